Source: an optimization exercise on an open RTL-to-GDS flow (aim: small area, a short achievable clock period and few clock cycles per item). Production flows keep margins and buffers that such runs may drop. Where RTL was checked, it was by simulation tests only, not by an equivalence proof against the original. Runs are listed by start time; runs that overlapped did not see each other's results, and the first one shown may already differ from the original design. Not every run is shown, and edits may drop behaviour that the tests do not exercise. Only the layout flow was run in run 3; the RTL was not checked for function there.

<file path="flow/config.mk">
export PLATFORM = sky130hd
export DESIGN_NAME = riscv_muldiv_unit
export DESIGN_NICKNAME = riscv_muldiv_unit
export VERILOG_FILES = /design/flow/design.v
export SDC_FILE = /design/flow/constraint.sdc
export NUM_CORES = 4
export LEC_CHECK = 0
export CAP_MARGIN = 20
export CORE_MARGIN = 2
export CORE_UTILIZATION = 40
export SLEW_MARGIN = 20
</file>
<file path="flow/constraint.sdc">
create_clock -name core_clock -period 11.0 [get_ports {clk}]
set_input_delay 2.2000 -clock core_clock [delete_from_list [all_inputs] [get_ports {clk}]]
set_output_delay 2.2000 -clock core_clock [all_outputs]
set_load 0.01 [all_outputs]
</file>
<file path="flow/design.v">
module riscv_muldiv_unit #(
    parameter int XLEN = 32
) (
    input  logic            clk,
    input  logic            rst,
    input  logic            start_i,
    input  logic [2:0]      op_i,
    input  logic [XLEN-1:0] a_i,
    input  logic [XLEN-1:0] b_i,
    input  logic            kill_i,
    output logic            freeze_pipe,
    output logic            busy_o,
    output logic            done_o,
    output logic [XLEN-1:0] result_o,
    output logic            div_zero_o
);
    localparam int CNT_W = $clog2(XLEN + 1);
    localparam logic [CNT_W-1:0] CNT_LAST = CNT_W'(XLEN);
    localparam logic [XLEN-1:0] MIN_NEG = {1'b1, {(XLEN-1){1'b0}}};
    typedef enum logic [1:0] {
        S_IDLE,
        S_MUL,
        S_DIV,
        S_DONE
    } state_t;
    state_t state, state_n;
    logic [1:0]      op_q;
    logic [XLEN-1:0] a_q;
    logic [XLEN-1:0] b_q;
    logic [XLEN-1:0] dvd;
    logic [XLEN-1:0] dsr;
    logic [XLEN-1:0] rem;
    logic [CNT_W-1:0] cnt;
    logic            neg_a;
    logic            neg_b;
    logic            dz_q;
    logic            ovf_q;
    logic            accept;
    logic            div_sgn;
    logic            a_neg;
    logic            b_neg;
    logic            b_zero;
    logic            ovf;
    logic [XLEN-1:0] a_mag;
    logic [XLEN-1:0] b_mag;
    assign accept  = (state == S_IDLE) & start_i & ~kill_i;
    assign div_sgn = op_i[2] & ~op_i[0];
    assign a_neg   = div_sgn & a_i[XLEN-1];
    assign b_neg   = div_sgn & b_i[XLEN-1];
    assign a_mag   = a_neg ? -a_i : a_i;
    assign b_mag   = b_neg ? -b_i : b_i;
    assign b_zero  = (b_i == '0);
    assign ovf     = div_sgn & (a_i == MIN_NEG) & (b_i == '1);
    logic            mul_sa;
    logic            mul_sb;
    logic [2*XLEN-1:0] prod;
    logic [XLEN-1:0] mul_res;
    assign mul_sa  = (op_q == 2'd1 || op_q == 2'd2) & a_q[XLEN-1];
    assign mul_sb  = (op_q == 2'd1) & b_q[XLEN-1];
    assign prod    = {{XLEN{mul_sa}}, a_q} * {{XLEN{mul_sb}}, b_q};
    assign mul_res = (op_q == 2'd0) ? prod[XLEN-1:0]
                                    : prod[2*XLEN-1:XLEN];
    logic [XLEN:0]   shifted;
    logic            ge;
    logic [XLEN-1:0] diff;
    logic [XLEN-1:0] rem_nx;
    logic [XLEN-1:0] dvd_nx;
    assign shifted = {rem, dvd[XLEN-1]};
    assign ge      = shifted >= {1'b0, dsr};
    assign diff    = shifted[XLEN-1:0] - dsr;
    assign rem_nx  = ge ? diff : shifted[XLEN-1:0];
    assign dvd_nx  = {dvd[XLEN-2:0], ge};
    logic [XLEN-1:0] div_res;
    always_comb begin
        div_res = '0;
        if (dz_q) begin
            div_res = op_q[1] ? a_q : '1;
        end else if (ovf_q) begin
            div_res = op_q[1] ? '0 : a_q;
        end else if (op_q[1]) begin
            div_res = neg_a ? -rem : rem;
        end else begin
            div_res = (neg_a ^ neg_b) ? -dvd : dvd;
        end
    end
    always_ff @(posedge clk or negedge rst) begin
        if (!rst) begin
            state <= S_IDLE;
        end else begin
            state <= state_n;
        end
    end
    always_comb begin
        state_n     = state;
        freeze_pipe = 1'b0;
        busy_o      = (state != S_IDLE);
        done_o      = 1'b0;
        div_zero_o  = 1'b0;
        unique case (state)
            S_IDLE: begin
                freeze_pipe = start_i & ~kill_i;
                if (accept) begin
                    state_n = op_i[2] ? S_DIV : S_MUL;
                end
            end
            S_MUL: begin
                freeze_pipe = 1'b1;
                state_n     = kill_i ? S_IDLE : S_DONE;
            end
            S_DIV: begin
                freeze_pipe = 1'b1;
                if (kill_i) begin
                    state_n = S_IDLE;
                end else if (cnt == CNT_LAST) begin
                    state_n = S_DONE;
                end
            end
            S_DONE: begin
                done_o     = ~kill_i;
                div_zero_o = dz_q & ~kill_i;
                state_n    = S_IDLE;
            end
            default: begin
                state_n = S_IDLE;
            end
        endcase
    end
    always_ff @(posedge clk or negedge rst) begin
        if (!rst) begin
            op_q     <= '0;
            a_q      <= '0;
            b_q      <= '0;
            dvd      <= '0;
            dsr      <= '0;
            rem      <= '0;
            cnt      <= '0;
            neg_a    <= 1'b0;
            neg_b    <= 1'b0;
            dz_q     <= 1'b0;
            ovf_q    <= 1'b0;
            result_o <= '0;
        end else begin
            if (accept) begin
                op_q  <= op_i[1:0];
                a_q   <= a_i;
                b_q   <= b_i;
                dvd   <= a_mag;
                dsr   <= b_mag;
                rem   <= '0;
                cnt   <= '0;
                neg_a <= a_neg;
                neg_b <= b_neg;
                dz_q  <= op_i[2] & b_zero;
                ovf_q <= ovf;
            end
            if (state == S_MUL && !kill_i) begin
                result_o <= mul_res;
            end
            if (state == S_DIV && !kill_i) begin
                if (cnt == CNT_LAST) begin
                    result_o <= div_res;
                end else begin
                    rem <= rem_nx;
                    dvd <= dvd_nx;
                    cnt <= cnt + CNT_W'(1);
                end
            end
        end
    end
endmodule
</file>
<file path="flow/run.sh">
#!/bin/bash
# synth_recipe.tcl (not shown) runs the flow's synth.tcl, then flattens the netlist and writes it again
# the make line also repeats each setting of config.mk as NAME=value (left out here)
make -C /OpenROAD-flow-scripts/flow DESIGN_CONFIG=/design/flow/config.mk WORK_HOME=/design/flow/orfs CLKGATE_MAP_FILE= SYNTH_SCRIPT=/design/flow/synth_recipe.tcl finish
</file>
==> impl_metrics.toml, run 1 <==
[status]
status = "timing/DRC/antenna clean"

[critical_path]
slowest_stage = "and2_1"
r2r_slack_ns = 1.67
r2r-end = "result_o[31]"
crit_start = "op_q[1]"
crit_type = "reg2reg"
critPathRequiredTime_ns = 11.46
arrival_ns = 9.78
slowest_delay_ns = 0.64
crit_top_cell = "fa_1"
reg2reg_from = "op_q[1]"
crit_end = "result_o[31]"
crit_path_end_kind = "flip-flop"
worstSetupStartpointType = "flip-flop"
critical_path.max_fanout = 18
reg2regPathDepth = 27

[timing]
setup_viol = 0
period_share_pct = 84.8
rsz0062_at_grt = "false"
layout_min_cycle_time_ns = 9.33
finalSetupTns_ns = 0
finalHoldViolations = 0
slew_headroom_pct = 18.8
finClkSkew_ns = 0.0247
setup_slack_ns = 1.67
hold_ws_ns = 0.478
worst_pin_slew_ns = 1.22
fmax_ghz = 0.107
slew_violations = 0

[logic_synthesis]
synthesis.area_um2 = 52200
ys.warnings.count = 1
syn_nets = 7517
synth_common_cells = "inv_1, nand2_1, fa_1, clkbuf_1, and2_1"
synth_top_cell_area_share_pct = 43.2
synth.largest_area_cell = "fa_1"
yosys-top-cells-area = "fa_1, dfrtp_1, inv_1"
ys_types = 77
async_reset_ff_share_pct = 100
synth_top_flop_cell = "dfrtp_1"
synth_most_common_cell = "inv_1"
synth-edff-count = 0
seq_area_frac_synth_pct = 9.84
syn_inst = 6062
syn-mean-instance-area_um2 = 8.60
synth_seq_cells = 205

[finish]
utilization_pct = 43.0
n_fill_cell = 13000
fin_nets = 7380
syn_to_final_growth_pct = 6.67
drive_gt1_share_pct = 3.26

[global_routing]
grt_start_max_net_pins = 109
grt_pass1_wl_um = 253000
grt_pass1_vias = 43300
antenna_found_initial = 5
grt-ovfl-total = 0
grt_use_total_pct = 24.4

[clock_network]
cts_sinks = 205
clk_pin_slew_ns = 0.06
clock_latency_ns = 0.57
root_buffer = "clkbuf_16"
cts_resized = 0
hold_buffers = 0
cts_post_setup_buffers_inserted = 0
htree_levels = 1
clk_path_buf_depth = 3
cts_tree = "done"
cts_made_buffers = 26

[placement]
detailedPlacementHpwl_um = 129000
routabilityCongestion = 0.947
post-place-ws_ns = 1.79
io_buffers = 106

[floorplan]
die_w_um = 365
num_rows = 132
ioPinCount = 107
die_h_um = 365
fp.dieArea_um2 = 133000
start_util_pct = 40.3
core_um2 = 129000

[detailed_routing]
routed_via_density = 5.34
drc = 0
drtIter0Drc = 2841
dr_wl_met2_um = 76700
drt_pass1_iterations = 6
wl_per_cell_um = 20.5
ant_nets = 0
vias = 41000
wl_met3_um = 9090
top_layer = "met4"
wl_met1_um = 66900
wirelength_um = 158000

[hold_path]
hp-class = "reg2reg"

[job]
drv_cap = 0
how the worst min path moves through the flow:
stage / from / to / slack [ns] / cells past startpoint
after global placement: b_q[21] / b_q[21] / 0.46 / 2
after CTS: b_q[27] / b_q[27] / 0.48 / 2
after global routing: a_q[26] / a_q[26] / 0.51 / 2
after floorplan: dsr[10] / dsr[10] / 0.45 / 2
after detailed placement: b_q[27] / b_q[27] / 0.47 / 2
final: dsr[20] / dsr[20] / 0.48 / 2
per-stage QoR:
| stage | instances | cell area (µm²) |
|---|---|---|
| after global placement | 7639 | 54800 |
| after detailed placement | 7639 | 54800 |
| final | 7688 | 55600 |
| after CTS | 7685 | 55600 |
| after global routing | 7685 | 55600 |
| after floorplan | 6062 | 52200 |
routing by layer:
metal / global-route usage (%) / vias to the layer above
met5: 0 / -
met4: 6.52 / 0
met3: 2.24 / 223
met2: 41.6 / 1212
met1: 33.3 / 21500
li1: - / 18000
cell usage in the layout, fill, tap and decap left out, drive strengths merged, types with 11 or more instances in the layout:
master,netlist,final
nand4,23,23
a21o,46,46
inv,1264,1265
clkdlybuf4s50,0,105
or2,12,12
ha,258,258
a211oi,23,23
xor2,76,76
and2,289,289
dfrtp,205,205
nand2,1155,1155
nor2b,21,21
buf,25,94
nand3,71,71
mux2i,38,38
a31oi,29,29
fa,1126,1126
o22ai,18,18
clkinv,0,11
o41ai,12,12
clkbuf,339,32
o21a,11,11
nor3,50,50
or3,23,23
o211ai,22,22
and3,29,29
nand2b,11,11
o21bai,18,18
nor2,138,138
a21oi,191,191
xnor2,122,122
nor4,21,21
o31ai,34,34
o211a,11,11
o21ai,236,236
worst max-delay path: cells and delay by family (launching register included):
| kind | cells | cell delay, ns |
|---|---|---|
| buffers and inverters | 6 | 0.82 |
| AOI/OAI and AO/OA | 4 | 1.50 |
| DFF | 1 | 0.36 |
| and+or+nand+nor | 6 | 1.32 |
| muxes | 1 | 0.17 |
| adders and majority gates | 10 | 5.01 |
cells by family after synthesis:
kind of cell / after synthesis / share of synthesized area [%]
simple gates: 1872 / 16.1
buf+inv: 1628 / 11.8
fa+ha+maj: 1384 / 49.4
compound gates: 732 / 8.73
flops: 205 / 9.84
xor+xnor: 198 / 3.33
mux: 43 / 0.837
final cells by class:
| cell class | instances | area [µm²] | area share [%] |
|---|---|---|---|
| multi-input cells | 4229 | 41000 | 73.6 |
| flip-flops and latches | 205 | 5140 | 9.25 |
| inverters | 1264 | 4740 | 8.53 |
| well taps | 1742 | 2180 | 3.92 |
| repair buffers | 199 | 1760 | 3.17 |
| clock buffers | 32 | 713 | 1.28 |
| clock inverters | 14 | 116 | 0.209 |
| diodes | 3 | 7.51 | 0.0135 |
flip-flops by register name, summed over array words and instances (netlist names):
| register | count |
|---|---|
| dvd | 32 |
| cnt | 6 |
| b_q | 31 |
| dsr | 32 |
| state | 2 |
| ovf_q | 1 |
| result_o | 32 |
| neg_b | 1 |
| rem | 32 |
| dz_q | 1 |
| neg_a | 1 |
| a_q | 32 |
| op_q | 2 |
Testbench counts, summed over its fixed seeds: cycles 45,696, ops 3,200.
Power of run 1 is not shown: default switching activity piles up to over one toggle a cycle in this logic, so the estimate is an artifact.
==> inputs of run 2 (changes only) <==
==> flow/design.v (replaced) <==
module riscv_muldiv_unit #(
    parameter int XLEN = 32
) (
    input  logic            clk,
    input  logic            rst,
    input  logic            start_i,
    input  logic [2:0]      op_i,
    input  logic [XLEN-1:0] a_i,
    input  logic [XLEN-1:0] b_i,
    input  logic            kill_i,
    output logic            freeze_pipe,
    output logic            busy_o,
    output logic            done_o,
    output logic [XLEN-1:0] result_o,
    output logic            div_zero_o
);
    localparam int K    = 8;             
    localparam int ND   = 32 / K;        
    localparam int TW   = $clog2(ND);    
    typedef enum logic [2:0] {
        S_IDLE = 3'd0,
        S_MUL  = 3'd1,
        S_PREP = 3'd2,
        S_DIV  = 3'd3,
        S_DONE = 3'd4
    } state_t;
    state_t state;
    logic [1:0]  op_q;       
    logic [32:0] xr;         
    logic [31:0] br;         
    logic        bneg;       
    logic        first;      
    logic [63:0] pr;         
    logic [3:0]  cnt;        
    logic        sa_q;       
    logic        sb_q;       
    logic        dz_q;       
    logic [31:0] res_q;      
    logic        neg_q;      
    logic accept;
    assign accept = (state == S_IDLE) & start_i & ~kill_i;
    logic is_div, div_sgn, mul_sga, mul_sgb;
    assign is_div  = op_i[2];
    assign div_sgn = op_i[2] & ~op_i[0];
    assign mul_sga = ~op_i[2] & (op_i[1:0] != 2'd3);
    assign mul_sgb = ~op_i[2] & ~op_i[1];
    function automatic logic [TW-1:0] top_digit(input logic [31:0] v, input logic sg);
        logic [31:0]   w;
        logic [TW-1:0] t;
        w = (sg & v[31]) ? ~v : v;
        t = '0;
        for (int i = 1; i < ND; i++) begin
            if (w[i*K +: K] != '0) t = TW'(i);
        end
        top_digit = t;
    endfunction
    logic [TW-1:0] ta, tb;
    logic          swap;
    assign ta   = top_digit(a_i, mul_sga);
    assign tb   = top_digit(b_i, mul_sgb);
    assign swap = ta < tb;
    logic [31:0] a_abs, b_abs;
    logic        a_neg, b_neg;
    assign a_neg = div_sgn & a_i[31];
    assign b_neg = div_sgn & b_i[31];
    assign a_abs = a_neg ? -a_i : a_i;
    assign b_abs = b_neg ? -b_i : b_i;
    logic [K-1:0]   dig;
    logic [K+31:0]  mlo;
    logic [63:0]    mcor;
    logic [63:0]    pr_mul;
    assign dig    = br[cnt[TW-1:0] * K +: K];
    assign mlo    = xr[31:0] * dig;
    assign mcor   = xr[32] ? {{(32-K){1'b0}}, dig, 32'd0} : 64'd0;
    assign pr_mul = {pr[63-K:0], {K{1'b0}}} + {{(32-K){1'b0}}, mlo}
                  - mcor + {{(63-K){1'b0}}, first & bneg, {K{1'b0}}};
    function automatic logic [5:0] lzc32(input logic [31:0] v);
        logic [5:0] n;
        n = 6'd32;
        for (int i = 0; i < 32; i++) begin
            if (v[i]) n = 6'(31 - i);
        end
        lzc32 = n;
    endfunction
    logic [5:0]  lza, lzb;
    logic [6:0]  sdiff;
    logic        b_zero, q_zero;
    logic [4:0]  sh;
    logic [32:0] d_al;
    assign lza    = lzc32(pr[63:32]);
    assign lzb    = lzc32(xr[31:0]);
    assign sdiff  = {1'b0, lzb} - {1'b0, lza};
    assign b_zero = (xr[31:0] == 32'd0);
    assign q_zero = sdiff[6];                    
    assign sh     = sdiff[4:0] | 5'd1;
    assign d_al   = {1'b0, xr[31:0]} << sh;
    logic [33:0] df1, df2;
    logic        ge1, ge2;
    logic [31:0] r1, r2;
    logic [31:0] q2;
    assign df1 = {2'b0, pr[63:32]} - {1'b0, xr};
    assign ge1 = ~df1[33];
    assign r1  = ge1 ? df1[31:0] : pr[63:32];
    assign df2 = {2'b0, r1} - {2'b0, xr[32:1]};
    assign ge2 = ~df2[33];
    assign r2  = ge2 ? df2[31:0] : r1;
    assign q2  = {pr[29:0], ge1, ge2};
    assign busy_o      = (state != S_IDLE);
    assign done_o      = (state == S_DONE) & ~kill_i;
    assign div_zero_o  = (state == S_DONE) & dz_q & ~kill_i;
    assign freeze_pipe = busy_o ? (state != S_DONE) : (start_i & ~kill_i);
    assign result_o    = neg_q ? -res_q : res_q;
    always_ff @(posedge clk or negedge rst) begin
        if (!rst) begin
            state <= S_IDLE;
            res_q <= '0;
            neg_q <= 1'b0;
        end else begin
            unique case (state)
                S_IDLE: begin
                    if (accept) state <= is_div ? S_PREP : S_MUL;
                end
                S_MUL: begin
                    if (kill_i) begin
                        state <= S_IDLE;
                    end else if (cnt[TW-1:0] == '0) begin
                        res_q <= (op_q == 2'd0) ? pr_mul[31:0] : pr_mul[63:32];
                        neg_q <= 1'b0;
                        state <= S_DONE;
                    end
                end
                S_PREP: begin
                    if (kill_i) begin
                        state <= S_IDLE;
                    end else if (b_zero | q_zero) begin
                        res_q <= op_q[1] ? pr[63:32] : {32{b_zero}};
                        neg_q <= op_q[1] & sa_q;
                        state <= S_DONE;
                    end else begin
                        state <= S_DIV;
                    end
                end
                S_DIV: begin
                    if (kill_i) begin
                        state <= S_IDLE;
                    end else if (cnt == 4'd0) begin
                        res_q <= op_q[1] ? r2 : q2;
                        neg_q <= op_q[1] ? sa_q : (sa_q ^ sb_q);
                        state <= S_DONE;
                    end
                end
                S_DONE: begin
                    state <= S_IDLE;
                end
                default: begin
                    state <= S_IDLE;
                end
            endcase
        end
    end
    always_ff @(posedge clk) begin
        unique case (state)
            S_IDLE: begin
                if (accept) begin
                    op_q  <= op_i[1:0];
                    sa_q  <= a_neg;
                    sb_q  <= b_neg;
                    dz_q  <= is_div & (b_i == 32'd0);
                    first <= 1'b1;
                    if (is_div) begin
                        xr         <= {1'b0, b_abs};
                        pr         <= {a_abs, 32'd0};
                    end else if (swap) begin
                        xr         <= {mul_sgb & b_i[31], b_i};
                        br         <= a_i;
                        bneg       <= mul_sga & a_i[31];
                        cnt        <= {{(4-TW){1'b0}}, ta};
                        pr         <= (mul_sga & a_i[31]) ? ~{{31{mul_sgb & b_i[31]}}, mul_sgb & b_i[31], b_i} : 64'd0;
                    end else begin
                        xr         <= {mul_sga & a_i[31], a_i};
                        br         <= b_i;
                        bneg       <= mul_sgb & b_i[31];
                        cnt        <= {{(4-TW){1'b0}}, tb};
                        pr         <= (mul_sgb & b_i[31]) ? ~{{31{mul_sga & a_i[31]}}, mul_sga & a_i[31], a_i} : 64'd0;
                    end
                end
            end
            S_MUL: begin
                pr    <= pr_mul;
                cnt   <= cnt - 4'd1;
                first <= 1'b0;
            end
            S_PREP: begin
                xr  <= d_al;
                cnt <= sdiff[4:1];
            end
            S_DIV: begin
                pr  <= {r2, q2};
                xr  <= {2'b0, xr[32:2]};
                cnt <= cnt - 4'd1;
            end
            default: ;
        endcase
    end
endmodule
==> run 2 against run 1 <==
Against the previous run:
- highest routed layer is now met5
- non-clock buffer count down 31
- register-to-register slack better by 0.33 ns
- worst hold slack better by 0.10 ns
- still clean
- clock-buffer cell count down 15
- critical path type unchanged
- global-route usage up 8.5 points
- synthesized cell count down 39%
==> impl_metrics.toml, run 2 <==
[finish]
fin_nets = 4161
layout_commonest_cell = "nand2_1"
reg.largest.list = "pr x64, xr x33"
syn_to_final_growth_pct = 8.40
drive_gt1_share_pct = 6.07
final_cell_mix = "nand2_1, inv_1, a21oi_1"
largest_reg_flops = 64
utilization_pct = 43.8
top_register = "pr"

[detailed_routing]
vias = 29500
ant_nets = 0
routed_via_density = 6.39
drc = 0
drtIter0Drc = 3884
drt_pass1_iterations = 6
wirelength_um = 129000
wl_per_cell_um = 28.0

[clock_network]
cts_resized = 0
root_buffer = "clkbuf_16"
clk_pin_slew_ns = 0.10
cts_tree = "done"
cts_made_buffers = 17
clock_latency_ns = 0.52
hold_buffers = 0
cts_sinks = 176
cts_post_setup_buffers_inserted = 0
clk_path_buf_depth = 2
htree_levels = 4

[logic_synthesis]
yosys-top-cells-area = "fa_1, edfxtp_1, ha_1"
synth-xor-area-share_pct = 5.60
synthesis.area_um2 = 30000
synth_seq_cells = 176
syn-mean-instance-area_um2 = 8.17
synth.largest_area_cell = "fa_1"
synth_top_flop_cell = "edfxtp_1"
synth_compound_area_share_pct = 21.5
synth-edff-count = 140
yosys.area_share.simple_pct = 17.4
async_reset_ff_share_pct = 20.5
seq_area_frac_synth_pct = 17.0
syn_nets = 4210
synth_common_cells = "nand2_1, inv_1, a21oi_1, nor2_1, ha_1"
synth_comb_area_leader = "adder cells"
synth_most_common_cell = "nand2_1"
syn_inst = 3676
ys.warnings.count = 1
ys_types = 94
synth_top_cell_area_share_pct = 15.2
synthAdderAreaFrac_pct = 25.0
synthMuxAreaShare_pct = 6.24

[critical_path]
slowest_delay_ns = 0.93
crit_family = "adder cells"
crit_path_end_kind = "flip-flop"
crit_top_cell = "fa_1"
reg2regPathDepth = 22
critical_path.max_fanout = 33
crit_type = "reg2reg"
crit_cells = 22
arrival_ns = 9.23
crit_chain = "mux4_2 -> and2_1 -> fa_1 -> inv_1 -> fa_1 -> fa_1 -> fa_1 -> inv_1 -> fa_1 -> ha_1 -> nand3_1 -> nor4b_1 -> o41ai_1 -> buf_4 -> a21o_1 -> o21ai_2 -> a41oi_1 -> o31ai_1 -> a21oi_1 -> or4b_1 -> o211ai_1 -> a211oi_1"
slowest_stage = "mux4_2"
cp_num_buf_inv = 3
worstSetupStartpointType = "flip-flop"
critPathRequiredTime_ns = 11.23

[floorplan]
die_w_um = 278
die_h_um = 278
core_um2 = 74400
start_util_pct = 40.4
num_rows = 100
ioPinCount = 107
fp.dieArea_um2 = 77300

[timing]
worst_pin_slew_ns = 1.11
finalHoldViolations = 0
finalSetupTns_ns = 0
period_share_pct = 81.8
setup_viol = 0
fmax_ghz = 0.111
slew_headroom_pct = 25.3
layout_min_cycle_time_ns = 9.00
slew_violations = 0
rsz0062_at_grt = "false"
finClkSkew_ns = 0.0221

[hold_path]
holdPathStages = 2
hp-class = "reg2reg"

[global_routing]
grt-ovfl-total = 0
grt_pass1_wl_um = 188000
antenna_found_initial = 6
grt_pass1_vias = 27800
grt_start_max_net_pins = 107
grt_use_total_pct = 32.9

[placement]
routabilityCongestion = 1.08
io_buffers = 106
detailedPlacementHpwl_um = 102000

[job]
drv_cap = 0

[status]
status = "timing/DRC/antenna clean"
-- run 2: per-layer routing --
| layer | vias up | routed length, µm | global-route usage [%] |
|---|---|---|---|
| li1 | 12900 | - | - |
| met1 | 14300 | 51600 | 44.0 |
| met2 | 1846 | 53700 | 48.0 |
| met3 | 392 | 14000 | 8.07 |
| met4 | 4 | 9670 | 20.1 |
| met5 | - | 58 | 0 |
-- run 2: per-stage QoR --
stage / hold WS, ns / std cells / instance area [µm²] / setup WS (ns)
final: 0.578 / 4611 / 32600 / 2.00
after global routing: 0.624 / 4609 / 32600 / 1.71
after CTS: 0.583 / 4609 / 32600 / 2.12
after detailed placement: 0.563 / 4577 / 31900 / 2.15
after global placement: 0.555 / 4577 / 31900 / 2.17
after floorplan: 0.498 / 3676 / 30000 / 3.64
-- run 2: worst register-to-register path: cells and delay by family (launching register included) --
kind	cells	cell delay [ns]
AND/OR/NAND/NOR	4	1.46
AO/OA/AOI/OAI	8	2.34
buffers and inverters	3	0.30
multiplexers	1	0.93
flip-flops	1	0.79
adder cells (fa/ha/maj)	6	2.89
-- run 2: layout make-up --
type | count | area [µm²]
fillers | 7440 | 41900
multi-input cells | 2930 | 22800
flip-flops and latches | 176 | 5110
repair buffers | 168 | 1520
inverters | 334 | 1250
well taps | 969 | 1210
clock buffers | 17 | 425
clock inverters | 15 | 214
diodes | 2 | 5.00
-- run 2: path summary, 6_finish.rpt --
path | start | to | slack (ns)
worst max-delay path | cnt[0] | pr[61] | 2.00
worst max register to register | cnt[0] | pr[61] | 2.00
worst min register to register | res_q[14] | res_q[14] | 0.58
min in group asynchronous | rst | res_q[22] | 1.70
max in group asynchronous | rst | state[1] | 8.83
worst min-delay path | res_q[14] | res_q[14] | 0.58
-- run 2: cells by family (layout without fill, tap and decap cells) --
logic type	count (synthesis)	in the layout
muxes	160	160
DFF	176	176
AOI/OAI and AO/OA	1008	1008
and+or+nand+nor	1107	1107
xor gates and xnor gates	192	192
other	0	2
adders and majority gates	463	463
buffers and inverters	570	534
Testbench counts for the RTL of run 2, summed over its fixed seeds: cycles 14,860, ops 3,200.
Power of run 2 is left out for the same reason.
==> inputs of run 3 (changes only) <==
--- a/flow/design.v
+++ b/flow/design.v
@@ -29,6 +29,4 @@
     logic [32:0] xr;         
     logic [31:0] br;         
-    logic        bneg;       
-    logic        first;      
     logic [63:0] pr;         
     logic [3:0]  cnt;        
@@ -49,15 +47,32 @@
         logic [TW-1:0] t;
         w = (sg & v[31]) ? ~v : v;
-        t = '0;
+        t = TW'(ND - 1);
+        for (int i = ND - 2; i >= 0; i--) begin
+            if ((w >> (i * K + K - 1)) == 32'd0) t = TW'(i);
+        end
+        top_digit = t;
+    endfunction
+    function automatic logic [K:0] group_sel(input logic [31:0] v, input logic [TW-1:0] t);
+        logic [K:0] g;
+        g = {v[K-1:0], 1'b0};
         for (int i = 1; i < ND; i++) begin
-            if (w[i*K +: K] != '0) t = TW'(i);
-        end
-        top_digit = t;
-    endfunction
-    logic [TW-1:0] ta, tb;
+            if (t == TW'(i)) g = v[i*K-1 +: K+1];
+        end
+        group_sel = g;
+    endfunction
+    logic [TW-1:0] ta, tb, tsel;
     logic          swap;
+    logic [31:0]   m_op, c_op;
+    logic          m_sg, c_sg;
     assign ta   = top_digit(a_i, mul_sga);
     assign tb   = top_digit(b_i, mul_sgb);
     assign swap = ta < tb;
+    assign tsel = swap ? ta : tb;
+    assign m_op = swap ? a_i : b_i;           
+    assign c_op = swap ? b_i : a_i;           
+    assign m_sg = swap ? mul_sga : mul_sgb;
+    assign c_sg = swap ? mul_sgb : mul_sga;
+    logic [32:0] x_new;
+    assign x_new = {c_sg & c_op[31], c_op};
     logic [31:0] a_abs, b_abs;
     logic        a_neg, b_neg;
@@ -66,13 +81,40 @@
     assign a_abs = a_neg ? -a_i : a_i;
     assign b_abs = b_neg ? -b_i : b_i;
-    logic [K-1:0]   dig;
-    logic [K+31:0]  mlo;
-    logic [63:0]    mcor;
-    logic [63:0]    pr_mul;
-    assign dig    = br[cnt[TW-1:0] * K +: K];
-    assign mlo    = xr[31:0] * dig;
-    assign mcor   = xr[32] ? {{(32-K){1'b0}}, dig, 32'd0} : 64'd0;
-    assign pr_mul = {pr[63-K:0], {K{1'b0}}} + {{(32-K){1'b0}}, mlo}
-                  - mcor + {{(63-K){1'b0}}, first & bneg, {K{1'b0}}};
+    logic [K:0]  dq;         
+    logic [63:0] rows [0:5];
+    logic [63:0] s1a, c1a, s1b, c1b, s2, c2, s3, c3;
+    logic [63:0] pr_mul;
+    logic [3:0]  bneg;
+    localparam logic [63:0] BCONST = 64'd0 - (64'd85 << 33);
+    always_comb begin
+        logic one, two, ng;
+        logic [33:0] r;
+        for (int j = 0; j < 4; j++) begin
+            ng  = dq[2*j+2];
+            one = dq[2*j+1] ^ dq[2*j];
+            two = (dq[2*j+2] & ~dq[2*j+1] & ~dq[2*j]) | (~dq[2*j+2] & dq[2*j+1] & dq[2*j]);
+            r   = ({34{one}} & {xr[32], xr}) | ({34{two}} & {xr, 1'b0});
+            r   = r ^ {34{ng}};
+            bneg[j] = ng;
+            rows[j] = {30'd0, ~r[33], r[32:0]} << (2 * j);
+        end
+        rows[4] = {pr[55:0], 1'b0, bneg[3], 1'b0, bneg[2], 1'b0, bneg[1], 1'b0, bneg[0]};
+        rows[5] = BCONST;
+    end
+    function automatic logic [63:0] csa_s(input logic [63:0] a, input logic [63:0] b, input logic [63:0] c);
+        csa_s = a ^ b ^ c;
+    endfunction
+    function automatic logic [63:0] csa_c(input logic [63:0] a, input logic [63:0] b, input logic [63:0] c);
+        csa_c = {(a[62:0] & b[62:0]) | (a[62:0] & c[62:0]) | (b[62:0] & c[62:0]), 1'b0};
+    endfunction
+    assign s1a    = csa_s(rows[0], rows[1], rows[2]);
+    assign c1a    = csa_c(rows[0], rows[1], rows[2]);
+    assign s1b    = csa_s(rows[3], rows[4], rows[5]);
+    assign c1b    = csa_c(rows[3], rows[4], rows[5]);
+    assign s2     = csa_s(s1a, c1a, s1b);
+    assign c2     = csa_c(s1a, c1a, s1b);
+    assign s3     = csa_s(s2, c2, c1b);
+    assign c3     = csa_c(s2, c2, c1b);
+    assign pr_mul = s3 + c3;
     function automatic logic [5:0] lzc32(input logic [31:0] v);
         logic [5:0] n;
@@ -167,20 +209,13 @@
                     sb_q  <= b_neg;
                     dz_q  <= is_div & (b_i == 32'd0);
-                    first <= 1'b1;
                     if (is_div) begin
-                        xr         <= {1'b0, b_abs};
-                        pr         <= {a_abs, 32'd0};
-                    end else if (swap) begin
-                        xr         <= {mul_sgb & b_i[31], b_i};
-                        br         <= a_i;
-                        bneg       <= mul_sga & a_i[31];
-                        cnt        <= {{(4-TW){1'b0}}, ta};
-                        pr         <= (mul_sga & a_i[31]) ? ~{{31{mul_sgb & b_i[31]}}, mul_sgb & b_i[31], b_i} : 64'd0;
+                        xr  <= {1'b0, b_abs};
+                        pr  <= {a_abs, 32'd0};
                     end else begin
-                        xr         <= {mul_sga & a_i[31], a_i};
-                        br         <= b_i;
-                        bneg       <= mul_sgb & b_i[31];
-                        cnt        <= {{(4-TW){1'b0}}, tb};
-                        pr         <= (mul_sgb & b_i[31]) ? ~{{31{mul_sga & a_i[31]}}, mul_sga & a_i[31], a_i} : 64'd0;
+                        xr  <= x_new;
+                        br  <= m_op;
+                        cnt <= {{(4-TW){1'b0}}, tsel};
+                        dq  <= group_sel(m_op, tsel);
+                        pr  <= (~m_sg & m_op[31]) ? {{31{x_new[32]}}, x_new} : 64'd0;
                     end
                 end
@@ -189,5 +224,5 @@
                 pr    <= pr_mul;
                 cnt   <= cnt - 4'd1;
-                first <= 1'b0;
+                dq    <= group_sel(br, cnt[TW-1:0] - TW'(1));
             end
             S_PREP: begin
--- a/flow/config.mk
+++ b/flow/config.mk
@@ -6,6 +6,9 @@
 export NUM_CORES = 4
 export LEC_CHECK = 0
+export ABC_AREA = 1
 export CAP_MARGIN = 20
 export CORE_MARGIN = 2
-export CORE_UTILIZATION = 40
+export CORE_UTILIZATION = 55
+export PLACE_DENSITY = 0.7
+export SETUP_SLACK_MARGIN = 5
 export SLEW_MARGIN = 20
==> run 3 against run 2 <==
Against the previous run:
- worst hold slack better by 0.010 ns
- clock skew up 0.00084 ns
- global-route usage up 17 points
- first-iteration DRC count up 29%
- sequential cell count up 7
- clock-buffer cell count up 4
- via count up 14%
- final cell count up 9.7%
- area after synthesis down 6.1%
- cell area up 7.8%
- critical path depth up 17
- routed wire length up 7.8%
- critical endpoint unchanged
- highest routed layer unchanged
==> impl_metrics.toml, run 3 <==
[floorplan]
ioPinCount = 107
fp.dieArea_um2 = 53100
start_util_pct = 55.3
core_um2 = 51000
num_rows = 83
die_w_um = 230
die_h_um = 230

[finish]
utilization_pct = 68.8
regArea_um2 = 5320
final_cell_mix = "nand2_1, inv_1, a21oi_1"
drive_gt1_share_pct = 17.5
multi_input_area_um2 = 22000
fin_nets = 4736
top_register = "pr"
n_fill_cell = 4351
layout_commonest_cell = "nand2_1"
final_cell_area_um2 = 35100
syn_to_final_growth_pct = 24.4
largest_reg_flops = 64
reg.largest.list = "pr x64, xr x33"

[logic_synthesis]
syn-mean-instance-area_um2 = 6.81
async_reset_ff_share_pct = 19.7
synth_top_cell_area_share_pct = 15.6
synth_top_flop_cell = "edfxtp_1"
syn_inst = 4144
syn_nets = 4523
ys.warnings.count = 2
synthesis.area_um2 = 28200
ys_types = 71
synth.largest_area_cell = "edfxtp_1"
seq_area_frac_synth_pct = 18.8
synth_common_cells = "nand2_1, inv_1, a21oi_1, o21ai_0, nor2_1"
yosys-top-cells-area = "edfxtp_1, nand2_1, ha_1"
synth_seq_cells = 183
synth_most_common_cell = "nand2_1"
synth-edff-count = 147

[detailed_routing]
drtIter0Drc = 5005
wirelength_um = 139000
drc = 0
ant_nets = 0
routed_via_density = 6.65
vias = 33600
drt_pass1_iterations = 8
wl_per_cell_um = 27.5

[critical_path]
critPathRequiredTime_ns = 11.22
cp_num_buf_inv = 7
crit_start = "pr[36]"
crit_cells = 39
crit_top_cell = "a21oi_4"
crit_type = "reg2reg"
reg2reg_from = "pr[36]"
crit_path_end_kind = "flip-flop"
r2r_slack_ns = 4.71
arrival_ns = 6.52
crit_family = "compound AO/OA/AOI/OAI gates"
critical_path.max_fanout = 4
slowest_delay_ns = 0.59
slowest_stage = "edfxtp_1"
worstSetupStartpointType = "flip-flop"
r2r-end = "pr[61]"
reg2regPathDepth = 39

[clock_network]
cts_tree = "done"
cts_sinks = 183
htree_levels = 4
cts_made_buffers = 17
clock_latency_ns = 0.52
root_buffer = "clkbuf_16"
clk_path_buf_depth = 2
clk_pin_slew_ns = 0.09

[global_routing]
grt-ovfl-total = 0
grt_start_max_net_pins = 69
antenna_found_initial = 11
grt_use_total_pct = 49.9
grt_pass1_vias = 31100
grt_pass1_wl_um = 196000

[timing]
slew_headroom_pct = 6.58
finClkSkew_ns = 0.0229
slew_violations = 0
worst_pin_slew_ns = 1.39
layout_min_cycle_time_ns = 6.29
setup_viol = 0
finalSetupTns_ns = 0
fmax_ghz = 0.159
period_share_pct = 57.2
finalHoldViolations = 0
rsz0062_at_grt = "true"

[hold_path]
hold_start = "res_q[29]"
hp-class = "reg2reg"
min_to = "res_q[29]"
holdPathStages = 2

[placement]
detailedPlacementHpwl_um = 96800
io_buffers = 106
routabilityCongestion = 1.15
dpl-instance-area_um2 = 29800

[job]
drv_cap = 0

[status]
status = "timing/DRC/antenna clean"
run 3: changes by cell type after synthesis, moves of 46 or more:
| cell | previous run | this run |
|---|---|---|
| a211oi_1 | 79 | 9 |
| a21oi_1 | 294 | 340 |
| and2_1 | 119 | 1 |
| fa_1 | 228 | 96 |
| inv_1 | 330 | 605 |
| mux2_2 | 55 | 0 |
| mux2i_1 | 85 | 0 |
| nand2_1 | 416 | 787 |
| nand3_1 | 42 | 171 |
| o21ai_0 | 214 | 299 |
| o21ai_1 | 7 | 75 |
| o22ai_1 | 45 | 133 |
| xnor2_1 | 124 | 56 |
| xor2_1 | 68 | 213 |
run 3: cells by family after synthesis:
kind of cell	after synthesis	share of synthesized area (%)
simple gates	1399	20.9
xor+xnor	269	8.35
compound gates	1155	24.4
buf+inv	830	11.3
flops	183	18.8
fa+ha+maj	308	16.2
run 3: metrics by stage:
stage / setup WS, ns / std cells / hold WS, ns
after detailed placement: 2.98 / 4790 / 0.551
after floorplan: 5.05 / 4144 / 0.503
after CTS: 4.92 / 4984 / 0.568
after global routing: 4.54 / 5050 / 0.587
final: 4.71 / 5058 / 0.588
after global placement: 2.97 / 4790 / 0.555
run 3: area by class of cell:
type                    count  share of cell area, %
flip-flops and latches    183                   15.2
clock inverters            11                  0.296
clock buffers              21                   1.32
inverters                 627                   6.97
repair inverters            3                 0.0927
well taps                 680                   2.42
repair buffers            386                   10.9
multi-input cells        3139                   62.8
diodes                      8                 0.0570
run 3: how the worst max path moves through the flow:
stage                endpoint
floorplan              pr[53]
global placement    res_q[20]
detailed placement  res_q[20]
CTS                 res_q[20]
global route         res_q[7]
finish                 pr[61]
run 3: repair_timing:
| action | 4_1_cts | 5_1_grt |
|---|---|---|
| gates resized for setup | 283 | 302 |
| cloned | 19 | 2 |
| pin swaps | 92 | 160 |
| hold buffers | 0 | 0 |
| endpoints found under the setup margin | 141 | 143 |
| setup buffers | 143 | 63 |
run 3: per-layer routing:
| layer | routed length (µm) | GRT usage (%) |
|---|---|---|
| met1 | 46500 | 57.7 |
| met2 | 57600 | 73.4 |
| met4 | 15700 | 45.1 |
| met3 | 19200 | 16.5 |
| met5 | 46 | 0 |
run 3: worst min-delay path, stage by stage (launching register included):
cell     delay (ns)
dfrtp_1        0.38
nor2_1         0.06
a21oi_1        0.11
Power of run 3 is left out for the same reason.
==> inputs of run 4 (changes only) <==
==> flow/design.v (replaced) <==
module riscv_muldiv_unit #(
    parameter int XLEN = 32
) (
    input  logic            clk,
    input  logic            rst,
    input  logic            start_i,
    input  logic [2:0]      op_i,
    input  logic [XLEN-1:0] a_i,
    input  logic [XLEN-1:0] b_i,
    input  logic            kill_i,
    output logic            freeze_pipe,
    output logic            busy_o,
    output logic            done_o,
    output logic [XLEN-1:0] result_o,
    output logic            div_zero_o
);
    localparam int K  = 8;                   
    localparam int NB = K / 2;               
    localparam int ND = (33 + K - 1) / K;    
    localparam int TW = $clog2(ND);
    localparam int BW = ND * K;
    typedef enum logic [2:0] {
        S_IDLE = 3'd0,
        S_MUL  = 3'd1,
        S_PREP = 3'd2,
        S_DIV  = 3'd3,
        S_DONE = 3'd4
    } state_t;
    state_t state;
    logic [1:0]  op_q;       
    logic [32:0] xr;         
    logic [32:0] br;         
    logic [NB-1:0] bo_q;     
    logic [NB-1:0] bt_q;     
    logic [NB-1:0] bn_q;     
    logic [63:0] sr;         
    logic [3:0]  cnt;        
    logic        sa_q;       
    logic        sb_q;       
    logic        dz_q;       
    logic [31:0] res_q;      
    logic        neg_q;      
    logic accept;
    assign accept = (state == S_IDLE) & start_i & ~kill_i;
    logic is_div, div_sgn, mul_sga, mul_sgb;
    assign is_div  = op_i[2];
    assign div_sgn = op_i[2] & ~op_i[0];
    assign mul_sga = ~op_i[2] & (op_i[1:0] != 2'd3);
    assign mul_sgb = ~op_i[2] & ~op_i[1];
    function automatic logic [ND-1:0] fits(input logic [32:0] v);
        logic [32:0]   w;
        logic [ND-1:0] f;
        w = v[32] ? ~v : v;
        for (int i = 0; i < ND; i++) begin
            f[i] = ((w >> (K * i + K - 1)) == 33'd0);
        end
        fits = f;
    endfunction
    function automatic logic [K:0] group_sel(input logic [32:0] v, input logic [TW-1:0] t);
        logic [BW:0] e;
        e = {{(BW-32){v[32]}}, v, 1'b0};
        group_sel = e[t*K +: K+1];
    endfunction
    function automatic logic [TW-1:0] enc(input logic [ND-1:0] f);
        logic [TW-1:0] t;
        t = TW'(ND - 1);
        for (int i = ND - 2; i >= 0; i--) begin
            if (f[i]) t = TW'(i);
        end
        enc = t;
    endfunction
    logic [32:0]   a_ext, b_ext;
    logic [ND-1:0] fa, fb;
    logic          swap;
    logic [TW-1:0] tsel;
    assign a_ext = {mul_sga & a_i[31], a_i};
    assign b_ext = {mul_sgb & b_i[31], b_i};
    assign fa    = fits(a_ext);
    assign fb    = fits(b_ext);
    assign swap  = |(fa & ~fb);               
    assign tsel  = swap ? enc(fa) : enc(fb);
    logic [31:0] a_abs, b_abs;
    logic        a_neg, b_neg;
    assign a_neg = div_sgn & a_i[31];
    assign b_neg = div_sgn & b_i[31];
    assign a_abs = a_neg ? -a_i : a_i;
    assign b_abs = b_neg ? -b_i : b_i;
    function automatic logic [3*NB-1:0] booth_enc(input logic [K:0] g);
        logic [NB-1:0] o, t, n;
        for (int j = 0; j < NB; j++) begin
            n[j] = g[2*j+2];
            o[j] = g[2*j+1] ^ g[2*j];
            t[j] = (g[2*j+2] & ~g[2*j+1] & ~g[2*j]) | (~g[2*j+2] & g[2*j+1] & g[2*j]);
        end
        booth_enc = {n, t, o};
    endfunction
    logic [63:0] rows [0:NB-1];
    logic [K-1:0] bneg;
    always_comb begin : booth
        logic [33:0] r;
        bneg = '0;
        for (int j = 0; j < NB; j++) begin
            r   = ({34{bo_q[j]}} & {xr[32], xr}) | ({34{bt_q[j]}} & {xr, 1'b0});
            r   = r ^ {34{bn_q[j]}};
            bneg[2*j] = bn_q[j];
            rows[j] = {30'd0, ~r[33], r[32:0]} << (2 * j);
        end
    end
    localparam logic [63:0] BCONST = 64'd0 - ((64'd1 << 33) * (((64'd1 << (2 * NB)) - 64'd1) / 64'd3));
    function automatic logic [63:0] csa_s(input logic [63:0] a, input logic [63:0] b, input logic [63:0] c);
        csa_s = a ^ b ^ c;
    endfunction
    function automatic logic [63:0] csa_c(input logic [63:0] a, input logic [63:0] b, input logic [63:0] c);
        csa_c = {(a[62:0] & b[62:0]) | (a[62:0] & c[62:0]) | (b[62:0] & c[62:0]), 1'b0};
    endfunction
    function automatic logic [63:0] ks_add(input logic [63:0] a, input logic [63:0] b);
        logic [63:0] g, p, gg, pp;
        g = a & b;
        p = a ^ b;
        gg = g;
        pp = p;
        for (int d = 1; d < 64; d = d * 2) begin
            gg = gg | (pp & (gg << d));
            pp = pp & ((pp << d) | ((64'd1 << d) - 64'd1));
        end
        ks_add = p ^ {gg[62:0], 1'b0};
    endfunction
    logic [63:0] s_sh, s1a, c1a, s1b, c1b, s2, c2, s3, c3, pr_mul;
    assign s_sh   = {sr[63-K:0], bneg};
    assign s1a    = csa_s(rows[0], rows[1], rows[2]);
    assign c1a    = csa_c(rows[0], rows[1], rows[2]);
    assign s1b    = csa_s(rows[3], s_sh, BCONST);
    assign c1b    = csa_c(rows[3], s_sh, BCONST);
    assign s2     = csa_s(s1a, c1a, s1b);
    assign c2     = csa_c(s1a, c1a, s1b);
    assign s3     = csa_s(s2, c2, c1b);
    assign c3     = csa_c(s2, c2, c1b);
    assign pr_mul = ks_add(s3, c3);
    function automatic logic [5:0] lzc32(input logic [31:0] v);
        logic [5:0] n;
        n = 6'd32;
        for (int i = 0; i < 32; i++) begin
            if (v[i]) n = 6'(31 - i);
        end
        lzc32 = n;
    endfunction
    logic [5:0]  lza, lzb;
    logic [6:0]  sdiff;
    logic        b_zero, q_zero;
    logic [4:0]  sh;
    logic [32:0] d_al;
    assign lza    = lzc32(sr[63:32]);
    assign lzb    = lzc32(xr[31:0]);
    assign sdiff  = {1'b0, lzb} - {1'b0, lza};
    assign b_zero = (xr[31:0] == 32'd0);
    assign q_zero = sdiff[6];                    
    assign sh     = sdiff[4:0] | 5'd1;
    assign d_al   = {1'b0, xr[31:0]} << sh;
    logic [31:0] pre_res;
    logic        pre_neg;
    assign pre_res = op_q[1] ? sr[63:32] : {32{b_zero}};
    assign pre_neg = op_q[1] & sa_q;
    logic [34:0] df1, df2, df3;
    logic [34:0] t3s, t3c;
    logic [35:0] t3;
    logic        ge1, ge2, ge3;
    logic [31:0] r_nx, q_nx, d_fin;
    logic        d_neg;
    assign df1 = {3'b0, sr[63:32]} - {2'b0, xr};
    assign df2 = {3'b0, sr[63:32]} - {3'b0, xr[32:1]};
    logic [34:0] t3a, t3b, t3d;
    assign t3a = {3'b0, sr[63:32]};
    assign t3b = ~{2'b0, xr};
    assign t3d = ~{3'b0, xr[32:1]};
    assign t3s = t3a ^ t3b ^ t3d;
    assign t3c = {(t3a[33:0] & t3b[33:0]) | (t3a[33:0] & t3d[33:0]) | (t3b[33:0] & t3d[33:0]), 1'b1};
    assign t3  = {t3s, 1'b1} + {t3c, 1'b1};
    assign df3 = t3[35:1];
    assign ge1 = ~df1[34];
    assign ge2 = ~df2[34];
    assign ge3 = ~df3[34];
    always_comb begin
        unique case ({ge1, ge1 ? ge3 : ge2})
            2'b11:   r_nx = df3[31:0];
            2'b10:   r_nx = df1[31:0];
            2'b01:   r_nx = df2[31:0];
            default: r_nx = sr[63:32];
        endcase
    end
    assign q_nx  = {sr[29:0], ge1, ge1 ? ge3 : ge2};
    assign d_neg = op_q[1] ? sa_q : (sa_q ^ sb_q);
    assign d_fin = op_q[1] ? r_nx : q_nx;
    assign busy_o      = (state != S_IDLE);
    assign done_o      = (state == S_DONE) & ~kill_i;
    assign div_zero_o  = (state == S_DONE) & dz_q & ~kill_i;
    assign freeze_pipe = busy_o ? (state != S_DONE) : (start_i & ~kill_i);
    assign result_o    = neg_q ? -res_q : res_q;
    always_ff @(posedge clk or negedge rst) begin
        if (!rst) begin
            state <= S_IDLE;
            res_q <= '0;
            neg_q <= 1'b0;
        end else begin
            unique case (state)
                S_IDLE: begin
                    if (accept) state <= is_div ? S_PREP : S_MUL;
                end
                S_MUL: begin
                    if (kill_i) begin
                        state <= S_IDLE;
                    end else if (cnt[TW-1:0] == '0) begin
                        res_q <= (op_q == 2'd0) ? pr_mul[31:0] : pr_mul[63:32];
                        neg_q <= 1'b0;
                        state <= S_DONE;
                    end
                end
                S_PREP: begin
                    if (kill_i) begin
                        state <= S_IDLE;
                    end else if (b_zero | q_zero) begin
                        res_q <= pre_res;
                        neg_q <= pre_neg;
                        state <= S_DONE;
                    end else begin
                        state <= S_DIV;
                    end
                end
                S_DIV: begin
                    if (kill_i) begin
                        state <= S_IDLE;
                    end else if (cnt == 4'd0) begin
                        res_q <= d_fin;
                        neg_q <= d_neg;
                        state <= S_DONE;
                    end
                end
                S_DONE: begin
                    state <= S_IDLE;
                end
                default: begin
                    state <= S_IDLE;
                end
            endcase
        end
    end
    always_ff @(posedge clk) begin
        unique case (state)
            S_IDLE: begin
                if (accept) begin
                    op_q <= op_i[1:0];
                    sa_q <= a_neg;
                    sb_q <= b_neg;
                    dz_q <= is_div & (b_i == 32'd0);
                    if (is_div) begin
                        xr <= {1'b0, b_abs};
                        sr <= {a_abs, 32'd0};
                    end else begin
                        xr     <= swap ? b_ext : a_ext;
                        br     <= swap ? a_ext : b_ext;
                        cnt    <= 4'(tsel);
                        {bn_q, bt_q, bo_q} <= booth_enc(group_sel(swap ? a_ext : b_ext, tsel));
                        sr     <= 64'd0;
                    end
                end
            end
            S_MUL: begin
                sr    <= pr_mul;
                cnt   <= cnt - 4'd1;
                {bn_q, bt_q, bo_q} <= booth_enc(group_sel(br, cnt[TW-1:0] - TW'(1)));
            end
            S_PREP: begin
                xr  <= d_al;
                cnt <= sdiff[4:1];
            end
            S_DIV: begin
                xr  <= {2'b0, xr[32:2]};
                cnt <= cnt - 4'd1;
                sr  <= {r_nx, q_nx};
            end
            default: ;
        endcase
    end
endmodule
--- a/flow/config.mk
+++ b/flow/config.mk
@@ -9,6 +9,5 @@
 export CAP_MARGIN = 20
 export CORE_MARGIN = 2
-export CORE_UTILIZATION = 55
-export PLACE_DENSITY = 0.7
+export CORE_UTILIZATION = 40
 export SETUP_SLACK_MARGIN = 5
 export SLEW_MARGIN = 20
==> run 4 against run 3 <==
Against the previous run:
- worst hold slack got worse by 0.082 ns
- critical path depth fell by 13
- worst setup slack improved by 0.37 ns
- via count fell by 3.6%
- sequential cell count rose by 4
- clock skew fell by 0.0033 ns
- register-to-register slack improved by 0.37 ns
- clock-buffer cell count fell by 3
- fmax rose by 6.3%
- sequential share of layout area rose by 0.79 points
- critical path type unchanged
- highest routed layer unchanged
==> impl_metrics.toml, run 4 <==
[status]
status = "timing/DRC/antenna clean"

[critical_path]
critical_path.max_fanout = 6
crit_path_end_kind = "flip-flop"
crit_start = "xr[3]"
critPathRequiredTime_ns = 11.23
reg2reg_from = "xr[3]"
worstSetupStartpointType = "flip-flop"
crit_type = "reg2reg"
arrival_ns = 6.16

[timing]
slew_headroom_pct = 31.2
slew_violations = 0
period_share_pct = 53.8
layout_min_cycle_time_ns = 5.92
setup_viol = 0
fmax_ghz = 0.169
finalSetupTns_ns = 0
rsz0062_at_grt = "true"
worst_pin_slew_ns = 1.02
finalHoldViolations = 0
finClkSkew_ns = 0.0196

[detailed_routing]
ant_nets = 0
drt_pass1_iterations = 9
drtIter0Drc = 3992
vias = 32400
routed_via_density = 6.05
wirelength_um = 136000
wl_per_cell_um = 25.4
drc = 0

[logic_synthesis]
synth_top_flop_cell = "edfxtp_1"
ys_types = 81
syn-mean-instance-area_um2 = 7.00
synth-edff-count = 151
syn_inst = 4317
synth_most_common_cell = "nand2_1"
seq_area_frac_synth_pct = 18.0
synth_seq_cells = 187
synthesis.area_um2 = 30200
ys.warnings.count = 2
async_reset_ff_share_pct = 19.3
synth.largest_area_cell = "edfxtp_1"
syn_nets = 4759
yosys-top-cells-area = "edfxtp_1, nand2_1, ha_1"
synth_common_cells = "nand2_1, inv_1, a21oi_1, o21ai_0, nor2_1"
synth_top_cell_area_share_pct = 15.0

[clock_network]
root_buffer = "clkbuf_16"
htree_levels = 4
clk_path_buf_depth = 2
clock_latency_ns = 0.51
cts_made_buffers = 17
clk_pin_slew_ns = 0.09
cts_tree = "done"
cts_sinks = 187

[job]
drv_cap = 0

[global_routing]
grt-ovfl-total = 0
antenna_found_initial = 1
grt_use_total_pct = 34.1
grt_pass1_wl_um = 198000
grt_start_max_net_pins = 65
grt_pass1_vias = 30300

[finish]
top_register = "sr"
reg.largest.list = "sr x64, br x33, xr x33"
syn_to_final_growth_pct = 12.8
largest_reg_flops = 64
layout_commonest_cell = "nand2_1"
fin_nets = 4815
final_cell_mix = "nand2_1, inv_1, a21oi_1"
drive_gt1_share_pct = 9.26

[floorplan]
core_um2 = 74600
die_w_um = 279
ioPinCount = 107
num_rows = 100
start_util_pct = 40.5
fp.dieArea_um2 = 77800
die_h_um = 279

[hold_path]
hp-class = "reg2reg"
hold_start = "res_q[31]"

[placement]
detailedPlacementHpwl_um = 105000
routabilityCongestion = 1.05
io_buffers = 106
[run 4: cell types whose count changed after synthesis, sizes merged, moves of 15 or more]
cell / before / now
a41oi: 17 / 2
fa: 96 / 129
ha: 212 / 242
inv: 624 / 488
nand2: 799 / 966
nand3: 174 / 199
nor3: 75 / 53
o211ai: 68 / 39
o22ai: 133 / 167
xnor2: 56 / 84
[run 4: cell type report]
cell class                      instances  area [µm²]
Timing Repair Buffer                  236        2270
Timing Repair inverter                  2        12.5
Antenna cell                            1        2.50
Clock buffer                           18         429
Multi-Input combinational cell       3432       22600
Clock inverter                         14         148
Tap cell                              969        1210
Inverter                              497        1950
Sequential cell                       187        5440
Fill cell                            7730       40500
[run 4: layer usage]
metal / global-route usage (%) / routed length (µm)
met5: 0 / 9
met4: 21.4 / 10200
met3: 5.36 / 12800
met2: 52.1 / 58700
met1: 45.0 / 54500
[run 4: timing repair]
item	CTS	global route
gates resized for setup	72	96
cloned	3	5
hold buffers	0	0
endpoints found under the setup margin	104	98
pin swaps	4	31
setup buffers	36	41
[run 4: final timing paths]
| path | to | slack (ns) | depth (start not counted) |
|---|---|---|---|
| min in group asynchronous | res_q[7] | 1.79 | 1 |
| worst min-delay path | res_q[31] | 0.51 | 2 |
| worst min register to register | res_q[31] | 0.51 | 2 |
| worst max-delay path | sr[52] | 5.08 | 26 |
| worst max register to register | sr[52] | 5.08 | 26 |
| max in group asynchronous | state[2] | 8.68 | 1 |
[run 4: through the flow]
stage | std cells | util, % | hold WS, ns | area, µm² | setup slack (ns)
2_1_floorplan | 4317 | - | 0.469 | 30200 | 5.58
4_1_cts | 5309 | 44.5 | 0.518 | 33200 | 5.01
3_5_place_dp | 5238 | 42.9 | 0.498 | 32000 | 3.63
5_1_grt | 5355 | 45.7 | 0.566 | 34100 | 4.93
3_3_place_gp | 5238 | 42.9 | 0.489 | 32000 | 3.62
6_report | 5356 | 45.7 | 0.506 | 34100 | 5.08
[run 4: kinds of logic after synthesis]
family / Yosys count / synth area share (%)
flip-flops: 187 / 18.0
buffers and inverters: 701 / 9.17
multiplexers: 1 / 0.0331
AO/OA/AOI/OAI: 1151 / 23.0
XOR/XNOR: 310 / 8.98
AND/OR/NAND/NOR: 1596 / 22.3
adder cells (fa/ha/maj): 371 / 18.6
[run 4: worst max-delay path, stage by stage (launching register included)]
cell and delay [ns]:
edfxtp_1 0.49, clkinvlp_4 0.30, buf_6 0.20, buf_4 0.15, o22ai_1 0.14, xor2_1 0.22, fa_1 0.43, fa_1 0.43
fa_1 0.52, ha_4 0.31, nand2_1 0.06, o21ai_2 0.19, a21boi_2 0.10, o21ai_2 0.17, a21boi_2 0.11, o21ai_4 0.23
a21oi_2 0.12, o21ai_4 0.25, a21boi_4 0.11, o21ai_2 0.20, nand2_1 0.12, o21ai_2 0.23, nand2_1 0.12, nand2_1 0.08
nand2_1 0.06, nand3_1 0.18, o211ai_1 0.12
Testbench counts for the RTL of run 4, summed over its fixed seeds: cycles 15,042, ops 3,200.
Power of run 4 is left out for the same reason.
==> inputs of run 5 (changes only) <==
--- a/flow/config.mk
+++ b/flow/config.mk
@@ -9,5 +9,5 @@
 export CAP_MARGIN = 20
 export CORE_MARGIN = 2
-export CORE_UTILIZATION = 40
+export CORE_UTILIZATION = 50
 export SETUP_SLACK_MARGIN = 5
 export SLEW_MARGIN = 20
==> run 5 against run 4 <==
Against the previous run:
- still clean
- non-clock buffer count up 22
- routed wire length about the same
- critical path depth up 1
- synthesized cell count unchanged
- die area down 20%
- critical path type unchanged
==> impl_metrics.toml, run 5 <==
[status]
status = "timing/DRC/antenna clean"

[timing]
slew_violations = 0
finalHoldViolations = 0
fmax_ghz = 0.168
period_share_pct = 54.2
setup_viol = 0
finClkSkew_ns = 0.0186
layout_min_cycle_time_ns = 5.96
hold_ws_ns = 0.513
slew_headroom_pct = 28.5
rsz0062_at_grt = "true"
finalSetupTns_ns = 0
worst_pin_slew_ns = 1.06
setup_slack_ns = 5.04

[detailed_routing]
drt_pass1_iterations = 6
drtIter0Drc = 4332
routed_via_density = 6.29
ant_nets = 0
vias = 32600
wl_per_cell_um = 26.2
wirelength_um = 136000
drc = 0

[finish]
reg.largest.list = "sr x64, br x33, xr x33"
syn_to_final_growth_pct = 13.8
top_register = "sr"
drive_gt1_share_pct = 10.0
antennaDiodeCount = 0
layout_commonest_cell = "nand2_1"
fin_nets = 4836
largest_reg_flops = 64
finalNonFillerCells = 5189
final_cell_mix = "nand2_1, inv_1, a21oi_1"

[logic_synthesis]
synth_top_cell_area_share_pct = 15.0
synth.largest_area_cell = "edfxtp_1"
syn_inst = 4317
async_reset_ff_share_pct = 19.3
seq_area_frac_synth_pct = 18.0
synth_common_cells = "nand2_1, inv_1, a21oi_1, o21ai_0, nor2_1"
ys.warnings.count = 2
synth_most_common_cell = "nand2_1"
synth_top_flop_cell = "edfxtp_1"
synth_seq_cells = 187
syn_nets = 4759
yosys-top-cells-area = "edfxtp_1, nand2_1, ha_1"
ys_types = 81
synth-edff-count = 151
syn-mean-instance-area_um2 = 7.00
synthesis.area_um2 = 30200

[clock_network]
cts_sinks = 187
root_buffer = "clkbuf_16"
hold_buffers = 0
cts_made_buffers = 17
clk_pin_slew_ns = 0.08
cts_tree = "done"
clock_latency_ns = 0.50
htree_levels = 4
clk_path_buf_depth = 2

[job]
drv_cap = 0

[global_routing]
grt_use_total_pct = 42.1
grt-ovfl-total = 0
grt_pass1_wl_um = 195000
grt_start_max_net_pins = 80
grt_pass1_vias = 30500
antenna_found_initial = 1

[critical_path]
arrival_ns = 6.18
reg2regPathDepth = 27
critical_path.max_fanout = 16
r2r_slack_ns = 5.04
worstSetupStartpointType = "flip-flop"
crit_type = "reg2reg"
reg2reg_from = "bo_q[1]"
r2r-end = "sr[50]"
crit_path_end_kind = "flip-flop"
critPathRequiredTime_ns = 11.22

[floorplan]
num_rows = 90
ioPinCount = 107
die_h_um = 250
start_util_pct = 50.4
die_w_um = 250
fp.dieArea_um2 = 62400
core_um2 = 60000

[hold_path]
min_to = "res_q[31]"
holdPathStages = 2
hp-class = "reg2reg"
hold_start = "res_q[31]"

[placement]
detailedPlacementHpwl_um = 104000
io_buffers = 106
dp_cells = 5057
routabilityCongestion = 1.06
post-place-ws_ns = 3.64
run 5: cell counts after synthesis:
No cell type changed its count.
run 5: cell type report:
cell class,count,area [µm²]
clock buffers,17,425
clock inverters,15,178
inverters,497,1940
repair inverters,1,7.51
fillers,5905,25600
flip-flops and latches,187,5440
repair buffers,258,2630
multi-input cells,3432,22800
well taps,782,978
run 5: repair_timing:
action                                  4_1_cts  5_1_grt
cloned                                        5        8
gates resized for setup                      86      109
pin swaps                                    12       52
setup buffers                                35       52
endpoints found under the hold margin         0        0
endpoints found under the setup margin       89      109
run 5: metrics by stage:
stage                     cell area (µm²)  util [%]
after floorplan                     30200         -
after global placement              31800      53.0
after detailed placement            31800      53.0
after CTS                           33200      55.4
after global routing                34400      57.3
final                               34400      57.3
run 5: worst max-delay path by stage:
stage | slack [ns] | start | cells after the start | to
floorplan | 5.58 | xr[2] | 27 | sr[50]
global placement | 3.68 | op_i[2] | 20 | bt_q[3]
detailed placement | 3.64 | op_i[2] | 20 | bt_q[3]
CTS | 4.98 | bo_q[2] | 28 | res_q[13]
global route | 4.87 | res_q[0] | 13 | result_o[30]
finish | 5.04 | bo_q[1] | 27 | sr[50]
run 5: logic make-up (layout without fill, tap and decap cells):
group                    count (synthesis)  count (layout)  synth area share (%)
AND/OR/NAND/NOR                       1596            1599                  22.3
AO/OA/AOI/OAI                         1151            1151                  23.0
buffers and inverters                  701             788                  9.17
adder cells (fa/ha/maj)                371             371                  18.6
XOR/XNOR                               310             310                  8.98
flip-flops                             187             187                  18.0
multiplexers                             1               1                0.0331
run 5: worst max-delay path, stage by stage (launching register included):
cell and delay (ns):
edfxtp_1 0.55, inv_2 0.14, buf_12 0.18, o22ai_2 0.16, xor2_1 0.21, fa_1 0.47, fa_1 0.50, inv_1 0.05
fa_1 0.55, ha_4 0.22, a21o_1 0.18, a21oi_2 0.16, o21ai_2 0.09, a21boi_2 0.19, o21ai_2 0.09, a21boi_2 0.21
o21ai_4 0.12, a21boi_4 0.28, o21ai_2 0.11, a21boi_2 0.19, o21ai_2 0.10, nand2_2 0.14, nor2_2 0.05, nand3_1 0.08
nand3_2 0.11, or2_1 0.29, nand3_2 0.12, o211ai_1 0.11
run 5: per-layer routing:
metal  part of all wire [%]  up-vias  GRT usage, %
met4                    9.0        0          30.8
met5                      0        -             0
met2                     43     1939          65.2
li1                       -    14900             -
met1                     38    15300          52.8
met3                    9.8      452          7.64
Power of run 5 is left out for the same reason.
==> inputs of run 6 (changes only) <==
--- a/flow/design.v
+++ b/flow/design.v
@@ -25,5 +25,6 @@
         S_PREP = 3'd2,
         S_DIV  = 3'd3,
-        S_DONE = 3'd4
+        S_DONE = 3'd4,
+        S_FIX  = 3'd5
     } state_t;
     state_t state;
@@ -35,4 +36,5 @@
     logic [NB-1:0] bn_q;     
     logic [63:0] sr;         
+    logic        rs_q;       
     logic [3:0]  cnt;        
     logic        sa_q;       
@@ -154,46 +156,38 @@
     assign sdiff  = {1'b0, lzb} - {1'b0, lza};
     assign b_zero = (xr[31:0] == 32'd0);
-    assign q_zero = sdiff[6];                    
+    assign q_zero = sr[63:32] < xr[31:0];        
     assign sh     = sdiff[4:0] | 5'd1;
     assign d_al   = {1'b0, xr[31:0]} << sh;
-    logic [31:0] pre_res;
-    logic        pre_neg;
-    assign pre_res = op_q[1] ? sr[63:32] : {32{b_zero}};
-    assign pre_neg = op_q[1] & sa_q;
-    logic [34:0] df1, df2, df3;
-    logic [34:0] t3s, t3c;
-    logic [35:0] t3;
-    logic        ge1, ge2, ge3;
+    logic        early;
+    logic [31:0] early_res;
+    assign early     = (state == S_PREP) & (b_zero | q_zero);
+    assign early_res = op_q[1] ? sr[31:0] : {32{b_zero}};
+    logic        fix;
+    logic [34:0] rr, d1, d2, t1, t2;
+    logic [35:0] u1, u2;
+    logic        ng1, ng2;
     logic [31:0] r_nx, q_nx, d_fin;
     logic        d_neg;
-    assign df1 = {3'b0, sr[63:32]} - {2'b0, xr};
-    assign df2 = {3'b0, sr[63:32]} - {3'b0, xr[32:1]};
-    logic [34:0] t3a, t3b, t3d;
-    assign t3a = {3'b0, sr[63:32]};
-    assign t3b = ~{2'b0, xr};
-    assign t3d = ~{3'b0, xr[32:1]};
-    assign t3s = t3a ^ t3b ^ t3d;
-    assign t3c = {(t3a[33:0] & t3b[33:0]) | (t3a[33:0] & t3d[33:0]) | (t3b[33:0] & t3d[33:0]), 1'b1};
-    assign t3  = {t3s, 1'b1} + {t3c, 1'b1};
-    assign df3 = t3[35:1];
-    assign ge1 = ~df1[34];
-    assign ge2 = ~df2[34];
-    assign ge3 = ~df3[34];
-    always_comb begin
-        unique case ({ge1, ge1 ? ge3 : ge2})
-            2'b11:   r_nx = df3[31:0];
-            2'b10:   r_nx = df1[31:0];
-            2'b01:   r_nx = df2[31:0];
-            default: r_nx = sr[63:32];
-        endcase
-    end
-    assign q_nx  = {sr[29:0], ge1, ge1 ? ge3 : ge2};
+    assign fix = (state == S_FIX);
+    assign rr  = {{3{rs_q}}, sr[63:32]};
+    assign d1  = {2'b0, xr & {33{~fix}}} ^ {35{~rs_q}};
+    assign u1  = {rr, 1'b1} + {d1, ~rs_q};
+    assign t1  = u1[35:1];
+    assign ng1 = t1[34];
+    assign d2  = {3'b0, xr[32:1]} ^ {35{~ng1}};
+    assign u2  = {t1, 1'b1} + {d2, ~ng1};
+    assign t2  = u2[35:1];
+    assign ng2 = t2[34];
+    assign r_nx  = t2[31:0];
+    assign q_nx  = {sr[29:0], ~ng1, ~ng2};
     assign d_neg = op_q[1] ? sa_q : (sa_q ^ sb_q);
     assign d_fin = op_q[1] ? r_nx : q_nx;
     assign busy_o      = (state != S_IDLE);
-    assign done_o      = (state == S_DONE) & ~kill_i;
-    assign div_zero_o  = (state == S_DONE) & dz_q & ~kill_i;
-    assign freeze_pipe = busy_o ? (state != S_DONE) : (start_i & ~kill_i);
-    assign result_o    = neg_q ? -res_q : res_q;
+    logic fin;
+    assign fin         = (state == S_DONE) | early;
+    assign done_o      = fin & ~kill_i;
+    assign div_zero_o  = fin & dz_q & ~kill_i;
+    assign freeze_pipe = busy_o ? ~fin : (start_i & ~kill_i);
+    assign result_o    = early ? early_res : (neg_q ? -res_q : res_q);
     always_ff @(posedge clk or negedge rst) begin
         if (!rst) begin
@@ -218,8 +212,8 @@
                     if (kill_i) begin
                         state <= S_IDLE;
-                    end else if (b_zero | q_zero) begin
-                        res_q <= pre_res;
-                        neg_q <= pre_neg;
-                        state <= S_DONE;
+                    end else if (early) begin
+                        res_q <= early_res;
+                        neg_q <= 1'b0;
+                        state <= S_IDLE;
                     end else begin
                         state <= S_DIV;
@@ -230,6 +224,19 @@
                         state <= S_IDLE;
                     end else if (cnt == 4'd0) begin
-                        res_q <= d_fin;
-                        neg_q <= d_neg;
+                        if (op_q[1] & ng2) begin
+                            state <= S_FIX;
+                        end else begin
+                            res_q <= d_fin;
+                            neg_q <= d_neg;
+                            state <= S_DONE;
+                        end
+                    end
+                end
+                S_FIX: begin
+                    if (kill_i) begin
+                        state <= S_IDLE;
+                    end else begin
+                        res_q <= r_nx;
+                        neg_q <= sa_q;
                         state <= S_DONE;
                     end
@@ -253,6 +260,7 @@
                     dz_q <= is_div & (b_i == 32'd0);
                     if (is_div) begin
-                        xr <= {1'b0, b_abs};
-                        sr <= {a_abs, 32'd0};
+                        xr   <= {1'b0, b_abs};
+                        sr   <= {a_abs, a_i};
+                        rs_q <= 1'b0;
                     end else begin
                         xr     <= swap ? b_ext : a_ext;
@@ -270,11 +278,13 @@
             end
             S_PREP: begin
-                xr  <= d_al;
-                cnt <= sdiff[4:1];
+                xr       <= d_al;
+                cnt      <= sdiff[4:1];
+                sr[31:0] <= 32'd0;
             end
             S_DIV: begin
-                xr  <= {2'b0, xr[32:2]};
-                cnt <= cnt - 4'd1;
-                sr  <= {r_nx, q_nx};
+                if (cnt != 4'd0) xr <= {2'b0, xr[32:2]};
+                cnt  <= cnt - 4'd1;
+                sr   <= {r_nx, q_nx};
+                rs_q <= ng2;
             end
             default: ;
==> run 6 against run 5 <==
Against the previous run:
- clock-buffer cell count up 1
- final cell count up 0.94%
- area after synthesis down 2.8%
- core utilization up 3.5 points
- critical endpoint is now sr[63]
- global-route usage up 5.7 points
- via count up 5.0%
==> impl_metrics.toml, run 6 <==
[floorplan]
ioPinCount = 107
core_um2 = 57900
start_util_pct = 50.7
fp.dieArea_um2 = 60700
num_rows = 88
die_h_um = 246
die_w_um = 246

[finish]
final_cell_mix = "nand2_1, inv_1, o21ai_0"
drive_gt1_share_pct = 13.9
fin_nets = 4858
regArea_um2 = 5470
largest_reg_flops = 64
n_fill_cell = 5634
layout_commonest_cell = "nand2_1"
multi_input_area_um2 = 22400
reg.largest.list = "sr x64, br x33, xr x33"
finalNonFillerCells = 5238
top_register = "sr"
syn_to_final_growth_pct = 19.9

[clock_network]
cts_tree = "done"
hold_buffers = 0
cts_sinks = 188
cts_made_buffers = 17
clk_path_buf_depth = 2
clk_pin_slew_ns = 0.09
root_buffer = "clkbuf_16"
clock_latency_ns = 0.52
htree_levels = 4

[detailed_routing]
routed_via_density = 6.54
ant_nets = 0
drc = 0
wirelength_um = 151000
drtIter0Drc = 5229
wl_per_cell_um = 28.8
vias = 34300
drt_pass1_iterations = 9

[timing]
slew_violations = 0
setup_viol = 0
finalSetupTns_ns = 0
slew_headroom_pct = 12.1
finClkSkew_ns = 0.0214
worst_pin_slew_ns = 1.31
setup_slack_ns = 4.89
layout_min_cycle_time_ns = 6.11
period_share_pct = 55.5
fmax_ghz = 0.164
hold_ws_ns = 0.541
finalHoldViolations = 0
rsz0062_at_grt = "true"

[logic_synthesis]
synth.largest_area_cell = "edfxtp_1"
synth-edff-count = 152
syn_nets = 4665
synthesis.area_um2 = 29400
async_reset_ff_share_pct = 19.1
ys.warnings.count = 2
yosys-top-cells-area = "edfxtp_1, nand2_1, ha_1"
synth_top_flop_cell = "edfxtp_1"
syn-mean-instance-area_um2 = 6.89
synth_seq_cells = 188
synth_most_common_cell = "nand2_1"
ys_types = 66
seq_area_frac_synth_pct = 18.6
syn_inst = 4261
synth_top_cell_area_share_pct = 15.5
synth_common_cells = "nand2_1, inv_1, o21ai_0, a21oi_1, xor2_1"

[critical_path]
slowest_stage = "fa_1"
critical_path.max_fanout = 5
crit_path_end_kind = "flip-flop"
arrival_ns = 6.38
critPathRequiredTime_ns = 11.27
worstSetupStartpointType = "flip-flop"
slowest_delay_ns = 0.49
crit_type = "reg2reg"

[placement]
detailedPlacementHpwl_um = 111000
routabilityCongestion = 1.11
io_buffers = 106
dp_cells = 4959
post-place-ws_ns = 3.38

[global_routing]
grt-ovfl-total = 0
grt_pass1_vias = 30500
grt_use_total_pct = 47.8
grt_pass1_wl_um = 210000
grt_start_max_net_pins = 65
antenna_found_initial = 17

[status]
status = "timing/DRC/antenna clean"

[job]
drv_cap = 0

[hold_path]
hp-class = "reg2reg"
## run 6: cell families after synthesis
| logic type | count (synthesis) | synth area share (%) |
|---|---|---|
| adders and majority gates | 333 | 16.6 |
| and+or+nand+nor | 1446 | 20.3 |
| AOI/OAI and AO/OA | 1199 | 24.0 |
| DFF | 188 | 18.6 |
| xor gates and xnor gates | 370 | 11.0 |
| muxes | 2 | 0.0682 |
| buffers and inverters | 723 | 9.37 |
## run 6: path summary, 6_finish.rpt
check,cells after the start,end,slack (ns),start
worst max-delay path,27,sr[63],4.89,xr[4]
worst min-delay path,2,res_q[12],0.54,res_q[12]
worst max register to register,27,sr[63],4.89,xr[4]
worst min register to register,2,res_q[12],0.54,res_q[12]
max in group asynchronous,1,state[2],8.52,rst
min in group asynchronous,1,state[2],1.81,rst
## run 6: critical path, delay by kind of cell, from the launching register on
kind,cells,cell delay [ns]
AND/OR/NAND/NOR,5,0.50
flip-flops,1,0.40
buffers and inverters,4,0.70
AO/OA/AOI/OAI,12,1.97
XOR/XNOR,2,0.69
adder cells (fa/ha/maj),4,1.57
## run 6: area by class of cell
cell class / instances / area share, %
Multi-Input combinational cell: 3354 / 63.7
Sequential cell: 188 / 15.5
Timing Repair Buffer: 381 / 10.3
Inverter: 506 / 5.92
Tap cell: 765 / 2.72
Clock buffer: 18 / 1.22
Clock inverter: 14 / 0.455
Timing Repair inverter: 6 / 0.142
Antenna cell: 6 / 0.0426
## run 6: layer usage
| layer | up-vias | track usage (%) | part of all wire, % |
|---|---|---|---|
| li1 | 15000 | - | - |
| met4 | 16 | 28.3 | 7.8 |
| met1 | 16000 | 61.2 | 37 |
| met3 | 589 | 20.3 | 16 |
| met2 | 2644 | 66.5 | 39 |
| met5 | - | 0 | 0.068 |
## run 6: per-stage QoR
stage / utilization (%) / cell area (µm²)
CTS: 58.0 / 33600
floorplan: - / 29400
global placement: 53.4 / 30900
finish: 60.8 / 35200
global route: 60.8 / 35200
detailed placement: 53.4 / 30900
## run 6: timing repair
| item | 4_1_cts | 5_1_grt |
|---|---|---|
| setup buffers | 128 | 94 |
| gates resized for setup | 236 | 191 |
| gates cloned | 14 | 5 |
| endpoints found under the setup margin | 149 | 141 |
| endpoints found under the hold margin | 0 | 0 |
| pin swaps | 29 | 62 |
Testbench counts for the RTL of run 6, summed over its fixed seeds: cycles 14,527, ops 3,200.
Power of run 6 is left out for the same reason.
==> inputs of run 7 (changes only) <==
--- a/flow/config.mk
+++ b/flow/config.mk
@@ -7,7 +7,8 @@
 export LEC_CHECK = 0
 export ABC_AREA = 1
-export CAP_MARGIN = 20
+export CAP_MARGIN = 5
 export CORE_MARGIN = 2
 export CORE_UTILIZATION = 50
 export SETUP_SLACK_MARGIN = 5
-export SLEW_MARGIN = 20
+export SLEW_MARGIN = 5
+export TNS_END_PERCENT = 5
==> run 7 against run 6 <==
Against the previous run:
- first-iteration DRC count increased by 8.6%
- register-to-register slack got worse by 0.29 ns
- die area unchanged
- via count decreased by 0.48%
- non-clock buffer count decreased by 57
- clock-buffer cell count decreased by 1
- highest routed layer unchanged
- critical endpoint is now sr[51]
==> impl_metrics.toml, run 7 <==
[timing]
fmax_ghz = 0.156
slew_headroom_pct = 14.9
slew_violations = 0
period_share_pct = 58.2
finClkSkew_ns = 0.0259
finalSetupTns_ns = 0
worst_pin_slew_ns = 1.27
rsz0062_at_grt = "true"
setup_viol = 0
layout_min_cycle_time_ns = 6.40
finalHoldViolations = 0

[clock_network]
clk_path_buf_depth = 2
cts_sinks = 188
clk_pin_slew_ns = 0.10
clock_latency_ns = 0.53
root_buffer = "clkbuf_16"
cts_made_buffers = 17
cts_tree = "done"
htree_levels = 4

[logic_synthesis]
synth_most_common_cell = "nand2_1"
synth-edff-count = 152
seq_area_frac_synth_pct = 18.6
syn_inst = 4261
syn_nets = 4665
synth.largest_area_cell = "edfxtp_1"
async_reset_ff_share_pct = 19.1
synth_top_cell_area_share_pct = 15.5
ys_types = 66
synth_common_cells = "nand2_1, inv_1, o21ai_0, a21oi_1, xor2_1"
ys.warnings.count = 2
synth_seq_cells = 188
syn-mean-instance-area_um2 = 6.89
yosys-top-cells-area = "edfxtp_1, nand2_1, ha_1"
synth_top_flop_cell = "edfxtp_1"
synthesis.area_um2 = 29400

[global_routing]
antenna_found_initial = 13
grt_use_total_pct = 47.2
grt_pass1_wl_um = 208000
grt-ovfl-total = 0
grt_pass1_vias = 30500
grt_start_max_net_pins = 65

[finish]
reg.largest.list = "sr x64, br x33, xr x33"
top_register = "sr"
drive_gt1_share_pct = 11.7
largest_reg_flops = 64
regArea_um2 = 5470
multi_input_area_um2 = 22200
n_fill_cell = 5634
syn_to_final_growth_pct = 17.7
layout_commonest_cell = "nand2_1"
fin_nets = 4801
final_cell_mix = "nand2_1, inv_1, o21ai_0"

[detailed_routing]
routed_via_density = 6.58
drt_pass1_iterations = 9
wirelength_um = 150000
vias = 34100
ant_nets = 0
drc = 0
drtIter0Drc = 5681
wl_per_cell_um = 28.9

[hold_path]
hold_start = "res_q[30]"
holdPathStages = 2
hp-class = "reg2reg"

[critical_path]
cp_num_buf_inv = 3
slowest_delay_ns = 0.53
slowest_stage = "fa_1"
crit_family = "compound AO/OA/AOI/OAI gates"
crit_start = "bo_q[0]"
reg2reg_from = "bo_q[0]"
critPathRequiredTime_ns = 11.26
arrival_ns = 6.66
crit_top_cell = "nand2_1"
worstSetupStartpointType = "flip-flop"
critical_path.max_fanout = 16
crit_type = "reg2reg"
crit_path_end_kind = "flip-flop"
reg2regPathDepth = 28
crit_cells = 28

[floorplan]
ioPinCount = 107
start_util_pct = 50.7
die_h_um = 246
core_um2 = 57900
num_rows = 88
fp.dieArea_um2 = 60700
die_w_um = 246

[placement]
routabilityCongestion = 1.11
detailedPlacementHpwl_um = 111000
io_buffers = 106

[job]
drv_cap = 0

[status]
status = "timing/DRC/antenna clean"
[run 7: cell counts after synthesis]
Identical to the previous run, type by type.
[run 7: final cells by class]
class,count,area share (%)
antenna,8,0.0579
clock buffer,17,1.23
clock inverter,15,0.608
inverter,506,6.01
multi-input combinational,3354,64.2
sequential,188,15.8
tap,765,2.77
timing repair buffer,324,9.12
timing repair inverter,6,0.145
[run 7: worst paths after layout]
kind,to,slack (ns)
worst max register to register,sr[51],4.60
worst min-delay path,res_q[30],0.53
worst max-delay path,sr[51],4.60
max in group asynchronous,state[2],8.50
min in group asynchronous,res_q[0],1.81
worst min register to register,res_q[30],0.53
[run 7: kinds of logic (layout without fill, tap and decap cells)]
group	count (synthesis)	in the layout	synth area share [%]
compound gates	1199	1199	24.0
xor+xnor	370	370	11.0
fa+ha+maj	333	333	16.6
buf+inv	723	868	9.37
flops	188	188	18.6
mux	2	2	0.0682
other cells	0	8	0
simple gates	1446	1450	20.3
[run 7: tightest hold or removal path: cells and delay by family, from the launching register on]
family | cells | cell delay, ns
buffers and inverters | 1 | 0.05
DFF | 1 | 0.38
AOI/OAI and AO/OA | 1 | 0.08
[run 7: stage by stage]
step	setup WS, ns	area (µm²)	instances	utilization [%]	hold slack [ns]
2_1_floorplan	5.46	29400	4261	-	0.454
3_3_place_gp	3.30	30900	4959	53.4	0.499
3_5_place_dp	3.39	30900	4959	53.4	0.506
4_1_cts	4.68	32900	5094	56.9	0.528
5_1_grt	4.52	34600	5177	59.7	0.564
6_report	4.60	34600	5183	59.7	0.534
[run 7: timing repair]
| item | CTS | global route |
|---|---|---|
| resized for setup | 122 | 195 |
| setup buffers | 95 | 70 |
| hold buffers | 0 | 0 |
| gates cloned | 8 | 11 |
| pin swaps | 8 | 44 |
| endpoints found under the setup margin | 150 | 152 |
[run 7: routing by layer]
metal / GRT usage (%) / vias to the layer above / part of all wire, %
met5: 2.12 / - / 0.25
met4: 27.2 / 22 / 7.5
met3: 20.3 / 607 / 16
met2: 66.0 / 2602 / 39
met1: 60.1 / 15900 / 37
li1: - / 14900 / -
Power of run 7 is left out for the same reason.
==> inputs of run 8 (changes only) <==
--- a/flow/design.v
+++ b/flow/design.v
@@ -30,4 +30,5 @@
     state_t state;
     logic [1:0]  op_q;       
+    logic        hi_q;       
     logic [32:0] xr;         
     logic [32:0] br;         
@@ -86,6 +87,6 @@
     assign a_neg = div_sgn & a_i[31];
     assign b_neg = div_sgn & b_i[31];
-    assign a_abs = a_neg ? -a_i : a_i;
-    assign b_abs = b_neg ? -b_i : b_i;
+    assign a_abs = cneg(a_i, a_neg);
+    assign b_abs = cneg(b_i, b_neg);
     function automatic logic [3*NB-1:0] booth_enc(input logic [K:0] g);
         logic [NB-1:0] o, t, n;
@@ -116,15 +117,31 @@
         csa_c = {(a[62:0] & b[62:0]) | (a[62:0] & c[62:0]) | (b[62:0] & c[62:0]), 1'b0};
     endfunction
-    function automatic logic [63:0] ks_add(input logic [63:0] a, input logic [63:0] b);
+    function automatic logic [63:0] sk_add(input logic [63:0] a, input logic [63:0] b,
+                                           input logic cin);
         logic [63:0] g, p, gg, pp;
-        g = a & b;
-        p = a ^ b;
+        g  = a & b;
+        p  = a ^ b;
+        g[0] = g[0] | (p[0] & cin);
         gg = g;
         pp = p;
-        for (int d = 1; d < 64; d = d * 2) begin
-            gg = gg | (pp & (gg << d));
-            pp = pp & ((pp << d) | ((64'd1 << d) - 64'd1));
+        for (int k = 0; k < 6; k++) begin
+            for (int i = 0; i < 64; i++) begin
+                if ((i >> k) & 1) begin
+                    gg[i] = gg[i] | (pp[i] & gg[((i >> k) << k) - 1]);
+                    pp[i] = pp[i] & pp[((i >> k) << k) - 1];
+                end
+            end
+        end
+        sk_add = p ^ {gg[62:0], cin};
+    endfunction
+    function automatic logic [31:0] cneg(input logic [31:0] x, input logic neg);
+        logic [31:0] o;
+        o = x;
+        for (int k = 0; k < 5; k++) begin
+            for (int i = 0; i < 32; i++) begin
+                if ((i >> k) & 1) o[i] = o[i] | o[((i >> k) << k) - 1];
+            end
         end
-        ks_add = p ^ {gg[62:0], 1'b0};
+        cneg = x ^ ({o[30:0], 1'b0} & {32{neg}});
     endfunction
     logic [63:0] s_sh, s1a, c1a, s1b, c1b, s2, c2, s3, c3, pr_mul;
@@ -138,5 +155,5 @@
     assign s3     = csa_s(s2, c2, c1b);
     assign c3     = csa_c(s2, c2, c1b);
-    assign pr_mul = ks_add(s3, c3);
+    assign pr_mul = sk_add(s3, c3, 1'b0);
     function automatic logic [5:0] lzc32(input logic [31:0] v);
         logic [5:0] n;
@@ -165,11 +182,11 @@
     logic        fix;
     logic [34:0] rr, d1, d2, t1, t2;
-    logic [35:0] u1, u2;
     logic        ng1, ng2;
-    logic [31:0] r_nx, q_nx, d_fin;
+    logic [31:0] r_nx, q_nx;
     logic        d_neg;
     assign fix = (state == S_FIX);
     assign rr  = {{3{rs_q}}, sr[63:32]};
     assign d1  = {2'b0, xr & {33{~fix}}} ^ {35{~rs_q}};
+    logic [35:0] u1, u2;
     assign u1  = {rr, 1'b1} + {d1, ~rs_q};
     assign t1  = u1[35:1];
@@ -182,5 +199,4 @@
     assign q_nx  = {sr[29:0], ~ng1, ~ng2};
     assign d_neg = op_q[1] ? sa_q : (sa_q ^ sb_q);
-    assign d_fin = op_q[1] ? r_nx : q_nx;
     assign busy_o      = (state != S_IDLE);
     logic fin;
@@ -189,5 +205,11 @@
     assign div_zero_o  = fin & dz_q & ~kill_i;
     assign freeze_pipe = busy_o ? ~fin : (start_i & ~kill_i);
-    assign result_o    = early ? early_res : (neg_q ? -res_q : res_q);
+    logic        dn;
+    logic [31:0] fin_val;
+    logic        fin_neg;
+    assign dn          = (state == S_DONE);
+    assign fin_val     = dn ? (hi_q ? sr[63:32] : sr[31:0]) : res_q;
+    assign fin_neg     = dn ? d_neg : neg_q;
+    assign result_o    = early ? early_res : cneg(fin_val, fin_neg);
     always_ff @(posedge clk or negedge rst) begin
         if (!rst) begin
@@ -204,6 +226,4 @@
                         state <= S_IDLE;
                     end else if (cnt[TW-1:0] == '0) begin
-                        res_q <= (op_q == 2'd0) ? pr_mul[31:0] : pr_mul[63:32];
-                        neg_q <= 1'b0;
                         state <= S_DONE;
                     end
@@ -224,11 +244,5 @@
                         state <= S_IDLE;
                     end else if (cnt == 4'd0) begin
-                        if (op_q[1] & ng2) begin
-                            state <= S_FIX;
-                        end else begin
-                            res_q <= d_fin;
-                            neg_q <= d_neg;
-                            state <= S_DONE;
-                        end
+                        state <= (op_q[1] & ng2) ? S_FIX : S_DONE;
                     end
                 end
@@ -237,10 +251,10 @@
                         state <= S_IDLE;
                     end else begin
-                        res_q <= r_nx;
-                        neg_q <= sa_q;
                         state <= S_DONE;
                     end
                 end
                 S_DONE: begin
+                    res_q <= fin_val;
+                    neg_q <= fin_neg;
                     state <= S_IDLE;
                 end
@@ -256,4 +270,5 @@
                 if (accept) begin
                     op_q <= op_i[1:0];
+                    hi_q <= is_div ? op_i[1] : (op_i[1:0] != 2'd0);
                     sa_q <= a_neg;
                     sb_q <= b_neg;
@@ -288,4 +303,7 @@
                 rs_q <= ng2;
             end
+            S_FIX: begin
+                sr[63:32] <= r_nx;
+            end
             default: ;
         endcase
--- a/flow/config.mk
+++ b/flow/config.mk
@@ -7,8 +7,7 @@
 export LEC_CHECK = 0
 export ABC_AREA = 1
-export CAP_MARGIN = 5
+export CAP_MARGIN = 20
 export CORE_MARGIN = 2
 export CORE_UTILIZATION = 50
 export SETUP_SLACK_MARGIN = 5
-export SLEW_MARGIN = 5
-export TNS_END_PERCENT = 5
+export SLEW_MARGIN = 20
==> run 8 against run 7 <==
Against the previous run:
- still clean
- core utilization shrank 0.54 points
- fmax is essentially flat
- critical path depth down 5
- worst setup slack lost 0.0031 ns
- register-to-register slack better by 0.20 ns
- routed wire length decreased by 13%
==> impl_metrics.toml, run 8 <==
[status]
status = "timing/DRC/antenna clean"

[critical_path]
crit_type = "reg2out"
r2r-end = "sr[53]"
critPathRequiredTime_ns = 8.80
arrival_ns = 4.20
crit_chain = "buf_4 -> bufbuf_16 -> nand2_1 -> o21ai_1 -> nand2_1 -> o21ai_1 -> nor2_2 -> inv_2 -> nor3_4 -> nand2_2 -> nor2_4 -> nand2_2 -> nor2_4 -> nand2_2 -> nor2_4 -> nand2_2 -> nor3_4 -> a21oi_2 -> or2_1 -> nand2_1 -> xor2_1 -> mux2i_2 -> buf_2"
worstSetupStartpointType = "flip-flop"
reg2reg_from = "xr[30]"
slowest_stage = "edfxtp_1"
crit_path_end_kind = "output pin"
reg2regPathDepth = 25
crit_top_cell = "nand2_2"
slowest_delay_ns = 0.49
critical_path.max_fanout = 15
r2r_slack_ns = 4.80

[clock_network]
clk_pin_slew_ns = 0.08
cts_tree = "done"
cts_made_buffers = 17
root_buffer = "clkbuf_16"
clock_latency_ns = 0.52
cts_sinks = 188
clk_path_buf_depth = 2
htree_levels = 4
hold_buffers = 0

[hold_path]
holdPathStages = 2
hold_start = "res_q[24]"
min_to = "res_q[24]"
hp-class = "reg2reg"

[logic_synthesis]
async_reset_ff_share_pct = 19.1
ys_types = 65
syn-mean-instance-area_um2 = 6.93
syn_inst = 4017
synth_most_common_cell = "nand2_1"
seq_area_frac_synth_pct = 19.6
ys.warnings.count = 2
synth_common_cells = "nand2_1, inv_1, o21ai_0, a21oi_1, xor2_1"
synth_top_cell_area_share_pct = 16.4
synth_top_flop_cell = "edfxtp_1"
synth_seq_cells = 188
syn_nets = 4422
synth.largest_area_cell = "edfxtp_1"
synthesis.area_um2 = 27800
synth-edff-count = 152
yosys-top-cells-area = "edfxtp_1, nand2_1, ha_1"

[timing]
setup_slack_ns = 4.60
period_share_pct = 58.2
layout_min_cycle_time_ns = 6.40
worst_pin_slew_ns = 1.16
finalSetupTns_ns = 0
finClkSkew_ns = 0.0180
setup_viol = 0
fmax_ghz = 0.156
finalHoldViolations = 0
slew_violations = 0
rsz0062_at_grt = "true"
slew_headroom_pct = 22.0

[floorplan]
die_w_um = 240
num_rows = 86
start_util_pct = 50.5
die_h_um = 240
fp.dieArea_um2 = 57500
core_um2 = 55100
ioPinCount = 107

[finish]
drive_gt1_share_pct = 13.0
top_register = "sr"
largest_reg_flops = 64
layout_commonest_cell = "nand2_1"
syn_to_final_growth_pct = 17.2
regArea_um2 = 5470
final_cell_mix = "nand2_1, inv_1, o21ai_0"
n_fill_cell = 5213
finalNonFillerCells = 4919
multi_input_area_um2 = 20600
fin_nets = 4561
reg.largest.list = "sr x64, br x33, xr x33"
utilization_pct = 59.2

[placement]
dp_cells = 4713
detailedPlacementHpwl_um = 95900
post-place-ws_ns = 3.55
io_buffers = 106
routabilityCongestion = 1.06

[global_routing]
use_met3_pct = 11.4
use_met1_pct = 57.6
grt_start_max_net_pins = 76
grt_use_total_pct = 44.3
grt_pass1_vias = 29300
grtUsageMet2_pct = 64.4
antenna_found_initial = 7
grt_busiest_layer = "met2"
grt-ovfl-total = 0
grt_pass1_wl_um = 187000

[detailed_routing]
wirelength_um = 131000
ant_nets = 0
routed_via_density = 6.43
vias = 31600
drt_pass1_iterations = 9
wl_per_cell_um = 26.6
drc = 0
drtIter0Drc = 4575

[job]
drv_cap = 0
-- run 8: cell count changes in the layout (fill, tap and decap cells not counted), moves of 24 or more --
cell	before	now
nor2_1	282	223
a21oi_1	338	291
o211ai_1	64	26
o21ai_0	350	383
xor2_1	286	254
clkdlybuf4s50_1	87	63
nor3_1	49	25
o21ai_1	35	59
-- run 8: worst max path at each step --
stage / start / to / slack (ns) / cells after the start
after CTS: hi_q / result_o[31] / 4.60 / 25
after detailed placement: op_i[2] / bt_q[2] / 3.55 / 21
after global placement: op_i[2] / bt_q[3] / 3.49 / 21
final: hi_q / result_o[31] / 4.60 / 23
after floorplan: bn_q[0] / sr[61] / 5.54 / 40
after global routing: hi_q / result_o[31] / 4.51 / 25
-- run 8: cell families (layout without fill, tap and decap cells) --
| family | after synthesis | after routing | synth area share, % |
|---|---|---|---|
| AOI/OAI and AO/OA | 1119 | 1119 | 22.9 |
| xor gates and xnor gates | 290 | 290 | 9.13 |
| adders and majority gates | 334 | 334 | 17.7 |
| buffers and inverters | 701 | 849 | 9.76 |
| DFF | 188 | 188 | 19.6 |
| muxes | 5 | 5 | 0.198 |
| other | 0 | 2 | 0 |
| and+or+nand+nor | 1380 | 1384 | 20.7 |
-- run 8: per-layer routing --
metal / vias to the layer above / wire length (µm)
met2: 2333 / 53300
met4: 10 / 10700
met1: 14800 / 49500
li1: 14000 / -
met3: 538 / 17300
met5: - / 68
-- run 8: timing repair --
item | CTS | global route
gates resized for setup | 191 | 220
setup buffers | 106 | 52
pin swaps | 26 | 77
setup endpoints to repair | 104 | 109
gates cloned | 11 | 2
-- run 8: cell type report --
| cell class | count | area share, % |
|---|---|---|
| multi-input combinational | 3132 | 63.1 |
| sequential | 188 | 16.8 |
| timing repair buffer | 326 | 9.45 |
| inverter | 487 | 5.98 |
| tap | 748 | 2.87 |
| clock buffer | 17 | 1.30 |
| clock inverter | 15 | 0.461 |
| timing repair inverter | 4 | 0.0921 |
| antenna | 2 | 0.0154 |
-- run 8: through the flow --
step / hold slack [ns] / area (µm²)
3_3_place_gp: 0.516 / 29400
4_1_cts: 0.543 / 31400
2_1_floorplan: 0.501 / 27800
6_report: 0.543 / 32600
5_1_grt: 0.566 / 32600
3_5_place_dp: 0.526 / 29400
-- run 8: worst max-delay path, delay by kind of cell (launching register included) --
kind | cells | cell delay, ns
multiplexers | 1 | 0.26
buffers and inverters | 4 | 0.76
AND/OR/NAND/NOR | 14 | 1.77
XOR/XNOR | 1 | 0.07
flip-flops | 1 | 0.49
AO/OA/AOI/OAI | 3 | 0.36
Testbench counts for the RTL of run 8, summed over its fixed seeds: cycles 14,527, ops 3,200.
Power of run 8 is left out for the same reason.
==> inputs of run 9 (changes only) <==
--- a/flow/design.v
+++ b/flow/design.v
@@ -30,5 +30,4 @@
     state_t state;
     logic [1:0]  op_q;       
-    logic        hi_q;       
     logic [32:0] xr;         
     logic [32:0] br;         
@@ -183,5 +182,5 @@
     logic [34:0] rr, d1, d2, t1, t2;
     logic        ng1, ng2;
-    logic [31:0] r_nx, q_nx;
+    logic [31:0] r_nx, q_nx, d_fin;
     logic        d_neg;
     assign fix = (state == S_FIX);
@@ -199,4 +198,5 @@
     assign q_nx  = {sr[29:0], ~ng1, ~ng2};
     assign d_neg = op_q[1] ? sa_q : (sa_q ^ sb_q);
+    assign d_fin = op_q[1] ? r_nx : q_nx;
     assign busy_o      = (state != S_IDLE);
     logic fin;
@@ -205,11 +205,5 @@
     assign div_zero_o  = fin & dz_q & ~kill_i;
     assign freeze_pipe = busy_o ? ~fin : (start_i & ~kill_i);
-    logic        dn;
-    logic [31:0] fin_val;
-    logic        fin_neg;
-    assign dn          = (state == S_DONE);
-    assign fin_val     = dn ? (hi_q ? sr[63:32] : sr[31:0]) : res_q;
-    assign fin_neg     = dn ? d_neg : neg_q;
-    assign result_o    = early ? early_res : cneg(fin_val, fin_neg);
+    assign result_o    = early ? early_res : cneg(res_q, neg_q);
     always_ff @(posedge clk or negedge rst) begin
         if (!rst) begin
@@ -226,4 +220,6 @@
                         state <= S_IDLE;
                     end else if (cnt[TW-1:0] == '0) begin
+                        res_q <= (op_q == 2'd0) ? pr_mul[31:0] : pr_mul[63:32];
+                        neg_q <= 1'b0;
                         state <= S_DONE;
                     end
@@ -244,5 +240,11 @@
                         state <= S_IDLE;
                     end else if (cnt == 4'd0) begin
-                        state <= (op_q[1] & ng2) ? S_FIX : S_DONE;
+                        if (op_q[1] & ng2) begin
+                            state <= S_FIX;
+                        end else begin
+                            res_q <= d_fin;
+                            neg_q <= d_neg;
+                            state <= S_DONE;
+                        end
                     end
                 end
@@ -251,10 +253,10 @@
                         state <= S_IDLE;
                     end else begin
+                        res_q <= r_nx;
+                        neg_q <= sa_q;
                         state <= S_DONE;
                     end
                 end
                 S_DONE: begin
-                    res_q <= fin_val;
-                    neg_q <= fin_neg;
                     state <= S_IDLE;
                 end
@@ -270,5 +272,4 @@
                 if (accept) begin
                     op_q <= op_i[1:0];
-                    hi_q <= is_div ? op_i[1] : (op_i[1:0] != 2'd0);
                     sa_q <= a_neg;
                     sb_q <= b_neg;
@@ -303,7 +304,4 @@
                 rs_q <= ng2;
             end
-            S_FIX: begin
-                sr[63:32] <= r_nx;
-            end
             default: ;
         endcase
==> run 9 against run 8 <==
Against the previous run:
- via count grew 2.0%
- largest cell class unchanged
- worst setup slack better by 0.39 ns
- clock skew is 0.0048 ns higher
- critical path type unchanged
- routed wire length is 4.5% higher
- core utilization rose by 0.84 points
- non-clock buffer count is 7 lower
==> impl_metrics.toml, run 9 <==
[clock_network]
cts_sinks = 188
clk_pin_slew_ns = 0.09
clock_latency_ns = 0.52
htree_levels = 4
cts_made_buffers = 17
hold_buffers = 0
clk_path_buf_depth = 2
root_buffer = "clkbuf_16"
cts_tree = "done"

[logic_synthesis]
synthesis.area_um2 = 28200
syn-mean-instance-area_um2 = 7.01
syn_nets = 4422
synth_common_cells = "nand2_1, inv_1, o21ai_0, a21oi_1, xor2_1"
synth_top_flop_cell = "edfxtp_1"
ys.warnings.count = 2
ys_types = 70
yosys-top-cells-area = "edfxtp_1, nand2_1, ha_1"
syn_inst = 4017
async_reset_ff_share_pct = 19.1
synth_most_common_cell = "nand2_1"
synth_seq_cells = 188
synth.largest_area_cell = "edfxtp_1"
seq_area_frac_synth_pct = 19.4
synth-edff-count = 152
synth_top_cell_area_share_pct = 16.2

[timing]
finClkSkew_ns = 0.0228
layout_min_cycle_time_ns = 6.01
slew_headroom_pct = 20.2
finalHoldViolations = 0
rsz0062_at_grt = "true"
period_share_pct = 54.7
finalSetupTns_ns = 0
slew_violations = 0
worst_pin_slew_ns = 1.19
fmax_ghz = 0.166
setup_viol = 0

[floorplan]
ioPinCount = 107
die_h_um = 241
die_w_um = 241
core_um2 = 55400
num_rows = 86
fp.dieArea_um2 = 58200
start_util_pct = 50.8

[detailed_routing]
ant_nets = 0
routed_via_density = 6.56
wirelength_um = 137000
wl_per_cell_um = 27.9
drc = 0
drt_pass1_iterations = 9
vias = 32200
drtIter0Drc = 5411

[finish]
fin_nets = 4554
syn_to_final_growth_pct = 18.1
final_cell_mix = "nand2_1, inv_1, o21ai_0"
multi_input_area_um2 = 21400
largest_reg_flops = 64
reg.largest.list = "sr x64, br x33, xr x33"
regArea_um2 = 5470
layout_commonest_cell = "nand2_1"
n_fill_cell = 5141
top_register = "sr"
drive_gt1_share_pct = 13.1

[hold_path]
hp-class = "reg2reg"

[placement]
routabilityCongestion = 1.11
detailedPlacementHpwl_um = 101000
io_buffers = 106

[critical_path]
crit_chain = "buf_4 -> nor4_1 -> nand2_1 -> nor3_1 -> nand3_2 -> nand2_4 -> clkinvlp_4 -> buf_4 -> nor2_1 -> nand2_1 -> o21ai_1 -> buf_2"
slowest_delay_ns = 0.47
crit_path_end_kind = "output pin"
worstSetupStartpointType = "flip-flop"
crit_family = "simple AND/OR/NAND/NOR gates"
crit_type = "reg2out"
arrival_ns = 3.81
critPathRequiredTime_ns = 8.80
slowest_stage = "edfxtp_1"
cp_num_buf_inv = 4
critical_path.max_fanout = 12

[status]
status = "timing/DRC/antenna clean"

[job]
drv_cap = 0

[global_routing]
grt_start_max_net_pins = 92
grt_pass1_wl_um = 191000
antenna_found_initial = 6
grt_use_total_pct = 45.1
grt-ovfl-total = 0
grt_pass1_vias = 29200
run 9: cell types whose count changed after synthesis, sizes merged, moves of 26 or more:
cell	delta
o21ai	-118
inv	-68
xor2	+36
clkbuf	+32
buf	-27
nand2	+27
xnor2	+26
run 9: worst paths after layout:
| kind | from | end | slack, ns | cells past startpoint |
|---|---|---|---|---|
| hold reg to reg | res_q[28] | res_q[28] | 0.59 | 2 |
| min in group asynchronous | rst | res_q[8] | 1.82 | 1 |
| setup reg to reg | state[1] | res_q[6] | 4.99 | 39 |
| max in group asynchronous | rst | state[2] | 8.44 | 1 |
| setup / recovery | xr[6] | result_o[31] | 4.99 | 12 |
| hold / removal | res_q[28] | res_q[28] | 0.59 | 2 |
run 9: through the flow:
stage / worst slack [ns] / instances / util, % / hold slack [ns] / instance area (µm²)
floorplan: 5.39 / 4017 / - / 0.491 / 28200
global placement: 3.62 / 4701 / 53.5 / 0.524 / 29700
detailed placement: 3.64 / 4701 / 53.5 / 0.532 / 29700
CTS: 4.93 / 4819 / 57.0 / 0.570 / 31600
global route: 4.79 / 4910 / 60.0 / 0.593 / 33300
finish: 4.99 / 4912 / 60.0 / 0.586 / 33300
run 9: cell type report:
| cell class | count | share of cell area, % |
|---|---|---|
| Clock inverter | 15 | 0.617 |
| Timing Repair inverter | 7 | 0.282 |
| Sequential cell | 188 | 16.5 |
| Multi-Input combinational cell | 3195 | 64.5 |
| Antenna cell | 2 | 0.0150 |
| Inverter | 421 | 5.29 |
| Timing Repair Buffer | 319 | 8.78 |
| Tap cell | 748 | 2.81 |
| Clock buffer | 17 | 1.28 |
run 9: cell families after synthesis:
logic type	count (synthesis)	share of synthesized area [%]
compound gates	1047	21.9
buf+inv	640	8.83
xor+xnor	352	11.0
simple gates	1456	21.5
flops	188	19.4
fa+ha+maj	334	17.5
run 9: tightest hold or removal path, stage by stage, from the launching register on:
cell and delay, ns:
dfrtp_1 0.41, o22ai_2 0.11, inv_2 0.04
run 9: per-layer routing:
metal | wire length [µm] | part of all wire (%) | vias to the layer above | GRT usage, %
met1 | 50200 | 37 | 15000 | 58.5
met3 | 19300 | 14 | 571 | 12.0
met4 | 12100 | 8.8 | 10 | 31.4
met2 | 55200 | 40 | 2631 | 65.2
met5 | 61 | 0.045 | - | 0
li1 | - | - | 14000 | -
run 9: repair_timing:
item	4_1_cts	5_1_grt
setup endpoints to repair	138	137
endpoints found under the hold margin	0	0
setup buffers	81	80
pin swaps	27	60
gates resized for setup	197	248
gates cloned	5	11
Testbench counts for the RTL of run 9, summed over its fixed seeds: cycles 14,527, ops 3,200.
Power of run 9 is left out for the same reason.
==> inputs of run 10 (changes only) <==
--- a/flow/design.v
+++ b/flow/design.v
@@ -30,4 +30,6 @@
     state_t state;
     logic [1:0]  op_q;       
+    logic        hi_q;       
+    logic        md_q;       
     logic [32:0] xr;         
     logic [32:0] br;         
@@ -205,5 +207,9 @@
     assign div_zero_o  = fin & dz_q & ~kill_i;
     assign freeze_pipe = busy_o ? ~fin : (start_i & ~kill_i);
-    assign result_o    = early ? early_res : cneg(res_q, neg_q);
+    logic        mdn;
+    logic [31:0] m_res;
+    assign mdn         = (state == S_DONE) & md_q;
+    assign m_res       = hi_q ? sr[63:32] : sr[31:0];
+    assign result_o    = early ? early_res : (mdn ? m_res : (neg_q ? -res_q : res_q));
     always_ff @(posedge clk or negedge rst) begin
         if (!rst) begin
@@ -220,6 +226,4 @@
                         state <= S_IDLE;
                     end else if (cnt[TW-1:0] == '0) begin
-                        res_q <= (op_q == 2'd0) ? pr_mul[31:0] : pr_mul[63:32];
-                        neg_q <= 1'b0;
                         state <= S_DONE;
                     end
@@ -259,4 +263,8 @@
                 end
                 S_DONE: begin
+                    if (md_q) begin
+                        res_q <= m_res;
+                        neg_q <= 1'b0;
+                    end
                     state <= S_IDLE;
                 end
@@ -272,4 +280,6 @@
                 if (accept) begin
                     op_q <= op_i[1:0];
+                    hi_q <= (op_i[1:0] != 2'd0);
+                    md_q <= ~is_div;
                     sa_q <= a_neg;
                     sb_q <= b_neg;
==> run 10 against run 9 <==
Against the previous run:
- cell area grew 1.0%
- fmax fell by 2.1%
- sequential share of layout area down 0.083 points
- register-to-register slack better by 0.07 ns
- worst hold slack worse by 0.060 ns
- sequential cell count rose by 1
- final cell count increased by 2.3%
- critical path depth grew 4
- via count grew 1.2%
- worst setup slack worse by 0.13 ns
- die area rose by 2.5%
- critical endpoint is now result_o[29]
==> impl_metrics.toml, run 10 <==
[status]
status = "timing/DRC/antenna clean"

[critical_path]
slowest_delay_ns = 0.53
crit_chain = "ha_1 -> o21ai_0 -> nand2_1 -> a21o_1 -> a21oi_1 -> o21ai_0 -> a21oi_1 -> o211ai_1 -> nand4_1 -> o2111ai_2 -> a21oi_2 -> buf_4 -> buf_4 -> nand2_1 -> nand2_1 -> clkdlybuf4s50_1"
arrival_ns = 3.94
worstSetupStartpointType = "flip-flop"
crit_family = "compound AO/OA/AOI/OAI gates"
critPathRequiredTime_ns = 8.80
critical_path.max_fanout = 3
crit_path_end_kind = "output pin"
crit_type = "reg2out"
slowest_stage = "clkdlybuf4s50_1"
cp_num_buf_inv = 3
crit_top_cell = "nand2_1"

[logic_synthesis]
syn_inst = 4127
yosys-top-cells-area = "edfxtp_1, nand2_1, ha_1"
synth_most_common_cell = "nand2_1"
syn-mean-instance-area_um2 = 7.00
synth_top_flop_cell = "edfxtp_1"
ys.warnings.count = 2
synth_top_cell_area_share_pct = 15.9
synthesis.area_um2 = 28900
async_reset_ff_share_pct = 19.0
syn_nets = 4533
synth_seq_cells = 189
seq_area_frac_synth_pct = 19.0
ys_types = 75
synth.largest_area_cell = "edfxtp_1"
synth-edff-count = 153
synth_common_cells = "nand2_1, inv_1, o21ai_0, a21oi_1, xor2_1"

[detailed_routing]
wirelength_um = 143000
vias = 32600
ant_nets = 0
routed_via_density = 6.50
drc = 0
drt_pass1_iterations = 7
drtIter0Drc = 4679
wl_per_cell_um = 28.4

[timing]
finalHoldViolations = 0
setup_viol = 0
layout_min_cycle_time_ns = 6.14
finClkSkew_ns = 0.0188
hold_ws_ns = 0.527
slew_violations = 0
finalSetupTns_ns = 0
fmax_ghz = 0.163
period_share_pct = 55.8
rsz0062_at_grt = "true"
slew_headroom_pct = 25.3
worst_pin_slew_ns = 1.12

[global_routing]
grt_busiest_layer = "met2"
antenna_found_initial = 4
use_met1_pct = 60.0
grt_pass1_vias = 29100
grtUsageMet2_pct = 67.0
grt_pass1_wl_um = 200000
grt_use_total_pct = 45.8
grt_start_max_net_pins = 110
use_met3_pct = 13.1
grt-ovfl-total = 0

[floorplan]
start_util_pct = 50.3
num_rows = 88
core_um2 = 57400
ioPinCount = 107
die_h_um = 244
die_w_um = 244
fp.dieArea_um2 = 59700

[hold_path]
hp-class = "reg2reg"

[finish]
final_cell_area_um2 = 33600
final_cell_mix = "nand2_1, inv_1, o21ai_0"
drive_gt1_share_pct = 12.7
layout_commonest_cell = "nand2_1"
top_register = "sr"
largest_reg_flops = 64
n_fill_cell = 5574
utilization_pct = 58.6
syn_to_final_growth_pct = 16.4
reg.largest.list = "sr x64, br x33, xr x33"
fin_nets = 4650

[clock_network]
clk_path_buf_depth = 2
cts_sinks = 189
cts_tree = "done"
clk_pin_slew_ns = 0.09
cts_made_buffers = 17
clock_latency_ns = 0.53
hold_buffers = 0
root_buffer = "clkbuf_16"
htree_levels = 4

[placement]
detailedPlacementHpwl_um = 106000
io_buffers = 106
dpl-instance-area_um2 = 30400
routabilityCongestion = 1.06

[job]
drv_cap = 0
run 10: cell count changes in the layout (fill, tap and decap cells not counted), sizes merged, moves of 11 or more:
cell and delta:
a31oi -14, nand2 +12, xor2 -34, xnor2 -21
o21ai +60, dlygate4sd2 +12, nor3 +16, nor2 -31
inv +45, o2111ai +13, o211ai +21, a21oi +22
a21o -11
run 10: logic make-up after synthesis:
family                   count (synthesis)  synth area share [%]
AND/OR/NAND/NOR                       1461                  21.6
adder cells (fa/ha/maj)                335                  17.1
AO/OA/AOI/OAI                         1152                  23.7
XOR/XNOR                               297                  9.01
buffers and inverters                  692                  9.52
multiplexers                             1                0.0390
flip-flops                             189                  19.0
run 10: tightest hold or removal path: stages (launching register included):
cell	delay [ns]
dfrtp_1	0.38
nand2_1	0.06
nand2_1	0.06
run 10: stage by stage:
stage,setup slack (ns),cells
floorplan,5.63,4127
detailed placement,3.64,4823
global placement,3.59,4823
CTS,4.85,4924
global route,4.84,5022
finish,4.86,5024
run 10: final cells by class:
cell class / instances / area [µm²] / share of cell area, %
Timing Repair Buffer: 323 / 3010 / 8.94
Sequential cell: 189 / 5500 / 16.4
Antenna cell: 2 / 5.00 / 0.0149
Multi-Input combinational cell: 3252 / 21600 / 64.3
Timing Repair inverter: 1 / 16.3 / 0.0484
Clock inverter: 15 / 225 / 0.670
Clock buffer: 17 / 425 / 1.27
Inverter: 460 / 1870 / 5.56
Tap cell: 765 / 957 / 2.85
run 10: path summary, 6_finish.rpt:
check | from | endpoint | slack, ns | depth (start not counted)
max | sr[33] | result_o[29] | 4.86 | 16
min | res_q[31] | res_q[31] | 0.53 | 2
max reg2reg | xr[4] | sr[62] | 5.06 | 39
min reg2reg | res_q[31] | res_q[31] | 0.53 | 2
max in group asynchronous | rst | res_q[2] | 8.87 | 1
min in group asynchronous | rst | state[2] | 1.66 | 1
run 10: what timing repair did:
action,4_1_cts,5_1_grt
setup buffers,67,90
cloned,2,8
gates resized for setup,126,174
setup endpoints to repair,124,99
pin swaps,13,73
run 10: layer usage:
metal  part of all wire [%]  vias to the layer above  wire length, µm
met5                  0.039                        -               55
met4                    7.6                        8            10900
met3                     14                      513            19700
met2                     41                     2359            58500
met1                     38                    15300            53700
li1                       -                    14500                -
Testbench counts for the RTL of run 10, summed over its fixed seeds: cycles 14,527, ops 3,200.
Power of run 10 is left out for the same reason.
==> inputs of run 11 (changes only) <==
--- a/flow/design.v
+++ b/flow/design.v
@@ -30,6 +30,4 @@
     state_t state;
     logic [1:0]  op_q;       
-    logic        hi_q;       
-    logic        md_q;       
     logic [32:0] xr;         
     logic [32:0] br;         
@@ -207,9 +205,5 @@
     assign div_zero_o  = fin & dz_q & ~kill_i;
     assign freeze_pipe = busy_o ? ~fin : (start_i & ~kill_i);
-    logic        mdn;
-    logic [31:0] m_res;
-    assign mdn         = (state == S_DONE) & md_q;
-    assign m_res       = hi_q ? sr[63:32] : sr[31:0];
-    assign result_o    = early ? early_res : (mdn ? m_res : (neg_q ? -res_q : res_q));
+    assign result_o    = early ? early_res : cneg(res_q, neg_q);
     always_ff @(posedge clk or negedge rst) begin
         if (!rst) begin
@@ -226,4 +220,6 @@
                         state <= S_IDLE;
                     end else if (cnt[TW-1:0] == '0) begin
+                        res_q <= (op_q == 2'd0) ? pr_mul[31:0] : pr_mul[63:32];
+                        neg_q <= 1'b0;
                         state <= S_DONE;
                     end
@@ -263,8 +259,4 @@
                 end
                 S_DONE: begin
-                    if (md_q) begin
-                        res_q <= m_res;
-                        neg_q <= 1'b0;
-                    end
                     state <= S_IDLE;
                 end
@@ -280,6 +272,4 @@
                 if (accept) begin
                     op_q <= op_i[1:0];
-                    hi_q <= (op_i[1:0] != 2'd0);
-                    md_q <= ~is_div;
                     sa_q <= a_neg;
                     sb_q <= b_neg;
--- a/flow/config.mk
+++ b/flow/config.mk
@@ -9,5 +9,5 @@
 export CAP_MARGIN = 20
 export CORE_MARGIN = 2
-export CORE_UTILIZATION = 50
+export CORE_UTILIZATION = 40
 export SETUP_SLACK_MARGIN = 5
 export SLEW_MARGIN = 20
==> run 11 against run 10 <==
Against the previous run:
- first-iteration DRC count down 3.1%
- synthesized cell count down 2.7%
- cell area up 0.28%
- worst hold slack better by 0.043 ns
- die area up 22%
- core utilization down 10 points
- critical path depth up 3
- sequential cell count down 1
- sequential share of layout area down 0.14 points
- global-route usage down 11 points
- area after synthesis down 2.5%
- clock-buffer cell count unchanged
==> impl_metrics.toml, run 11 <==
[critical_path]
slowest_stage = "edfxtp_1"
crit_chain = "clkinvlp_4 -> buf_4 -> ha_4 -> a21oi_1 -> o211a_1 -> o221a_2 -> o211ai_1 -> nand4_1 -> nand2_2 -> nand2_4 -> nand2_4 -> buf_12 -> buf_4 -> clkinvlp_4 -> buf_4 -> buf_6 -> nand2_1 -> o21ai_1 -> buf_2"
crit_family = "buffers and inverters"
critPathRequiredTime_ns = 8.80
arrival_ns = 3.84
critical_path.max_fanout = 6
crit_path_end_kind = "output pin"
worstSetupStartpointType = "flip-flop"
reg2reg_from = "xr[3]"
cp_num_buf_inv = 8
crit_start = "xr[5]"
crit_type = "reg2out"
crit_top_cell = "buf_4"
slowest_delay_ns = 0.51

[logic_synthesis]
synth_top_cell_area_share_pct = 16.2
ys_types = 70
synthesis.area_um2 = 28200
synth.largest_area_cell = "edfxtp_1"
async_reset_ff_share_pct = 19.1
ys.warnings.count = 2
syn_inst = 4017
synth_most_common_cell = "nand2_1"
synth-edff-count = 152
syn-mean-instance-area_um2 = 7.01
synth_seq_cells = 188
synth_common_cells = "nand2_1, inv_1, o21ai_0, a21oi_1, xor2_1"
yosys-top-cells-area = "edfxtp_1, nand2_1, ha_1"
synth_top_flop_cell = "edfxtp_1"
seq_area_frac_synth_pct = 19.4
syn_nets = 4422

[placement]
io_buffers = 106
routabilityCongestion = 1.01
detailedPlacementHpwl_um = 101000
dpl-instance-area_um2 = 29900

[finish]
syn_to_final_growth_pct = 19.7
drive_gt1_share_pct = 14.3
fin_nets = 4583
reg.largest.list = "sr x64, br x33, xr x33"
layout_commonest_cell = "nand2_1"
top_register = "sr"
final_cell_mix = "nand2_1, inv_1, o21ai_0"
final_cell_area_um2 = 33700
utilization_pct = 48.2
largest_reg_flops = 64

[global_routing]
grt_start_max_net_pins = 92
antenna_found_initial = 5
grt_pass1_wl_um = 189000
grt_pass1_vias = 28100
grt_use_total_pct = 34.9
grt-ovfl-total = 0

[clock_network]
root_buffer = "clkbuf_16"
htree_levels = 4
clock_latency_ns = 0.53
clk_pin_slew_ns = 0.09
clk_path_buf_depth = 2
cts_made_buffers = 17
cts_tree = "done"
cts_sinks = 188

[timing]
slew_headroom_pct = 30.4
rsz0062_at_grt = "true"
hold_ws_ns = 0.570
worst_pin_slew_ns = 1.04
fmax_ghz = 0.166
finalHoldViolations = 0
layout_min_cycle_time_ns = 6.04
slew_violations = 0
setup_viol = 0
finClkSkew_ns = 0.0278
finalSetupTns_ns = 0
period_share_pct = 54.9

[detailed_routing]
drc = 0
wl_per_cell_um = 26.3
ant_nets = 0
drt_pass1_iterations = 8
vias = 31100
wirelength_um = 135000
routed_via_density = 6.06
drtIter0Drc = 4536

[floorplan]
die_w_um = 269
num_rows = 97
start_util_pct = 40.3
core_um2 = 69900
die_h_um = 269
ioPinCount = 107
fp.dieArea_um2 = 72500

[hold_path]
hp-class = "reg2reg"
hold_start = "res_q[2]"

[job]
drv_cap = 0

[status]
status = "timing/DRC/antenna clean"
run 11: changes by cell type after synthesis, moves of 20 or more:
cell / delta
a21oi_1: -20
inv_1: -28
nand2_2: -26
nor2_1: +40
o211ai_1: -20
o21ai_1: -34
o21ai_2: -20
xnor2_1: +21
xor2_1: +34
run 11: tightest hold or removal path, stage by stage, from the launching register on:
cell	delay [ns]
dfrtp_1	0.33
inv_1	0.08
o21ai_1	0.13
run 11: final cells by class:
type | instances | area (µm²)
fill | 7150 | 36200
multi-input combinational | 3195 | 21300
sequential | 188 | 5470
timing repair buffer | 343 | 3170
inverter | 421 | 1760
tap | 940 | 1180
clock buffer | 17 | 425
clock inverter | 15 | 223
timing repair inverter | 12 | 116
antenna | 3 | 7.51
run 11: logic make-up after synthesis:
group                    count (synthesis)  synth area share (%)
AND/OR/NAND/NOR                       1456                  21.5
buffers and inverters                  640                  8.83
flip-flops                             188                  19.4
AO/OA/AOI/OAI                         1047                  21.9
adder cells (fa/ha/maj)                334                  17.5
XOR/XNOR                               352                  11.0
run 11: final timing paths:
check / end / slack [ns] / depth (start not counted)
max: result_o[2] / 4.96 / 19
min: res_q[2] / 0.57 / 2
max reg2reg: res_q[1] / 4.98 / 32
min reg2reg: res_q[2] / 0.57 / 2
max in group asynchronous: state[2] / 8.42 / 1
min in group asynchronous: res_q[2] / 1.85 / 1
run 11: through the flow:
stage          worst slack [ns]  cells
3_3_place_gp               3.91   4890
6_report                   4.96   5134
5_1_grt                    4.77   5131
4_1_cts                    4.96   5025
3_5_place_dp               3.84   4890
2_1_floorplan              5.39   4017
run 11: timing repair:
action / in CTS / in global routing
pin swaps: 24 / 85
endpoints found under the setup margin: 150 / 134
resized for setup: 195 / 288
gates cloned: 13 / 12
setup buffers: 90 / 94
hold buffers: 0 / 0
endpoints found under the hold margin: 0 / 0
run 11: per-layer routing:
metal  part of all wire, %  global-route usage [%]
met5                  0.10                       0
met2                    41                    50.9
met4                   7.1                    20.2
met3                    12                    8.23
met1                    40                    47.1
Testbench counts for the RTL of run 11, summed over its fixed seeds: cycles 14,527, ops 3,200.
Power of run 11 is left out for the same reason.
==> inputs of run 12 (changes only) <==
--- a/flow/design.v
+++ b/flow/design.v
@@ -41,4 +41,5 @@
     logic        sb_q;       
     logic        dz_q;       
+    logic        qz_q;       
     logic [31:0] res_q;      
     logic        neg_q;      
@@ -171,6 +172,6 @@
     assign lzb    = lzc32(xr[31:0]);
     assign sdiff  = {1'b0, lzb} - {1'b0, lza};
-    assign b_zero = (xr[31:0] == 32'd0);
-    assign q_zero = sr[63:32] < xr[31:0];        
+    assign b_zero = dz_q;
+    assign q_zero = qz_q;
     assign sh     = sdiff[4:0] | 5'd1;
     assign d_al   = {1'b0, xr[31:0]} << sh;
@@ -179,12 +180,10 @@
     assign early     = (state == S_PREP) & (b_zero | q_zero);
     assign early_res = op_q[1] ? sr[31:0] : {32{b_zero}};
-    logic        fix;
     logic [34:0] rr, d1, d2, t1, t2;
     logic        ng1, ng2;
     logic [31:0] r_nx, q_nx, d_fin;
     logic        d_neg;
-    assign fix = (state == S_FIX);
     assign rr  = {{3{rs_q}}, sr[63:32]};
-    assign d1  = {2'b0, xr & {33{~fix}}} ^ {35{~rs_q}};
+    assign d1  = {2'b0, xr} ^ {35{~rs_q}};
     logic [35:0] u1, u2;
     assign u1  = {rr, 1'b1} + {d1, ~rs_q};
@@ -253,5 +252,5 @@
                         state <= S_IDLE;
                     end else begin
-                        res_q <= r_nx;
+                        res_q <= t1[31:0];
                         neg_q <= sa_q;
                         state <= S_DONE;
@@ -275,4 +274,5 @@
                     sb_q <= b_neg;
                     dz_q <= is_div & (b_i == 32'd0);
+                    qz_q <= a_abs < b_abs;
                     if (is_div) begin
                         xr   <= {1'b0, b_abs};
@@ -299,5 +299,5 @@
             end
             S_DIV: begin
-                if (cnt != 4'd0) xr <= {2'b0, xr[32:2]};
+                xr   <= (cnt != 4'd0) ? {2'b0, xr[32:2]} : {1'b0, xr[32:1]};
                 cnt  <= cnt - 4'd1;
                 sr   <= {r_nx, q_nx};
--- a/flow/config.mk
+++ b/flow/config.mk
@@ -9,5 +9,5 @@
 export CAP_MARGIN = 20
 export CORE_MARGIN = 2
-export CORE_UTILIZATION = 40
+export CORE_UTILIZATION = 50
 export SETUP_SLACK_MARGIN = 5
 export SLEW_MARGIN = 20
==> run 12 against run 11 <==
Against the previous run:
- first-iteration DRC count is 7.0% lower
- synthesized cell count is 0.80% higher
- final cell count is 2.8% lower
- non-clock buffer count is 25 higher
- critical path type unchanged
- largest cell class unchanged
- highest routed layer unchanged
==> impl_metrics.toml, run 12 <==
[timing]
setup_viol = 0
finClkSkew_ns = 0.0177
finalSetupTns_ns = 0
slew_headroom_pct = 19.8
slew_violations = 0
layout_min_cycle_time_ns = 6.02
fmax_ghz = 0.166
finalHoldViolations = 0
rsz0062_at_grt = "true"
period_share_pct = 54.7
worst_pin_slew_ns = 1.19

[clock_network]
clk_pin_slew_ns = 0.09
htree_levels = 4
hold_buffers = 0
root_buffer = "clkbuf_16"
clock_latency_ns = 0.53
cts_sinks = 189
cts_made_buffers = 17
clk_path_buf_depth = 2
cts_tree = "done"

[global_routing]
grt_start_max_net_pins = 79
grt_use_total_pct = 43.8
antenna_found_initial = 7
grt_pass1_vias = 28700
grt_pass1_wl_um = 191000
grt-ovfl-total = 0

[logic_synthesis]
async_reset_ff_share_pct = 19.0
synth_most_common_cell = "nand2_1"
synth_seq_cells = 189
seq_area_frac_synth_pct = 19.2
ys.warnings.count = 2
synth_common_cells = "nand2_1, inv_1, o21ai_0, a21oi_1, xor2_1"
synth_top_cell_area_share_pct = 16.1
yosys-top-cells-area = "edfxtp_1, nand2_1, ha_1"
syn_nets = 4454
synth-edff-count = 153
syn-mean-instance-area_um2 = 7.06
ys_types = 76
synth_top_flop_cell = "edfxtp_1"
synth.largest_area_cell = "edfxtp_1"
synthesis.area_um2 = 28600
syn_inst = 4049

[critical_path]
crit_top_cell = "nor2_4"
crit_path_end_kind = "output pin"
slowest_delay_ns = 0.42
critPathRequiredTime_ns = 8.80
crit_start = "res_q[1]"
slowest_stage = "dfrtp_1"
arrival_ns = 3.82
critical_path.max_fanout = 3
crit_type = "reg2out"
worstSetupStartpointType = "flip-flop"
reg2reg_from = "xr[30]"

[floorplan]
die_w_um = 243
core_um2 = 56500
fp.dieArea_um2 = 59100
num_rows = 87
start_util_pct = 50.6
ioPinCount = 107
die_h_um = 243

[finish]
top_register = "sr"
layout_commonest_cell = "nand2_1"
fin_nets = 4620
n_fill_cell = 5275
largest_reg_flops = 64
reg.largest.list = "sr x64, br x33, xr x33"
drive_gt1_share_pct = 13.9
final_cell_mix = "nand2_1, inv_1, o21ai_0"
syn_to_final_growth_pct = 18.9

[job]
drv_cap = 0

[placement]
routabilityCongestion = 1.02
detailedPlacementHpwl_um = 102000
io_buffers = 106

[detailed_routing]
wl_per_cell_um = 27.4
routed_via_density = 6.36
drt_pass1_iterations = 9
wirelength_um = 137000
drtIter0Drc = 4217
ant_nets = 0
drc = 0
vias = 31700

[status]
status = "timing/DRC/antenna clean"

[hold_path]
hold_start = "res_q[8]"
hp-class = "reg2reg"
[run 12: layer usage]
layer  GRT usage [%]  vias to the layer above  routed length (µm)
met5               0                        -                  56
met4            27.1                        8               11100
met3            10.7                      519               16600
met2            65.7                     2199               57100
met1            56.7                    14800               51800
li1                -                    14200                   -
[run 12: metrics by stage]
step                setup slack, ns  cells  hold WS, ns  area (µm²)  utilization [%]
floorplan                      5.33   4049        0.453       28600                -
global placement               3.51   4744        0.470       30200             53.4
detailed placement             3.46   4744        0.476       30200             53.4
CTS                            4.85   4878        0.499       32000             56.7
global route                   4.70   4984        0.522       34000             60.1
finish                         4.98   4988        0.503       34000             60.1
[run 12: final timing paths]
check / depth (start not counted) / slack (ns) / end
setup / recovery: 28 / 4.98 / result_o[31]
hold / removal: 2 / 0.50 / res_q[8]
setup reg to reg: 25 / 5.06 / res_q[24]
hold reg to reg: 2 / 0.50 / res_q[8]
max in group asynchronous: 1 / 8.89 / res_q[28]
min in group asynchronous: 1 / 1.69 / res_q[14]
[run 12: worst max-delay path: cells and delay by family (launching register included)]
| family | cells | cell delay [ns] |
|---|---|---|
| AOI/OAI and AO/OA | 3 | 0.30 |
| buffers and inverters | 7 | 0.48 |
| and+or+nand+nor | 18 | 2.08 |
| DFF | 1 | 0.42 |
[run 12: cells by family after synthesis]
group,synth area share [%]
xor gates and xnor gates,11.5
adders and majority gates,17.2
and+or+nand+nor,20.6
AOI/OAI and AO/OA,22.0
buffers and inverters,9.38
DFF,19.2
[run 12: area by class of cell]
cell class / count / area, µm² / area share [%]
flip-flops and latches: 189 / 5500 / 16.2
inverters: 474 / 1950 / 5.73
diodes: 4 / 10.0 / 0.0295
repair buffers: 368 / 3440 / 10.1
multi-input cells: 3163 / 21500 / 63.2
well taps: 756 / 946 / 2.78
clock buffers: 17 / 425 / 1.25
clock inverters: 15 / 223 / 0.656
repair inverters: 2 / 15.0 / 0.0442
[run 12: repair_timing]
action,in CTS,in global routing
setup buffers,97,96
gates cloned,5,9
pin swaps,21,61
setup endpoints to repair,117,114
endpoints found under the hold margin,0,0
gates resized for setup,132,228
Testbench counts for the RTL of run 12, summed over its fixed seeds: cycles 14,527, ops 3,200.
Power of run 12 is left out for the same reason.
==> inputs of run 13 (changes only) <==
==> flow/flow/run.sh (new file) <==
#!/bin/bash
set -euo pipefail
export BUFFER_PORTS_ARGS="-buffer_cell sky130_fd_sc_hd__buf_2"
bash standard.sh finish > standard.log 2>&1
==> flow/standard.sh (new file) <==
#!/bin/bash
# synth_recipe.tcl (not shown) runs the flow's synth.tcl, then flattens the netlist and writes it again
# the make line also repeats each setting of config.mk as NAME=value (left out here)
make -C /OpenROAD-flow-scripts/flow DESIGN_CONFIG=/design/flow/config.mk WORK_HOME=/design/flow/orfs CLKGATE_MAP_FILE= SYNTH_SCRIPT=/design/flow/synth_recipe.tcl "${@:-finish}"
removed: flow/run.sh
==> run 13 against run 12 <==
Against the previous run:
- still clean
- sequential cell count stayed put
- clock skew is 0.0030 ns higher
- worst hold slack lost 0.0091 ns
- via count grew 0.38%
- global-route usage grew 0.37 points
- area after synthesis unchanged
- routed wire length up 0.81%
- fmax decreased by 1.0%
==> impl_metrics.toml, run 13 <==
[timing]
period_share_pct = 55.3
setup_slack_ns = 4.92
worst_pin_slew_ns = 1.20
rsz0062_at_grt = "true"
layout_min_cycle_time_ns = 6.08
slew_headroom_pct = 19.3
finalHoldViolations = 0
slew_violations = 0
fmax_ghz = 0.165
finalSetupTns_ns = 0
setup_viol = 0
finClkSkew_ns = 0.0207

[logic_synthesis]
seq_area_frac_synth_pct = 19.2
ys_types = 76
ys.warnings.count = 2
async_reset_ff_share_pct = 19.0
yosys-top-cells-area = "edfxtp_1, nand2_1, ha_1"
synth_most_common_cell = "nand2_1"
synth_seq_cells = 189
synth_top_cell_area_share_pct = 16.1
synth.largest_area_cell = "edfxtp_1"
synth-edff-count = 153
syn_nets = 4454
syn-mean-instance-area_um2 = 7.06
syn_inst = 4049
synthesis.area_um2 = 28600
synth_common_cells = "nand2_1, inv_1, o21ai_0, a21oi_1, xor2_1"
synth_top_flop_cell = "edfxtp_1"

[critical_path]
worstSetupStartpointType = "flip-flop"
critical_path.max_fanout = 2
crit_cells = 30
critPathRequiredTime_ns = 8.80
slowest_stage = "dfrtp_1"
r2r-end = "res_q[31]"
crit_path_end_kind = "output pin"
reg2reg_from = "xr[4]"
reg2regPathDepth = 30
crit_start = "res_q[1]"
cp_num_buf_inv = 11
crit_end = "result_o[27]"
crit_family = "simple AND/OR/NAND/NOR gates"
arrival_ns = 3.88
crit_top_cell = "nor2_4"
slowest_delay_ns = 0.40
r2r_slack_ns = 4.98
crit_type = "reg2out"

[finish]
regArea_um2 = 5500
n_fill_cell = 5437
drive_gt1_share_pct = 15.9
largest_reg_flops = 64
fin_nets = 4618
final_cell_mix = "nand2_1, inv_1, o21ai_0"
reg.largest.list = "sr x64, br x33, xr x33"
top_register = "sr"
finalNonFillerCells = 4986
syn_to_final_growth_pct = 16.6
multi_input_area_um2 = 21400
layout_commonest_cell = "nand2_1"

[floorplan]
ioPinCount = 107
fp.dieArea_um2 = 59100
core_um2 = 56500
num_rows = 87
die_w_um = 243
die_h_um = 243
start_util_pct = 50.6

[clock_network]
cts_sinks = 189
cts_tree = "done"
clock_latency_ns = 0.54
clk_path_buf_depth = 2
clk_pin_slew_ns = 0.10
root_buffer = "clkbuf_16"
htree_levels = 4
cts_made_buffers = 17

[detailed_routing]
drtIter0Drc = 3953
routed_via_density = 6.39
wl_per_cell_um = 27.6
ant_nets = 0
drt_pass1_iterations = 6
drc = 0
vias = 31800
wirelength_um = 138000

[placement]
detailedPlacementHpwl_um = 102000
dp_cells = 4740
io_buffers = 106
post-place-ws_ns = 3.64
routabilityCongestion = 1.01

[global_routing]
antenna_found_initial = 7
grt_pass1_wl_um = 192000
grt_start_max_net_pins = 79
grt_use_total_pct = 44.2
grt-ovfl-total = 0
grt_pass1_vias = 28700

[job]
drv_cap = 0

[status]
status = "timing/DRC/antenna clean"

[hold_path]
hp-class = "reg2reg"
run 13: cell counts after synthesis:
No cell type changed its count.
run 13: cell families (layout without fill, tap and decap cells):
kind of cell | after synthesis | in the layout | share of synthesized area (%)
buffers and inverters | 701 | 875 | 9.38
AND/OR/NAND/NOR | 1378 | 1381 | 20.6
other | 0 | 4 | 0
XOR/XNOR | 375 | 375 | 11.5
AO/OA/AOI/OAI | 1072 | 1072 | 22.0
flip-flops | 189 | 189 | 19.2
adder cells (fa/ha/maj) | 334 | 334 | 17.2
run 13: how the worst min path moves through the flow:
stage / depth (start not counted) / slack (ns) / startpoint / endpoint
global placement: 2 / 0.47 / res_q[11] / res_q[11]
CTS: 2 / 0.50 / res_q[11] / res_q[11]
floorplan: 2 / 0.45 / res_q[11] / res_q[11]
finish: 2 / 0.49 / res_q[11] / res_q[11]
global route: 2 / 0.52 / res_q[11] / res_q[11]
detailed placement: 2 / 0.47 / res_q[11] / res_q[11]
run 13: worst min-delay path, cell delays in order (launching register included):
cell	delay, ns
dfrtp_1	0.36
nand2_1	0.05
o21ai_0	0.06
run 13: repair_timing:
item,CTS,global route
cloned,2,12
hold buffers,0,0
setup buffers,107,88
setup endpoints to repair,123,122
gates resized for setup,100,205
pin swaps,12,84
run 13: layout make-up:
type	count	area share, %
Antenna cell	4	0.0300
Clock buffer	17	1.28
Clock inverter	15	0.668
Inverter	474	5.81
Multi-Input combinational cell	3162	64.1
Sequential cell	189	16.5
Tap cell	756	2.84
Timing Repair Buffer	365	8.66
Timing Repair inverter	4	0.128
run 13: stage by stage:
stage          util [%]  hold WS (ns)  instance area (µm²)
2_1_floorplan         -         0.453                28600
3_3_place_gp       52.4         0.472                29600
3_5_place_dp       52.5         0.473                29600
4_1_cts            55.8         0.498                31500
5_1_grt            59.0         0.525                33300
6_report           59.0         0.493                33300
run 13: layer usage:
layer | routed length, µm | vias to the layer above | part of all wire [%] | GRT usage (%)
li1 | - | 14200 | - | -
met1 | 51400 | 14900 | 37 | 55.4
met2 | 58500 | 2246 | 42 | 67.1
met3 | 17000 | 520 | 12 | 12.3
met4 | 11000 | 8 | 8.0 | 27.7
met5 | 55 | - | 0.040 | 0
Power of run 13 is left out for the same reason.
==> inputs of run 14 (changes only) <==
--- a/flow/design.v
+++ b/flow/design.v
@@ -41,5 +41,4 @@
     logic        sb_q;       
     logic        dz_q;       
-    logic        qz_q;       
     logic [31:0] res_q;      
     logic        neg_q;      
@@ -172,6 +171,6 @@
     assign lzb    = lzc32(xr[31:0]);
     assign sdiff  = {1'b0, lzb} - {1'b0, lza};
-    assign b_zero = dz_q;
-    assign q_zero = qz_q;
+    assign b_zero = (xr[31:0] == 32'd0);
+    assign q_zero = sr[63:32] < xr[31:0];        
     assign sh     = sdiff[4:0] | 5'd1;
     assign d_al   = {1'b0, xr[31:0]} << sh;
@@ -180,10 +179,12 @@
     assign early     = (state == S_PREP) & (b_zero | q_zero);
     assign early_res = op_q[1] ? sr[31:0] : {32{b_zero}};
+    logic        fix;
     logic [34:0] rr, d1, d2, t1, t2;
     logic        ng1, ng2;
     logic [31:0] r_nx, q_nx, d_fin;
     logic        d_neg;
+    assign fix = (state == S_FIX);
     assign rr  = {{3{rs_q}}, sr[63:32]};
-    assign d1  = {2'b0, xr} ^ {35{~rs_q}};
+    assign d1  = {2'b0, xr & {33{~fix}}} ^ {35{~rs_q}};
     logic [35:0] u1, u2;
     assign u1  = {rr, 1'b1} + {d1, ~rs_q};
@@ -252,5 +253,5 @@
                         state <= S_IDLE;
                     end else begin
-                        res_q <= t1[31:0];
+                        res_q <= r_nx;
                         neg_q <= sa_q;
                         state <= S_DONE;
@@ -274,5 +275,4 @@
                     sb_q <= b_neg;
                     dz_q <= is_div & (b_i == 32'd0);
-                    qz_q <= a_abs < b_abs;
                     if (is_div) begin
                         xr   <= {1'b0, b_abs};
@@ -299,5 +299,5 @@
             end
             S_DIV: begin
-                xr   <= (cnt != 4'd0) ? {2'b0, xr[32:2]} : {1'b0, xr[32:1]};
+                if (cnt != 4'd0) xr <= {2'b0, xr[32:2]};
                 cnt  <= cnt - 4'd1;
                 sr   <= {r_nx, q_nx};
==> flow/run.sh (new file) <==
#!/bin/bash
# synth_recipe.tcl (not shown) runs the flow's synth.tcl, then flattens the netlist and writes it again
# the make line also repeats each setting of config.mk as NAME=value (left out here)
make -C /OpenROAD-flow-scripts/flow DESIGN_CONFIG=/design/flow/config.mk WORK_HOME=/design/flow/orfs CLKGATE_MAP_FILE= SYNTH_SCRIPT=/design/flow/synth_recipe.tcl finish
--- a/flow/config.mk
+++ b/flow/config.mk
@@ -7,7 +7,7 @@
 export LEC_CHECK = 0
 export ABC_AREA = 1
-export CAP_MARGIN = 20
+export CAP_MARGIN = 10
 export CORE_MARGIN = 2
 export CORE_UTILIZATION = 50
 export SETUP_SLACK_MARGIN = 5
-export SLEW_MARGIN = 20
+export SLEW_MARGIN = 10
removed: flow/flow/run.sh
removed: flow/standard.sh
==> run 14 against run 13 <==
Against the previous run:
- routed wire length decreased by 0.72%
- clock-buffer cell count unchanged
- still clean
- first-iteration DRC count rose by 37%
- worst setup slack better by 0.066 ns
- critical path type unchanged
- sequential share of layout area barely moved
- final cell count decreased by 1.5%
- register-to-register slack barely moved
- die area shrank 1.5%
- via count grew 1.2%
- clock skew is 0.0021 ns higher
- synthesized cell count fell by 0.79%
- sequential cell count is 1 lower
==> impl_metrics.toml, run 14 <==
[logic_synthesis]
syn_nets = 4422
ys_types = 70
syn_inst = 4017
syn-mean-instance-area_um2 = 7.01
synth.largest_area_cell = "edfxtp_1"
async_reset_ff_share_pct = 19.1
ys.warnings.count = 2
synth_seq_cells = 188
synthesis.area_um2 = 28200
synth_common_cells = "nand2_1, inv_1, o21ai_0, a21oi_1, xor2_1"
seq_area_frac_synth_pct = 19.4
synth_top_cell_area_share_pct = 16.2
synth-edff-count = 152
yosys-top-cells-area = "edfxtp_1, nand2_1, ha_1"
synth_top_flop_cell = "edfxtp_1"
synth_most_common_cell = "nand2_1"

[floorplan]
die_h_um = 241
ioPinCount = 107
start_util_pct = 50.8
fp.dieArea_um2 = 58200
die_w_um = 241
core_um2 = 55400
num_rows = 86

[critical_path]
slowest_stage = "edfxtp_1"
crit_type = "reg2out"
arrival_ns = 3.81
crit_path_end_kind = "output pin"
reg2reg_from = "state[1]"
crit_start = "xr[6]"
r2r-end = "res_q[6]"
critPathRequiredTime_ns = 8.80
critical_path.max_fanout = 12
crit_chain = "buf_4 -> nor4_1 -> nand2_1 -> nor3_1 -> nand3_2 -> nand2_4 -> clkinvlp_4 -> buf_4 -> nor2_1 -> nand2_1 -> o21ai_1 -> buf_2"
crit_end = "result_o[31]"
r2r_slack_ns = 4.99
worstSetupStartpointType = "flip-flop"
cp_num_buf_inv = 4
crit_cells = 12
reg2regPathDepth = 39
slowest_delay_ns = 0.47
crit_family = "simple AND/OR/NAND/NOR gates"

[finish]
top_register = "sr"
fin_nets = 4554
reg.largest.list = "sr x64, br x33, xr x33"
utilization_pct = 60.0
syn_to_final_growth_pct = 18.1
multi_input_area_um2 = 21400
largest_reg_flops = 64
n_fill_cell = 5141
regArea_um2 = 5470
layout_commonest_cell = "nand2_1"
final_cell_mix = "nand2_1, inv_1, o21ai_0"
drive_gt1_share_pct = 13.1

[detailed_routing]
drc = 0
routed_via_density = 6.56
vias = 32200
wl_per_cell_um = 27.9
drtIter0Drc = 5411
drt_pass1_iterations = 9
wirelength_um = 137000
ant_nets = 0

[timing]
finClkSkew_ns = 0.0228
setup_slack_ns = 4.99
fmax_ghz = 0.166
layout_min_cycle_time_ns = 6.01
slew_headroom_pct = 20.2
hold_ws_ns = 0.586
worst_pin_slew_ns = 1.19
setup_viol = 0
finalSetupTns_ns = 0
finalHoldViolations = 0
rsz0062_at_grt = "true"
period_share_pct = 54.7
slew_violations = 0

[clock_network]
cts_made_buffers = 17
hold_buffers = 0
cts_sinks = 188
clk_pin_slew_ns = 0.09
clk_path_buf_depth = 2
clock_latency_ns = 0.52
cts_tree = "done"
htree_levels = 4
root_buffer = "clkbuf_16"

[global_routing]
grtUsageMet2_pct = 65.2
grt_pass1_wl_um = 191000
grt_start_max_net_pins = 92
grt_pass1_vias = 29200
grt_use_total_pct = 45.1
grt-ovfl-total = 0
use_met3_pct = 12.0
antenna_found_initial = 6
use_met1_pct = 58.5
grt_busiest_layer = "met2"

[placement]
io_buffers = 106
post-place-ws_ns = 3.64
detailedPlacementHpwl_um = 101000
routabilityCongestion = 1.11

[status]
status = "timing/DRC/antenna clean"

[hold_path]
hp-class = "reg2reg"

[job]
drv_cap = 0
-- run 14: changes by cell type after synthesis, moves of 14 or more --
cell	previous run	this run
xnor2_1	86	62
nand3_1	221	202
nand2_1	787	860
a21oi_1	318	304
inv_1	448	403
o221ai_1	35	55
nor2_1	215	277
a31oi_1	15	29
o211ai_1	69	35
-- run 14: worst min path at each step --
stage	start	end	slack, ns	depth (start not counted)
6_report	res_q[28]	res_q[28]	0.59	2
5_1_grt	res_q[23]	res_q[23]	0.59	2
4_1_cts	res_q[23]	res_q[23]	0.57	2
3_5_place_dp	res_q[1]	res_q[1]	0.53	2
3_3_place_gp	res_q[1]	res_q[1]	0.52	2
2_1_floorplan	res_q[24]	res_q[24]	0.49	2
-- run 14: metrics by stage --
stage / cells / cell area [µm²]
floorplan: 4017 / 28200
global route: 4910 / 33300
detailed placement: 4701 / 29700
global placement: 4701 / 29700
finish: 4912 / 33300
CTS: 4819 / 31600
-- run 14: worst reg2reg max path: cells and delay by family (launching register included) --
family / cells / cell delay [ns]
and+or+nand+nor: 11 / 1.20
AOI/OAI and AO/OA: 13 / 2.14
xor gates and xnor gates: 2 / 0.34
DFF: 1 / 0.46
adders and majority gates: 2 / 0.61
buffers and inverters: 11 / 1.12
-- run 14: final cells by class --
cell class,instances,share of cell area [%]
Timing Repair inverter,7,0.282
Tap cell,748,2.81
Clock buffer,17,1.28
Inverter,421,5.29
Sequential cell,188,16.5
Timing Repair Buffer,319,8.78
Clock inverter,15,0.617
Antenna cell,2,0.0150
Multi-Input combinational cell,3195,64.5
-- run 14: logic make-up after synthesis --
logic type	synth area share (%)
AND/OR/NAND/NOR	21.5
AO/OA/AOI/OAI	21.9
buffers and inverters	8.83
XOR/XNOR	11.0
adder cells (fa/ha/maj)	17.5
flip-flops	19.4
-- run 14: repair_timing --
item                                    4_1_cts  5_1_grt
gates resized for setup                     197      248
endpoints found under the setup margin      138      137
endpoints found under the hold margin         0        0
gates cloned                                  5       11
pin swaps                                    27       60
setup buffers                                81       80
-- run 14: layer usage --
| layer | routed length, µm | up-vias | share of wire [%] |
|---|---|---|---|
| met5 | 61 | - | 0.045 |
| met4 | 12100 | 10 | 8.8 |
| met3 | 19300 | 571 | 14 |
| met2 | 55200 | 2631 | 40 |
| met1 | 50200 | 15000 | 37 |
| li1 | - | 14000 | - |
Testbench counts for the RTL of run 14, summed over its fixed seeds: cycles 14,527, ops 3,200.
Power of run 14 is left out for the same reason.
==> inputs of run 15 (changes only) <==
--- a/flow/design.v
+++ b/flow/design.v
@@ -41,4 +41,5 @@
     logic        sb_q;       
     logic        dz_q;       
+    logic        qz_q;       
     logic [31:0] res_q;      
     logic        neg_q;      
@@ -171,6 +172,6 @@
     assign lzb    = lzc32(xr[31:0]);
     assign sdiff  = {1'b0, lzb} - {1'b0, lza};
-    assign b_zero = (xr[31:0] == 32'd0);
-    assign q_zero = sr[63:32] < xr[31:0];        
+    assign b_zero = dz_q;
+    assign q_zero = qz_q;
     assign sh     = sdiff[4:0] | 5'd1;
     assign d_al   = {1'b0, xr[31:0]} << sh;
@@ -179,12 +180,10 @@
     assign early     = (state == S_PREP) & (b_zero | q_zero);
     assign early_res = op_q[1] ? sr[31:0] : {32{b_zero}};
-    logic        fix;
     logic [34:0] rr, d1, d2, t1, t2;
     logic        ng1, ng2;
     logic [31:0] r_nx, q_nx, d_fin;
     logic        d_neg;
-    assign fix = (state == S_FIX);
     assign rr  = {{3{rs_q}}, sr[63:32]};
-    assign d1  = {2'b0, xr & {33{~fix}}} ^ {35{~rs_q}};
+    assign d1  = {2'b0, xr} ^ {35{~rs_q}};
     logic [35:0] u1, u2;
     assign u1  = {rr, 1'b1} + {d1, ~rs_q};
@@ -253,5 +252,5 @@
                         state <= S_IDLE;
                     end else begin
-                        res_q <= r_nx;
+                        res_q <= t1[31:0];
                         neg_q <= sa_q;
                         state <= S_DONE;
@@ -275,4 +274,5 @@
                     sb_q <= b_neg;
                     dz_q <= is_div & (b_i == 32'd0);
+                    qz_q <= a_abs < b_abs;
                     if (is_div) begin
                         xr   <= {1'b0, b_abs};
@@ -299,5 +299,5 @@
             end
             S_DIV: begin
-                if (cnt != 4'd0) xr <= {2'b0, xr[32:2]};
+                xr   <= (cnt != 4'd0) ? {2'b0, xr[32:2]} : {1'b0, xr[32:1]};
                 cnt  <= cnt - 4'd1;
                 sr   <= {r_nx, q_nx};
==> flow/flow/run.sh (new file) <==
#!/bin/bash
set -euo pipefail
export BUFFER_PORTS_ARGS="-buffer_cell sky130_fd_sc_hd__buf_2"
bash standard.sh finish > standard.log 2>&1
==> flow/standard.sh (new file) <==
#!/bin/bash
# synth_recipe.tcl (not shown) runs the flow's synth.tcl, then flattens the netlist and writes it again
# the make line also repeats each setting of config.mk as NAME=value (left out here)
make -C /OpenROAD-flow-scripts/flow DESIGN_CONFIG=/design/flow/config.mk WORK_HOME=/design/flow/orfs CLKGATE_MAP_FILE= SYNTH_SCRIPT=/design/flow/synth_recipe.tcl "${@:-finish}"
--- a/flow/config.mk
+++ b/flow/config.mk
@@ -7,7 +7,8 @@
 export LEC_CHECK = 0
 export ABC_AREA = 1
-export CAP_MARGIN = 10
+export CAP_MARGIN = 20
 export CORE_MARGIN = 2
 export CORE_UTILIZATION = 50
+export PLACE_DENSITY = 0.7
 export SETUP_SLACK_MARGIN = 5
-export SLEW_MARGIN = 10
+export SLEW_MARGIN = 20
removed: flow/run.sh
==> run 15 against run 14 <==
Against the previous run:
- first-iteration DRC count decreased by 7.8%
- sequential cell count rose by 1
- register-to-register slack got worse by 0.14 ns
- fmax down 2.3%
- sequential share of layout area hardly changed
- worst setup slack lost 0.14 ns
- clock skew shrank 0.0044 ns
- die area is 1.5% higher
- global-route usage is 0.41 points lower
==> impl_metrics.toml, run 15 <==
[status]
status = "timing/DRC/antenna clean"

[logic_synthesis]
synth_top_flop_cell = "edfxtp_1"
synth_most_common_cell = "nand2_1"
syn_inst = 4049
synth.largest_area_cell = "edfxtp_1"
ys_types = 76
synth_seq_cells = 189
yosys-top-cells-area = "edfxtp_1, nand2_1, ha_1"
synthesis.area_um2 = 28600
synth_common_cells = "nand2_1, inv_1, o21ai_0, a21oi_1, xor2_1"
async_reset_ff_share_pct = 19.0
synth_top_cell_area_share_pct = 16.1
syn_nets = 4454
syn-mean-instance-area_um2 = 7.06
seq_area_frac_synth_pct = 19.2
synth-edff-count = 153
ys.warnings.count = 2

[critical_path]
reg2reg_from = "xr[31]"
crit_path_end_kind = "flip-flop"
worstSetupStartpointType = "flip-flop"
slowest_delay_ns = 0.55
slowest_stage = "fa_1"
r2r_slack_ns = 4.84
reg2regPathDepth = 30
critical_path.max_fanout = 7
arrival_ns = 6.57
r2r-end = "res_q[28]"
crit_type = "reg2reg"
crit_start = "xr[31]"
critPathRequiredTime_ns = 11.41

[finish]
n_fill_cell = 5344
drive_gt1_share_pct = 16.7
utilization_pct = 59.1
top_register = "sr"
regArea_um2 = 5500
reg.largest.list = "sr x64, br x33, xr x33"
multi_input_area_um2 = 21400
final_cell_mix = "nand2_1, inv_1, o21ai_0"
fin_nets = 4641
layout_commonest_cell = "nand2_1"
syn_to_final_growth_pct = 16.8
largest_reg_flops = 64

[timing]
finClkSkew_ns = 0.0184
slew_violations = 0
rsz0062_at_grt = "true"
finalHoldViolations = 0
layout_min_cycle_time_ns = 6.16
fmax_ghz = 0.162
slew_headroom_pct = 24.1
hold_ws_ns = 0.502
period_share_pct = 56.0
setup_viol = 0
finalSetupTns_ns = 0
worst_pin_slew_ns = 1.13

[hold_path]
min_to = "res_q[8]"
hp-class = "reg2reg"
hold_start = "res_q[8]"
holdPathStages = 2

[global_routing]
grt_pass1_vias = 29500
grt_start_max_net_pins = 74
grt-ovfl-total = 0
grt_use_total_pct = 44.7
grt_pass1_wl_um = 194000
antenna_found_initial = 5

[floorplan]
fp.dieArea_um2 = 59100
die_h_um = 243
start_util_pct = 50.6
num_rows = 87
die_w_um = 243
core_um2 = 56500
ioPinCount = 107

[job]
drv_cap = 0

[detailed_routing]
drtIter0Drc = 4989
ant_nets = 0
routed_via_density = 6.53
wl_per_cell_um = 28.1
drc = 0
drt_pass1_iterations = 13
vias = 32700
wirelength_um = 140000

[clock_network]
cts_made_buffers = 17
cts_sinks = 189
root_buffer = "clkbuf_16"
clock_latency_ns = 0.53
clk_pin_slew_ns = 0.09
htree_levels = 4
clk_path_buf_depth = 2
cts_tree = "done"

[placement]
routabilityCongestion = 1.03
io_buffers = 106
detailedPlacementHpwl_um = 102000
==> run 15: changes by cell type after synthesis, moves of 14 or more <==
cell      previous run  this run
o211ai_1            35        69
nand3_1            202       221
inv_1              403       448
o221ai_1            55        35
a31oi_1             29        15
nand2_1            860       787
xnor2_1             62        86
nor2_1             277       215
a21oi_1            304       318
==> run 15: timing repair <==
item,CTS,global route
hold buffers,0,0
cloned,7,7
pin swaps,9,68
gates resized for setup,107,203
setup buffers,136,85
endpoints found under the setup margin,111,99
==> run 15: metrics by stage <==
stage	cell area, µm²	setup WS (ns)	std cells
after global placement	29600	3.77	4738
after detailed placement	29600	3.78	4738
after CTS	31700	4.93	4913
after global routing	33400	4.69	5005
after floorplan	28600	5.33	4049
final	33400	4.84	5007
==> run 15: worst max-delay path, delay by kind of cell (launching register included) <==
| kind | cells | cell delay (ns) |
|---|---|---|
| xor+xnor | 2 | 0.37 |
| flops | 1 | 0.52 |
| buf+inv | 8 | 1.09 |
| compound gates | 10 | 1.65 |
| fa+ha+maj | 4 | 1.77 |
| simple gates | 6 | 0.61 |
==> run 15: worst max path at each step <==
stage	slack, ns	endpoint	depth (start not counted)
floorplan	5.33	res_q[1]	32
global placement	3.77	bt_q[2]	21
detailed placement	3.78	bt_q[2]	21
CTS	4.93	result_o[31]	29
global route	4.69	res_q[28]	30
finish	4.84	res_q[28]	30
==> run 15: cell families after synthesis <==
family                   Yosys count  synth area share, %
adder cells (fa/ha/maj)          334                 17.2
flip-flops                       189                 19.2
AND/OR/NAND/NOR                 1378                 20.6
buffers and inverters            701                 9.38
AO/OA/AOI/OAI                   1072                 22.0
XOR/XNOR                         375                 11.5
==> run 15: layout make-up <==
cell class / count / area share, %
inverter: 474 / 5.84
timing repair inverter: 6 / 0.120
clock inverter: 14 / 0.569
clock buffer: 18 / 1.29
multi-input combinational: 3162 / 64.1
antenna: 2 / 0.0150
timing repair buffer: 386 / 8.79
sequential: 189 / 16.5
tap: 756 / 2.83
==> run 15: metal layers <==
metal	part of all wire (%)	GRT usage (%)
met1	35	54.9
met2	41	66.9
met3	14	15.0
met5	0.17	0
met4	8.9	28.8
Testbench counts for the RTL of run 15, summed over its fixed seeds: cycles 14,527, ops 3,200.
Power of run 15 is left out for the same reason.
==> inputs of run 16 (changes only) <==
--- a/flow/design.v
+++ b/flow/design.v
@@ -41,5 +41,4 @@
     logic        sb_q;       
     logic        dz_q;       
-    logic        qz_q;       
     logic [31:0] res_q;      
     logic        neg_q;      
@@ -172,6 +171,6 @@
     assign lzb    = lzc32(xr[31:0]);
     assign sdiff  = {1'b0, lzb} - {1'b0, lza};
-    assign b_zero = dz_q;
-    assign q_zero = qz_q;
+    assign b_zero = (xr[31:0] == 32'd0);
+    assign q_zero = sr[63:32] < xr[31:0];        
     assign sh     = sdiff[4:0] | 5'd1;
     assign d_al   = {1'b0, xr[31:0]} << sh;
@@ -180,10 +179,12 @@
     assign early     = (state == S_PREP) & (b_zero | q_zero);
     assign early_res = op_q[1] ? sr[31:0] : {32{b_zero}};
+    logic        fix;
     logic [34:0] rr, d1, d2, t1, t2;
     logic        ng1, ng2;
     logic [31:0] r_nx, q_nx, d_fin;
     logic        d_neg;
+    assign fix = (state == S_FIX);
     assign rr  = {{3{rs_q}}, sr[63:32]};
-    assign d1  = {2'b0, xr} ^ {35{~rs_q}};
+    assign d1  = {2'b0, xr & {33{~fix}}} ^ {35{~rs_q}};
     logic [35:0] u1, u2;
     assign u1  = {rr, 1'b1} + {d1, ~rs_q};
@@ -252,5 +253,5 @@
                         state <= S_IDLE;
                     end else begin
-                        res_q <= t1[31:0];
+                        res_q <= r_nx;
                         neg_q <= sa_q;
                         state <= S_DONE;
@@ -274,5 +275,4 @@
                     sb_q <= b_neg;
                     dz_q <= is_div & (b_i == 32'd0);
-                    qz_q <= a_abs < b_abs;
                     if (is_div) begin
                         xr   <= {1'b0, b_abs};
@@ -299,5 +299,5 @@
             end
             S_DIV: begin
-                xr   <= (cnt != 4'd0) ? {2'b0, xr[32:2]} : {1'b0, xr[32:1]};
+                if (cnt != 4'd0) xr <= {2'b0, xr[32:2]};
                 cnt  <= cnt - 4'd1;
                 sr   <= {r_nx, q_nx};
--- a/flow/config.mk
+++ b/flow/config.mk
@@ -10,5 +10,4 @@
 export CORE_MARGIN = 2
 export CORE_UTILIZATION = 50
-export PLACE_DENSITY = 0.7
 export SETUP_SLACK_MARGIN = 5
 export SLEW_MARGIN = 20
==> run 16 against run 15 <==
Against the previous run:
- register-to-register slack gained 0.15 ns
- via count shrank 4.7%
- worst setup slack gained 0.15 ns
- sequential cell count fell by 1
- core utilization is 0.47 points lower
- critical endpoint unchanged
- die area is 1.5% lower
- critical path depth grew 10
- routed wire length fell by 5.9%
- worst hold slack gained 0.060 ns
- non-clock buffer count is 67 lower
- still clean on timing, DRC and antenna
==> impl_metrics.toml, run 16 <==
[logic_synthesis]
async_reset_ff_share_pct = 19.1
synthAdderAreaFrac_pct = 17.5
synth_top_flop_cell = "edfxtp_1"
ys.warnings.count = 2
synth.largest_area_cell = "edfxtp_1"
ys_types = 70
synthMuxAreaShare_pct = 0
seq_area_frac_synth_pct = 19.4
synth_common_cells = "nand2_1, inv_1, o21ai_0, a21oi_1, xor2_1"
yosys.area_share.simple_pct = 21.5
synth_compound_area_share_pct = 21.9
synth_most_common_cell = "nand2_1"
syn_nets = 4422
synth_comb_area_leader = "compound AO/OA/AOI/OAI gates"
yosys-top-cells-area = "edfxtp_1, nand2_1, ha_1"
syn_inst = 4017
synth_top_cell_area_share_pct = 16.2
synth_seq_cells = 188
synthesis.area_um2 = 28200
syn-mean-instance-area_um2 = 7.01
synth-edff-count = 152
synth-xor-area-share_pct = 11.0

[detailed_routing]
drt_pass1_iterations = 9
drtIter0Drc = 4103
drc = 0
vias = 31100
routed_via_density = 6.34
wirelength_um = 132000
ant_nets = 0
wl_per_cell_um = 26.9

[timing]
worst_pin_slew_ns = 1.10
rsz0062_at_grt = "true"
finalHoldViolations = 0
layout_min_cycle_time_ns = 6.00
setup_viol = 0
slew_violations = 0
fmax_ghz = 0.167
period_share_pct = 54.6
finClkSkew_ns = 0.0222
finalSetupTns_ns = 0
slew_headroom_pct = 26.2
hold_ws_ns = 0.562

[floorplan]
core_um2 = 55400
die_h_um = 241
ioPinCount = 107
die_w_um = 241
num_rows = 86
start_util_pct = 50.8
fp.dieArea_um2 = 58200

[clock_network]
root_buffer = "clkbuf_16"
cts_sinks = 188
clk_path_buf_depth = 2
clock_latency_ns = 0.51
clk_pin_slew_ns = 0.09
cts_tree = "done"
cts_made_buffers = 17
htree_levels = 4

[job]
drv_cap = 0

[hold_path]
hold_start = "res_q[24]"
hp-class = "reg2reg"
holdPathStages = 2

[status]
status = "timing/DRC/antenna clean"

[finish]
top_register = "sr"
fin_nets = 4550
drive_gt1_share_pct = 14.6
layout_commonest_cell = "nand2_1"
n_fill_cell = 5394
utilization_pct = 58.6
final_cell_mix = "nand2_1, inv_1, o21ai_0"
reg.largest.list = "sr x64, br x33, xr x33"
syn_to_final_growth_pct = 15.4
final_cell_area_um2 = 32500
largest_reg_flops = 64

[placement]
detailedPlacementHpwl_um = 97500
io_buffers = 106
routabilityCongestion = 1.05
dpl-instance-area_um2 = 29200

[critical_path]
worstSetupStartpointType = "flip-flop"
crit_type = "reg2reg"
reg2reg_from = "state[0]"
r2r_slack_ns = 5.00
slowest_delay_ns = 0.44
critical_path.max_fanout = 49
crit_top_cell = "inv_1"
reg2regPathDepth = 40
crit_start = "state[0]"
critPathRequiredTime_ns = 11.40
crit_path_end_kind = "flip-flop"
slowest_stage = "dfrtp_1"
r2r-end = "res_q[28]"
crit_end = "res_q[28]"
arrival_ns = 6.40

[global_routing]
grt_pass1_wl_um = 186000
grt_use_total_pct = 44.2
grt_pass1_vias = 27600
grt-ovfl-total = 0
antenna_found_initial = 6
grt_start_max_net_pins = 92
[run 16: cell count changes after synthesis, sizes merged, moves of 23 or more]
| cell | change |
|---|---|
| nor2 | +50 |
| o211ai | -34 |
| inv | -51 |
| a31oi | +23 |
| xnor2 | -25 |
| nand2 | +75 |
[run 16: worst min-delay path by stage]
| stage | slack, ns | end |
|---|---|---|
| after floorplan | 0.49 | res_q[24] |
| after global placement | 0.52 | res_q[24] |
| after detailed placement | 0.53 | res_q[24] |
| after CTS | 0.54 | res_q[24] |
| after global routing | 0.60 | res_q[5] |
| final | 0.56 | res_q[24] |
[run 16: layout make-up]
type	count	area [µm²]	share of cell area, %
diodes	10	25.0	0.0770
clock buffers	17	425	1.31
clock inverters	15	181	0.558
inverters	421	1730	5.32
multi-input cells	3193	21200	65.3
flip-flops and latches	188	5470	16.8
well taps	748	936	2.88
repair buffers	319	2480	7.64
repair inverters	5	37.5	0.116
[run 16: repair_timing]
item,4_1_cts,5_1_grt
pin swaps,9,65
hold buffers,0,0
endpoints found under the setup margin,126,127
resized for setup,101,211
gates cloned,8,4
setup buffers,102,57
[run 16: kinds of logic after synthesis]
group | count (synthesis)
simple gates | 1456
buf+inv | 640
compound gates | 1047
fa+ha+maj | 334
xor+xnor | 352
flops | 188
[run 16: through the flow]
| step | worst slack [ns] | cells |
|---|---|---|
| detailed placement | 3.92 | 4703 |
| global route | 4.74 | 4906 |
| global placement | 4.02 | 4703 |
| finish | 5.00 | 4916 |
| floorplan | 5.39 | 4017 |
| CTS | 4.96 | 4845 |
[run 16: critical path, delay by kind of cell, from the launching register on]
family,cells,cell delay (ns)
xor+xnor,2,0.31
buf+inv,12,1.16
fa+ha+maj,2,0.64
flops,1,0.44
compound gates,13,2.04
simple gates,11,1.23
[run 16: metal layers]
metal | global-route usage, % | part of all wire, %
met1 | 59.2 | 39
met2 | 62.5 | 40
met3 | 13.5 | 13
met4 | 26.1 | 7.0
met5 | 0.505 | 0.040
Testbench counts for the RTL of run 16, summed over its fixed seeds: cycles 14,527, ops 3,200.
Power of run 16 is left out for the same reason.
==> inputs of run 17 (changes only) <==
--- a/flow/design.v
+++ b/flow/design.v
@@ -41,4 +41,5 @@
     logic        sb_q;       
     logic        dz_q;       
+    logic        qz_q;       
     logic [31:0] res_q;      
     logic        neg_q;      
@@ -171,6 +172,6 @@
     assign lzb    = lzc32(xr[31:0]);
     assign sdiff  = {1'b0, lzb} - {1'b0, lza};
-    assign b_zero = (xr[31:0] == 32'd0);
-    assign q_zero = sr[63:32] < xr[31:0];        
+    assign b_zero = dz_q;
+    assign q_zero = qz_q;
     assign sh     = sdiff[4:0] | 5'd1;
     assign d_al   = {1'b0, xr[31:0]} << sh;
@@ -179,12 +180,10 @@
     assign early     = (state == S_PREP) & (b_zero | q_zero);
     assign early_res = op_q[1] ? sr[31:0] : {32{b_zero}};
-    logic        fix;
     logic [34:0] rr, d1, d2, t1, t2;
     logic        ng1, ng2;
     logic [31:0] r_nx, q_nx, d_fin;
     logic        d_neg;
-    assign fix = (state == S_FIX);
     assign rr  = {{3{rs_q}}, sr[63:32]};
-    assign d1  = {2'b0, xr & {33{~fix}}} ^ {35{~rs_q}};
+    assign d1  = {2'b0, xr} ^ {35{~rs_q}};
     logic [35:0] u1, u2;
     assign u1  = {rr, 1'b1} + {d1, ~rs_q};
@@ -205,5 +204,5 @@
     assign div_zero_o  = fin & dz_q & ~kill_i;
     assign freeze_pipe = busy_o ? ~fin : (start_i & ~kill_i);
-    assign result_o    = early ? early_res : cneg(res_q, neg_q);
+    assign result_o    = early ? early_res : (neg_q ? -res_q : res_q);
     always_ff @(posedge clk or negedge rst) begin
         if (!rst) begin
@@ -253,5 +252,5 @@
                         state <= S_IDLE;
                     end else begin
-                        res_q <= r_nx;
+                        res_q <= t1[31:0];
                         neg_q <= sa_q;
                         state <= S_DONE;
@@ -275,4 +274,5 @@
                     sb_q <= b_neg;
                     dz_q <= is_div & (b_i == 32'd0);
+                    qz_q <= a_abs < b_abs;
                     if (is_div) begin
                         xr   <= {1'b0, b_abs};
@@ -299,5 +299,5 @@
             end
             S_DIV: begin
-                if (cnt != 4'd0) xr <= {2'b0, xr[32:2]};
+                xr   <= (cnt != 4'd0) ? {2'b0, xr[32:2]} : {1'b0, xr[32:1]};
                 cnt  <= cnt - 4'd1;
                 sr   <= {r_nx, q_nx};
==> run 17 against run 16 <==
Against the previous run:
- now fails the layout checks on max-capacitance violations, max-slew violations
- cell area rose by 1.9%
- global-route usage rose by 0.24 points
- critical endpoint is now res_q[16]
- critical path depth fell by 17
- die area rose by 1.9%
- register-to-register slack got worse by 0.11 ns
- via count rose by 2.6%
- synthesized cell count rose by 1.1%
- worst hold slack got worse by 0.0041 ns
- area after synthesis rose by 2.0%
==> impl_metrics.toml, run 17 <==
[timing]
slew_headroom_pct = -68.9
finClkSkew_ns = 0.0243
finalSetupTns_ns = 0
finalHoldViolations = 0
slew_violations = 4
period_share_pct = 55.6
setup_viol = 0
rsz0062_at_grt = "true"
worst_pin_slew_ns = 2.53
fmax_ghz = 0.164
layout_min_cycle_time_ns = 6.11

[hold_path]
hold_start = "res_q[28]"
hp-class = "reg2reg"
holdPathStages = 2
min_to = "res_q[28]"

[critical_path]
worstSetupStartpointType = "flip-flop"
arrival_ns = 6.51
crit_chain = "inv_2 -> o22ai_2 -> xor2_2 -> fa_1 -> fa_1 -> inv_1 -> fa_1 -> ha_1 -> a21oi_2 -> o21bai_1 -> a21oi_2 -> o21ai_0 -> a21oi_1 -> nor2_1 -> nor2_4 -> inv_1 -> a21oi_4 -> inv_1 -> a21oi_4 -> xor2_1 -> a21oi_1 -> a21oi_1 -> a31oi_1"
critical_path.max_fanout = 10
cp_num_buf_inv = 4
reg2regPathDepth = 23
slowest_stage = "fa_1"
r2r_slack_ns = 4.89
critPathRequiredTime_ns = 11.39
crit_type = "reg2reg"
r2r-end = "res_q[16]"
crit_family = "compound AO/OA/AOI/OAI gates"
slowest_delay_ns = 0.52
crit_path_end_kind = "flip-flop"
reg2reg_from = "xr[31]"

[logic_synthesis]
syn-mean-instance-area_um2 = 7.07
synth.largest_area_cell = "edfxtp_1"
ys_types = 67
ys.warnings.count = 2
synth_seq_cells = 189
synth_common_cells = "nand2_1, inv_1, a21oi_1, o21ai_0, xor2_1"
synth_top_cell_area_share_pct = 16.0
synth-edff-count = 153
yosys-top-cells-area = "edfxtp_1, ha_1, nand2_1"
syn_nets = 4467
async_reset_ff_share_pct = 19.0
synth_top_flop_cell = "edfxtp_1"
syn_inst = 4061
seq_area_frac_synth_pct = 19.1
synth_most_common_cell = "nand2_1"
synthesis.area_um2 = 28700

[clock_network]
clk_pin_slew_ns = 0.09
cts_sinks = 189
cts_made_buffers = 17
htree_levels = 4
root_buffer = "clkbuf_16"
clock_latency_ns = 0.53
clk_path_buf_depth = 2
cts_tree = "done"

[finish]
final_cell_area_um2 = 33100
regArea_um2 = 5500
n_fill_cell = 5507
top_register = "sr"
utilization_pct = 58.5
drive_gt1_share_pct = 14.9
fin_nets = 4628
layout_commonest_cell = "nand2_1"
reg.largest.list = "sr x64, br x33, xr x33"
largest_reg_flops = 64
final_cell_mix = "nand2_1, inv_1, a21oi_1"
syn_to_final_growth_pct = 15.4
multi_input_area_um2 = 21200

[detailed_routing]
drtIter0Drc = 4489
wirelength_um = 139000
wl_per_cell_um = 27.9
ant_nets = 0
drt_pass1_iterations = 7
routed_via_density = 6.40
drc = 0
vias = 31900

[global_routing]
antenna_found_initial = 4
grt_pass1_vias = 28600
grt_pass1_wl_um = 193000
grt_start_max_net_pins = 65
grt-ovfl-total = 0
grt_use_total_pct = 44.5

[floorplan]
die_w_um = 244
ioPinCount = 107
core_um2 = 56600
start_util_pct = 50.7
fp.dieArea_um2 = 59300
num_rows = 87
die_h_um = 244

[job]
drv_cap = 1

[status]
status = "failed layout checks"
so_faults = "max-capacitance violations, max-slew violations"

[placement]
detailedPlacementHpwl_um = 105000
dpl-instance-area_um2 = 29700
routabilityCongestion = 1.08
io_buffers = 106
## run 17: cell types whose count changed after synthesis, sizes merged, moves of 26 or more
cell	delta
a22oi	+31
buf	+32
clkbuf	-26
inv	+81
nand2	-85
nor2	-31
o211ai	+38
o21ai	-43
## run 17: what timing repair did
action / 4_1_cts / 5_1_grt
hold buffers: 0 / 0
cloned: 3 / 16
resized for setup: 69 / 185
pin swaps: 4 / 64
setup buffers: 47 / 146
setup endpoints to repair: 89 / 112
## run 17: logic make-up after synthesis
kind of cell,count (synthesis),synth area share (%)
flops,189,19.1
compound gates,1060,22.1
simple gates,1377,20.3
xor+xnor,371,11.3
buf+inv,728,9.85
fa+ha+maj,335,17.2
mux,1,0.0392
## run 17: layout make-up
class / count / area share (%)
Timing Repair Buffer: 354 / 8.20
Antenna cell: 2 / 0.0151
Tap cell: 756 / 2.86
Clock inverter: 15 / 0.601
Clock buffer: 17 / 1.28
Sequential cell: 189 / 16.6
Multi-Input combinational cell: 3148 / 64.1
Inverter: 502 / 6.17
Timing Repair inverter: 10 / 0.230
## run 17: stage by stage
step                      worst slack, ns  instances  hold slack (ns)
after floorplan                      5.53       4061            0.493
after global placement               3.82       4747            0.531
after detailed placement             3.72       4747            0.540
after CTS                            5.00       4829            0.560
after global routing                 4.83       4991            0.603
final                                4.89       4993            0.558
## run 17: worst min-delay path: stages (launching register included)
cell     delay [ns]
dfrtp_1        0.39
o22ai_2        0.09
inv_1          0.04
## run 17: worst max-delay path by stage
stage	startpoint	endpoint	slack, ns	cells after the start
finish	xr[31]	res_q[16]	4.89	23
detailed placement	op_i[2]	bt_q[2]	3.72	20
global placement	xr[30]	res_q[23]	3.82	24
global route	res_q[0]	result_o[30]	4.83	21
floorplan	bn_q[0]	res_q[0]	5.53	30
CTS	res_q[0]	result_o[28]	5.00	19
## run 17: layer usage
layer  GRT usage, %  part of all wire, %
met5              0                    0
met4           31.7                  8.7
met3           12.8                   13
met2           64.2                   41
met1           56.8                   38
Testbench counts for the RTL of run 17, summed over its fixed seeds: cycles 14,527, ops 3,200.
Power of run 17 is left out for the same reason.
==> inputs of run 18 (changes only) <==
--- a/flow/design.v
+++ b/flow/design.v
@@ -41,5 +41,4 @@
     logic        sb_q;       
     logic        dz_q;       
-    logic        qz_q;       
     logic [31:0] res_q;      
     logic        neg_q;      
@@ -172,6 +171,6 @@
     assign lzb    = lzc32(xr[31:0]);
     assign sdiff  = {1'b0, lzb} - {1'b0, lza};
-    assign b_zero = dz_q;
-    assign q_zero = qz_q;
+    assign b_zero = (xr[31:0] == 32'd0);
+    assign q_zero = sr[63:32] < xr[31:0];        
     assign sh     = sdiff[4:0] | 5'd1;
     assign d_al   = {1'b0, xr[31:0]} << sh;
@@ -180,10 +179,12 @@
     assign early     = (state == S_PREP) & (b_zero | q_zero);
     assign early_res = op_q[1] ? sr[31:0] : {32{b_zero}};
+    logic        fix;
     logic [34:0] rr, d1, d2, t1, t2;
     logic        ng1, ng2;
     logic [31:0] r_nx, q_nx, d_fin;
     logic        d_neg;
+    assign fix = (state == S_FIX);
     assign rr  = {{3{rs_q}}, sr[63:32]};
-    assign d1  = {2'b0, xr} ^ {35{~rs_q}};
+    assign d1  = {2'b0, xr & {33{~fix}}} ^ {35{~rs_q}};
     logic [35:0] u1, u2;
     assign u1  = {rr, 1'b1} + {d1, ~rs_q};
@@ -252,5 +253,5 @@
                         state <= S_IDLE;
                     end else begin
-                        res_q <= t1[31:0];
+                        res_q <= r_nx;
                         neg_q <= sa_q;
                         state <= S_DONE;
@@ -274,5 +275,4 @@
                     sb_q <= b_neg;
                     dz_q <= is_div & (b_i == 32'd0);
-                    qz_q <= a_abs < b_abs;
                     if (is_div) begin
                         xr   <= {1'b0, b_abs};
@@ -299,5 +299,5 @@
             end
             S_DIV: begin
-                xr   <= (cnt != 4'd0) ? {2'b0, xr[32:2]} : {1'b0, xr[32:1]};
+                if (cnt != 4'd0) xr <= {2'b0, xr[32:2]};
                 cnt  <= cnt - 4'd1;
                 sr   <= {r_nx, q_nx};
==> run 18 against run 17 <==
Against the previous run:
- final cell count shrank 1.7%
- highest routed layer is now met5
- routed wire length is 3.5% lower
- worst hold slack improved by 0.0073 ns
- clock skew hardly changed
- now clean on timing, DRC and antenna
- largest cell class unchanged
==> impl_metrics.toml, run 18 <==
[critical_path]
reg2reg_from = "xr[15]"
worstSetupStartpointType = "flip-flop"
crit_type = "reg2out"
crit_path_end_kind = "output pin"
crit_family = "simple AND/OR/NAND/NOR gates"
slowest_stage = "dfrtp_1"
cp_num_buf_inv = 7
arrival_ns = 3.99
critical_path.max_fanout = 3
slowest_delay_ns = 0.40
crit_chain = "inv_2 -> ha_4 -> inv_2 -> nor3_4 -> nor3b_2 -> inv_1 -> nor3_2 -> inv_1 -> nor3_2 -> inv_1 -> nor3_2 -> inv_2 -> nor4_4 -> nand2_1 -> o41ai_4 -> o21ai_2 -> xor2_2 -> o21ai_4 -> buf_2"
crit_start = "res_q[0]"
critPathRequiredTime_ns = 8.80

[logic_synthesis]
syn_inst = 4011
seq_area_frac_synth_pct = 19.3
syn-mean-instance-area_um2 = 7.06
synthesis.area_um2 = 28300
synth-edff-count = 152
synth_common_cells = "nand2_1, inv_1, o21ai_0, a21oi_1, xor2_1"
synth_seq_cells = 188
ys.warnings.count = 2
async_reset_ff_share_pct = 19.1
syn_nets = 4417
synth.largest_area_cell = "edfxtp_1"
yosys-top-cells-area = "edfxtp_1, ha_1, nand2_1"
synth_most_common_cell = "nand2_1"
synth_top_cell_area_share_pct = 16.1
ys_types = 68
synth_top_flop_cell = "edfxtp_1"

[hold_path]
hp-class = "reg2reg"
hold_start = "res_q[14]"

[clock_network]
hold_buffers = 0
clock_latency_ns = 0.52
cts_tree = "done"
clk_path_buf_depth = 2
root_buffer = "clkbuf_16"
htree_levels = 4
clk_pin_slew_ns = 0.09
cts_made_buffers = 17
cts_sinks = 188

[global_routing]
antenna_found_initial = 5
grt_pass1_vias = 28400
grt_pass1_wl_um = 189000
grt_use_total_pct = 43.5
grt_start_max_net_pins = 98
grt-ovfl-total = 0

[finish]
top_register = "sr"
drive_gt1_share_pct = 13.7
largest_reg_flops = 64
layout_commonest_cell = "nand2_1"
finalNonFillerCells = 4907
syn_to_final_growth_pct = 14.8
final_cell_mix = "nand2_1, inv_1, o21ai_0"
reg.largest.list = "sr x64, br x33, xr x33"
n_fill_cell = 5479
fin_nets = 4543

[detailed_routing]
drt_pass1_iterations = 9
wl_per_cell_um = 27.3
ant_nets = 0
drc = 0
drtIter0Drc = 4841
routed_via_density = 6.41
vias = 31500
wirelength_um = 134000

[floorplan]
die_w_um = 242
core_um2 = 56200
die_h_um = 242
fp.dieArea_um2 = 58500
num_rows = 87
ioPinCount = 107
start_util_pct = 50.4

[timing]
slew_violations = 0
finalSetupTns_ns = 0
finalHoldViolations = 0
slew_headroom_pct = 13.7
worst_pin_slew_ns = 1.28
finClkSkew_ns = 0.0243
setup_viol = 0
setup_slack_ns = 4.81
period_share_pct = 56.3
rsz0062_at_grt = "true"
layout_min_cycle_time_ns = 6.19
fmax_ghz = 0.162

[placement]
post-place-ws_ns = 3.78
dp_cells = 4713
detailedPlacementHpwl_um = 98800
io_buffers = 106
routabilityCongestion = 1.06

[status]
status = "timing/DRC/antenna clean"

[job]
drv_cap = 0
==> run 18: through the flow <==
step	hold slack [ns]	utilization (%)	instance area [µm²]
final	0.565	57.9	32500
after global routing	0.580	57.9	32500
after CTS	0.555	55.5	31100
after detailed placement	0.537	52.3	29400
after global placement	0.533	52.3	29400
after floorplan	0.452	-	28300
==> run 18: path summary, 6_finish.rpt <==
path | depth (start not counted) | to | slack [ns]
worst max-delay path | 19 | result_o[28] | 4.81
worst min-delay path | 2 | res_q[14] | 0.57
worst max register to register | 22 | res_q[0] | 5.01
min in group asynchronous | 1 | res_q[18] | 1.72
max in group asynchronous | 1 | state[2] | 8.78
worst min register to register | 2 | res_q[14] | 0.57
==> run 18: final cells by class <==
| type | count | area [µm²] | area share (%) |
|---|---|---|---|
| multi-input combinational | 3166 | 21100 | 64.8 |
| sequential | 188 | 5470 | 16.8 |
| timing repair buffer | 312 | 2500 | 7.70 |
| inverter | 448 | 1830 | 5.64 |
| tap | 756 | 946 | 2.91 |
| clock buffer | 17 | 425 | 1.31 |
| clock inverter | 15 | 206 | 0.635 |
| timing repair inverter | 4 | 42.5 | 0.131 |
| antenna | 1 | 2.50 | 0.00770 |
==> run 18: what timing repair did <==
| action | CTS | global route |
|---|---|---|
| pin swaps | 14 | 45 |
| setup endpoints to repair | 144 | 142 |
| hold endpoints to repair | 0 | 0 |
| gates cloned | 5 | 8 |
| setup buffers | 77 | 69 |
| resized for setup | 93 | 157 |
==> run 18: cell families after synthesis <==
kind of cell / count (synthesis) / synth area share (%)
and+or+nand+nor: 1380 / 20.4
AOI/OAI and AO/OA: 1085 / 22.6
buffers and inverters: 662 / 9.09
xor gates and xnor gates: 361 / 11.2
adders and majority gates: 335 / 17.4
DFF: 188 / 19.3
==> run 18: worst min-delay path, cell delays in order (launching register included) <==
cell and delay [ns]:
dfrtp_1 0.41, nand2_1 0.06, o21ai_0 0.06
==> run 18: routing by layer <==
| layer | wire length (µm) | GRT usage (%) | up-vias |
|---|---|---|---|
| li1 | - | - | 14000 |
| met1 | 51600 | 58.9 | 14600 |
| met2 | 53400 | 61.4 | 2349 |
| met3 | 18900 | 11.3 | 457 |
| met4 | 10300 | 27.8 | 8 |
| met5 | 155 | 0 | - |
Testbench counts for the RTL of run 18, summed over its fixed seeds: cycles 14,527, ops 3,200.
Power of run 18 is left out for the same reason.

-- port drivers added, routing unchanged --
How much do the figures lean on ideal ports? The routed layouts below were timed once more, with nothing changed but the port constraints. Step 1, drivers: a clkbuf_16 drives clk and a buf_2 each remaining input, both assumed. Step 2 also shifts input and output timing later by t, the mid clock arrival at the registers, as if the neighbouring blocks saw the same clock. a / b / c = ideal ports / drivers / drivers and shift; a / b = the first two.
run | t (ns) | slack for setup (ns) | clock arrival spread, ns | worst register clock-pin slew, ns
run 1 | 0.608 | 1.672 / 1.672 / 1.672 | 0.026 / 0.026 | 0.07 / 0.07
run 2 | 0.573 | 1.997 / 1.997 / 1.997 | 0.023 / 0.022 | 0.10 / 0.10
run 3 | 0.570 | 4.707 / 4.707 / 4.347 | 0.023 / 0.023 | 0.09 / 0.09
run 4 | 0.565 | 5.078 / 5.078 / 4.764 | 0.020 / 0.019 | 0.09 / 0.09
run 5 | 0.558 | 5.042 / 5.042 / 4.669 | 0.018 / 0.018 | 0.09 / 0.09
run 6 | 0.575 | 4.892 / 4.892 / 4.598 | 0.022 / 0.021 | 0.09 / 0.09
run 7 | 0.579 | 4.599 / 4.599 / 4.309 | 0.026 / 0.026 | 0.10 / 0.10
run 8 | 0.572 | 4.596 / 4.530 / 4.590 | 0.018 / 0.018 | 0.09 / 0.09
run 9 | 0.571 | 4.987 / 4.923 / 4.528 | 0.023 / 0.023 | 0.09 / 0.09
run 10 | 0.585 | 4.860 / 4.794 / 4.591 | 0.021 / 0.020 | 0.10 / 0.10
run 11 | 0.581 | 4.963 / 4.898 / 4.660 | 0.028 / 0.028 | 0.10 / 0.10
run 12 | 0.586 | 4.983 / 4.918 / 4.564 | 0.018 / 0.018 | 0.10 / 0.10
run 13 | 0.597 | 4.921 / 4.853 / 4.556 | 0.021 / 0.020 | 0.10 / 0.10
run 14 | 0.571 | 4.987 / 4.923 / 4.528 | 0.023 / 0.023 | 0.09 / 0.09
run 15 | 0.579 | 4.844 / 4.844 / 4.570 | 0.018 / 0.018 | 0.09 / 0.09
run 16 | 0.565 | 4.998 / 4.988 / 4.802 | 0.022 / 0.022 | 0.09 / 0.09
run 17 | 0.584 | 4.885 / 4.885 / 4.679 | 0.024 / 0.024 | 0.09 / 0.09
run 18 | 0.579 | 4.810 / 4.743 / 4.697 | 0.025 / 0.025 | 0.10 / 0.10
